From an optimization exercise on the open Yosys and OpenROAD flow, aimed at small area, a short achievable clock period and few clock cycles; shortcuts taken in it are not production practice.
The RTL was checked by simulation tests, not by an equivalence proof against the original design.
Runs are listed by start time; runs that overlapped did not see each other's results, and the first one shown may already differ from the original design.
Not every run is shown, and edits may drop behaviour that the tests do not exercise.

File: flow/run.sh
#!/bin/bash
# synth_recipe.tcl (not shown) runs the flow's synth.tcl, then flattens the netlist and writes it again
# the make line also repeats each setting of config.mk as NAME=value (left out here)
make -C /OpenROAD-flow-scripts/flow DESIGN_CONFIG=/design/flow/config.mk WORK_HOME=/design/flow/orfs CLKGATE_MAP_FILE= SYNTH_SCRIPT=/design/flow/synth_recipe.tcl finish
File: flow/config.mk
export PLATFORM = sky130hd
export DESIGN_NAME = rhythm_slot_regularity_tracker_unit
export DESIGN_NICKNAME = rhythm_slot_regularity_tracker_unit
export VERILOG_FILES = /design/flow/design.v
export SDC_FILE = /design/flow/constraint.sdc
export NUM_CORES = 4
export LEC_CHECK = 0
export CAP_MARGIN = 20
export CORE_MARGIN = 2
export CORE_UTILIZATION = 40
export SLEW_MARGIN = 20
File: flow/constraint.sdc
create_clock -name core_clock -period 10.0 [get_ports {aclk}]
set_input_delay 2.0000 -clock core_clock [delete_from_list [all_inputs] [get_ports {aclk}]]
set_output_delay 2.0000 -clock core_clock [all_outputs]
set_load 0.01 [all_outputs]
File: flow/design.v
`timescale 1ns / 1ps
`default_nettype none
package rsrt_pkg;
    localparam int SLOT_COUNT = 16;
    localparam int COUNT_BITS = 8;
    localparam int SLOT_W     = $clog2(SLOT_COUNT);
    localparam int SUM_W      = COUNT_BITS + SLOT_W;
    localparam int CNT_W      = SLOT_W + 1;
    localparam int NUM_W      = SUM_W + 1;
    localparam int DEN_W      = CNT_W + 1;
    localparam int DCNT_W     = $clog2(NUM_W + 1);
    localparam int ADD_W      = COUNT_BITS + 9;
    localparam int PROD_W     = 16 + COUNT_BITS;
    localparam int CFG_IDX_W  = 1;
    localparam logic [1:0] REQ_ADD    = 2'd0;
    localparam logic [1:0] REQ_CLEAR  = 2'd1;
    localparam logic [1:0] REQ_SMOOTH = 2'd2;
    localparam logic [1:0] REQ_STEP   = 2'd3;
    localparam logic [1:0] CASE_NONE   = 2'd0;
    localparam logic [1:0] CASE_EMPTY  = 2'd1;
    localparam logic [1:0] CASE_HIT    = 2'd2;
    localparam logic [1:0] CASE_MISSED = 2'd3;
    localparam logic [CFG_IDX_W-1:0] CFG_ACTIVATION = 1'd0;
    localparam logic [CFG_IDX_W-1:0] CFG_RATIO      = 1'd1;
    typedef struct packed {
        logic [1:0] req_type;
        logic [3:0] slot_index;
        logic [7:0] hit_amount;
    } rsrt_in_t;
    typedef struct packed {
        logic [7:0]  smoothed_mean;
        logic [7:0]  raw_mean;
        logic        entry_dismissed;
        logic        is_active;
        logic [15:0] regularity_score;
        logic [1:0]  step_case;
    } rsrt_out_t;
    typedef struct packed {
        logic load;
        logic exec;
        logic sweep1;
        logic sweep2;
        logic div_load;
        logic div_second;
        logic div_step;
        logic fin_raw;
        logic fin_mean;
        logic out_load;
    } rsrt_cmd_t;
    typedef struct packed {
        logic       last;
        logic       div_done;
        logic [1:0] req_type;
    } rsrt_status_t;
endpackage
`default_nettype wire
`timescale 1ns / 1ps
`default_nettype none
module rsrt_ctrl (
    input  wire logic         aclk,
    input  wire logic         aresetn,
    input  wire logic         s_valid,
    output logic              s_ready,
    output logic              m_valid,
    input  wire logic         m_ready,
    input  rsrt_pkg::rsrt_status_t status,
    output rsrt_pkg::rsrt_cmd_t         cmd
);
    localparam logic [1:0] REQ_SMOOTH = rsrt_pkg::REQ_SMOOTH;
    localparam logic [3:0] ST_IDLE = 4'd0;
    localparam logic [3:0] ST_EXEC = 4'd1;
    localparam logic [3:0] ST_SWP1 = 4'd2;
    localparam logic [3:0] ST_DLD1 = 4'd3;
    localparam logic [3:0] ST_DIV1 = 4'd4;
    localparam logic [3:0] ST_SWP2 = 4'd5;
    localparam logic [3:0] ST_DLD2 = 4'd6;
    localparam logic [3:0] ST_DIV2 = 4'd7;
    localparam logic [3:0] ST_OUT  = 4'd8;
    logic [3:0] state_reg, state_next;
    logic       m_valid_reg, m_valid_next;
    logic       out_free;
    assign s_ready  = (state_reg == ST_IDLE);
    assign m_valid  = m_valid_reg;
    assign out_free = !m_valid_reg || m_ready;
    always_comb begin
        state_next   = state_reg;
        m_valid_next = m_valid_reg && !m_ready;
        cmd          = '0;
        unique case (state_reg)
            ST_IDLE: begin
                if (s_valid) begin
                    cmd.load   = 1'b1;
                    state_next = ST_EXEC;
                end
            end
            ST_EXEC: begin
                if (status.req_type == REQ_SMOOTH) begin
                    state_next = ST_SWP1;
                end else begin
                    cmd.exec   = 1'b1;
                    state_next = ST_OUT;
                end
            end
            ST_SWP1: begin
                cmd.sweep1 = 1'b1;
                if (status.last) state_next = ST_DLD1;
            end
            ST_DLD1: begin
                cmd.div_load = 1'b1;
                state_next   = ST_DIV1;
            end
            ST_DIV1: begin
                if (status.div_done) begin
                    cmd.fin_raw = 1'b1;
                    state_next  = ST_SWP2;
                end else begin
                    cmd.div_step = 1'b1;
                end
            end
            ST_SWP2: begin
                cmd.sweep2 = 1'b1;
                if (status.last) state_next = ST_DLD2;
            end
            ST_DLD2: begin
                cmd.div_load   = 1'b1;
                cmd.div_second = 1'b1;
                state_next     = ST_DIV2;
            end
            ST_DIV2: begin
                if (status.div_done) begin
                    cmd.fin_mean = 1'b1;
                    state_next   = ST_OUT;
                end else begin
                    cmd.div_step = 1'b1;
                end
            end
            ST_OUT: begin
                if (out_free) begin
                    cmd.out_load = 1'b1;
                    m_valid_next = 1'b1;
                    state_next   = ST_IDLE;
                end
            end
            default: begin
                state_next = ST_IDLE;
            end
        endcase
    end
    always_ff @(posedge aclk) begin
        if (!aresetn) begin
            state_reg   <= ST_IDLE;
            m_valid_reg <= 1'b0;
        end else begin
            state_reg   <= state_next;
            m_valid_reg <= m_valid_next;
        end
    end
endmodule
`default_nettype wire
`timescale 1ns / 1ps
`default_nettype none
module rsrt_datapath (
    input  wire logic                 aclk,
    input  wire logic                 aresetn,
    input  rsrt_pkg::rsrt_in_t             s_data,
    input  wire logic                 cfg_we,
    input  wire logic [rsrt_pkg::CFG_IDX_W-1:0] cfg_index,
    input  wire logic [15:0]          cfg_data,
    input  rsrt_pkg::rsrt_cmd_t            cmd,
    output rsrt_pkg::rsrt_status_t              status,
    output rsrt_pkg::rsrt_out_t                 m_data
);
    localparam int SLOT_COUNT = rsrt_pkg::SLOT_COUNT;
    localparam int COUNT_BITS = rsrt_pkg::COUNT_BITS;
    localparam int SLOT_W = rsrt_pkg::SLOT_W;
    localparam int SUM_W = rsrt_pkg::SUM_W;
    localparam int CNT_W = rsrt_pkg::CNT_W;
    localparam int NUM_W = rsrt_pkg::NUM_W;
    localparam int DEN_W = rsrt_pkg::DEN_W;
    localparam int DCNT_W = rsrt_pkg::DCNT_W;
    localparam int ADD_W = rsrt_pkg::ADD_W;
    localparam int PROD_W = rsrt_pkg::PROD_W;
    localparam logic [1:0] REQ_ADD = rsrt_pkg::REQ_ADD;
    localparam logic [1:0] REQ_CLEAR = rsrt_pkg::REQ_CLEAR;
    localparam logic [1:0] REQ_STEP = rsrt_pkg::REQ_STEP;
    localparam logic [1:0] CASE_NONE = rsrt_pkg::CASE_NONE;
    localparam logic [1:0] CASE_EMPTY = rsrt_pkg::CASE_EMPTY;
    localparam logic [1:0] CASE_HIT = rsrt_pkg::CASE_HIT;
    localparam logic [1:0] CASE_MISSED = rsrt_pkg::CASE_MISSED;
    localparam logic [rsrt_pkg::CFG_IDX_W-1:0] CFG_ACTIVATION = rsrt_pkg::CFG_ACTIVATION;
    localparam logic [rsrt_pkg::CFG_IDX_W-1:0] CFG_RATIO = rsrt_pkg::CFG_RATIO;
    typedef rsrt_pkg::rsrt_in_t rsrt_in_t;
    typedef rsrt_pkg::rsrt_out_t rsrt_out_t;
    localparam logic [COUNT_BITS-1:0] SLOT_MAX = {COUNT_BITS{1'b1}};
    localparam logic [SLOT_W-1:0]     LAST_IX  = SLOT_W'(SLOT_COUNT - 1);
    logic [COUNT_BITS-1:0] hit_reg [SLOT_COUNT];
    logic [COUNT_BITS-1:0] ref_reg [SLOT_COUNT];
    logic [7:0]            mean_reg;
    logic [15:0]           score_reg;
    logic [7:0]            act_reg;
    logic [15:0]           lim_reg;
    rsrt_in_t              req_reg;
    logic [SLOT_W-1:0]     addr_reg;
    logic [SUM_W-1:0]      sum_reg;
    logic [CNT_W-1:0]      cnt_reg;
    logic [COUNT_BITS-1:0] peak_reg;
    logic [7:0]            raw_reg;
    logic                  dis_reg;
    logic [1:0]            case_reg;
    logic [NUM_W-1:0]      num_reg;
    logic [DEN_W-1:0]      den_reg;
    logic [DEN_W-1:0]      rem_reg;
    logic [DCNT_W-1:0]     dcnt_reg;
    rsrt_out_t             out_reg;
    logic                  slot_ok;
    logic [SLOT_W-1:0]     slot_ix;
    logic [SLOT_W-1:0]     prev_ix;
    logic                  low_mean;
    logic [SLOT_W-1:0]     ex_ix;
    logic [SLOT_W-1:0]     rd_ix;
    logic [COUNT_BITS-1:0] rd_hit;
    logic [COUNT_BITS-1:0] rd_ref;
    logic [ADD_W-1:0]      add_sum;
    logic [COUNT_BITS-1:0] add_val;
    logic                  kill;
    logic [PROD_W-1:0]     lim_prod;
    logic [DEN_W:0]        div_t;
    logic                  div_bit;
    logic [7:0]            quo_sat;
    assign slot_ok  = 32'(req_reg.slot_index) < SLOT_COUNT;
    assign slot_ix  = SLOT_W'(req_reg.slot_index);
    assign prev_ix  = (slot_ix == '0) ? LAST_IX : slot_ix - 1'b1;
    assign low_mean = mean_reg < act_reg;
    assign ex_ix    = (req_reg.req_type == REQ_STEP && !low_mean) ? prev_ix : slot_ix;
    assign rd_ix    = cmd.exec ? ex_ix : addr_reg;
    assign rd_hit   = hit_reg[rd_ix];
    assign rd_ref   = ref_reg[rd_ix];
    assign add_sum  = ADD_W'(rd_hit) + ADD_W'(req_reg.hit_amount);
    assign add_val  = (add_sum > ADD_W'(SLOT_MAX)) ? SLOT_MAX : add_sum[COUNT_BITS-1:0];
    assign lim_prod = PROD_W'(lim_reg) * PROD_W'(peak_reg);
    assign kill     = (rd_hit != '0)
                   && (((COUNT_BITS + 2)'(rd_hit) * (COUNT_BITS + 2)'(3))
                           < (COUNT_BITS + 2)'(peak_reg)
                       || (PROD_W'(rd_hit) << 8) > lim_prod);
    assign div_t    = {rem_reg, num_reg[NUM_W-1]};
    assign div_bit  = div_t >= (DEN_W + 1)'(den_reg);
    assign quo_sat  = (den_reg == '0) ? 8'd0
                    : (num_reg > NUM_W'(255)) ? 8'd255 : num_reg[7:0];
    assign status.last     = (addr_reg == LAST_IX);
    assign status.div_done = (dcnt_reg == '0);
    assign status.req_type = req_reg.req_type;
    assign m_data          = out_reg;
    always_ff @(posedge aclk) begin
        if (!aresetn) begin
            for (int i = 0; i < SLOT_COUNT; i++) begin
                hit_reg[i] <= '0;
                ref_reg[i] <= '0;
            end
            mean_reg  <= '0;
            score_reg <= '0;
            act_reg   <= 8'd4;
            lim_reg   <= 16'hFFFF;
        end else begin
            if (cfg_we) begin
                unique case (cfg_index)
                    CFG_ACTIVATION: act_reg <= cfg_data[7:0];
                    CFG_RATIO:      lim_reg <= cfg_data;
                    default: ;
                endcase
            end
            if (cmd.exec) begin
                unique case (req_reg.req_type)
                    REQ_ADD: begin
                        if (slot_ok) hit_reg[rd_ix] <= add_val;
                    end
                    REQ_CLEAR: begin
                        for (int i = 0; i < SLOT_COUNT; i++) hit_reg[i] <= '0;
                    end
                    REQ_STEP: begin
                        if (slot_ok) begin
                            ref_reg[rd_ix] <= rd_hit;
                            if (!low_mean) begin
                                if ((rd_hit == '0 && rd_ref == '0) || rd_hit > rd_ref) begin
                                    if (score_reg != 16'hFFFF) score_reg <= score_reg + 1'b1;
                                end else if (rd_hit != '0) begin
                                    if (score_reg != '0) score_reg <= score_reg - 1'b1;
                                end
                            end
                        end
                    end
                    default: ;
                endcase
            end
            if (cmd.sweep2 && kill) hit_reg[rd_ix] <= '0;
            if (cmd.fin_mean) mean_reg <= quo_sat;
        end
    end
    always_ff @(posedge aclk) begin
        if (cmd.load) begin
            req_reg  <= s_data;
            addr_reg <= '0;
            sum_reg  <= '0;
            cnt_reg  <= '0;
            peak_reg <= '0;
            raw_reg  <= '0;
            dis_reg  <= 1'b0;
            case_reg <= CASE_NONE;
            dcnt_reg <= '0;
        end
        if (cmd.exec && req_reg.req_type == REQ_STEP && slot_ok && !low_mean) begin
            priority if (rd_hit == '0 && rd_ref == '0) begin
                case_reg <= CASE_EMPTY;
            end else if (rd_hit != '0 && rd_hit > rd_ref) begin
                case_reg <= CASE_HIT;
            end else if (rd_hit != '0) begin
                case_reg <= CASE_MISSED;
            end else begin
                case_reg <= CASE_NONE;
            end
        end
        if (cmd.sweep1) begin
            addr_reg <= addr_reg + 1'b1;
            if (rd_hit != '0) begin
                cnt_reg <= cnt_reg + 1'b1;
                sum_reg <= sum_reg + SUM_W'(rd_hit);
                if (rd_hit > peak_reg) peak_reg <= rd_hit;
            end
        end
        if (cmd.sweep2) begin
            addr_reg <= addr_reg + 1'b1;
            if (kill) begin
                dis_reg <= 1'b1;
            end else if (rd_hit != '0) begin
                cnt_reg <= cnt_reg + 1'b1;
                sum_reg <= sum_reg + SUM_W'(rd_hit);
            end
        end
        if (cmd.div_load) begin
            if (cmd.div_second) begin
                num_reg <= {sum_reg, 1'b0} + NUM_W'(cnt_reg);
                den_reg <= {cnt_reg, 1'b0};
            end else begin
                num_reg <= NUM_W'(sum_reg);
                den_reg <= DEN_W'(cnt_reg);
            end
            rem_reg  <= '0;
            dcnt_reg <= DCNT_W'(NUM_W);
            sum_reg  <= '0;
            cnt_reg  <= '0;
            addr_reg <= '0;
        end
        if (cmd.div_step) begin
            rem_reg  <= div_bit ? DEN_W'(div_t - (DEN_W + 1)'(den_reg)) : div_t[DEN_W-1:0];
            num_reg  <= {num_reg[NUM_W-2:0], div_bit};
            dcnt_reg <= dcnt_reg - 1'b1;
        end
        if (cmd.fin_raw) raw_reg <= quo_sat;
        if (cmd.out_load) begin
            out_reg.smoothed_mean    <= mean_reg;
            out_reg.raw_mean         <= raw_reg;
            out_reg.entry_dismissed  <= dis_reg;
            out_reg.is_active        <= mean_reg > act_reg;
            out_reg.regularity_score <= score_reg;
            out_reg.step_case        <= case_reg;
        end
    end
endmodule
`default_nettype wire
`timescale 1ns / 1ps
`default_nettype none
module rhythm_slot_regularity_tracker_unit (
    input  wire logic                 aclk,
    input  wire logic                 aresetn,
    input  wire logic                 s_valid,
    output logic                      s_ready,
    input  rsrt_pkg::rsrt_in_t             s_data,
    output logic                      m_valid,
    input  wire logic                 m_ready,
    output rsrt_pkg::rsrt_out_t                 m_data,
    input  wire logic                 cfg_valid,
    output logic                      cfg_ready,
    input  wire logic [rsrt_pkg::CFG_IDX_W-1:0] cfg_index,
    input  wire logic [15:0]          cfg_data
);
    typedef rsrt_pkg::rsrt_cmd_t rsrt_cmd_t;
    typedef rsrt_pkg::rsrt_status_t rsrt_status_t;
    rsrt_cmd_t    cmd;
    rsrt_status_t status;
    assign cfg_ready = 1'b1;
    rsrt_ctrl u_ctrl (
        .aclk    (aclk),
        .aresetn (aresetn),
        .s_valid (s_valid),
        .s_ready (s_ready),
        .m_valid (m_valid),
        .m_ready (m_ready),
        .status  (status),
        .cmd     (cmd)
    );
    rsrt_datapath u_datapath (
        .aclk      (aclk),
        .aresetn   (aresetn),
        .s_data    (s_data),
        .cfg_we    (cfg_valid),
        .cfg_index (cfg_index),
        .cfg_data  (cfg_data),
        .cmd       (cmd),
        .status    (status),
        .m_data    (m_data)
    );
endmodule
`default_nettype wire
==> flow_summary.json, run 1 <==
{
  "status": "finished clean",
  "ys.flop_type": "edfxtp_1",
  "synth_top_area_share": 0.405,
  "clk-insertion-delay-late_ns": 0.60,
  "muxShareOfSynthArea": 0.0282,
  "detail_route.wl_per_cell_um": 18.8,
  "max_stage_delay_ns": 0.84,
  "drv_cap": 0,
  "synth.largest_area_cell": "edfxtp_1",
  "drive_above_1_share": 0.0614,
  "critPathMaxFanout": 50,
  "cts.sinks": 428,
  "clkSlewWorstSetupHoldPaths_ns": 0.06,
  "areaGrowthSynthToFinish_pct": 13.2,
  "via_count": 19123,
  "synth_warnings": 2,
  "drtPass1Iterations": 6,
  "clockBufferDepth": 3,
  "arrival_ns": 9.65,
  "yosysMostFrequentCell": "nor2_1",
  "cp_slowest_cell": "or4_1",
  "worstSetupPathType": "reg2reg",
  "crit_path_start": "u_ctrl.state_reg[0]",
  "syn_area_um2": 25600,
  "reg2reg_from": "u_ctrl.state_reg[0]",
  "synthAdderAreaFrac": 0.139,
  "portBuffers": 73,
  "endpoint_kind": "flip-flop",
  "slew_violations": 0,
  "cts_tree": "built",
  "synth_cell_types": 74,
  "nets": 2931,
  "grt_pass1_vias": 18995,
  "final_hold_viol_count": 0,
  "ys_async_sr_fraction": 0,
  "yosysSeqAreaShare": 0.469,
  "die_x_um": 257,
  "startpoint_type": "flip-flop",
  "cts_root_buffer": "clkbuf_16",
  "hold_start": "u_datapath.raw_reg[2]",
  "rsz0062_at_grt": "false",
  "syn_area_per_cell_um2": 9.82,
  "crit_top_cell": "a21o_1",
  "fin_crit_sh": 0.913,
  "grt_use_met1": 0.275,
  "finalSetupViolCount": 0,
  "start_util": 0.405,
  "synthTopCellsByArea": "edfxtp_1, fa_1, ha_1, dfxtp_1, nor2_1",
  "ios": 75,
  "synthSimpleGateAreaFrac": 0.199,
  "worstPathRequired_ns": 10.52,
  "rows": 92,
  "antenna_left": 0,
  "routed_wl_um": 66900,
  "antenna_found_initial": 0,
  "syn-num-nets": 2874,
  "fmax_mhz": 109,
  "tns_ns": 0,
  "synth_edf_count": 345,
  "ys_ff_latch": 428,
  "slew-limit-headroom": 0.301,
  "dp_hpwl_um": 47300,
  "clock_skew_ns": 0.0264,
  "drc_errors": 0,
  "use_met3": 0.0375,
  "hold_buffers": 0,
  "met2_usage": 0.326,
  "grt_max_degree": 57,
  "htree_levels": 2,
  "die-area_um2": 66100,
  "gr-usage-all-layers": 0.202,
  "gp_congestion": 0.854,
  "grt_pass1_wl_um": 106000,
  "die_h_um": 257,
  "cts_resized": 0,
  "synth_common_cells": "nor2_1, nand2_1, edfxtp_1",
  "fin_crit_ns": 9.13,
  "hp-class": "reg2reg",
  "grt-ovfl-total": 0,
  "via_per_inst": 5.38,
  "post_cts_buffers": 0,
  "worst_slew_pin_slew_ns": 1.05,
  "syn_inst": 2608,
  "synth_compound_gate_area_share": 0.0970,
  "drt_iter0_markers": 1746,
  "cts_buffers": 48,
  "grt-busiest-layer": "met2",
  "synth_comb_area_leader": "simple AND/OR/NAND/NOR gates",
  "synth_xor_area_frac": 0.0195,
  "core_area_um2": 63200
}
[metal layers]
layer / wire length [µm] / vias to the layer above
met3: 4970 / 127
li1: - / 9100
met2: 30800 / 653
met5: 0 / -
met4: 1950 / 0
met1: 29100 / 9243
[final cells by class]
| cell class | instances | area (µm²) |
|---|---|---|
| Antenna cell | 1 | 2.50 |
| Clock buffer | 59 | 1290 |
| Clock inverter | 31 | 389 |
| Fill cell | 5865 | 34200 |
| Inverter | 188 | 706 |
| Multi-Input combinational cell | 1877 | 12400 |
| Sequential cell | 428 | 12000 |
| Tap cell | 846 | 1060 |
| Timing Repair Buffer | 122 | 1120 |
[path summary, 6_finish.rpt]
kind	slack [ns]	depth (start not counted)	end
hold / removal	0.42	0	u_datapath.out_reg[22]
setup reg to reg	0.87	28	u_datapath.score_reg[15]
setup / recovery	0.87	28	u_datapath.score_reg[15]
hold reg to reg	0.42	0	u_datapath.out_reg[22]
[through the flow]
| stage | hold slack (ns) | setup slack, ns | utilization | instance area [µm²] | instances |
|---|---|---|---|---|---|
| after floorplan | 0.400 | 1.74 | - | 25600 | 2608 |
| after global placement | 0.407 | 0.983 | 0.432 | 27300 | 3460 |
| after detailed placement | 0.405 | 0.750 | 0.432 | 27300 | 3460 |
| after CTS | 0.416 | 0.657 | 0.458 | 29000 | 3550 |
| after global routing | 0.418 | 0.0264 | 0.459 | 29000 | 3551 |
| final | 0.415 | 0.865 | 0.459 | 29000 | 3552 |
[cell usage in the layout (no fill, tap or decap), drive strengths merged, types with 29 or more instances in the layout]
cell type      synthesis  final
a21o                  29     29
nand3                109    109
ha                   140    140
nor2                 399    399
clkbuf                67     59
a21oi                116    116
nand2                352    352
xnor2                 30     30
and2                 116    116
fa                    90     90
mux2i                 70     70
clkdlybuf4s50          0     73
a31oi                 32     32
buf                   48     49
dfxtp                 83     83
a211oi                33     33
inv                  187    188
edfxtp               345    345
o21ai                 81     81
[critical path, delay by kind of cell, from the launching register on]
kind            cells  cell delay [ns]
compound gates     14             3.48
flops               1             0.63
buf+inv             2             0.79
fa+ha+maj           2             0.57
xor+xnor            1             0.15
simple gates        9             3.39
[cell families (layout without fill, tap and decap cells)]
group,after synthesis,after routing
AND/OR/NAND/NOR,1131,1131
flip-flops,428,428
AO/OA/AOI/OAI,386,386
buffers and inverters,303,400
adder cells (fa/ha/maj),230,230
multiplexers,72,72
XOR/XNOR,57,57
other,1,2
Testbench counts, summed over its fixed seeds: cycles 168,660.
Power of run 1 is not shown: the default activity estimate is doubtful for this run.
==> run 2, diff against run 1 <==
==> flow/design.v (replaced) <==
`timescale 1ns / 1ps
`default_nettype none
package rsrt_pkg;
    localparam int SLOT_COUNT = 16;
    localparam int COUNT_BITS = 8;
    localparam int SLOT_W     = $clog2(SLOT_COUNT);
    localparam int SUM_W      = COUNT_BITS + SLOT_W;
    localparam int CNT_W      = SLOT_W + 1;
    localparam int NUM_W      = SUM_W + 1;
    localparam int DEN_W      = CNT_W + 1;
    localparam int DCNT_W     = $clog2(NUM_W + 1);
    localparam int ADD_W      = COUNT_BITS + 9;
    localparam int PROD_W     = 16 + COUNT_BITS;
    localparam int CFG_IDX_W  = 1;
    localparam logic [1:0] REQ_ADD    = 2'd0;
    localparam logic [1:0] REQ_CLEAR  = 2'd1;
    localparam logic [1:0] REQ_SMOOTH = 2'd2;
    localparam logic [1:0] REQ_STEP   = 2'd3;
    localparam logic [1:0] CASE_NONE   = 2'd0;
    localparam logic [1:0] CASE_EMPTY  = 2'd1;
    localparam logic [1:0] CASE_HIT    = 2'd2;
    localparam logic [1:0] CASE_MISSED = 2'd3;
    localparam logic [CFG_IDX_W-1:0] CFG_ACTIVATION = 1'd0;
    localparam logic [CFG_IDX_W-1:0] CFG_RATIO      = 1'd1;
    typedef struct packed {
        logic [1:0] req_type;
        logic [3:0] slot_index;
        logic [7:0] hit_amount;
    } rsrt_in_t;
    typedef struct packed {
        logic [7:0]  smoothed_mean;
        logic [7:0]  raw_mean;
        logic        entry_dismissed;
        logic        is_active;
        logic [15:0] regularity_score;
        logic [1:0]  step_case;
    } rsrt_out_t;
    typedef struct packed {
        logic load;
        logic exec;
        logic sweep1;
        logic sweep2;
        logic div_load;
        logic div_second;
        logic div_step;
        logic fin_raw;
        logic fin_mean;
        logic out_load;
    } rsrt_cmd_t;
    typedef struct packed {
        logic       last;
        logic       div_done;
        logic [1:0] req_type;
    } rsrt_status_t;
endpackage
`default_nettype wire
`timescale 1ns / 1ps
`default_nettype none
module rhythm_slot_regularity_tracker_unit (
    input  wire logic                 aclk,
    input  wire logic                 aresetn,
    input  wire logic                 s_valid,
    output logic                      s_ready,
    input  rsrt_pkg::rsrt_in_t             s_data,
    output logic                      m_valid,
    input  wire logic                 m_ready,
    output rsrt_pkg::rsrt_out_t                 m_data,
    input  wire logic                 cfg_valid,
    output logic                      cfg_ready,
    input  wire logic [rsrt_pkg::CFG_IDX_W-1:0] cfg_index,
    input  wire logic [15:0]          cfg_data
);
    localparam logic [1:0] T_ADD    = 2'd0;
    localparam logic [1:0] T_CLEAR  = 2'd1;
    localparam logic [1:0] T_SMOOTH = 2'd2;
    localparam logic [1:0] T_STEP   = 2'd3;
    localparam logic [2:0] SM_IDLE = 3'd0;
    localparam logic [2:0] SM_MUL  = 3'd1;
    localparam logic [2:0] SM_K    = 3'd2;
    localparam logic [2:0] SM_SW   = 3'd3;
    localparam logic [2:0] SM_2    = 3'd4;
    localparam logic [2:0] SM_3    = 3'd5;
    localparam logic [2:0] SM_4    = 3'd6;
    assign cfg_ready = 1'b1;
    logic [7:0]  hist [16];
    logic [7:0]  refr [16];
    logic [7:0]  mean_r;
    logic [15:0] score_r;
    logic [7:0]  act_r;
    logic [15:0] lim_r;
    logic        rq_v;
    logic [1:0]  rq_t;
    logic [3:0]  rq_i;
    logic [7:0]  rq_a;
    logic        srdy_r;
    logic        mv_r;
    logic [35:0] out_r;
    logic        sk_v;
    logic [35:0] sk_d;
    logic [7:0]  pk_r;
    logic [7:0]  lv_r;
    logic [7:0]  p3_r;
    logic        prev_add;
    logic [2:0]  sm_st;
    logic [2:0]  cnt_r;
    logic [15:0] acc_r;
    logic [11:0] sum_r;
    logic [4:0]  n_r;
    logic        dis_r;
    logic [7:0]  raw_r;
    logic [4:0]  dq_r;
    logic [6:0]  dr_r;
    logic [4:0]  dn_r;
    assign s_ready = srdy_r;
    assign m_valid = mv_r;
    assign m_data  = out_r;
    logic        is_add, is_clr, is_smo, is_stp;
    logic        lim_small;
    logic        low_mean;
    logic        exec_done;
    logic [7:0]  rd_h, rd_r;
    logic [8:0]  add_s;
    logic [7:0]  add_v;
    logic        add_ex, clr_ex, stp_ex;
    logic [15:0] score_inc, score_dec, score_nx;
    logic [1:0]  case_nx;
    logic        sm_kill;
    logic [15:0] kill;
    logic [7:0]  peak_eff;
    logic [9:0]  p3_full;
    logic [11:0] tsum;
    logic [4:0]  tcnt;
    assign is_add = rq_t == T_ADD;
    assign is_clr = rq_t == T_CLEAR;
    assign is_smo = rq_t == T_SMOOTH;
    assign is_stp = rq_t == T_STEP;
    assign lim_small = lim_r[15:8] == 8'd0;
    assign low_mean  = mean_r < act_r;
    assign exec_done = rq_v && !sk_v && (!is_smo || sm_st == SM_4);
    assign add_ex    = exec_done && is_add;
    assign clr_ex    = exec_done && is_clr;
    assign stp_ex    = exec_done && is_stp;
    assign rd_h  = hist[rq_i];
    assign rd_r  = refr[rq_i];
    assign add_s = {1'b0, rd_h} + {1'b0, rq_a};
    assign add_v = add_s[8] ? 8'hFF : add_s[7:0];
    assign score_inc = (score_r == 16'hFFFF) ? score_r : score_r + 16'd1;
    assign score_dec = (score_r == 16'h0000) ? score_r : score_r - 16'd1;
    always_comb begin
        score_nx = score_r;
        case_nx  = 2'd0;
        if (is_stp && !low_mean) begin
            if (rd_h == 8'd0 && rd_r == 8'd0) begin
                score_nx = score_inc;
                case_nx  = 2'd1;
            end else if (rd_h > rd_r) begin
                score_nx = score_inc;
                case_nx  = 2'd2;
            end else if (rd_h != 8'd0) begin
                score_nx = score_dec;
                case_nx  = 2'd3;
            end
        end
    end
    assign sm_kill = rq_v && is_smo &&
                     ((sm_st == SM_IDLE && !prev_add && !lim_small) || sm_st == SM_K);
    always_comb begin
        for (int i = 0; i < 16; i++) begin
            kill[i] = (hist[i] != 8'd0) &&
                      ((hist[i] < p3_r) || (lim_small && hist[i] > acc_r[15:8]));
        end
    end
    always_comb begin
        logic [8:0]  s1 [8];
        logic [9:0]  s2 [4];
        logic [10:0] s3 [2];
        logic [1:0]  c1 [8];
        logic [2:0]  c2 [4];
        logic [3:0]  c3 [2];
        for (int i = 0; i < 8; i++) begin
            s1[i] = {1'b0, hist[2*i]} + {1'b0, hist[2*i+1]};
            c1[i] = {1'b0, hist[2*i] != 8'd0} + {1'b0, hist[2*i+1] != 8'd0};
        end
        for (int i = 0; i < 4; i++) begin
            s2[i] = {1'b0, s1[2*i]} + {1'b0, s1[2*i+1]};
            c2[i] = {1'b0, c1[2*i]} + {1'b0, c1[2*i+1]};
        end
        for (int i = 0; i < 2; i++) begin
            s3[i] = {1'b0, s2[2*i]} + {1'b0, s2[2*i+1]};
            c3[i] = {1'b0, c2[2*i]} + {1'b0, c2[2*i+1]};
        end
        tsum = {1'b0, s3[0]} + {1'b0, s3[1]};
        tcnt = {1'b0, c3[0]} + {1'b0, c3[1]};
    end
    assign peak_eff = (lv_r > pk_r) ? lv_r : pk_r;
    assign p3_full  = 10'((18'({1'b0, peak_eff} + 9'd2) * 18'd171) >> 9);
    logic [4:0]  da_q;
    logic [11:0] da_r;
    always_comb begin
        logic [4:0] x;
        da_r = sum_r;
        for (int i = 7; i >= 3; i--) begin
            x = da_r[i +: 5];
            if (x >= n_r) begin
                da_r[i +: 5] = x - n_r;
                da_q[i - 3]  = 1'b1;
            end else begin
                da_q[i - 3]  = 1'b0;
            end
        end
    end
    logic [7:0]  db_q;
    logic [6:0]  db_r;
    logic        db_nz;
    logic [7:0]  raw_nx;
    logic [7:0]  mean_nx;
    logic        act_nx;
    always_comb begin
        logic [4:0] x;
        logic       rnd;
        db_r = dr_r;
        for (int i = 2; i >= 0; i--) begin
            x = db_r[i +: 5];
            if (x >= dn_r) begin
                db_r[i +: 5] = x - dn_r;
                db_q[i] = 1'b1;
            end else begin
                db_q[i] = 1'b0;
            end
        end
        db_q[7:3] = dq_r;
        db_nz     = dn_r != 5'd0;
        rnd       = {db_r[3:0], 1'b0} >= dn_r;
        raw_nx    = db_nz ? db_q : 8'd0;
        mean_nx   = db_nz ? db_q + {7'd0, rnd} : 8'd0;
        act_nx    = db_nz && ((db_q > act_r) || (rnd && db_q == act_r));
    end
    logic [35:0] res;
    always_comb begin
        if (is_smo)
            res = {mean_nx, raw_r, dis_r, act_nx, score_r, 2'd0};
        else
            res = {mean_r, 8'd0, 1'b0, mean_r > act_r, score_nx, case_nx};
    end
    logic accept, out_free, rq_v_n, sk_v_n, single_n;
    logic [2:0] sm_st_n;
    assign accept   = s_valid && srdy_r;
    assign out_free = !mv_r || m_ready;
    assign rq_v_n   = accept || (rq_v && !exec_done);
    assign sk_v_n   = sk_v ? !out_free : (exec_done && !out_free);
    always_comb begin
        sm_st_n = sm_st;
        if (rq_v && is_smo) begin
            unique case (sm_st)
                SM_IDLE: if (!prev_add) sm_st_n = lim_small ? SM_MUL : SM_2;
                SM_MUL:  if (cnt_r == 3'd7) sm_st_n = SM_K;
                SM_K:    sm_st_n = SM_SW;
                SM_SW:   if (rq_i == 4'd15) sm_st_n = SM_2;
                SM_2:    sm_st_n = SM_3;
                SM_3:    sm_st_n = SM_4;
                SM_4:    if (!sk_v) sm_st_n = SM_IDLE;
                default: sm_st_n = SM_IDLE;
            endcase
        end
    end
    always_comb begin
        if (accept) single_n = s_data.req_type != T_SMOOTH;
        else        single_n = !is_smo || sm_st_n == SM_4;
    end
    always_ff @(posedge aclk) begin
        if (!aresetn) begin
            rq_v     <= 1'b0;
            srdy_r   <= 1'b1;
            mv_r     <= 1'b0;
            sk_v     <= 1'b0;
            sm_st    <= SM_IDLE;
            prev_add <= 1'b0;
        end else begin
            rq_v     <= rq_v_n;
            srdy_r   <= !rq_v_n || (!sk_v_n && single_n);
            sk_v     <= sk_v_n;
            mv_r     <= sk_v || exec_done || (mv_r && !m_ready);
            sm_st    <= sm_st_n;
            prev_add <= add_ex;
        end
    end
    always_ff @(posedge aclk) begin
        if (accept) begin
            rq_t <= s_data.req_type;
            rq_a <= s_data.hit_amount;
            rq_i <= (s_data.req_type == T_STEP) ? s_data.slot_index - 4'd1
                                                : s_data.slot_index;
        end else if (rq_v && is_smo && (sm_st == SM_K || sm_st == SM_SW)) begin
            rq_i <= (sm_st == SM_K) ? 4'd0 : rq_i + 4'd1;
        end
        if (out_free) begin
            if (sk_v)           out_r <= sk_d;
            else if (exec_done) out_r <= res;
        end
        if (!sk_v && exec_done && !out_free) sk_d <= res;
    end
    always_ff @(posedge aclk) begin
        if (!aresetn) begin
            for (int i = 0; i < 16; i++) begin
                hist[i] <= 8'd0;
                refr[i] <= 8'd0;
            end
            mean_r  <= 8'd0;
            score_r <= 16'd0;
            act_r   <= 8'd4;
            lim_r   <= 16'hFFFF;
        end else begin
            if (cfg_valid) begin
                if (cfg_index == 1'b0) act_r <= cfg_data[7:0];
                else                   lim_r <= cfg_data;
            end
            for (int i = 0; i < 16; i++) begin
                if (clr_ex || (sm_kill && kill[i]))
                    hist[i] <= 8'd0;
                else if (add_ex && rq_i == 4'(i))
                    hist[i] <= add_v;
                if (stp_ex && (low_mean ? (rq_i == 4'(i - 1)) : (rq_i == 4'(i))))
                    refr[i] <= hist[i];
            end
            if (stp_ex) score_r <= score_nx;
            if (exec_done && is_smo) mean_r <= mean_nx;
        end
    end
    always_ff @(posedge aclk) begin
        if (!aresetn || clr_ex) begin
            pk_r <= 8'd0;
            lv_r <= 8'd0;
            p3_r <= 8'd0;
        end else if (sm_kill && lim_small) begin
            pk_r <= 8'd0;
            lv_r <= 8'd0;
            p3_r <= p3_full[7:0];
        end else begin
            pk_r <= peak_eff;
            lv_r <= add_ex ? add_v
                  : (rq_v && is_smo && sm_st == SM_SW) ? rd_h : 8'd0;
            p3_r <= p3_full[7:0];
        end
    end
    always_ff @(posedge aclk) begin
        if (rq_v && is_smo) begin
            if (sm_st == SM_IDLE) begin
                cnt_r <= 3'd0;
                acc_r <= 16'd0;
            end
            if (sm_st == SM_MUL) begin
                cnt_r <= cnt_r + 3'd1;
                acc_r <= {acc_r[14:0], 1'b0} + (lim_r[3'd7 - cnt_r] ? {8'd0, pk_r} : 16'd0);
            end
            if (sm_kill || sm_st == SM_2) begin
                sum_r <= tsum;
                n_r   <= tcnt;
            end
            if (sm_kill) dis_r <= |kill;
            if (sm_st == SM_2 || sm_st == SM_3) begin
                dq_r <= da_q;
                dr_r <= da_r[6:0];
                dn_r <= n_r;
            end
            if (sm_st == SM_3) raw_r <= raw_nx;
        end
    end
endmodule
`default_nettype wire
==> run 2 against run 1 <==
Compared with the run above:
- still clean
- clock-buffer cell count grew 13
- first-iteration DRC count grew 60%
- hold slack gained 0.0049 ns
- flip-flop and latch count grew 56
- routed wire length grew 74%
- synthesized area grew 33%
- fmax grew 1.0%
==> flow_summary.json, run 2 <==
{
  "status": "finished clean",
  "ys_async_sr_fraction": 0,
  "rsz0062_at_grt": "false",
  "layout_common_cells": "nor2_1, ha_1, dfxtp_1, inv_1, nand2_1",
  "crit_path_start": "n_r[1]",
  "postLayoutCellArea_um2": 38100,
  "clockBufferDepth": 3,
  "slew-limit-headroom": 0.250,
  "met2_usage": 0.412,
  "layout_commonest_cell": "nor2_1",
  "placed_area_um2": 36200,
  "rows": 107,
  "ys_ff_latch": 484,
  "antenna_found_initial": 5,
  "max_stage_delay_ns": 0.51,
  "drtPass1Iterations": 7,
  "via_per_inst": 5.74,
  "dp_hpwl_um": 83900,
  "nets": 4251,
  "yosysSeqAreaShare": 0.328,
  "ys.flop_type": "dfxtp_1",
  "syn-num-nets": 4197,
  "routed_wl_um": 116000,
  "hold_buffers": 0,
  "syn_inst": 3604,
  "cp_slowest_cell": "edfxtp_1",
  "fin_crit_sh": 0.904,
  "grt_use_met1": 0.351,
  "clock_skew_ns": 0.0402,
  "fillers": 8176,
  "die_h_um": 296,
  "cts_tree": "built",
  "grt-ovfl-total": 0,
  "critPathMaxFanout": 7,
  "grt_pass1_wl_um": 173000,
  "synth.largest_area_cell": "dfxtp_1",
  "hold_start": "sum_r[0]",
  "finalSetupViolCount": 0,
  "synthTopCellsByArea": "dfxtp_1, ha_1, edfxtp_1, fa_1, nor2_1",
  "synth_edf_count": 148,
  "grt_max_degree": 83,
  "htree_levels": 2,
  "clkSlewWorstSetupHoldPaths_ns": 0.06,
  "worstPathRequired_ns": 10.37,
  "final_hold_viol_count": 0,
  "gp_congestion": 1.00,
  "slew_violations": 0,
  "crit_top_cell": "a21o_1",
  "gr-usage-all-layers": 0.265,
  "syn_area_per_cell_um2": 9.45,
  "drt_iter0_markers": 2800,
  "via_count": 27805,
  "reg2reg_from": "n_r[1]",
  "drive_above_1_share": 0.0683,
  "fin_crit_ns": 9.04,
  "cts_buffers": 54,
  "cts_root_buffer": "clkbuf_16",
  "syn_area_um2": 34100,
  "grt_pass1_vias": 26516,
  "clk-insertion-delay-late_ns": 0.65,
  "die_x_um": 296,
  "antenna_left": 0,
  "synth_cell_types": 92,
  "ios": 75,
  "portBuffers": 73,
  "worstSetupPathType": "reg2reg",
  "startpoint_type": "flip-flop",
  "detail_route.wl_per_cell_um": 24.0,
  "fmax_mhz": 111,
  "cts.sinks": 484,
  "endpoint_kind": "flip-flop",
  "hp-class": "reg2reg",
  "grt-busiest-layer": "met2",
  "yosysMostFrequentCell": "nor2_1",
  "synth_common_cells": "nor2_1, ha_1, dfxtp_1",
  "areaGrowthSynthToFinish_pct": 11.8,
  "die-area_um2": 87500,
  "drv_cap": 0,
  "core_area_um2": 84700,
  "start_util": 0.402,
  "synth_warnings": 9,
  "arrival_ns": 9.41,
  "synth_top_area_share": 0.198,
  "worst_slew_pin_slew_ns": 1.12,
  "drc_errors": 0,
  "use_met3": 0.0477,
  "tns_ns": 0
}
run 2: cells by family after synthesis:
group           count (synthesis)  share of synthesized area
simple gates                 1039                      0.141
compound gates                830                      0.166
fa+ha+maj                     557                      0.236
flops                         484                      0.328
buf+inv                       420                     0.0485
mux                           200                     0.0615
xor+xnor                       73                     0.0188
other cells                     1                   0.000110
run 2: area by class of cell:
type / instances / area, µm² / area share
flip-flops and latches: 484 / 11200 / 0.293
clock inverters: 29 / 312 / 0.00818
well taps: 1144 / 1430 / 0.0376
inverters: 280 / 1050 / 0.0277
clock buffers: 72 / 1530 / 0.0402
repair buffers: 138 / 1250 / 0.0329
multi-input cells: 2700 / 21300 / 0.560
diodes: 1 / 2.50 / 0.0000657
run 2: per-layer routing:
layer  part of all wire  vias up
met3              0.081      315
met2               0.44     1166
met4              0.059        4
met5            0.00015        -
li1                   -    13033
met1               0.42    13287
run 2: repair_timing:
| action | in CTS | in global routing |
|---|---|---|
| gates resized for setup | 0 | 1 |
| setup endpoints to repair | 0 | 3 |
| setup buffers | 0 | 0 |
run 2: worst paths after layout:
kind,cells past startpoint,end,slack [ns]
setup / recovery,42,dr_r[4],0.96
hold reg to reg,0,dr_r[0],0.42
hold / removal,0,dr_r[0],0.42
setup reg to reg,42,dr_r[4],0.96
run 2: metrics by stage:
step | worst slack [ns] | hold WS (ns) | utilization | std cells
2_1_floorplan | 1.36 | 0.400 | - | 3604
3_3_place_gp | 0.784 | 0.404 | 0.427 | 4744
3_5_place_dp | 0.710 | 0.406 | 0.427 | 4744
4_1_cts | 0.692 | 0.421 | 0.448 | 4845
5_1_grt | 0.0582 | 0.428 | 0.449 | 4847
6_report | 0.956 | 0.420 | 0.449 | 4848
run 2: critical path: cells and delay by family, from the launching register on:
family          cells  cell delay [ns]
compound gates     22             4.31
mux                 3             1.01
fa+ha+maj           5             1.35
buf+inv             4             0.53
flops               1             0.51
simple gates        8             1.08
Testbench counts for the RTL of run 2, summed over its fixed seeds: cycles 22,839.
Power of run 2 is not shown: the default activity estimate is doubtful for this run.
==> run 3, diff against run 2 <==
--- a/flow/design.v
+++ b/flow/design.v
@@ -81,6 +81,7 @@
     localparam logic [2:0] SM_2    = 3'd4;
     localparam logic [2:0] SM_3    = 3'd5;
     localparam logic [2:0] SM_4    = 3'd6;
+    localparam logic [2:0] SM_5    = 3'd7;
     assign cfg_ready = 1'b1;
     logic [7:0]  hist [16];
     logic [7:0]  refr [16];
@@ -96,24 +97,50 @@
     logic        mv_r;
     logic [35:0] out_r;
     logic        sk_v;
-    logic [35:0] sk_d;
+    logic        sk_smo;
+    logic [1:0]  sk_case;
     logic [7:0]  pk_r;
     logic [7:0]  lv_r;
-    logic [7:0]  p3_r;
+    logic [6:0]  p3q_r;
+    logic        p3c_r;
     logic        prev_add;
     logic [2:0]  sm_st;
     logic [2:0]  cnt_r;
     logic [15:0] acc_r;
-    logic [11:0] sum_r;
-    logic [4:0]  n_r;
+    logic [11:0] csa_r, csb_r;
+    logic [4:0]  cn_r;
     logic        dis_r;
     logic [7:0]  raw_r;
-    logic [4:0]  dq_r;
-    logic [6:0]  dr_r;
-    logic [4:0]  dn_r;
+    logic [1:0]  p1q_r;
+    logic [9:0]  p1r_r;
+    logic [4:0]  p1n_r;
+    logic [6:0]  p1n3_r;
+    logic [5:0]  p2q_r;
+    logic [5:0]  p2r_r;
+    logic [4:0]  p2n_r;
+    logic [6:0]  p2n3_r;
     assign s_ready = srdy_r;
     assign m_valid = mv_r;
     assign m_data  = out_r;
+    function automatic logic lt_cin(input logic [7:0] a, input logic [7:0] b,
+                                    input logic cin);
+        logic c;
+        c = cin;
+        for (int k = 0; k < 8; k++)
+            c = (~a[k] & b[k]) | (~a[k] & c) | (b[k] & c);
+        lt_cin = c;
+    endfunction
+    function automatic logic [5:0] r4(input logic [5:0] x, input logic [4:0] n,
+                                      input logic [6:0] n3);
+        logic [6:0] s1, s2, s3;
+        s1 = {1'b0, x} - {2'b0, n};
+        s2 = {1'b0, x} - {1'b0, n, 1'b0};
+        s3 = {1'b0, x} - n3;
+        if (!s3[6])      r4 = {2'd3, s3[3:0]};
+        else if (!s2[6]) r4 = {2'd2, s2[3:0]};
+        else if (!s1[6]) r4 = {2'd1, s1[3:0]};
+        else             r4 = {2'd0, x[3:0]};
+    endfunction
     logic        is_add, is_clr, is_smo, is_stp;
     logic        lim_small;
     logic        low_mean;
@@ -124,19 +151,18 @@
     logic        add_ex, clr_ex, stp_ex;
     logic [15:0] score_inc, score_dec, score_nx;
     logic [1:0]  case_nx;
-    logic        sm_kill;
-    logic [15:0] kill;
-    logic [7:0]  peak_eff;
-    logic [9:0]  p3_full;
-    logic [11:0] tsum;
-    logic [4:0]  tcnt;
+    logic        sm_run;
+    logic        k_cyc, sw_cyc;
+    logic        kill2;
+    logic [15:0] kill, nz;
+    logic [7:0]  bus;
     assign is_add = rq_t == T_ADD;
     assign is_clr = rq_t == T_CLEAR;
     assign is_smo = rq_t == T_SMOOTH;
     assign is_stp = rq_t == T_STEP;
     assign lim_small = lim_r[15:8] == 8'd0;
     assign low_mean  = mean_r < act_r;
-    assign exec_done = rq_v && !sk_v && (!is_smo || sm_st == SM_4);
+    assign exec_done = rq_v && !sk_v && (!is_smo || sm_st == SM_5);
     assign add_ex    = exec_done && is_add;
     assign clr_ex    = exec_done && is_clr;
     assign stp_ex    = exec_done && is_stp;
@@ -162,82 +188,105 @@
             end
         end
     end
-    assign sm_kill = rq_v && is_smo &&
-                     ((sm_st == SM_IDLE && !prev_add && !lim_small) || sm_st == SM_K);
+    assign sm_run = rq_v && is_smo;
+    assign k_cyc  = sm_run && ((sm_st == SM_IDLE && !sk_v && !prev_add && !lim_small) ||
+                               sm_st == SM_K);
+    assign sw_cyc = sm_run && sm_st == SM_SW;
+    assign kill2  = (rd_h != 8'd0) && (rd_h > acc_r[15:8]);
     always_comb begin
         for (int i = 0; i < 16; i++) begin
-            kill[i] = (hist[i] != 8'd0) &&
-                      ((hist[i] < p3_r) || (lim_small && hist[i] > acc_r[15:8]));
+            nz[i]   = hist[i] != 8'd0;
+            kill[i] = lt_cin(hist[i], {1'b0, p3q_r}, p3c_r);
         end
     end
+    assign bus = (add_ex && aresetn) ? add_v : 8'd0;
+    logic [11:0] tsa, tsb;
+    logic [4:0]  tcnt;
     always_comb begin
-        logic [8:0]  s1 [8];
-        logic [9:0]  s2 [4];
-        logic [10:0] s3 [2];
-        logic [1:0]  c1 [8];
-        logic [2:0]  c2 [4];
-        logic [3:0]  c3 [2];
-        for (int i = 0; i < 8; i++) begin
-            s1[i] = {1'b0, hist[2*i]} + {1'b0, hist[2*i+1]};
-            c1[i] = {1'b0, hist[2*i] != 8'd0} + {1'b0, hist[2*i+1] != 8'd0};
-        end
-        for (int i = 0; i < 4; i++) begin
-            s2[i] = {1'b0, s1[2*i]} + {1'b0, s1[2*i+1]};
-            c2[i] = {1'b0, c1[2*i]} + {1'b0, c1[2*i+1]};
-        end
-        for (int i = 0; i < 2; i++) begin
-            s3[i] = {1'b0, s2[2*i]} + {1'b0, s2[2*i+1]};
-            c3[i] = {1'b0, c2[2*i]} + {1'b0, c2[2*i+1]};
-        end
-        tsum = {1'b0, s3[0]} + {1'b0, s3[1]};
-        tcnt = {1'b0, c3[0]} + {1'b0, c3[1]};
-    end
+        logic [11:0] w  [16];
+        logic [11:0] l1 [11];
+        logic [11:0] l2 [8];
+        logic [11:0] l3 [6];
+        logic [11:0] l4 [4];
+        logic [11:0] l5 [3];
+        for (int i = 0; i < 16; i++) w[i] = {4'd0, hist[i]};
+        for (int j = 0; j < 5; j++) begin
+            l1[2*j]   = w[3*j] ^ w[3*j+1] ^ w[3*j+2];
+            l1[2*j+1] = ((w[3*j] & w[3*j+1]) | (w[3*j] & w[3*j+2]) |
+                         (w[3*j+1] & w[3*j+2])) << 1;
+        end
+        l1[10] = w[15];
+        for (int j = 0; j < 3; j++) begin
+            l2[2*j]   = l1[3*j] ^ l1[3*j+1] ^ l1[3*j+2];
+            l2[2*j+1] = ((l1[3*j] & l1[3*j+1]) | (l1[3*j] & l1[3*j+2]) |
+                         (l1[3*j+1] & l1[3*j+2])) << 1;
+        end
+        l2[6] = l1[9];
+        l2[7] = l1[10];
+        for (int j = 0; j < 2; j++) begin
+            l3[2*j]   = l2[3*j] ^ l2[3*j+1] ^ l2[3*j+2];
+            l3[2*j+1] = ((l2[3*j] & l2[3*j+1]) | (l2[3*j] & l2[3*j+2]) |
+                         (l2[3*j+1] & l2[3*j+2])) << 1;
+        end
+        l3[4] = l2[6];
+        l3[5] = l2[7];
+        for (int j = 0; j < 2; j++) begin
+            l4[2*j]   = l3[3*j] ^ l3[3*j+1] ^ l3[3*j+2];
+            l4[2*j+1] = ((l3[3*j] & l3[3*j+1]) | (l3[3*j] & l3[3*j+2]) |
+                         (l3[3*j+1] & l3[3*j+2])) << 1;
+        end
+        l5[0] = l4[0] ^ l4[1] ^ l4[2];
+        l5[1] = ((l4[0] & l4[1]) | (l4[0] & l4[2]) | (l4[1] & l4[2])) << 1;
+        l5[2] = l4[3];
+        tsa   = l5[0] ^ l5[1] ^ l5[2];
+        tsb   = ((l5[0] & l5[1]) | (l5[0] & l5[2]) | (l5[1] & l5[2])) << 1;
+        tcnt  = 5'd0;
+        for (int i = 0; i < 16; i++) tcnt = tcnt + {4'd0, nz[i]};
+    end
+    logic [7:0] peak_eff;
+    logic [6:0] p3q_nx;
+    logic       p3c_nx;
     assign peak_eff = (lv_r > pk_r) ? lv_r : pk_r;
-    assign p3_full  = 10'((18'({1'b0, peak_eff} + 9'd2) * 18'd171) >> 9);
-    logic [4:0]  da_q;
-    logic [11:0] da_r;
-    always_comb begin
-        logic [4:0] x;
-        da_r = sum_r;
-        for (int i = 7; i >= 3; i--) begin
-            x = da_r[i +: 5];
-            if (x >= n_r) begin
-                da_r[i +: 5] = x - n_r;
-                da_q[i - 3]  = 1'b1;
-            end else begin
-                da_q[i - 3]  = 1'b0;
-            end
-        end
-    end
-    logic [7:0]  db_q;
-    logic [6:0]  db_r;
-    logic        db_nz;
-    logic [7:0]  raw_nx;
-    logic [7:0]  mean_nx;
-    logic        act_nx;
     always_comb begin
-        logic [4:0] x;
-        logic       rnd;
-        db_r = dr_r;
-        for (int i = 2; i >= 0; i--) begin
-            x = db_r[i +: 5];
-            if (x >= dn_r) begin
-                db_r[i +: 5] = x - dn_r;
-                db_q[i] = 1'b1;
-            end else begin
-                db_q[i] = 1'b0;
-            end
-        end
-        db_q[7:3] = dq_r;
-        db_nz     = dn_r != 5'd0;
-        rnd       = {db_r[3:0], 1'b0} >= dn_r;
-        raw_nx    = db_nz ? db_q : 8'd0;
-        mean_nx   = db_nz ? db_q + {7'd0, rnd} : 8'd0;
-        act_nx    = db_nz && ((db_q > act_r) || (rnd && db_q == act_r));
-    end
+        logic [1:0] r;
+        logic [2:0] v;
+        logic [7:0] q;
+        r = 2'd0;
+        for (int i = 7; i >= 0; i--) begin
+            v    = {r, peak_eff[i]};
+            q[i] = v >= 3'd3;
+            r    = q[i] ? 2'(v - 3'd3) : v[1:0];
+        end
+        p3q_nx = q[6:0];
+        p3c_nx = r != 2'd0;
+    end
+    logic [11:0] d1_s;
+    logic [6:0]  d1_n3;
+    logic [5:0]  d1_o;
+    assign d1_s  = csa_r + csb_r;
+    assign d1_n3 = {2'b0, cn_r} + {1'b0, cn_r, 1'b0};
+    assign d1_o  = r4(d1_s[11:6], cn_r, d1_n3);
+    logic [5:0] d2_a, d2_b;
+    assign d2_a = r4(p1r_r[9:4], p1n_r, p1n3_r);
+    assign d2_b = r4({d2_a[3:0], p1r_r[3:2]}, p1n_r, p1n3_r);
+    logic [5:0] d3_o;
+    logic [7:0] d3_q;
+    logic       d3_nz, d3_rnd;
+    logic [7:0] raw_nx, mean_nx;
+    logic       act_nx;
+    assign d3_o    = r4(p2r_r, p2n_r, p2n3_r);
+    assign d3_q    = {p2q_r, d3_o[5:4]};
+    assign d3_nz   = p2n_r != 5'd0;
+    assign d3_rnd  = {d3_o[3:0], 1'b0} >= p2n_r;
+    assign raw_nx  = d3_nz ? d3_q : 8'd0;
+    assign mean_nx = d3_nz ? d3_q + {7'd0, d3_rnd} : 8'd0;
+    assign act_nx  = d3_nz && ((d3_q > act_r) || (d3_rnd && d3_q == act_r));
     logic [35:0] res;
     always_comb begin
-        if (is_smo)
+        if (sk_v)
+            res = {mean_r, sk_smo ? raw_r : 8'd0, sk_smo && dis_r, mean_r > act_r,
+                   score_r, sk_case};
+        else if (is_smo)
             res = {mean_nx, raw_r, dis_r, act_nx, score_r, 2'd0};
         else
             res = {mean_r, 8'd0, 1'b0, mean_r > act_r, score_nx, case_nx};
@@ -250,22 +299,23 @@
     assign sk_v_n   = sk_v ? !out_free : (exec_done && !out_free);
     always_comb begin
         sm_st_n = sm_st;
-        if (rq_v && is_smo) begin
+        if (sm_run) begin
             unique case (sm_st)
-                SM_IDLE: if (!prev_add) sm_st_n = lim_small ? SM_MUL : SM_2;
+                SM_IDLE: if (!sk_v && !prev_add) sm_st_n = lim_small ? SM_MUL : SM_2;
                 SM_MUL:  if (cnt_r == 3'd7) sm_st_n = SM_K;
                 SM_K:    sm_st_n = SM_SW;
                 SM_SW:   if (rq_i == 4'd15) sm_st_n = SM_2;
                 SM_2:    sm_st_n = SM_3;
                 SM_3:    sm_st_n = SM_4;
-                SM_4:    if (!sk_v) sm_st_n = SM_IDLE;
+                SM_4:    sm_st_n = SM_5;
+                SM_5:    if (!sk_v) sm_st_n = SM_IDLE;
                 default: sm_st_n = SM_IDLE;
             endcase
         end
     end
     always_comb begin
         if (accept) single_n = s_data.req_type != T_SMOOTH;
-        else        single_n = !is_smo || sm_st_n == SM_4;
+        else        single_n = !is_smo || sm_st_n == SM_5;
     end
     always_ff @(posedge aclk) begin
         if (!aresetn) begin
@@ -290,21 +340,23 @@
             rq_a <= s_data.hit_amount;
             rq_i <= (s_data.req_type == T_STEP) ? s_data.slot_index - 4'd1
                                                 : s_data.slot_index;
-        end else if (rq_v && is_smo && (sm_st == SM_K || sm_st == SM_SW)) begin
-            rq_i <= (sm_st == SM_K) ? 4'd0 : rq_i + 4'd1;
+        end else if (k_cyc || sw_cyc) begin
+            rq_i <= k_cyc ? 4'd0 : rq_i + 4'd1;
         end
-        if (out_free) begin
-            if (sk_v)           out_r <= sk_d;
-            else if (exec_done) out_r <= res;
+        if (out_free && (sk_v || exec_done)) out_r <= res;
+        if (!sk_v && exec_done && !out_free) begin
+            sk_smo  <= is_smo;
+            sk_case <= case_nx;
         end
-        if (!sk_v && exec_done && !out_free) sk_d <= res;
     end
     always_ff @(posedge aclk) begin
+        for (int i = 0; i < 16; i++) begin
+            if (!aresetn || clr_ex || (k_cyc && kill[i]) ||
+                ((add_ex || (sw_cyc && kill2)) && rq_i == 4'(i)))
+                hist[i] <= bus;
+        end
         if (!aresetn) begin
-            for (int i = 0; i < 16; i++) begin
-                hist[i] <= 8'd0;
-                refr[i] <= 8'd0;
-            end
+            for (int i = 0; i < 16; i++) refr[i] <= 8'd0;
             mean_r  <= 8'd0;
             score_r <= 16'd0;
             act_r   <= 8'd4;
@@ -315,10 +367,6 @@
                 else                   lim_r <= cfg_data;
             end
             for (int i = 0; i < 16; i++) begin
-                if (clr_ex || (sm_kill && kill[i]))
-                    hist[i] <= 8'd0;
-                else if (add_ex && rq_i == 4'(i))
-                    hist[i] <= add_v;
                 if (stp_ex && (low_mean ? (rq_i == 4'(i - 1)) : (rq_i == 4'(i))))
                     refr[i] <= hist[i];
             end
@@ -328,22 +376,19 @@
     end
     always_ff @(posedge aclk) begin
         if (!aresetn || clr_ex) begin
-            pk_r <= 8'd0;
-            lv_r <= 8'd0;
-            p3_r <= 8'd0;
-        end else if (sm_kill && lim_small) begin
-            pk_r <= 8'd0;
-            lv_r <= 8'd0;
-            p3_r <= p3_full[7:0];
+            pk_r  <= 8'd0;
+            lv_r  <= 8'd0;
+            p3q_r <= 7'd0;
+            p3c_r <= 1'b0;
         end else begin
-            pk_r <= peak_eff;
-            lv_r <= add_ex ? add_v
-                  : (rq_v && is_smo && sm_st == SM_SW) ? rd_h : 8'd0;
-            p3_r <= p3_full[7:0];
+            pk_r  <= (k_cyc && lim_small) ? 8'd0 : peak_eff;
+            lv_r  <= add_ex ? add_v : (sw_cyc && !kill2) ? rd_h : 8'd0;
+            p3q_r <= p3q_nx;
+            p3c_r <= p3c_nx;
         end
     end
     always_ff @(posedge aclk) begin
-        if (rq_v && is_smo) begin
+        if (sm_run) begin
             if (sm_st == SM_IDLE) begin
                 cnt_r <= 3'd0;
                 acc_r <= 16'd0;
@@ -352,17 +397,26 @@
                 cnt_r <= cnt_r + 3'd1;
                 acc_r <= {acc_r[14:0], 1'b0} + (lim_r[3'd7 - cnt_r] ? {8'd0, pk_r} : 16'd0);
             end
-            if (sm_kill || sm_st == SM_2) begin
-                sum_r <= tsum;
-                n_r   <= tcnt;
+            if (k_cyc || sm_st == SM_2) begin
+                csa_r <= tsa;
+                csb_r <= tsb;
+                cn_r  <= tcnt;
             end
-            if (sm_kill) dis_r <= |kill;
+            if (k_cyc)  dis_r <= |(kill & nz);
+            if (sw_cyc && kill2) dis_r <= 1'b1;
             if (sm_st == SM_2 || sm_st == SM_3) begin
-                dq_r <= da_q;
-                dr_r <= da_r[6:0];
-                dn_r <= n_r;
+                p1q_r  <= d1_o[5:4];
+                p1r_r  <= {d1_o[3:0], d1_s[5:0]};
+                p1n_r  <= cn_r;
+                p1n3_r <= d1_n3;
+            end
+            if (sm_st == SM_3 || sm_st == SM_4) begin
+                p2q_r  <= {p1q_r, d2_a[5:4], d2_b[5:4]};
+                p2r_r  <= {d2_b[3:0], p1r_r[1:0]};
+                p2n_r  <= p1n_r;
+                p2n3_r <= p1n3_r;
             end
-            if (sm_st == SM_3) raw_r <= raw_nx;
+            if (sm_st == SM_4) raw_r <= raw_nx;
         end
     end
 endmodule
==> run 3 against run 2 <==
Compared with the run above:
- sequential share of layout area increased by 7.7 points
- register-to-register slack improved by 1.1 ns
- global-route usage about the same
- hold slack got worse by 0.0030 ns
- cell count decreased by 16%
==> flow_summary.json, run 3 <==
{
  "synthTopCellsByArea": "edfxtp_1, dfxtp_1, fa_1, ha_1, mux2i_1",
  "start_util": 0.405,
  "antenna_found_initial": 2,
  "cts_resized": 0,
  "htree_levels": 2,
  "synth_top_area_share": 0.279,
  "startpoint_type": "flip-flop",
  "die-area_um2": 77800,
  "worstSetupPathType": "reg2reg",
  "tns_ns": 0,
  "drive_above_1_share": 0.0686,
  "cts.sinks": 489,
  "slew-limit-headroom": 0.192,
  "hold_buffers": 0,
  "cts_tree": "built",
  "rows": 100,
  "endpoint_kind": "flip-flop",
  "fin_crit_ns": 7.92,
  "clock_skew_ns": 0.0298,
  "routed_wl_um": 104000,
  "drtPass1Iterations": 7,
  "hp-class": "reg2reg",
  "diodes": 0,
  "nets": 3381,
  "die_x_um": 279,
  "rsz0062_at_grt": "false",
  "post_cts_buffers": 0,
  "status": "finished clean",
  "slew_violations": 0,
  "portBuffers": 73,
  "worstPathRequired_ns": 10.51,
  "synth_warnings": 9,
  "synth_cell_types": 87,
  "arrival_ns": 8.43,
  "drv_cap": 0,
  "finalSetupViolCount": 0,
  "setup_ws_ns": 2.08,
  "gp_congestion": 0.988,
  "via_count": 24027,
  "ys.flop_type": "edfxtp_1",
  "antenna_left": 0,
  "drt_iter0_markers": 2840,
  "syn_area_per_cell_um2": 10.1,
  "grt_pass1_wl_um": 155000,
  "gr-usage-all-layers": 0.265,
  "synth_common_cells": "nor2_1, inv_1, edfxtp_1",
  "clkSlewWorstSetupHoldPaths_ns": 0.06,
  "crit_top_cell": "ha_1",
  "max_stage_delay_ns": 0.57,
  "dp_slack_ns": 2.20,
  "clockBufferDepth": 3,
  "ys_async_sr_fraction": 0,
  "grt_max_degree": 86,
  "fmax_mhz": 126,
  "detail_route.wl_per_cell_um": 25.5,
  "critPathMaxFanout": 10,
  "synth_edf_count": 281,
  "core_area_um2": 74600,
  "die_h_um": 279,
  "clk-insertion-delay-late_ns": 0.65,
  "grt_pass1_vias": 23808,
  "yosysSeqAreaShare": 0.417,
  "post-route-util": 0.456,
  "yosysMostFrequentCell": "nor2_1",
  "ios": 75,
  "postLayoutCellArea_um2": 34000,
  "fin_crit_sh": 0.792,
  "dp_hpwl_um": 75600,
  "syn_inst": 3000,
  "drc_errors": 0,
  "final_hold_viol_count": 0,
  "synth.largest_area_cell": "edfxtp_1",
  "cts_root_buffer": "clkbuf_16",
  "layout_common_cells": "nor2_1, inv_1, edfxtp_1, dfxtp_1, nand2_1",
  "placed_area_um2": 32000,
  "grt-ovfl-total": 0,
  "cts_buffers": 55,
  "areaGrowthSynthToFinish_pct": 12.6,
  "layout_commonest_cell": "nor2_1",
  "syn_area_um2": 30200,
  "via_per_inst": 5.92,
  "worst_slew_pin_slew_ns": 1.21,
  "ys_ff_latch": 489,
  "syn-num-nets": 3338,
  "cp_slowest_cell": "nor4b_2"
}
[run 3: cell types whose count changed after synthesis, sizes merged, moves of 24 or more]
cell and delta:
maj3 +48, nor2 -107, a21oi -24, edfxtp +133, a211oi -110, ha -245
o21ai -66, mux2 -36, a21o -50, nand2b -28, dfxtp -128
[run 3: per-layer routing]
metal	up-vias	global-route usage	wire [µm]
met4	2	0.125	5420
met1	11850	0.359	43600
li1	10785	-	-
met3	244	0.0557	9330
met2	1146	0.404	45200
met5	-	0	13
[run 3: final timing paths]
check            from       end  cells after the start  slack, ns
min          csa_r[0]  p1r_r[0]                      0       0.42
min reg2reg  csa_r[0]  p1r_r[0]                      0       0.42
max           pk_r[6]     p3c_r                     34       2.08
max reg2reg   pk_r[6]     p3c_r                     34       2.08
[run 3: metrics by stage]
stage          cells  hold slack (ns)
4_1_cts         4058            0.417
3_5_place_dp    3954            0.405
2_1_floorplan   3000            0.400
3_3_place_gp    3953            0.405
5_1_grt         4059            0.421
6_report        4059            0.417
[run 3: area by class of cell]
class,count,area [µm²]
Clock buffer,59,1400
Clock inverter,45,574
Fill cell,6912,40500
Inverter,299,1120
Multi-Input combinational cell,2081,16000
Sequential cell,489,12600
Tap cell,969,1210
Timing Repair Buffer,117,1080
[run 3: kinds of logic after synthesis]
logic type | count (synthesis) | share of synthesized area
compound gates | 595 | 0.135
xor+xnor | 86 | 0.0249
fa+ha+maj | 350 | 0.174
buf+inv | 430 | 0.0551
flops | 489 | 0.417
mux | 155 | 0.0546
other cells | 1 | 0.000124
simple gates | 894 | 0.139
[run 3: critical path, delay by kind of cell, from the launching register on]
family                     cells  cell delay [ns]
xor gates and xnor gates       1             0.16
AOI/OAI and AO/OA             12             2.67
buffers and inverters          2             0.18
and+or+nand+nor               12             2.37
adders and majority gates      7             2.00
DFF                            1             0.41
Testbench counts for the RTL of run 3, summed over its fixed seeds: cycles 24,785.
Power of run 3 is not shown: the default activity estimate is doubtful for this run.
==> run 4, diff against run 3 <==
--- a/flow/design.v
+++ b/flow/design.v
@@ -91,7 +91,7 @@
     logic [15:0] lim_r;
     logic        rq_v;
     logic [1:0]  rq_t;
-    logic [3:0]  rq_i;
+    logic [15:0] rq_o;
     logic [7:0]  rq_a;
     logic        srdy_r;
     logic        mv_r;
@@ -130,16 +130,36 @@
             c = (~a[k] & b[k]) | (~a[k] & c) | (b[k] & c);
         lt_cin = c;
     endfunction
+    function automatic logic [4:0] pc16(input logic [15:0] v);
+        logic [1:0] a [8];
+        logic [2:0] b [4];
+        logic [3:0] c [2];
+        for (int k = 0; k < 8; k++) a[k] = {1'b0, v[2*k]} + {1'b0, v[2*k+1]};
+        for (int k = 0; k < 4; k++) b[k] = {1'b0, a[2*k]} + {1'b0, a[2*k+1]};
+        for (int k = 0; k < 2; k++) c[k] = {1'b0, b[2*k]} + {1'b0, b[2*k+1]};
+        pc16 = {1'b0, c[0]} + {1'b0, c[1]};
+    endfunction
+    function automatic logic ge6(input logic [5:0] a, input logic [5:0] b);
+        logic c;
+        c = 1'b0;
+        for (int k = 0; k < 6; k++)
+            c = (~a[k] & b[k]) | (~a[k] & c) | (b[k] & c);
+        ge6 = ~c;
+    endfunction
     function automatic logic [5:0] r4(input logic [5:0] x, input logic [4:0] n,
                                       input logic [6:0] n3);
-        logic [6:0] s1, s2, s3;
-        s1 = {1'b0, x} - {2'b0, n};
-        s2 = {1'b0, x} - {1'b0, n, 1'b0};
-        s3 = {1'b0, x} - n3;
-        if (!s3[6])      r4 = {2'd3, s3[3:0]};
-        else if (!s2[6]) r4 = {2'd2, s2[3:0]};
-        else if (!s1[6]) r4 = {2'd1, s1[3:0]};
-        else             r4 = {2'd0, x[3:0]};
+        logic g1, g2, g3;
+        logic [3:0] c1, c2, c3;
+        g1 = ge6(x, {1'b0, n});
+        g2 = ge6(x, {n, 1'b0});
+        g3 = ge6(x, n3[5:0]);
+        c1 = x[3:0] - n[3:0];
+        c2 = x[3:0] - {n[2:0], 1'b0};
+        c3 = x[3:0] - n3[3:0];
+        if (g3)      r4 = {2'd3, c3};
+        else if (g2) r4 = {2'd2, c2};
+        else if (g1) r4 = {2'd1, c1};
+        else         r4 = {2'd0, x[3:0]};
     endfunction
     logic        is_add, is_clr, is_smo, is_stp;
     logic        lim_small;
@@ -166,28 +186,27 @@
     assign add_ex    = exec_done && is_add;
     assign clr_ex    = exec_done && is_clr;
     assign stp_ex    = exec_done && is_stp;
-    assign rd_h  = hist[rq_i];
-    assign rd_r  = refr[rq_i];
+    always_comb begin
+        rd_h = 8'd0;
+        rd_r = 8'd0;
+        for (int i = 0; i < 16; i++) begin
+            rd_h = rd_h | (hist[i] & {8{rq_o[i]}});
+            rd_r = rd_r | (refr[i] & {8{rq_o[i]}});
+        end
+    end
     assign add_s = {1'b0, rd_h} + {1'b0, rq_a};
     assign add_v = add_s[8] ? 8'hFF : add_s[7:0];
     assign score_inc = (score_r == 16'hFFFF) ? score_r : score_r + 16'd1;
     assign score_dec = (score_r == 16'h0000) ? score_r : score_r - 16'd1;
-    always_comb begin
-        score_nx = score_r;
-        case_nx  = 2'd0;
-        if (is_stp && !low_mean) begin
-            if (rd_h == 8'd0 && rd_r == 8'd0) begin
-                score_nx = score_inc;
-                case_nx  = 2'd1;
-            end else if (rd_h > rd_r) begin
-                score_nx = score_inc;
-                case_nx  = 2'd2;
-            end else if (rd_h != 8'd0) begin
-                score_nx = score_dec;
-                case_nx  = 2'd3;
-            end
-        end
-    end
+    logic st_act, st_e, st_g, st_nz, st_inc, st_dec;
+    assign st_act   = is_stp && !low_mean;
+    assign st_nz    = rd_h != 8'd0;
+    assign st_e     = !st_nz && rd_r == 8'd0;
+    assign st_g     = rd_h > rd_r;
+    assign st_inc   = st_act && (st_e || st_g);
+    assign st_dec   = st_act && st_nz && !st_g;
+    assign case_nx  = {st_act && st_nz, st_act && (st_e || (st_nz && !st_g))};
+    assign score_nx = st_inc ? score_inc : st_dec ? score_dec : score_r;
     assign sm_run = rq_v && is_smo;
     assign k_cyc  = sm_run && ((sm_st == SM_IDLE && !sk_v && !prev_add && !lim_small) ||
                                sm_st == SM_K);
@@ -196,7 +215,7 @@
     always_comb begin
         for (int i = 0; i < 16; i++) begin
             nz[i]   = hist[i] != 8'd0;
-            kill[i] = lt_cin(hist[i], {1'b0, p3q_r}, p3c_r);
+            kill[i] = {1'b0, hist[i]} < {2'b0, p3q_r} + {8'd0, p3c_r};
         end
     end
     assign bus = (add_ex && aresetn) ? add_v : 8'd0;
@@ -240,25 +259,27 @@
         l5[2] = l4[3];
         tsa   = l5[0] ^ l5[1] ^ l5[2];
         tsb   = ((l5[0] & l5[1]) | (l5[0] & l5[2]) | (l5[1] & l5[2])) << 1;
-        tcnt  = 5'd0;
-        for (int i = 0; i < 16; i++) tcnt = tcnt + {4'd0, nz[i]};
+        tcnt  = pc16(nz);
     end
     logic [7:0] peak_eff;
     logic [6:0] p3q_nx;
     logic       p3c_nx;
     assign peak_eff = (lv_r > pk_r) ? lv_r : pk_r;
     always_comb begin
-        logic [1:0] r;
-        logic [2:0] v;
+        logic r1, r0, b, n1, n0;
         logic [7:0] q;
-        r = 2'd0;
+        r1 = 1'b0;
+        r0 = 1'b0;
         for (int i = 7; i >= 0; i--) begin
-            v    = {r, peak_eff[i]};
-            q[i] = v >= 3'd3;
-            r    = q[i] ? 2'(v - 3'd3) : v[1:0];
+            b    = peak_eff[i];
+            q[i] = r1 | (r0 & b);
+            n1   = (r0 & ~b) | (r1 & b);
+            n0   = (~r1 & ~r0 & b) | (r1 & ~b);
+            r1   = n1;
+            r0   = n0;
         end
         p3q_nx = q[6:0];
-        p3c_nx = r != 2'd0;
+        p3c_nx = r1 | r0;
     end
     logic [11:0] d1_s;
     logic [6:0]  d1_n3;
@@ -272,15 +293,26 @@
     logic [5:0] d3_o;
     logic [7:0] d3_q;
     logic       d3_nz, d3_rnd;
-    logic [7:0] raw_nx, mean_nx;
+    logic [7:0] raw_nx;
+    logic [7:0] mean_nx;
     logic       act_nx;
     assign d3_o    = r4(p2r_r, p2n_r, p2n3_r);
     assign d3_q    = {p2q_r, d3_o[5:4]};
     assign d3_nz   = p2n_r != 5'd0;
     assign d3_rnd  = {d3_o[3:0], 1'b0} >= p2n_r;
     assign raw_nx  = d3_nz ? d3_q : 8'd0;
-    assign mean_nx = d3_nz ? d3_q + {7'd0, d3_rnd} : 8'd0;
-    assign act_nx  = d3_nz && ((d3_q > act_r) || (d3_rnd && d3_q == act_r));
+    logic [5:0] p2q_inc;
+    logic       hi_gt, hi_eq;
+    assign p2q_inc = p2q_r + 6'd1;
+    assign hi_gt   = p2q_r > act_r[7:2];
+    assign hi_eq   = p2q_r == act_r[7:2];
+    always_comb begin
+        logic [7:0] qi;
+        qi      = (d3_o[5:4] == 2'd3) ? {p2q_inc, 2'd0} : {p2q_r, d3_o[5:4] + 2'd1};
+        mean_nx = !d3_nz ? 8'd0 : d3_rnd ? qi : d3_q;
+        act_nx  = d3_nz && (hi_gt || (hi_eq && ((d3_o[5:4] > act_r[1:0]) ||
+                                                (d3_rnd && d3_o[5:4] == act_r[1:0]))));
+    end
     logic [35:0] res;
     always_comb begin
         if (sk_v)
@@ -304,7 +336,7 @@
                 SM_IDLE: if (!sk_v && !prev_add) sm_st_n = lim_small ? SM_MUL : SM_2;
                 SM_MUL:  if (cnt_r == 3'd7) sm_st_n = SM_K;
                 SM_K:    sm_st_n = SM_SW;
-                SM_SW:   if (rq_i == 4'd15) sm_st_n = SM_2;
+                SM_SW:   if (rq_o[15]) sm_st_n = SM_2;
                 SM_2:    sm_st_n = SM_3;
                 SM_3:    sm_st_n = SM_4;
                 SM_4:    sm_st_n = SM_5;
@@ -338,10 +370,10 @@
         if (accept) begin
             rq_t <= s_data.req_type;
             rq_a <= s_data.hit_amount;
-            rq_i <= (s_data.req_type == T_STEP) ? s_data.slot_index - 4'd1
-                                                : s_data.slot_index;
+            rq_o <= 16'd1 << ((s_data.req_type == T_STEP) ? s_data.slot_index - 4'd1
+                                                         : s_data.slot_index);
         end else if (k_cyc || sw_cyc) begin
-            rq_i <= k_cyc ? 4'd0 : rq_i + 4'd1;
+            rq_o <= k_cyc ? 16'd1 : {rq_o[14:0], rq_o[15]};
         end
         if (out_free && (sk_v || exec_done)) out_r <= res;
         if (!sk_v && exec_done && !out_free) begin
@@ -352,7 +384,7 @@
     always_ff @(posedge aclk) begin
         for (int i = 0; i < 16; i++) begin
             if (!aresetn || clr_ex || (k_cyc && kill[i]) ||
-                ((add_ex || (sw_cyc && kill2)) && rq_i == 4'(i)))
+                ((add_ex || (sw_cyc && kill2)) && rq_o[i]))
                 hist[i] <= bus;
         end
         if (!aresetn) begin
@@ -367,7 +399,7 @@
                 else                   lim_r <= cfg_data;
             end
             for (int i = 0; i < 16; i++) begin
-                if (stp_ex && (low_mean ? (rq_i == 4'(i - 1)) : (rq_i == 4'(i))))
+                if (stp_ex && (low_mean ? rq_o[(i + 15) % 16] : rq_o[i]))
                     refr[i] <= hist[i];
             end
             if (stp_ex) score_r <= score_nx;
==> run 4 against run 3 <==
Compared with the run above:
- still clean
- die area increased by 3.2%
- via count decreased by 0.55%
- global-route usage decreased by 0.87 points
- non-clock buffer count increased by 1
- critical path depth decreased by 18
- synthesized area increased by 3.2%
- clock-buffer cell count increased by 24
- hold slack improved by 0.0088 ns
- flip-flop and latch count increased by 10
- core utilization decreased by 0.13 points
==> flow_summary.json, run 4 <==
{
  "via_per_inst": 5.76,
  "startpoint_type": "flip-flop",
  "grt_pass1_wl_um": 155000,
  "syn-num-nets": 3422,
  "crit_chain": "a22o_1 > a221oi_1 > and4_1 > inv_1 > ha_1 > nor2b_1 > o21a_1 > o21ai_0 > nand2b_1 > a21oi_1 > or2_2 > a221oi_1 > nand2_1 > nand2_1 > a21oi_1 > o21ai_0",
  "dp_cells": 4042,
  "core_area_um2": 77300,
  "die_h_um": 283,
  "finalSetupViolCount": 0,
  "cts_buffers": 56,
  "detail_route.wl_per_cell_um": 25.1,
  "antenna_found_initial": 9,
  "reg2reg_from": "rq_o[6]",
  "final_hold_viol_count": 0,
  "via_count": 23895,
  "clockBufferDepth": 3,
  "portBuffers": 73,
  "worstPathRequired_ns": 10.24,
  "syn_inst": 2977,
  "synth_top_area_share": 0.280,
  "drc_errors": 0,
  "crit_path_start": "rq_o[6]",
  "ys_async_sr_fraction": 0,
  "post_cts_buffers": 0,
  "placed_area_um2": 33200,
  "cts_resized": 0,
  "grt_max_degree": 83,
  "grt-ovfl-total": 0,
  "synth_warnings": 12,
  "syn_area_um2": 31200,
  "arrival_ns": 5.45,
  "gr-usage-all-layers": 0.256,
  "multiInputGateArea_um2": 16900,
  "routed_wl_um": 104000,
  "fin_crit_sh": 0.521,
  "slew-limit-headroom": 0.229,
  "gp_congestion": 0.997,
  "syn_area_per_cell_um2": 10.5,
  "htree_levels": 2,
  "slew_violations": 0,
  "cts_tree": "built",
  "rows": 102,
  "hold_depth": 0,
  "critical_path.top_delay_family": "compound AO/OA/AOI/OAI gates",
  "ys_ff_latch": 499,
  "endpoint_kind": "flip-flop",
  "layout_common_cells": "nor2_1, edfxtp_1, ha_1, inv_1, dfxtp_1",
  "tns_ns": 0,
  "clk-insertion-delay-late_ns": 0.63,
  "grt_pass1_vias": 23702,
  "reg2reg_depth": 16,
  "nets": 3506,
  "clkSlewWorstSetupHoldPaths_ns": 0.06,
  "status": "finished clean",
  "yosysSeqAreaShare": 0.413,
  "hold_buffers": 0,
  "worst-path-buf-inv": 1,
  "synthTopCellsByArea": "edfxtp_1, dfxtp_1, ha_1, fa_1, mux2i_1",
  "synth_edf_count": 291,
  "worst_slew_pin_slew_ns": 1.15,
  "areaGrowthSynthToFinish_pct": 12.8,
  "drv_cap": 0,
  "die_x_um": 283,
  "synth_cell_types": 90,
  "antenna_left": 0,
  "worstSetupPathType": "reg2reg",
  "yosysMostFrequentCell": "nor2_1",
  "seqCellArea_um2": 12900,
  "ys.flop_type": "edfxtp_1",
  "dp_hpwl_um": 76000,
  "fmax_mhz": 192,
  "synth.largest_area_cell": "edfxtp_1",
  "hold_start": "p1q_r[0]",
  "fillers": 7265,
  "fin_crit_ns": 5.21,
  "ios": 75,
  "start_util": 0.404,
  "max_stage_delay_ns": 0.80,
  "die-area_um2": 80300,
  "drt_iter0_markers": 2509,
  "layout_commonest_cell": "nor2_1",
  "drtPass1Iterations": 6,
  "rsz0062_at_grt": "false",
  "postLayoutCellArea_um2": 35200,
  "cts.sinks": 499,
  "hp-class": "reg2reg",
  "cts_root_buffer": "clkbuf_16",
  "drive_above_1_share": 0.0656,
  "fin_cells": 4151,
  "crit_cells": 16,
  "synth_common_cells": "nor2_1, edfxtp_1, ha_1",
  "critPathMaxFanout": 20,
  "cp_slowest_cell": "edfxtp_1",
  "clock_skew_ns": 0.0206
}
[run 4: cell types whose count changed after synthesis, sizes merged, moves of 22 or more]
cell / change
ha: +107
nand3: -39
a22o: +59
a221oi: +33
maj3: -40
inv: -26
a222oi: -22
a22oi: -35
clkbuf: -29
nand2b: +33
mux2i: +30
a21o: +37
[run 4: worst paths after layout]
check                     to  slack, ns
setup / recovery  hist[6][1]       4.79
hold / removal      p2q_r[4]       0.43
setup reg to reg  hist[6][1]       4.79
hold reg to reg     p2q_r[4]       0.43
[run 4: cell type report]
class / instances / share of cell area
clock inverters: 23 / 0.00604
repair buffers: 118 / 0.0304
flip-flops and latches: 499 / 0.367
diodes: 2 / 0.000142
multi-input cells: 2116 / 0.481
well taps: 1040 / 0.0370
inverters: 270 / 0.0289
clock buffers: 83 / 0.0503
[run 4: routing by layer]
metal | vias to the layer above | track usage | wire (µm)
met5 | - | 0.00952 | 160
met4 | 10 | 0.116 | 5280
met3 | 266 | 0.0596 | 9790
met2 | 1090 | 0.398 | 46400
met1 | 11737 | 0.339 | 42700
li1 | 10792 | - | -
[run 4: cells by family (layout without fill, tap and decap cells)]
family	Yosys count	in the layout	synth area share
AOI/OAI and AO/OA	590	590	0.130
xor gates and xnor gates	89	89	0.0250
adders and majority gates	417	417	0.199
buffers and inverters	362	494	0.0461
DFF	499	499	0.413
muxes	178	178	0.0586
other	1	3	0.000120
and+or+nand+nor	841	841	0.128
[run 4: worst reg2reg max path, cell delays in order (launching register included)]
cell      delay, ns
edfxtp_1       0.80
a22o_1         0.40
a221oi_1       0.21
and4_1         0.34
inv_1          0.15
ha_1           0.32
nor2b_1        0.13
o21a_1         0.11
o21ai_0        0.08
nand2b_1       0.08
a21oi_1        0.06
or2_2          0.27
a221oi_1       0.32
nand2_1        0.20
nand2_1        0.71
a21oi_1        0.22
o21ai_0        0.44
[run 4: per-stage QoR]
step / hold WS [ns] / setup WS (ns) / utilization
global placement: 0.409 / 5.00 / 0.429
finish: 0.426 / 4.79 / 0.455
detailed placement: 0.412 / 4.93 / 0.429
CTS: 0.425 / 4.93 / 0.455
global route: 0.432 / 4.45 / 0.455
floorplan: 0.400 / 5.58 / -
Testbench counts for the RTL of run 4, summed over its fixed seeds: cycles 24,785.
Power of run 4 is not shown: the default activity estimate is doubtful for this run.
==> run 5, diff against run 4 <==
--- a/flow/design.v
+++ b/flow/design.v
@@ -103,7 +103,8 @@
     logic [7:0]  lv_r;
     logic [6:0]  p3q_r;
     logic        p3c_r;
-    logic        prev_add;
+    logic [7:0]  pkd_r;
+    logic        p3_ok;
     logic [2:0]  sm_st;
     logic [2:0]  cnt_r;
     logic [15:0] acc_r;
@@ -139,6 +140,13 @@
         for (int k = 0; k < 2; k++) c[k] = {1'b0, b[2*k]} + {1'b0, b[2*k+1]};
         pc16 = {1'b0, c[0]} + {1'b0, c[1]};
     endfunction
+    function automatic logic ltm8(input logic [7:0] a, input logic [7:0] b);
+        logic c;
+        c = 1'b0;
+        for (int k = 0; k < 8; k++)
+            c = (~a[k] & b[k]) | (~a[k] & c) | (b[k] & c);
+        ltm8 = c;
+    endfunction
     function automatic logic ge6(input logic [5:0] a, input logic [5:0] b);
         logic c;
         c = 1'b0;
@@ -202,13 +210,13 @@
     assign st_act   = is_stp && !low_mean;
     assign st_nz    = rd_h != 8'd0;
     assign st_e     = !st_nz && rd_r == 8'd0;
-    assign st_g     = rd_h > rd_r;
+    assign st_g     = ltm8(rd_r, rd_h);
     assign st_inc   = st_act && (st_e || st_g);
     assign st_dec   = st_act && st_nz && !st_g;
     assign case_nx  = {st_act && st_nz, st_act && (st_e || (st_nz && !st_g))};
     assign score_nx = st_inc ? score_inc : st_dec ? score_dec : score_r;
     assign sm_run = rq_v && is_smo;
-    assign k_cyc  = sm_run && ((sm_st == SM_IDLE && !sk_v && !prev_add && !lim_small) ||
+    assign k_cyc  = sm_run && ((sm_st == SM_IDLE && !sk_v && p3_ok && !lim_small) ||
                                sm_st == SM_K);
     assign sw_cyc = sm_run && sm_st == SM_SW;
     assign kill2  = (rd_h != 8'd0) && (rd_h > acc_r[15:8]);
@@ -264,14 +272,15 @@
     logic [7:0] peak_eff;
     logic [6:0] p3q_nx;
     logic       p3c_nx;
-    assign peak_eff = (lv_r > pk_r) ? lv_r : pk_r;
+    assign peak_eff = ltm8(pk_r, lv_r) ? lv_r : pk_r;
+    assign p3_ok = peak_eff == pkd_r;
     always_comb begin
         logic r1, r0, b, n1, n0;
         logic [7:0] q;
         r1 = 1'b0;
         r0 = 1'b0;
         for (int i = 7; i >= 0; i--) begin
-            b    = peak_eff[i];
+            b    = pk_r[i];
             q[i] = r1 | (r0 & b);
             n1   = (r0 & ~b) | (r1 & b);
             n0   = (~r1 & ~r0 & b) | (r1 & ~b);
@@ -299,19 +308,35 @@
     assign d3_o    = r4(p2r_r, p2n_r, p2n3_r);
     assign d3_q    = {p2q_r, d3_o[5:4]};
     assign d3_nz   = p2n_r != 5'd0;
-    assign d3_rnd  = {d3_o[3:0], 1'b0} >= p2n_r;
     assign raw_nx  = d3_nz ? d3_q : 8'd0;
     logic [5:0] p2q_inc;
     logic       hi_gt, hi_eq;
+    logic [3:0] rc [4];
+    logic [3:0] rnd_d, gt_d, ge_d;
+    logic [7:0] mq_d [4];
+    logic [7:0] mi_d [4];
     assign p2q_inc = p2q_r + 6'd1;
-    assign hi_gt   = p2q_r > act_r[7:2];
+    assign hi_gt   = ltm8({2'b0, act_r[7:2]}, {2'b0, p2q_r});
     assign hi_eq   = p2q_r == act_r[7:2];
     always_comb begin
-        logic [7:0] qi;
-        qi      = (d3_o[5:4] == 2'd3) ? {p2q_inc, 2'd0} : {p2q_r, d3_o[5:4] + 2'd1};
-        mean_nx = !d3_nz ? 8'd0 : d3_rnd ? qi : d3_q;
-        act_nx  = d3_nz && (hi_gt || (hi_eq && ((d3_o[5:4] > act_r[1:0]) ||
-                                                (d3_rnd && d3_o[5:4] == act_r[1:0]))));
+        rc[0] = p2r_r[3:0];
+        rc[1] = p2r_r[3:0] - p2n_r[3:0];
+        rc[2] = p2r_r[3:0] - {p2n_r[2:0], 1'b0};
+        rc[3] = p2r_r[3:0] - p2n3_r[3:0];
+        for (int d = 0; d < 4; d++) begin
+            rnd_d[d] = !ltm8({3'b0, rc[d], 1'b0}, {3'b0, p2n_r});
+            gt_d[d]  = hi_gt || (hi_eq && 2'(d) > act_r[1:0]);
+            ge_d[d]  = hi_gt || (hi_eq && 2'(d) >= act_r[1:0]);
+            mq_d[d]  = {p2q_r, 2'(d)};
+            mi_d[d]  = (d == 3) ? {p2q_inc, 2'd0} : {p2q_r, 2'(d + 1)};
+        end
+    end
+    always_comb begin
+        logic [1:0] d;
+        d       = d3_o[5:4];
+        d3_rnd  = rnd_d[d];
+        mean_nx = !d3_nz ? 8'd0 : d3_rnd ? mi_d[d] : mq_d[d];
+        act_nx  = d3_nz && (d3_rnd ? ge_d[d] : gt_d[d]);
     end
     logic [35:0] res;
     always_comb begin
@@ -333,7 +358,7 @@
         sm_st_n = sm_st;
         if (sm_run) begin
             unique case (sm_st)
-                SM_IDLE: if (!sk_v && !prev_add) sm_st_n = lim_small ? SM_MUL : SM_2;
+                SM_IDLE: if (!sk_v && p3_ok) sm_st_n = lim_small ? SM_MUL : SM_2;
                 SM_MUL:  if (cnt_r == 3'd7) sm_st_n = SM_K;
                 SM_K:    sm_st_n = SM_SW;
                 SM_SW:   if (rq_o[15]) sm_st_n = SM_2;
@@ -356,14 +381,12 @@
             mv_r     <= 1'b0;
             sk_v     <= 1'b0;
             sm_st    <= SM_IDLE;
-            prev_add <= 1'b0;
         end else begin
             rq_v     <= rq_v_n;
             srdy_r   <= !rq_v_n || (!sk_v_n && single_n);
             sk_v     <= sk_v_n;
             mv_r     <= sk_v || exec_done || (mv_r && !m_ready);
             sm_st    <= sm_st_n;
-            prev_add <= add_ex;
         end
     end
     always_ff @(posedge aclk) begin
@@ -412,7 +435,9 @@
             lv_r  <= 8'd0;
             p3q_r <= 7'd0;
             p3c_r <= 1'b0;
+            pkd_r <= 8'd0;
         end else begin
+            pkd_r <= pk_r;
             pk_r  <= (k_cyc && lim_small) ? 8'd0 : peak_eff;
             lv_r  <= add_ex ? add_v : (sw_cyc && !kill2) ? rd_h : 8'd0;
             p3q_r <= p3q_nx;
==> run 5 against run 4 <==
Compared with the run above:
- first-iteration DRC count shrank 6.3%
- core utilization shrank 0.39 points
- synthesized cell count grew 1.4%
- synthesized area grew 1.3%
- die area grew 1.3%
- clock skew grew 0.011 ns
- cell count grew 0.84%
- highest routed layer unchanged
==> flow_summary.json, run 5 <==
{
  "yosysSeqAreaShare": 0.412,
  "gp_congestion": 0.970,
  "cp_slowest_cell": "edfxtp_1",
  "ys.flop_type": "edfxtp_1",
  "r2r_slack_ns": 5.08,
  "ys_ff_latch": 506,
  "gr-usage-all-layers": 0.243,
  "syn_inst": 3020,
  "drtPass1Iterations": 6,
  "via_per_inst": 5.74,
  "antenna_found_initial": 7,
  "hold_start": "p1r_r[0]",
  "syn_area_um2": 31600,
  "hp-class": "reg2reg",
  "clkSlewWorstSetupHoldPaths_ns": 0.06,
  "portBuffers": 73,
  "r2r-end": "out_r[12]",
  "grt_pass1_wl_um": 149000,
  "startpoint_type": "flip-flop",
  "core_area_um2": 78600,
  "rsz0062_at_grt": "false",
  "start_util": 0.402,
  "synth_warnings": 15,
  "die_x_um": 285,
  "fmax_mhz": 203,
  "htree_levels": 2,
  "holdPathEnd": "p2r_r[0]",
  "layout_common_cells": "edfxtp_1, inv_1, nor2_1, ha_1, dfxtp_1",
  "arrival_ns": 5.29,
  "clockBufferDepth": 3,
  "dp_hpwl_um": 71800,
  "nets": 3513,
  "yosysMostFrequentCell": "edfxtp_1",
  "synth_cell_types": 91,
  "layout_commonest_cell": "edfxtp_1",
  "drive_above_1_share": 0.0597,
  "die_h_um": 285,
  "clk-insertion-delay-late_ns": 0.63,
  "final_hold_viol_count": 0,
  "finalSetupViolCount": 0,
  "critical_path.top_delay_family": "compound AO/OA/AOI/OAI gates",
  "post_cts_buffers": 0,
  "max_stage_delay_ns": 0.84,
  "tns_ns": 0,
  "via_count": 24042,
  "synth_edf_count": 291,
  "grt_max_degree": 88,
  "critPathMaxFanout": 20,
  "routed_wl_um": 101000,
  "grt-ovfl-total": 0,
  "fin_crit_sh": 0.492,
  "synth_top_area_share": 0.276,
  "syn-num-nets": 3444,
  "areaGrowthSynthToFinish_pct": 12.2,
  "cts_buffers": 53,
  "synth.largest_area_cell": "edfxtp_1",
  "clock_skew_ns": 0.0311,
  "worstPathRequired_ns": 10.36,
  "drc_errors": 0,
  "syn_area_per_cell_um2": 10.5,
  "hold_buffers": 0,
  "rows": 103,
  "cts_tree": "built",
  "worstSetupPathType": "reg2reg",
  "die-area_um2": 81300,
  "drt_iter0_markers": 2350,
  "ys_async_sr_fraction": 0,
  "reg2reg_depth": 11,
  "worst_slew_pin_slew_ns": 1.22,
  "slew-limit-headroom": 0.184,
  "synth_common_cells": "edfxtp_1, nor2_1, inv_1",
  "cts.sinks": 506,
  "drv_cap": 0,
  "status": "finished clean",
  "endpoint_kind": "flip-flop",
  "slew_violations": 0,
  "grt_pass1_vias": 23104,
  "hold_depth": 0,
  "worst-path-buf-inv": 0,
  "fin_crit_ns": 4.92,
  "reg2reg_from": "rq_o[1]",
  "crit_chain": "a22o_1 > a221oi_1 > and4_1 > a21oi_1 > o2111ai_1 > nand4_1 > a31oi_1 > and3_1 > nand2_1 > o22ai_1 > a2bb2o_1",
  "antenna_left": 0,
  "synthTopCellsByArea": "edfxtp_1, dfxtp_1, ha_1, fa_1, mux2i_1",
  "detail_route.wl_per_cell_um": 24.0,
  "ios": 75,
  "cts_root_buffer": "clkbuf_16",
  "cts_resized": 0
}
run 5: changes by cell type in the layout (fill, tap and decap cells not counted), sizes merged, moves of 15 or more:
cell    delta
maj3      +22
clkbuf    -17
nor4      -15
or4       +15
a32o      +15
ha        -21
nor2      -36
nand2     -16
run 5: stage by stage:
step	cells	utilization	setup WS [ns]	hold slack, ns	area, µm²
2_1_floorplan	3020	-	5.76	0.400	31600
3_3_place_gp	4081	0.427	5.26	0.401	33600
3_5_place_dp	4082	0.427	5.28	0.405	33600
4_1_cts	4182	0.451	5.25	0.419	35400
5_1_grt	4184	0.451	4.84	0.427	35500
6_report	4186	0.451	5.08	0.418	35500
run 5: worst max path at each step:
| stage | start | end | cells after the start |
|---|---|---|---|
| 2_1_floorplan | m_ready | out_r[0] | 2 |
| 3_3_place_gp | rq_o[0] | hist[2][3] | 15 |
| 3_5_place_dp | rq_o[0] | hist[2][1] | 15 |
| 4_1_cts | rq_o[0] | hist[2][5] | 15 |
| 5_1_grt | p1r_r[6] | p2r_r[5] | 18 |
| 6_report | rq_o[1] | out_r[12] | 11 |
run 5: layout make-up:
class | count | area [µm²]
inverter | 280 | 1050
sequential | 506 | 13000
clock buffer | 66 | 1480
tap | 1050 | 1310
antenna | 2 | 5.00
clock inverter | 34 | 340
fill | 7393 | 43100
timing repair buffer | 120 | 1090
multi-input combinational | 2128 | 17200
run 5: metal layers:
| metal | part of all wire | wire length [µm] | track usage | vias up |
|---|---|---|---|---|
| li1 | - | - | - | 11001 |
| met1 | 0.41 | 40800 | 0.317 | 11561 |
| met2 | 0.44 | 44700 | 0.375 | 1184 |
| met3 | 0.099 | 10000 | 0.0658 | 286 |
| met4 | 0.050 | 5050 | 0.111 | 10 |
| met5 | 0.00083 | 84 | 0 | - |
run 5: cell families (layout without fill, tap and decap cells):
| group | after synthesis | after routing | synth area share |
|---|---|---|---|
| AO/OA/AOI/OAI | 634 | 634 | 0.139 |
| other | 1 | 3 | 0.000119 |
| AND/OR/NAND/NOR | 813 | 813 | 0.125 |
| XOR/XNOR | 83 | 83 | 0.0230 |
| adder cells (fa/ha/maj) | 418 | 418 | 0.195 |
| buffers and inverters | 386 | 500 | 0.0479 |
| multiplexers | 179 | 179 | 0.0576 |
| flip-flops | 506 | 506 | 0.412 |
Testbench counts for the RTL of run 5, summed over its fixed seeds: cycles 24,427.
Power of run 5 is not shown: the default activity estimate is doubtful for this run.
==> run 6, diff against run 5 <==
--- a/flow/design.v
+++ b/flow/design.v
@@ -74,14 +74,15 @@
     localparam logic [1:0] T_CLEAR  = 2'd1;
     localparam logic [1:0] T_SMOOTH = 2'd2;
     localparam logic [1:0] T_STEP   = 2'd3;
-    localparam logic [2:0] SM_IDLE = 3'd0;
-    localparam logic [2:0] SM_MUL  = 3'd1;
-    localparam logic [2:0] SM_K    = 3'd2;
-    localparam logic [2:0] SM_SW   = 3'd3;
-    localparam logic [2:0] SM_2    = 3'd4;
-    localparam logic [2:0] SM_3    = 3'd5;
-    localparam logic [2:0] SM_4    = 3'd6;
-    localparam logic [2:0] SM_5    = 3'd7;
+    localparam logic [3:0] SM_IDLE = 4'd0;
+    localparam logic [3:0] SM_MUL  = 4'd1;
+    localparam logic [3:0] SM_K    = 4'd2;
+    localparam logic [3:0] SM_SW   = 4'd3;
+    localparam logic [3:0] SM_SWE  = 4'd8;
+    localparam logic [3:0] SM_2    = 4'd4;
+    localparam logic [3:0] SM_3    = 4'd5;
+    localparam logic [3:0] SM_4    = 4'd6;
+    localparam logic [3:0] SM_5    = 4'd7;
     assign cfg_ready = 1'b1;
     logic [7:0]  hist [16];
     logic [7:0]  refr [16];
@@ -92,6 +93,7 @@
     logic        rq_v;
     logic [1:0]  rq_t;
     logic [15:0] rq_o;
+    logic [15:0] rq_p;
     logic [7:0]  rq_a;
     logic        srdy_r;
     logic        mv_r;
@@ -105,7 +107,7 @@
     logic        p3c_r;
     logic [7:0]  pkd_r;
     logic        p3_ok;
-    logic [2:0]  sm_st;
+    logic [3:0]  sm_st;
     logic [2:0]  cnt_r;
     logic [15:0] acc_r;
     logic [11:0] csa_r, csb_r;
@@ -158,9 +160,9 @@
                                       input logic [6:0] n3);
         logic g1, g2, g3;
         logic [3:0] c1, c2, c3;
-        g1 = ge6(x, {1'b0, n});
-        g2 = ge6(x, {n, 1'b0});
-        g3 = ge6(x, n3[5:0]);
+        g1 = x >= {1'b0, n};
+        g2 = x >= {n, 1'b0};
+        g3 = x >= n3[5:0];
         c1 = x[3:0] - n[3:0];
         c2 = x[3:0] - {n[2:0], 1'b0};
         c3 = x[3:0] - n3[3:0];
@@ -182,7 +184,11 @@
     logic        sm_run;
     logic        k_cyc, sw_cyc;
     logic        kill2;
+    logic        kp_r;
+    logic        swe_cyc;
+    logic [15:0] kp_o;
     logic [15:0] kill, nz;
+    logic [15:0] nz_r;
     logic [7:0]  bus;
     assign is_add = rq_t == T_ADD;
     assign is_clr = rq_t == T_CLEAR;
@@ -199,7 +205,7 @@
         rd_r = 8'd0;
         for (int i = 0; i < 16; i++) begin
             rd_h = rd_h | (hist[i] & {8{rq_o[i]}});
-            rd_r = rd_r | (refr[i] & {8{rq_o[i]}});
+            rd_r = rd_r | (refr[i] & {8{rq_p[i]}});
         end
     end
     assign add_s = {1'b0, rd_h} + {1'b0, rq_a};
@@ -219,11 +225,13 @@
     assign k_cyc  = sm_run && ((sm_st == SM_IDLE && !sk_v && p3_ok && !lim_small) ||
                                sm_st == SM_K);
     assign sw_cyc = sm_run && sm_st == SM_SW;
+    assign swe_cyc = sm_run && sm_st == SM_SWE;
+    assign kp_o   = {rq_o[0], rq_o[15:1]} & {16{kp_r && (sw_cyc || swe_cyc)}};
     assign kill2  = (rd_h != 8'd0) && (rd_h > acc_r[15:8]);
     always_comb begin
         for (int i = 0; i < 16; i++) begin
-            nz[i]   = hist[i] != 8'd0;
-            kill[i] = {1'b0, hist[i]} < {2'b0, p3q_r} + {8'd0, p3c_r};
+            nz[i]   = nz_r[i];
+            kill[i] = lt_cin(hist[i], {1'b0, p3q_r}, p3c_r);
         end
     end
     assign bus = (add_ex && aresetn) ? add_v : 8'd0;
@@ -273,7 +281,7 @@
     logic [6:0] p3q_nx;
     logic       p3c_nx;
     assign peak_eff = ltm8(pk_r, lv_r) ? lv_r : pk_r;
-    assign p3_ok = peak_eff == pkd_r;
+    assign p3_ok = (pk_r == pkd_r) && !ltm8(pkd_r, lv_r);
     always_comb begin
         logic r1, r0, b, n1, n0;
         logic [7:0] q;
@@ -349,7 +357,7 @@
             res = {mean_r, 8'd0, 1'b0, mean_r > act_r, score_nx, case_nx};
     end
     logic accept, out_free, rq_v_n, sk_v_n, single_n;
-    logic [2:0] sm_st_n;
+    logic [3:0] sm_st_n;
     assign accept   = s_valid && srdy_r;
     assign out_free = !mv_r || m_ready;
     assign rq_v_n   = accept || (rq_v && !exec_done);
@@ -361,7 +369,8 @@
                 SM_IDLE: if (!sk_v && p3_ok) sm_st_n = lim_small ? SM_MUL : SM_2;
                 SM_MUL:  if (cnt_r == 3'd7) sm_st_n = SM_K;
                 SM_K:    sm_st_n = SM_SW;
-                SM_SW:   if (rq_o[15]) sm_st_n = SM_2;
+                SM_SW:   if (rq_o[15]) sm_st_n = SM_SWE;
+                SM_SWE:  sm_st_n = SM_2;
                 SM_2:    sm_st_n = SM_3;
                 SM_3:    sm_st_n = SM_4;
                 SM_4:    sm_st_n = SM_5;
@@ -395,6 +404,7 @@
             rq_a <= s_data.hit_amount;
             rq_o <= 16'd1 << ((s_data.req_type == T_STEP) ? s_data.slot_index - 4'd1
                                                          : s_data.slot_index);
+            rq_p <= (s_data.req_type == T_STEP) ? 16'd1 << (s_data.slot_index - 4'd1) : 16'd0;
         end else if (k_cyc || sw_cyc) begin
             rq_o <= k_cyc ? 16'd1 : {rq_o[14:0], rq_o[15]};
         end
@@ -406,8 +416,16 @@
     end
     always_ff @(posedge aclk) begin
         for (int i = 0; i < 16; i++) begin
+            if (!aresetn || clr_ex || (k_cyc && kill[i]) || kp_o[i])
+                nz_r[i] <= 1'b0;
+            else if (add_ex && rq_o[i] && rq_a != 8'd0)
+                nz_r[i] <= 1'b1;
+        end
+    end
+    always_ff @(posedge aclk) begin
+        for (int i = 0; i < 16; i++) begin
             if (!aresetn || clr_ex || (k_cyc && kill[i]) ||
-                ((add_ex || (sw_cyc && kill2)) && rq_o[i]))
+                (add_ex && rq_o[i]) || kp_o[i])
                 hist[i] <= bus;
         end
         if (!aresetn) begin
@@ -460,6 +478,7 @@
                 cn_r  <= tcnt;
             end
             if (k_cyc)  dis_r <= |(kill & nz);
+            kp_r <= sw_cyc && kill2;
             if (sw_cyc && kill2) dis_r <= 1'b1;
             if (sm_st == SM_2 || sm_st == SM_3) begin
                 p1q_r  <= d1_o[5:4];
==> run 6 against run 5 <==
Compared with the run above:
- final area grew 1.9%
- routed wire length grew 9.8%
- synthesized cell count grew 3.9%
- sequential share of layout area grew 1.7 points
- cell count grew 2.3%
- clock skew grew 0.057 ns
- via count grew 5.3%
- critical path depth grew 4
- flip-flop and latch count grew 34
- fmax shrank 5.0%
- register-to-register slack lost 0.26 ns
- critical path type unchanged
- critical endpoint is now lv_r[4]
==> flow_summary.json, run 6 <==
{
  "areaGrowthSynthToFinish_pct": 12.5,
  "muxShareOfSynthArea": 0.0597,
  "r2r_slack_ns": 4.82,
  "antenna_found_initial": 8,
  "layout_commonest_cell": "inv_1",
  "grt_max_degree": 100,
  "fin_crit_ns": 5.18,
  "worstPathRequired_ns": 10.55,
  "cts_resized": 0,
  "reg2reg_depth": 15,
  "synth_compound_gate_area_share": 0.148,
  "via_per_inst": 5.91,
  "rows": 103,
  "worstSetupPathType": "reg2reg",
  "startpoint_type": "flip-flop",
  "detail_route.wl_per_cell_um": 25.8,
  "ys_ff_latch": 540,
  "synth_cell_types": 95,
  "post_cts_buffers": 0,
  "synthSimpleGateAreaFrac": 0.139,
  "drt_iter0_markers": 2937,
  "drc_errors": 0,
  "fin_crit_sh": 0.518,
  "die-area_um2": 82600,
  "routed_wl_um": 110000,
  "die_x_um": 287,
  "drv_cap": 0,
  "yosysSeqAreaShare": 0.432,
  "core_area_um2": 79300,
  "slew-limit-headroom": 0.238,
  "grt_pass1_vias": 24018,
  "cts.sinks": 540,
  "via_count": 25319,
  "max_stage_delay_ns": 0.71,
  "ys.flop_type": "edfxtp_1",
  "synth_warnings": 15,
  "antenna_left": 0,
  "cp_slowest_cell": "edfxtp_1",
  "syn_inst": 3137,
  "syn-num-nets": 3449,
  "finalSetupViolCount": 0,
  "synth_edf_count": 308,
  "die_h_um": 287,
  "crit_chain": "a22o_1 > a221oi_1 > and4_1 > inv_1 > ha_1 > fa_1 > a21o_1 > a21oi_1 > o21bai_1 > a21oi_1 > o21bai_1 > a21o_1 > o21ai_0 > o21ai_0 > and2_1",
  "arrival_ns": 5.73,
  "syn_area_per_cell_um2": 10.2,
  "fmax_mhz": 193,
  "synth_xor_area_frac": 0.0193,
  "tns_ns": 0,
  "r2r-end": "lv_r[4]",
  "synth_common_cells": "inv_1, edfxtp_1, nor2_1",
  "ios": 75,
  "yosysMostFrequentCell": "inv_1",
  "clock_skew_ns": 0.0884,
  "dp_hpwl_um": 83500,
  "critPathMaxFanout": 14,
  "gr-usage-all-layers": 0.264,
  "layout_common_cells": "inv_1, edfxtp_1, nor2_1, nand2_1, dfxtp_1",
  "status": "finished clean",
  "grt-ovfl-total": 0,
  "cts_tree": "built",
  "reg2reg_from": "rq_o[0]",
  "worst_slew_pin_slew_ns": 1.14,
  "endpoint_kind": "flip-flop",
  "drive_above_1_share": 0.0638,
  "hold_buffers": 0,
  "synth_comb_area_leader": "adder cells",
  "synthTopCellsByArea": "edfxtp_1, dfxtp_1, fa_1, ha_1, mux2i_1",
  "cts_buffers": 57,
  "final_hold_viol_count": 0,
  "rsz0062_at_grt": "false",
  "slew_violations": 0,
  "hp-class": "reg2reg",
  "synth_top_area_share": 0.288,
  "clockBufferDepth": 3,
  "start_util": 0.405,
  "drtPass1Iterations": 6,
  "hold_start": "p1q_r[0]",
  "gp_congestion": 1.04,
  "ys_async_sr_fraction": 0,
  "syn_area_um2": 32100,
  "hold_depth": 0,
  "crit_path_start": "rq_o[0]",
  "clkSlewWorstSetupHoldPaths_ns": 0.07,
  "synthAdderAreaFrac": 0.148,
  "synth.largest_area_cell": "edfxtp_1",
  "grt_pass1_wl_um": 161000,
  "cts_root_buffer": "clkbuf_16",
  "portBuffers": 73,
  "holdPathEnd": "p2q_r[4]",
  "nets": 3493,
  "clk-insertion-delay-late_ns": 0.69,
  "htree_levels": 2
}
## run 6: cell types whose count changed after synthesis, moves of 31 or more
| cell | previous run | this run |
|---|---|---|
| ha_1 | 255 | 143 |
| inv_1 | 277 | 318 |
| and2_1 | 20 | 51 |
| clkbuf_1 | 62 | 109 |
| nand2_1 | 175 | 272 |
## run 6: cell families after synthesis
kind of cell               after synthesis
other                                    1
AOI/OAI and AO/OA                      651
adders and majority gates              307
muxes                                  188
buffers and inverters                  453
xor gates and xnor gates                71
and+or+nand+nor                        926
DFF                                    540
## run 6: stage by stage
step	utilization	hold WS (ns)	setup WS [ns]	std cells	instance area, µm²
after floorplan	-	0.400	5.74	3137	32100
after global placement	0.429	0.404	5.08	4169	34000
after detailed placement	0.429	0.405	5.01	4169	34000
after CTS	0.456	0.417	5.19	4277	36100
after global routing	0.456	0.441	4.84	4280	36100
final	0.456	0.417	4.82	4282	36100
## run 6: final cells by class
cell class | instances | area, µm²
Fill cell | 7489 | 43100
Multi-Input combinational cell | 2144 | 16600
Sequential cell | 540 | 13900
Clock buffer | 68 | 1510
Tap cell | 1050 | 1310
Inverter | 323 | 1210
Timing Repair Buffer | 115 | 1040
Clock inverter | 40 | 571
Antenna cell | 2 | 5.00
## run 6: critical path, delay by kind of cell (launching register included)
kind,cells,cell delay (ns)
AOI/OAI and AO/OA,10,2.74
adders and majority gates,2,0.66
buffers and inverters,1,0.09
DFF,1,0.71
and+or+nand+nor,2,0.85
## run 6: routing by layer
layer / share of wire / global-route usage / vias up
li1: - / - / 11313
met2: 0.43 / 0.400 / 1422
met4: 0.055 / 0.128 / 10
met5: 0.0010 / 0.00523 / -
met3: 0.11 / 0.0766 / 373
met1: 0.40 / 0.346 / 12201
## run 6: how the worst max path moves through the flow
stage               endpoint  cells past startpoint  slack [ns]
global route        p2r_r[2]                     17        4.84
detailed placement   rq_o[5]                      5        5.01
finish               lv_r[4]                     15        4.82
global placement     rq_o[4]                      5        5.08
CTS                  lv_r[4]                     15        5.19
floorplan           p2r_r[2]                     18        5.74
Testbench counts for the RTL of run 6, summed over its fixed seeds: cycles 24,427.
Power of run 6 is not shown: the default activity estimate is doubtful for this run.
==> run 7, diff against run 6 <==
--- a/flow/config.mk
+++ b/flow/config.mk
@@ -7,5 +7,7 @@
 export LEC_CHECK = 0
 export CAP_MARGIN = 20
 export CORE_MARGIN = 2
-export CORE_UTILIZATION = 40
+export CORE_UTILIZATION = 70
+export PLACE_DENSITY = 0.8
+export SETUP_SLACK_MARGIN = 5
 export SLEW_MARGIN = 20
==> run 7 against run 6 <==
Compared with the run above:
- cell count down 11%
- clock-buffer cell count up 11
- sequential share of layout area up 0.99 points
- clock skew down 0.059 ns
- core utilization up 32 points
- worst setup slack better by 0.45 ns
- fmax up 9.4%
- first-iteration DRC count up 62%
- die area down 42%
- routed wire length up 3.4%
- critical path depth down 1
- critical path type unchanged
- highest routed layer unchanged
==> flow_summary.json, run 7 <==
{
  "gr-usage-all-layers": 0.479,
  "max_stage_delay_ns": 0.81,
  "cts.sinks": 540,
  "nets": 3474,
  "die_x_um": 218,
  "crit_cells": 14,
  "synth_warnings": 15,
  "reg2reg_depth": 14,
  "via_per_inst": 7.15,
  "worst_slew_pin_slew_ns": 1.15,
  "grt_max_degree": 107,
  "clock_skew_ns": 0.0290,
  "slew_violations": 0,
  "endpoint_kind": "flip-flop",
  "hold_buffers": 0,
  "fmax_mhz": 211,
  "clk-insertion-delay-late_ns": 0.64,
  "rows": 78,
  "die-area_um2": 47600,
  "synth.largest_area_cell": "edfxtp_1",
  "areaGrowthSynthToFinish_pct": 9.66,
  "worstSetupPathType": "reg2reg",
  "cts_buffers": 56,
  "drv_cap": 0,
  "drive_above_1_share": 0.0580,
  "synthTopCellsByArea": "edfxtp_1, dfxtp_1, fa_1, ha_1, mux2i_1",
  "worst-path-buf-inv": 1,
  "cts_resized": 0,
  "grt-ovfl-total": 0,
  "post-route-util": 0.777,
  "syn-num-nets": 3449,
  "die_h_um": 218,
  "dp_hpwl_um": 82600,
  "ys.flop_type": "edfxtp_1",
  "cts_tree": "built",
  "rsz0062_at_grt": "false",
  "synth_cell_types": 95,
  "status": "finished clean",
  "fin_crit_ns": 4.73,
  "syn_area_per_cell_um2": 10.2,
  "yosysMostFrequentCell": "inv_1",
  "layout_common_cells": "inv_1, edfxtp_1, nor2_1, nand2_1, dfxtp_1",
  "synth_top_area_share": 0.288,
  "startpoint_type": "flip-flop",
  "hold_depth": 0,
  "htree_levels": 2,
  "worstPathRequired_ns": 10.29,
  "yosysSeqAreaShare": 0.432,
  "antenna_left": 0,
  "drt_iter0_markers": 4753,
  "routed_wl_um": 114000,
  "placed_area_um2": 33300,
  "antenna_found_initial": 10,
  "layout_commonest_cell": "inv_1",
  "postLayoutCellArea_um2": 35200,
  "syn_area_um2": 32100,
  "gp_congestion": 1.13,
  "synth_common_cells": "inv_1, edfxtp_1, nor2_1",
  "clkSlewWorstSetupHoldPaths_ns": 0.07,
  "slew-limit-headroom": 0.233,
  "grt_pass1_wl_um": 166000,
  "critical_path.top_delay_family": "compound AO/OA/AOI/OAI gates",
  "portBuffers": 73,
  "post_cts_buffers": 0,
  "detail_route.wl_per_cell_um": 30.0,
  "ys_ff_latch": 540,
  "via_count": 27218,
  "arrival_ns": 5.02,
  "cts_root_buffer": "clkbuf_16",
  "drc_errors": 0,
  "ys_async_sr_fraction": 0,
  "cp_slowest_cell": "edfxtp_1",
  "finalSetupViolCount": 0,
  "clockBufferDepth": 3,
  "fin_crit_sh": 0.473,
  "synth_edf_count": 308,
  "grt_pass1_vias": 25933,
  "ios": 75,
  "syn_inst": 3137,
  "final_hold_viol_count": 0,
  "crit_chain": "a22o_1 > a221oi_1 > and4_1 > inv_1 > ha_1 > fa_1 > a21o_1 > a21oi_1 > o21bai_1 > a21oi_1 > o21bai_1 > a21o_1 > o21ai_0 > nor2_4",
  "hp-class": "reg2reg",
  "critPathMaxFanout": 16,
  "drtPass1Iterations": 13,
  "tns_ns": 0,
  "start_util": 0.708,
  "fillers": 2887,
  "core_area_um2": 45400
}
## run 7: cell counts after synthesis
No cell type changed its count.
## run 7: metal layers
metal / track usage / vias up / part of all wire
met5: 0.00208 / - / 0.00066
li1: - / 11244 / -
met2: 0.687 / 2364 / 0.41
met4: 0.292 / 12 / 0.081
met1: 0.618 / 12978 / 0.36
met3: 0.177 / 620 / 0.15
## run 7: per-stage QoR
stage	hold WS (ns)	worst slack, ns	std cells
5_1_grt	0.411	5.09	3806
3_3_place_gp	0.402	5.28	3702
2_1_floorplan	0.400	5.74	3137
4_1_cts	0.397	5.06	3804
6_report	0.403	5.27	3807
3_5_place_dp	0.406	5.09	3702
## run 7: final cells by class
class                      count  area, µm²  share of cell area
timing repair buffer          97        918              0.0261
tap                          600        751              0.0213
sequential                   540      13900               0.394
multi-input combinational   2144      16600               0.471
inverter                     323       1210              0.0345
clock buffer                  79       1640              0.0466
clock inverter                23        213             0.00604
antenna                        1       2.50           0.0000710
## run 7: cell families (layout without fill, tap and decap cells)
group / Yosys count / after routing / share of synthesized area
and+or+nand+nor: 926 / 926 / 0.139
AOI/OAI and AO/OA: 651 / 651 / 0.148
DFF: 540 / 540 / 0.432
buffers and inverters: 453 / 522 / 0.0538
adders and majority gates: 307 / 307 / 0.148
muxes: 188 / 188 / 0.0597
xor gates and xnor gates: 71 / 71 / 0.0193
other: 1 / 2 / 0.000117
## run 7: worst reg2reg max path: cells and delay by family (launching register included)
kind / cells / cell delay [ns]
flops: 1 / 0.81
buf+inv: 1 / 0.10
simple gates: 2 / 0.70
compound gates: 9 / 2.11
fa+ha+maj: 2 / 0.69
## run 7: final timing paths
| kind | startpoint | endpoint | slack [ns] |
|---|---|---|---|
| max reg2reg | rq_o[10] | hist[14][3] | 5.27 |
| min reg2reg | p1r_r[0] | p2r_r[0] | 0.40 |
| max | rq_o[10] | hist[14][3] | 5.27 |
| min | p1r_r[0] | p2r_r[0] | 0.40 |
Power of run 7 is not shown: the default activity estimate is doubtful for this run.
==> run 8, diff against run 7 <==
==> flow/design.v: back to that of run 5 <==
--- a/flow/config.mk
+++ b/flow/config.mk
@@ -5,9 +5,9 @@
 export SDC_FILE = /design/flow/constraint.sdc
 export NUM_CORES = 4
 export LEC_CHECK = 0
-export CAP_MARGIN = 20
+export CAP_MARGIN = 60
 export CORE_MARGIN = 2
-export CORE_UTILIZATION = 70
-export PLACE_DENSITY = 0.8
+export CORE_UTILIZATION = 40
 export SETUP_SLACK_MARGIN = 5
-export SLEW_MARGIN = 20
+export SLEW_MARGIN = 60
+export TNS_END_PERCENT = 100
==> run 8 against run 7 <==
Compared with the run above:
- still clean on timing, DRC and antenna
- core utilization down 32 points
- hold slack better by 0.016 ns
- sequential share of layout area down 3.4 points
- via count down 11%
- clock-buffer cell count down 5
- fmax down 1.7%
- flip-flop and latch count down 34
- cell count up 11%
- clock skew up 0.0023 ns
==> flow_summary.json, run 8 <==
{
  "core_area_um2": 78600,
  "rsz0062_at_grt": "false",
  "tns_ns": 0,
  "worst_slew_pin_slew_ns": 0.637,
  "dp_hpwl_um": 73200,
  "cts_buffers": 55,
  "clk-insertion-delay-late_ns": 0.63,
  "grt_pass1_wl_um": 149000,
  "hp-class": "reg2reg",
  "cts.sinks": 506,
  "cts_tree": "built",
  "fin_crit_ns": 4.82,
  "die_h_um": 285,
  "ys_async_sr_fraction": 0,
  "clkSlewWorstSetupHoldPaths_ns": 0.06,
  "layout_common_cells": "edfxtp_1, inv_1, nor2_1, ha_1, dfxtp_1",
  "gr-usage-all-layers": 0.243,
  "critPathMaxFanout": 9,
  "startpoint_type": "flip-flop",
  "cts_root_buffer": "clkbuf_16",
  "r2r_slack_ns": 5.18,
  "drive_above_1_share": 0.0880,
  "slew-limit-headroom": 0.575,
  "grt-ovfl-total": 0,
  "ios": 75,
  "grt_pass1_vias": 23202,
  "die_x_um": 285,
  "fin_crit_sh": 0.482,
  "postLayoutCellArea_um2": 36200,
  "placed_area_um2": 34000,
  "nets": 3552,
  "yosysSeqAreaShare": 0.412,
  "antenna_left": 0,
  "synth_warnings": 15,
  "drc_errors": 0,
  "drt_iter0_markers": 2658,
  "endpoint_kind": "flip-flop",
  "syn-num-nets": 3444,
  "routed_wl_um": 101000,
  "drv_cap": 0,
  "fmax_mhz": 208,
  "worstPathRequired_ns": 10.38,
  "ys_ff_latch": 506,
  "setup_ws_ns": 5.18,
  "syn_area_um2": 31600,
  "clockBufferDepth": 3,
  "htree_levels": 2,
  "via_count": 24227,
  "synth.largest_area_cell": "edfxtp_1",
  "finalSetupViolCount": 0,
  "synth_common_cells": "edfxtp_1, nor2_1, inv_1",
  "gp_congestion": 0.970,
  "synth_cell_types": 91,
  "yosysMostFrequentCell": "edfxtp_1",
  "clock_skew_ns": 0.0313,
  "arrival_ns": 5.19,
  "drtPass1Iterations": 6,
  "final_hold_viol_count": 0,
  "areaGrowthSynthToFinish_pct": 14.5,
  "status": "finished clean",
  "portBuffers": 73,
  "grt_max_degree": 88,
  "ys.flop_type": "edfxtp_1",
  "synth_edf_count": 291,
  "layout_commonest_cell": "edfxtp_1",
  "detail_route.wl_per_cell_um": 23.9,
  "start_util": 0.402,
  "worstSetupPathType": "reg2reg",
  "via_per_inst": 5.74,
  "die-area_um2": 81300,
  "synthTopCellsByArea": "edfxtp_1, dfxtp_1, ha_1, fa_1, mux2i_1",
  "syn_area_per_cell_um2": 10.5,
  "rows": 103,
  "slew_violations": 0,
  "syn_inst": 3020,
  "synth_top_area_share": 0.276,
  "antenna_found_initial": 4,
  "dp_slack_ns": 5.36
}
==> run 8: cell types whose count changed in the layout (fill, tap and decap cells not counted), sizes merged, moves of 28 or more <==
cell   before  now
and2       51   20
ha        143  255
a22oi      45   16
nand2     272  175
inv       323  282
buf        25   84
a21o       43   72
a21oi     118  146
==> run 8: what timing repair did <==
action / in CTS / in global routing
endpoints found under the setup margin: 0 / 3
gates resized for setup: 0 / 2
hold buffers: 0 / 0
setup buffers: 0 / 4
==> run 8: cell families (layout without fill, tap and decap cells) <==
logic type,after synthesis,count (layout),share of synthesized area
AO/OA/AOI/OAI,634,634,0.139
XOR/XNOR,83,83,0.0230
adder cells (fa/ha/maj),418,418,0.195
buffers and inverters,386,538,0.0479
flip-flops,506,506,0.412
multiplexers,179,179,0.0576
other,1,3,0.000119
AND/OR/NAND/NOR,813,813,0.125
==> run 8: final cells by class <==
class / count / area (µm²)
Antenna cell: 2 / 5.00
Timing Repair Buffer: 157 / 1450
Inverter: 280 / 1050
Fill cell: 7336 / 42400
Clock buffer: 74 / 1570
Sequential cell: 506 / 13000
Tap cell: 1050 / 1310
Multi-Input combinational cell: 2128 / 17400
Clock inverter: 27 / 350
==> run 8: layer usage <==
metal / global-route usage / vias to the layer above / share of wire
met3: 0.0660 / 271 / 0.10
li1: - / 11100 / -
met1: 0.320 / 11641 / 0.41
met2: 0.374 / 1209 / 0.44
met5: 0.0110 / - / 0.0013
met4: 0.111 / 6 / 0.051
==> run 8: stage by stage <==
step / utilization / hold slack [ns] / instances
6_report: 0.460 / 0.419 / 4224
3_5_place_dp: 0.433 / 0.405 / 4107
2_1_floorplan: - / 0.400 / 3020
4_1_cts: 0.457 / 0.419 / 4208
5_1_grt: 0.460 / 0.427 / 4222
3_3_place_gp: 0.427 / 0.401 / 4081
==> run 8: final timing paths <==
path | from | endpoint | cells past startpoint
hold / removal | p1q_r[1] | p2q_r[5] | 0
hold reg to reg | p1q_r[1] | p2q_r[5] | 0
setup reg to reg | rq_o[0] | out_r[12] | 14
setup / recovery | rq_o[0] | out_r[12] | 14
==> run 8: worst max-delay path: stages, from the launching register on <==
cell       delay [ns]
edfxtp_1         0.52
buf_4            0.24
buf_4            0.18
buf_4            0.17
a22o_1           0.24
a221oi_1         0.20
nand4_1          0.45
nand4bb_1        0.37
nor4_1           0.46
and2_1           0.24
nand4b_1         0.24
and3_1           0.42
nand2_1          0.30
o22ai_1          0.24
a2bb2o_1         0.29
Testbench counts for the RTL of run 8, summed over its fixed seeds: cycles 24,427.
Power of run 8 is not shown: the default activity estimate is doubtful for this run.
==> run 9, diff against run 8 <==
--- a/flow/design.v
+++ b/flow/design.v
@@ -74,14 +74,15 @@
     localparam logic [1:0] T_CLEAR  = 2'd1;
     localparam logic [1:0] T_SMOOTH = 2'd2;
     localparam logic [1:0] T_STEP   = 2'd3;
-    localparam logic [2:0] SM_IDLE = 3'd0;
-    localparam logic [2:0] SM_MUL  = 3'd1;
-    localparam logic [2:0] SM_K    = 3'd2;
-    localparam logic [2:0] SM_SW   = 3'd3;
-    localparam logic [2:0] SM_2    = 3'd4;
-    localparam logic [2:0] SM_3    = 3'd5;
-    localparam logic [2:0] SM_4    = 3'd6;
-    localparam logic [2:0] SM_5    = 3'd7;
+    localparam logic [3:0] SM_IDLE = 4'd0;
+    localparam logic [3:0] SM_MUL  = 4'd1;
+    localparam logic [3:0] SM_K    = 4'd2;
+    localparam logic [3:0] SM_SW   = 4'd3;
+    localparam logic [3:0] SM_SWE  = 4'd8;
+    localparam logic [3:0] SM_2    = 4'd4;
+    localparam logic [3:0] SM_3    = 4'd5;
+    localparam logic [3:0] SM_4    = 4'd6;
+    localparam logic [3:0] SM_5    = 4'd7;
     assign cfg_ready = 1'b1;
     logic [7:0]  hist [16];
     logic [7:0]  refr [16];
@@ -89,10 +90,18 @@
     logic [15:0] score_r;
     logic [7:0]  act_r;
     logic [15:0] lim_r;
+    logic [15:0] nz_r;
     logic        rq_v;
     logic [1:0]  rq_t;
     logic [15:0] rq_o;
+    logic [15:0] rq_p;
     logic [7:0]  rq_a;
+    logic        ex_v;
+    logic [1:0]  ex_t;
+    logic [15:0] ex_o;
+    logic [7:0]  ex_a;
+    logic [7:0]  ex_h;
+    logic [7:0]  ex_r;
     logic        srdy_r;
     logic        mv_r;
     logic [35:0] out_r;
@@ -105,9 +114,10 @@
     logic        p3c_r;
     logic [7:0]  pkd_r;
     logic        p3_ok;
-    logic [2:0]  sm_st;
+    logic [3:0]  sm_st;
     logic [2:0]  cnt_r;
-    logic [15:0] acc_r;
+    logic [7:0]  acc_r;
+    logic        sv_r;
     logic [11:0] csa_r, csb_r;
     logic [4:0]  cn_r;
     logic        dis_r;
@@ -158,9 +168,9 @@
                                       input logic [6:0] n3);
         logic g1, g2, g3;
         logic [3:0] c1, c2, c3;
-        g1 = ge6(x, {1'b0, n});
-        g2 = ge6(x, {n, 1'b0});
-        g3 = ge6(x, n3[5:0]);
+        g1 = x >= {1'b0, n};
+        g2 = x >= {n, 1'b0};
+        g3 = x >= n3[5:0];
         c1 = x[3:0] - n[3:0];
         c2 = x[3:0] - {n[2:0], 1'b0};
         c3 = x[3:0] - n3[3:0];
@@ -169,64 +179,76 @@
         else if (g1) r4 = {2'd1, c1};
         else         r4 = {2'd0, x[3:0]};
     endfunction
-    logic        is_add, is_clr, is_smo, is_stp;
+    logic        ex_add, ex_clr, ex_smo, ex_stp;
     logic        lim_small;
     logic        low_mean;
-    logic        exec_done;
-    logic [7:0]  rd_h, rd_r;
+    logic        x2_done;
     logic [8:0]  add_s;
     logic [7:0]  add_v;
     logic        add_ex, clr_ex, stp_ex;
     logic [15:0] score_inc, score_dec, score_nx;
     logic [1:0]  case_nx;
     logic        sm_run;
-    logic        k_cyc, sw_cyc;
-    logic        kill2;
+    logic        k_cyc, sw_cyc, swe_cyc;
+    logic        k2;
+    logic [15:0] kp_o;
     logic [15:0] kill, nz;
+    logic [15:0] ref_wo;
     logic [7:0]  bus;
-    assign is_add = rq_t == T_ADD;
-    assign is_clr = rq_t == T_CLEAR;
-    assign is_smo = rq_t == T_SMOOTH;
-    assign is_stp = rq_t == T_STEP;
+    assign ex_add = ex_t == T_ADD;
+    assign ex_clr = ex_t == T_CLEAR;
+    assign ex_smo = ex_t == T_SMOOTH;
+    assign ex_stp = ex_t == T_STEP;
     assign lim_small = lim_r[15:8] == 8'd0;
     assign low_mean  = mean_r < act_r;
-    assign exec_done = rq_v && !sk_v && (!is_smo || sm_st == SM_5);
-    assign add_ex    = exec_done && is_add;
-    assign clr_ex    = exec_done && is_clr;
-    assign stp_ex    = exec_done && is_stp;
-    always_comb begin
-        rd_h = 8'd0;
-        rd_r = 8'd0;
-        for (int i = 0; i < 16; i++) begin
-            rd_h = rd_h | (hist[i] & {8{rq_o[i]}});
-            rd_r = rd_r | (refr[i] & {8{rq_o[i]}});
-        end
-    end
-    assign add_s = {1'b0, rd_h} + {1'b0, rq_a};
+    assign x2_done = ex_v && !sk_v && (!ex_smo || sm_st == SM_5);
+    assign add_ex  = x2_done && ex_add;
+    assign clr_ex  = x2_done && ex_clr;
+    assign stp_ex  = x2_done && ex_stp;
+    assign add_s = {1'b0, ex_h} + {1'b0, ex_a};
     assign add_v = add_s[8] ? 8'hFF : add_s[7:0];
     assign score_inc = (score_r == 16'hFFFF) ? score_r : score_r + 16'd1;
     assign score_dec = (score_r == 16'h0000) ? score_r : score_r - 16'd1;
     logic st_act, st_e, st_g, st_nz, st_inc, st_dec;
-    assign st_act   = is_stp && !low_mean;
-    assign st_nz    = rd_h != 8'd0;
-    assign st_e     = !st_nz && rd_r == 8'd0;
-    assign st_g     = ltm8(rd_r, rd_h);
+    assign st_act   = ex_stp && !low_mean;
+    assign st_nz    = ex_h != 8'd0;
+    assign st_e     = !st_nz && ex_r == 8'd0;
+    assign st_g     = ltm8(ex_r, ex_h);
     assign st_inc   = st_act && (st_e || st_g);
     assign st_dec   = st_act && st_nz && !st_g;
     assign case_nx  = {st_act && st_nz, st_act && (st_e || (st_nz && !st_g))};
     assign score_nx = st_inc ? score_inc : st_dec ? score_dec : score_r;
-    assign sm_run = rq_v && is_smo;
-    assign k_cyc  = sm_run && ((sm_st == SM_IDLE && !sk_v && p3_ok && !lim_small) ||
-                               sm_st == SM_K);
-    assign sw_cyc = sm_run && sm_st == SM_SW;
-    assign kill2  = (rd_h != 8'd0) && (rd_h > acc_r[15:8]);
+    assign ref_wo   = low_mean ? {ex_o[14:0], ex_o[15]} : ex_o;
+    assign sm_run  = ex_v && ex_smo;
+    assign k_cyc   = sm_run && ((sm_st == SM_IDLE && !sk_v && p3_ok && !lim_small) ||
+                                sm_st == SM_K);
+    assign sw_cyc  = sm_run && sm_st == SM_SW;
+    assign swe_cyc = sm_run && sm_st == SM_SWE;
+    assign k2   = sv_r && (sw_cyc || swe_cyc) && (ex_h != 8'd0) && (ex_h > acc_r);
+    assign kp_o = {ex_o[0], ex_o[15:1]} & {16{k2}};
     always_comb begin
         for (int i = 0; i < 16; i++) begin
-            nz[i]   = hist[i] != 8'd0;
-            kill[i] = {1'b0, hist[i]} < {2'b0, p3q_r} + {8'd0, p3c_r};
+            nz[i]   = nz_r[i];
+            kill[i] = lt_cin(hist[i], {1'b0, p3q_r}, p3c_r);
         end
     end
     assign bus = (add_ex && aresetn) ? add_v : 8'd0;
+    logic [15:0] rsel;
+    logic [7:0]  rd_h, rd_r, h_in, r_in;
+    assign rsel = (sw_cyc ? ex_o : rq_o);
+    always_comb begin
+        rd_h = 8'd0;
+        rd_r = 8'd0;
+        for (int i = 0; i < 16; i++) begin
+            rd_h = rd_h | (hist[i] & {8{rsel[i]}});
+            rd_r = rd_r | (refr[i] & {8{rq_p[i]}});
+        end
+        if (add_ex && |(ex_o & rq_o)) h_in = add_v;
+        else if (clr_ex)              h_in = 8'd0;
+        else                          h_in = rd_h;
+        if (stp_ex && |(ref_wo & rq_p)) r_in = low_mean ? rd_h : ex_h;
+        else                            r_in = rd_r;
+    end
     logic [11:0] tsa, tsb;
     logic [4:0]  tcnt;
     always_comb begin
@@ -273,7 +295,7 @@
     logic [6:0] p3q_nx;
     logic       p3c_nx;
     assign peak_eff = ltm8(pk_r, lv_r) ? lv_r : pk_r;
-    assign p3_ok = peak_eff == pkd_r;
+    assign p3_ok = (pk_r == pkd_r) && !ltm8(pkd_r, lv_r);
     always_comb begin
         logic r1, r0, b, n1, n0;
         logic [7:0] q;
@@ -343,17 +365,20 @@
         if (sk_v)
             res = {mean_r, sk_smo ? raw_r : 8'd0, sk_smo && dis_r, mean_r > act_r,
                    score_r, sk_case};
-        else if (is_smo)
+        else if (ex_smo)
             res = {mean_nx, raw_r, dis_r, act_nx, score_r, 2'd0};
         else
             res = {mean_r, 8'd0, 1'b0, mean_r > act_r, score_nx, case_nx};
     end
-    logic accept, out_free, rq_v_n, sk_v_n, single_n;
-    logic [2:0] sm_st_n;
+    logic accept, advance, out_free, rq_v_n, ex_v_n, ex_smo_n, sk_v_n, x2c_n;
+    logic [3:0] sm_st_n;
     assign accept   = s_valid && srdy_r;
+    assign advance  = rq_v && (!ex_v || x2_done);
     assign out_free = !mv_r || m_ready;
-    assign rq_v_n   = accept || (rq_v && !exec_done);
-    assign sk_v_n   = sk_v ? !out_free : (exec_done && !out_free);
+    assign rq_v_n   = accept || (rq_v && !advance);
+    assign ex_v_n   = advance || (ex_v && !x2_done);
+    assign ex_smo_n = advance ? (rq_t == T_SMOOTH) : ex_smo;
+    assign sk_v_n   = sk_v ? !out_free : (x2_done && !out_free);
     always_comb begin
         sm_st_n = sm_st;
         if (sm_run) begin
@@ -361,7 +386,8 @@
                 SM_IDLE: if (!sk_v && p3_ok) sm_st_n = lim_small ? SM_MUL : SM_2;
                 SM_MUL:  if (cnt_r == 3'd7) sm_st_n = SM_K;
                 SM_K:    sm_st_n = SM_SW;
-                SM_SW:   if (rq_o[15]) sm_st_n = SM_2;
+                SM_SW:   if (ex_o[15]) sm_st_n = SM_SWE;
+                SM_SWE:  sm_st_n = SM_2;
                 SM_2:    sm_st_n = SM_3;
                 SM_3:    sm_st_n = SM_4;
                 SM_4:    sm_st_n = SM_5;
@@ -370,23 +396,22 @@
             endcase
         end
     end
-    always_comb begin
-        if (accept) single_n = s_data.req_type != T_SMOOTH;
-        else        single_n = !is_smo || sm_st_n == SM_5;
-    end
+    assign x2c_n = !ex_v_n || (!sk_v_n && (!ex_smo_n || sm_st_n == SM_5));
     always_ff @(posedge aclk) begin
         if (!aresetn) begin
-            rq_v     <= 1'b0;
-            srdy_r   <= 1'b1;
-            mv_r     <= 1'b0;
-            sk_v     <= 1'b0;
-            sm_st    <= SM_IDLE;
+            rq_v   <= 1'b0;
+            ex_v   <= 1'b0;
+            srdy_r <= 1'b1;
+            mv_r   <= 1'b0;
+            sk_v   <= 1'b0;
+            sm_st  <= SM_IDLE;
         end else begin
-            rq_v     <= rq_v_n;
-            srdy_r   <= !rq_v_n || (!sk_v_n && single_n);
-            sk_v     <= sk_v_n;
-            mv_r     <= sk_v || exec_done || (mv_r && !m_ready);
-            sm_st    <= sm_st_n;
+            rq_v   <= rq_v_n;
+            ex_v   <= ex_v_n;
+            srdy_r <= !rq_v_n || x2c_n;
+            sk_v   <= sk_v_n;
+            mv_r   <= sk_v || x2_done || (mv_r && !m_ready);
+            sm_st  <= sm_st_n;
         end
     end
     always_ff @(posedge aclk) begin
@@ -395,19 +420,36 @@
             rq_a <= s_data.hit_amount;
             rq_o <= 16'd1 << ((s_data.req_type == T_STEP) ? s_data.slot_index - 4'd1
                                                          : s_data.slot_index);
+            rq_p <= (s_data.req_type == T_STEP) ? 16'd1 << (s_data.slot_index - 4'd1) : 16'd0;
+        end
+        if (advance) begin
+            ex_t <= rq_t;
+            ex_a <= rq_a;
+            ex_o <= rq_o;
+            ex_h <= h_in;
+            ex_r <= r_in;
         end else if (k_cyc || sw_cyc) begin
-            rq_o <= k_cyc ? 16'd1 : {rq_o[14:0], rq_o[15]};
+            ex_o <= k_cyc ? 16'd1 : {ex_o[14:0], ex_o[15]};
+            ex_h <= rd_h;
         end
-        if (out_free && (sk_v || exec_done)) out_r <= res;
-        if (!sk_v && exec_done && !out_free) begin
-            sk_smo  <= is_smo;
+        if (out_free && (sk_v || x2_done)) out_r <= res;
+        if (!sk_v && x2_done && !out_free) begin
+            sk_smo  <= ex_smo;
             sk_case <= case_nx;
         end
     end
     always_ff @(posedge aclk) begin
         for (int i = 0; i < 16; i++) begin
+            if (!aresetn || clr_ex || (k_cyc && kill[i]) || kp_o[i])
+                nz_r[i] <= 1'b0;
+            else if (add_ex && ex_o[i] && ex_a != 8'd0)
+                nz_r[i] <= 1'b1;
+        end
+    end
+    always_ff @(posedge aclk) begin
+        for (int i = 0; i < 16; i++) begin
             if (!aresetn || clr_ex || (k_cyc && kill[i]) ||
-                ((add_ex || (sw_cyc && kill2)) && rq_o[i]))
+                (add_ex && ex_o[i]) || kp_o[i])
                 hist[i] <= bus;
         end
         if (!aresetn) begin
@@ -422,11 +464,11 @@
                 else                   lim_r <= cfg_data;
             end
             for (int i = 0; i < 16; i++) begin
-                if (stp_ex && (low_mean ? rq_o[(i + 15) % 16] : rq_o[i]))
+                if (stp_ex && ref_wo[i])
                     refr[i] <= hist[i];
             end
             if (stp_ex) score_r <= score_nx;
-            if (exec_done && is_smo) mean_r <= mean_nx;
+            if (x2_done && ex_smo) mean_r <= mean_nx;
         end
     end
     always_ff @(posedge aclk) begin
@@ -439,7 +481,8 @@
         end else begin
             pkd_r <= pk_r;
             pk_r  <= (k_cyc && lim_small) ? 8'd0 : peak_eff;
-            lv_r  <= add_ex ? add_v : (sw_cyc && !kill2) ? rd_h : 8'd0;
+            lv_r  <= add_ex ? add_v
+                   : (sv_r && (sw_cyc || swe_cyc) && !k2) ? ex_h : 8'd0;
             p3q_r <= p3q_nx;
             p3c_r <= p3c_nx;
         end
@@ -448,19 +491,20 @@
         if (sm_run) begin
             if (sm_st == SM_IDLE) begin
                 cnt_r <= 3'd0;
-                acc_r <= 16'd0;
+                acc_r <= 8'd0;
             end
             if (sm_st == SM_MUL) begin
                 cnt_r <= cnt_r + 3'd1;
-                acc_r <= {acc_r[14:0], 1'b0} + (lim_r[3'd7 - cnt_r] ? {8'd0, pk_r} : 16'd0);
+                acc_r <= 8'(({1'b0, acc_r} + (lim_r[cnt_r] ? {1'b0, pk_r} : 9'd0)) >> 1);
             end
+            sv_r <= sw_cyc;
             if (k_cyc || sm_st == SM_2) begin
                 csa_r <= tsa;
                 csb_r <= tsb;
                 cn_r  <= tcnt;
             end
-            if (k_cyc)  dis_r <= |(kill & nz);
-            if (sw_cyc && kill2) dis_r <= 1'b1;
+            if (k_cyc) dis_r <= |(kill & nz);
+            if (k2)    dis_r <= 1'b1;
             if (sm_st == SM_2 || sm_st == SM_3) begin
                 p1q_r  <= d1_o[5:4];
                 p1r_r  <= {d1_o[3:0], d1_s[5:0]};
--- a/flow/config.mk
+++ b/flow/config.mk
@@ -5,9 +5,7 @@
 export SDC_FILE = /design/flow/constraint.sdc
 export NUM_CORES = 4
 export LEC_CHECK = 0
-export CAP_MARGIN = 60
+export CAP_MARGIN = 20
 export CORE_MARGIN = 2
 export CORE_UTILIZATION = 40
-export SETUP_SLACK_MARGIN = 5
-export SLEW_MARGIN = 60
-export TNS_END_PERCENT = 100
+export SLEW_MARGIN = 20
==> run 9 against run 8 <==
Compared with the run above:
- synthesized area up 5.4%
- global-route usage up 0.35 points
- final area grew 2.4%
- core utilization shrank 0.97 points
- highest routed layer is now met4
- largest cell class unchanged
- critical path type unchanged
- non-clock buffer count decreased by 50
- routed wire length is 6.0% higher
==> flow_summary.json, run 9 <==
{
  "max_stage_delay_ns": 0.48,
  "grt_use_met1": 0.328,
  "detail_route.wl_per_cell_um": 24.2,
  "areaGrowthSynthToFinish_pct": 11.2,
  "die_h_um": 293,
  "crit_chain": "ha_1 > inv_1 > fa_1 > a21o_1 > a21o_1 > a21oi_1 > o21ai_1 > o21bai_1 > mux2i_1 > ha_1 > a21o_1 > a21oi_1 > nor2_1 > a211oi_1 > nor2_1 > a22oi_1 > o21ai_0",
  "clkSlewWorstSetupHoldPaths_ns": 0.06,
  "gr-usage-all-layers": 0.247,
  "yosysMostFrequentCell": "edfxtp_1",
  "fmax_mhz": 226,
  "cts_buffers": 59,
  "drt_iter0_markers": 3136,
  "worst_slew_pin_slew_ns": 1.12,
  "fillers": 7744,
  "endpoint_kind": "flip-flop",
  "final_hold_viol_count": 0,
  "tns_ns": 0,
  "crit_top_cell": "a21o_1",
  "nets": 3603,
  "routed_wl_um": 107000,
  "ys_async_sr_fraction": 0,
  "worst-path-buf-inv": 1,
  "gp_congestion": 0.963,
  "grt-ovfl-total": 0,
  "die_x_um": 293,
  "ios": 75,
  "portBuffers": 73,
  "grt_pass1_vias": 24692,
  "antenna_left": 0,
  "antenna_found_initial": 4,
  "clockBufferDepth": 3,
  "synth_warnings": 15,
  "drv_cap": 0,
  "synth_common_cells": "edfxtp_1, inv_1, nand2_1, nor2_1, dfxtp_1",
  "syn_inst": 3266,
  "rsz0062_at_grt": "false",
  "hp-class": "reg2reg",
  "syn_area_per_cell_um2": 10.2,
  "start_util": 0.405,
  "met2_usage": 0.376,
  "via_per_inst": 5.82,
  "cts_root_buffer": "clkbuf_16",
  "layout_commonest_cell": "edfxtp_1",
  "postLayoutCellArea_um2": 37100,
  "syn_area_um2": 33300,
  "cts_tree": "built",
  "htree_levels": 2,
  "post_cts_buffers": 0,
  "fin_crit_ns": 4.43,
  "critPathMaxFanout": 8,
  "worstPathRequired_ns": 10.35,
  "via_count": 25688,
  "grt-busiest-layer": "met2",
  "drive_above_1_share": 0.0578,
  "yosysSeqAreaShare": 0.448,
  "synth_top_area_share": 0.308,
  "finalSetupViolCount": 0,
  "slew-limit-headroom": 0.254,
  "grt_max_degree": 89,
  "synth.largest_area_cell": "edfxtp_1",
  "cts_resized": 0,
  "cts.sinks": 575,
  "layout_common_cells": "edfxtp_1, inv_1, nand2_1, nor2_1, dfxtp_1",
  "fin_crit_sh": 0.443,
  "dp_hpwl_um": 79600,
  "status": "finished clean",
  "diodes": 0,
  "drtPass1Iterations": 8,
  "hold_buffers": 0,
  "clock_skew_ns": 0.0378,
  "arrival_ns": 4.78,
  "synth_edf_count": 342,
  "rows": 105,
  "use_met3": 0.0565,
  "ys_ff_latch": 575,
  "placed_area_um2": 35100,
  "syn-num-nets": 3578,
  "startpoint_type": "flip-flop",
  "synth_cell_types": 94,
  "critical_path.top_delay_family": "compound AO/OA/AOI/OAI gates",
  "synthTopCellsByArea": "edfxtp_1, dfxtp_1, fa_1, ha_1, mux2i_1",
  "die-area_um2": 85700,
  "drc_errors": 0,
  "clk-insertion-delay-late_ns": 0.66,
  "post-route-util": 0.451,
  "ys.flop_type": "edfxtp_1",
  "grt_pass1_wl_um": 159000,
  "slew_violations": 0,
  "cp_slowest_cell": "mux2i_1",
  "core_area_um2": 82200,
  "worstSetupPathType": "reg2reg"
}
-- run 9: final timing paths --
| path | from | end | slack, ns | cells past startpoint |
|---|---|---|---|---|
| setup / recovery | p1n3_r[0] | p2r_r[5] | 5.57 | 17 |
| hold / removal | p1q_r[0] | p2q_r[4] | 0.42 | 0 |
| setup reg to reg | p1n3_r[0] | p2r_r[5] | 5.57 | 17 |
| hold reg to reg | p1q_r[0] | p2q_r[4] | 0.42 | 0 |
-- run 9: cell families (layout without fill, tap and decap cells) --
family / Yosys count / in the layout / synth area share
and+or+nand+nor: 934 / 934 / 0.133
AOI/OAI and AO/OA: 757 / 757 / 0.152
DFF: 575 / 575 / 0.448
buffers and inverters: 444 / 518 / 0.0508
adders and majority gates: 323 / 323 / 0.148
muxes: 158 / 158 / 0.0494
xor gates and xnor gates: 74 / 74 / 0.0194
other: 1 / 1 / 0.000112
-- run 9: final cells by class --
type,instances,area (µm²),share of cell area
Tap cell,1070,1340,0.0361
Inverter,301,1140,0.0307
Multi-Input combinational cell,2247,16800,0.452
Sequential cell,575,14900,0.403
Clock inverter,29,265,0.00715
Clock buffer,81,1630,0.0440
Timing Repair Buffer,107,1010,0.0271
-- run 9: metrics by stage --
stage / std cells / setup slack (ns) / hold slack (ns)
finish: 4410 / 5.57 / 0.418
global route: 4410 / 5.22 / 0.428
CTS: 4409 / 5.60 / 0.419
global placement: 4299 / 5.41 / 0.402
floorplan: 3266 / 5.76 / 0.400
detailed placement: 4299 / 5.33 / 0.405
-- run 9: metal layers --
layer	share of wire	wire, µm	up-vias
met1	0.42	44600	12394
met5	0	0	-
met4	0.058	6230	0
met2	0.43	46100	1251
met3	0.093	9980	326
li1	-	-	11717
Testbench counts for the RTL of run 9, summed over its fixed seeds: cycles 24,435.
Power of run 9 is not shown: the default activity estimate is doubtful for this run.
==> run 10, diff against run 9 <==
--- a/flow/config.mk
+++ b/flow/config.mk
@@ -7,5 +7,6 @@
 export LEC_CHECK = 0
 export CAP_MARGIN = 20
 export CORE_MARGIN = 2
-export CORE_UTILIZATION = 40
+export CORE_UTILIZATION = 60
+export PLACE_DENSITY = 0.7
 export SLEW_MARGIN = 20
==> run 10 against run 9 <==
Compared with the run above:
- first-iteration DRC count fell by 1.5%
- synthesized area is the same
- fmax fell by 7.7%
- non-clock buffer count fell by 9
- clock-buffer cell count is 14 lower
- routed wire length rose by 3.0%
- global-route usage up 14 points
- critical endpoint is now ex_r[3]
==> flow_summary.json, run 10 <==
{
  "htree_levels": 2,
  "syn_area_per_cell_um2": 10.2,
  "cts_buffers": 59,
  "synth_xor_area_frac": 0.0194,
  "yosysSeqAreaShare": 0.448,
  "dp_hpwl_um": 83500,
  "final_hold_viol_count": 0,
  "clockBufferDepth": 3,
  "slew-limit-headroom": 0.232,
  "synth_edf_count": 342,
  "grt_pass1_vias": 25617,
  "ys.flop_type": "edfxtp_1",
  "fin_crit_sh": 0.479,
  "rsz0062_at_grt": "false",
  "synth_top_area_share": 0.308,
  "layout_commonest_cell": "edfxtp_1",
  "drc_errors": 0,
  "areaGrowthSynthToFinish_pct": 10.3,
  "ys_async_sr_fraction": 0,
  "worstSetupPathType": "reg2reg",
  "fmax_mhz": 209,
  "synth_cell_types": 94,
  "placed_area_um2": 34700,
  "arrival_ns": 5.20,
  "critPathMaxFanout": 17,
  "post_cts_buffers": 0,
  "clkSlewWorstSetupHoldPaths_ns": 0.07,
  "postLayoutCellArea_um2": 36800,
  "dp_cells": 3969,
  "gp_congestion": 1.07,
  "core_area_um2": 55000,
  "drtPass1Iterations": 6,
  "synth_comb_area_leader": "compound AO/OA/AOI/OAI gates",
  "drv_cap": 0,
  "cts_resized": 0,
  "fin_crit_ns": 4.79,
  "die_h_um": 240,
  "cts.sinks": 575,
  "grt-ovfl-total": 0,
  "syn-num-nets": 3578,
  "synthSimpleGateAreaFrac": 0.133,
  "die-area_um2": 57500,
  "synth.largest_area_cell": "edfxtp_1",
  "status": "finished clean",
  "finalSetupViolCount": 0,
  "hp-class": "reg2reg",
  "die_x_um": 240,
  "syn_area_um2": 33300,
  "worst_slew_pin_slew_ns": 1.15,
  "drt_iter0_markers": 3088,
  "cts_tree": "built",
  "startpoint_type": "flip-flop",
  "antenna_left": 0,
  "antenna_found_initial": 3,
  "hold-worst-slack_ns": 0.419,
  "synth_common_cells": "edfxtp_1, inv_1, nand2_1, nor2_1, dfxtp_1",
  "cts_root_buffer": "clkbuf_16",
  "synthTopCellsByArea": "edfxtp_1, dfxtp_1, fa_1, ha_1, mux2i_1",
  "syn_inst": 3266,
  "clk-insertion-delay-late_ns": 0.66,
  "fin_cells": 4080,
  "synthAdderAreaFrac": 0.148,
  "start_util": 0.606,
  "grt_max_degree": 92,
  "drive_above_1_share": 0.0606,
  "slew_violations": 0,
  "nets": 3594,
  "muxShareOfSynthArea": 0.0494,
  "hold_buffers": 0,
  "routed_wl_um": 110000,
  "layout_common_cells": "edfxtp_1, inv_1, nand2_1, nor2_1, dfxtp_1",
  "rows": 86,
  "via_per_inst": 6.55,
  "worstPathRequired_ns": 10.41,
  "ios": 75,
  "synth_warnings": 15,
  "ys_ff_latch": 575,
  "clock_skew_ns": 0.0575,
  "detail_route.wl_per_cell_um": 27.0,
  "synth_compound_gate_area_share": 0.152,
  "endpoint_kind": "flip-flop",
  "yosysMostFrequentCell": "edfxtp_1",
  "tns_ns": 0,
  "gr-usage-all-layers": 0.383,
  "via_count": 26738,
  "grt_pass1_wl_um": 162000,
  "portBuffers": 73
}
run 10: cell counts after synthesis:
Identical to the previous run, type by type.
run 10: worst paths after layout:
check | start | endpoint | slack (ns) | depth (start not counted)
max | ex_t[0] | ex_r[3] | 5.21 | 13
min reg2reg | rq_a[5] | ex_a[5] | 0.42 | 0
max reg2reg | ex_t[0] | ex_r[3] | 5.21 | 13
min | rq_a[5] | ex_a[5] | 0.42 | 0
run 10: per-stage QoR:
stage | utilization | worst slack [ns]
3_3_place_gp | 0.631 | 5.12
4_1_cts | 0.669 | 5.61
5_1_grt | 0.669 | 5.19
6_report | 0.669 | 5.21
2_1_floorplan | - | 5.76
3_5_place_dp | 0.631 | 5.11
run 10: worst max-delay path: stages (launching register included):
cell	delay [ns]
edfxtp_1	0.44
nand2b_4	0.22
clkinv_2	0.11
nand2_4	0.12
clkinv_4	0.12
nand2_2	0.07
or3_1	0.75
inv_1	0.38
mux2_2	0.51
a22o_1	0.28
a221oi_2	0.17
nand4_1	0.56
mux2_2	0.52
mux2_2	0.26
run 10: cell families (layout without fill, tap and decap cells):
group                      count (synthesis)  count (layout)
and+or+nand+nor                          934             934
buffers and inverters                    444             509
xor gates and xnor gates                  74              74
DFF                                      575             575
muxes                                    158             158
other                                      1               2
AOI/OAI and AO/OA                        757             757
adders and majority gates                323             323
run 10: cell type report:
| type | instances | area [µm²] |
|---|---|---|
| tap | 748 | 936 |
| antenna | 1 | 2.50 |
| clock inverter | 43 | 523 |
| clock buffer | 67 | 1540 |
| inverter | 301 | 1140 |
| timing repair buffer | 98 | 918 |
| fill | 4222 | 18200 |
| sequential | 575 | 14900 |
| multi-input combinational | 2247 | 16800 |
run 10: routing by layer:
| layer | wire length, µm | track usage |
|---|---|---|
| met4 | 8100 | 0.233 |
| met5 | 42 | 0.00519 |
| met1 | 41200 | 0.493 |
| met3 | 12000 | 0.0791 |
| met2 | 48800 | 0.597 |
Power of run 10 is not shown: the default activity estimate is doubtful for this run.
==> run 11, diff against run 10 <==
--- a/flow/design.v
+++ b/flow/design.v
@@ -89,12 +89,12 @@
     logic [7:0]  mean_r;
     logic [15:0] score_r;
     logic [7:0]  act_r;
-    logic [15:0] lim_r;
+    logic [7:0]  lim_r;       
+    logic        lim_small;   
     logic [15:0] nz_r;
     logic        rq_v;
     logic [1:0]  rq_t;
     logic [15:0] rq_o;
-    logic [15:0] rq_p;
     logic [7:0]  rq_a;
     logic        ex_v;
     logic [1:0]  ex_t;
@@ -112,10 +112,10 @@
     logic [7:0]  lv_r;
     logic [6:0]  p3q_r;
     logic        p3c_r;
-    logic [7:0]  pkd_r;
+    logic        raise_r;
+    logic        raise;
     logic        p3_ok;
     logic [3:0]  sm_st;
-    logic [2:0]  cnt_r;
     logic [7:0]  acc_r;
     logic        sv_r;
     logic [11:0] csa_r, csb_r;
@@ -180,7 +180,6 @@
         else         r4 = {2'd0, x[3:0]};
     endfunction
     logic        ex_add, ex_clr, ex_smo, ex_stp;
-    logic        lim_small;
     logic        low_mean;
     logic        x2_done;
     logic [8:0]  add_s;
@@ -199,7 +198,6 @@
     assign ex_clr = ex_t == T_CLEAR;
     assign ex_smo = ex_t == T_SMOOTH;
     assign ex_stp = ex_t == T_STEP;
-    assign lim_small = lim_r[15:8] == 8'd0;
     assign low_mean  = mean_r < act_r;
     assign x2_done = ex_v && !sk_v && (!ex_smo || sm_st == SM_5);
     assign add_ex  = x2_done && ex_add;
@@ -241,12 +239,12 @@
         rd_r = 8'd0;
         for (int i = 0; i < 16; i++) begin
             rd_h = rd_h | (hist[i] & {8{rsel[i]}});
-            rd_r = rd_r | (refr[i] & {8{rq_p[i]}});
+            rd_r = rd_r | (refr[i] & {8{rq_o[i]}});
         end
         if (add_ex && |(ex_o & rq_o)) h_in = add_v;
         else if (clr_ex)              h_in = 8'd0;
         else                          h_in = rd_h;
-        if (stp_ex && |(ref_wo & rq_p)) r_in = low_mean ? rd_h : ex_h;
+        if (stp_ex && |(ref_wo & rq_o)) r_in = low_mean ? rd_h : ex_h;
         else                            r_in = rd_r;
     end
     logic [11:0] tsa, tsb;
@@ -294,8 +292,9 @@
     logic [7:0] peak_eff;
     logic [6:0] p3q_nx;
     logic       p3c_nx;
-    assign peak_eff = ltm8(pk_r, lv_r) ? lv_r : pk_r;
-    assign p3_ok = (pk_r == pkd_r) && !ltm8(pkd_r, lv_r);
+    assign raise    = ltm8(pk_r, lv_r);
+    assign peak_eff = raise ? lv_r : pk_r;
+    assign p3_ok = !raise && !raise_r;
     always_comb begin
         logic r1, r0, b, n1, n0;
         logic [7:0] q;
@@ -384,7 +383,7 @@
         if (sm_run) begin
             unique case (sm_st)
                 SM_IDLE: if (!sk_v && p3_ok) sm_st_n = lim_small ? SM_MUL : SM_2;
-                SM_MUL:  if (cnt_r == 3'd7) sm_st_n = SM_K;
+                SM_MUL:  if (ex_o[7]) sm_st_n = SM_K;
                 SM_K:    sm_st_n = SM_SW;
                 SM_SW:   if (ex_o[15]) sm_st_n = SM_SWE;
                 SM_SWE:  sm_st_n = SM_2;
@@ -420,7 +419,6 @@
             rq_a <= s_data.hit_amount;
             rq_o <= 16'd1 << ((s_data.req_type == T_STEP) ? s_data.slot_index - 4'd1
                                                          : s_data.slot_index);
-            rq_p <= (s_data.req_type == T_STEP) ? 16'd1 << (s_data.slot_index - 4'd1) : 16'd0;
         end
         if (advance) begin
             ex_t <= rq_t;
@@ -428,7 +426,9 @@
             ex_o <= rq_o;
             ex_h <= h_in;
             ex_r <= r_in;
-        end else if (k_cyc || sw_cyc) begin
+        end else if (sm_run && sm_st == SM_IDLE) begin
+            ex_o <= 16'd1;
+        end else if (k_cyc || sw_cyc || (sm_run && sm_st == SM_MUL)) begin
             ex_o <= k_cyc ? 16'd1 : {ex_o[14:0], ex_o[15]};
             ex_h <= rd_h;
         end
@@ -457,11 +457,15 @@
             mean_r  <= 8'd0;
             score_r <= 16'd0;
             act_r   <= 8'd4;
-            lim_r   <= 16'hFFFF;
+            lim_r     <= 8'hFF;
+            lim_small <= 1'b0;
         end else begin
             if (cfg_valid) begin
                 if (cfg_index == 1'b0) act_r <= cfg_data[7:0];
-                else                   lim_r <= cfg_data;
+                else begin
+                    lim_r     <= cfg_data[7:0];
+                    lim_small <= cfg_data[15:8] == 8'd0;
+                end
             end
             for (int i = 0; i < 16; i++) begin
                 if (stp_ex && ref_wo[i])
@@ -477,9 +481,9 @@
             lv_r  <= 8'd0;
             p3q_r <= 7'd0;
             p3c_r <= 1'b0;
-            pkd_r <= 8'd0;
+            raise_r <= 1'b0;
         end else begin
-            pkd_r <= pk_r;
+            raise_r <= raise;
             pk_r  <= (k_cyc && lim_small) ? 8'd0 : peak_eff;
             lv_r  <= add_ex ? add_v
                    : (sv_r && (sw_cyc || swe_cyc) && !k2) ? ex_h : 8'd0;
@@ -489,13 +493,9 @@
     end
     always_ff @(posedge aclk) begin
         if (sm_run) begin
-            if (sm_st == SM_IDLE) begin
-                cnt_r <= 3'd0;
-                acc_r <= 8'd0;
-            end
+            if (sm_st == SM_IDLE) acc_r <= 8'd0;
             if (sm_st == SM_MUL) begin
-                cnt_r <= cnt_r + 3'd1;
-                acc_r <= 8'(({1'b0, acc_r} + (lim_r[cnt_r] ? {1'b0, pk_r} : 9'd0)) >> 1);
+                acc_r <= 8'(({1'b0, acc_r} + (|(lim_r & ex_o[7:0]) ? {1'b0, pk_r} : 9'd0)) >> 1);
             end
             sv_r <= sw_cyc;
             if (k_cyc || sm_st == SM_2) begin
--- a/flow/config.mk
+++ b/flow/config.mk
@@ -7,6 +7,5 @@
 export LEC_CHECK = 0
 export CAP_MARGIN = 20
 export CORE_MARGIN = 2
-export CORE_UTILIZATION = 60
-export PLACE_DENSITY = 0.7
+export CORE_UTILIZATION = 40
 export SLEW_MARGIN = 20
==> run 11 against run 10 <==
Compared with the run above:
- still clean on timing, DRC and antenna
- via count is 2.0% lower
- critical path depth is 9 lower
- synthesized cell count is 1.9% lower
- worst setup slack gained 0.27 ns
- clock-buffer cell count is 6 higher
- final area shrank 1.0%
- routed wire length increased by 4.2%
- core utilization down 22 points
- register-to-register slack better by 0.27 ns
- first-iteration DRC count grew 4.3%
- cell count grew 6.8%
- critical endpoint is now hist[9][7]
- largest cell class unchanged
- highest routed layer unchanged
==> flow_summary.json, run 11 <==
{
  "status": "finished clean",
  "grt_pass1_vias": 24819,
  "r2r-end": "hist[9][7]",
  "hp-class": "reg2reg",
  "worst_slew_pin_slew_ns": 1.14,
  "worstSetupPathType": "reg2reg",
  "cts_root_buffer": "clkbuf_16",
  "htree_levels": 2,
  "core_area_um2": 80300,
  "ios": 75,
  "via_per_inst": 6.01,
  "clkSlewWorstSetupHoldPaths_ns": 0.06,
  "synth_cell_types": 97,
  "grt_pass1_wl_um": 166000,
  "yosysSeqAreaShare": 0.435,
  "fin_crit_sh": 0.453,
  "drt_iter0_markers": 3222,
  "hold_buffers": 0,
  "die_x_um": 288,
  "drc_errors": 0,
  "synth_common_cells": "edfxtp_1, inv_1, nand2_1",
  "tns_ns": 0,
  "cts_resized": 0,
  "crit_chain": "clkinv_1 > maj3_1 > a311oi_1 > a221o_1",
  "clk-insertion-delay-late_ns": 0.64,
  "dp_hpwl_um": 84600,
  "drv_cap": 0,
  "syn-num-nets": 3510,
  "crit_cells": 4,
  "rsz0062_at_grt": "false",
  "areaGrowthSynthToFinish_pct": 12.5,
  "die-area_um2": 83200,
  "start_util": 0.403,
  "clockBufferDepth": 3,
  "fmax_mhz": 221,
  "cts.sinks": 542,
  "antenna_found_initial": 1,
  "cp_slowest_cell": "dfxtp_1",
  "grt_max_degree": 83,
  "hold_depth": 0,
  "antenna_left": 0,
  "slew-limit-headroom": 0.240,
  "cts_buffers": 59,
  "synth.largest_area_cell": "edfxtp_1",
  "arrival_ns": 4.79,
  "ys.flop_type": "edfxtp_1",
  "endpoint_kind": "flip-flop",
  "yosysMostFrequentCell": "edfxtp_1",
  "syn_area_per_cell_um2": 10.1,
  "syn_area_um2": 32400,
  "rows": 104,
  "synth_edf_count": 323,
  "critical_path.top_delay_family": "compound AO/OA/AOI/OAI gates",
  "grt-ovfl-total": 0,
  "layout_commonest_cell": "edfxtp_1",
  "diodes": 0,
  "critPathMaxFanout": 18,
  "drtPass1Iterations": 6,
  "gr-usage-all-layers": 0.271,
  "worstPathRequired_ns": 10.27,
  "synth_top_area_share": 0.300,
  "worst-path-buf-inv": 1,
  "drive_above_1_share": 0.0712,
  "startpoint_type": "flip-flop",
  "reg2reg_from": "p3q_r[2]",
  "ys_ff_latch": 542,
  "r2r_slack_ns": 5.47,
  "synth_warnings": 15,
  "reg2reg_depth": 4,
  "synthTopCellsByArea": "edfxtp_1, dfxtp_1, fa_1, ha_1, mux2i_1",
  "gp_congestion": 0.983,
  "slew_violations": 0,
  "cts_tree": "built",
  "routed_wl_um": 115000,
  "clock_skew_ns": 0.0364,
  "hold_start": "p1r_r[0]",
  "die_h_um": 288,
  "post_cts_buffers": 0,
  "max_stage_delay_ns": 1.07,
  "nets": 3554,
  "finalSetupViolCount": 0,
  "fin_crit_ns": 4.53,
  "layout_common_cells": "edfxtp_1, inv_1, nand2_1, dfxtp_1, nor2_1",
  "holdPathEnd": "p2r_r[0]",
  "detail_route.wl_per_cell_um": 26.3,
  "syn_inst": 3204,
  "ys_async_sr_fraction": 0,
  "via_count": 26211,
  "final_hold_viol_count": 0,
  "portBuffers": 73
}
run 11: cell count changes after synthesis, moves of 14 or more:
cell / previous run / this run
maj3_1: 47 / 22
xnor2_1: 51 / 36
mux2i_1: 126 / 111
nor2_1: 280 / 218
nor2b_1: 68 / 54
dfxtp_1: 233 / 219
a21oi_1: 195 / 211
nand3_1: 46 / 61
o21ai_0: 147 / 164
edfxtp_1: 342 / 323
and2_1: 56 / 39
run 11: cells by family (layout without fill, tap and decap cells):
family,after synthesis,count (layout),share of synthesized area
buf+inv,432,527,0.0507
other cells,1,1,0.000116
mux,139,139,0.0441
simple gates,889,889,0.132
flops,542,542,0.435
fa+ha+maj,294,294,0.143
xor+xnor,59,59,0.0160
compound gates,848,848,0.179
run 11: metal layers:
metal / share of wire / GRT usage / vias up
met1: 0.41 / 0.359 / 12760
met4: 0.061 / 0.144 / 2
met5: 0.00010 / 0 / -
met2: 0.44 / 0.421 / 1392
li1: - / - / 11719
met3: 0.090 / 0.0521 / 338
run 11: area by class of cell:
class,instances,area (µm²)
clock buffer,73,1640
clock inverter,39,472
fill,7627,43900
inverter,296,1110
multi-input combinational,2230,16700
sequential,542,14100
tap,1060,1330
timing repair buffer,119,1080
run 11: per-stage QoR:
| step | utilization | hold WS [ns] | cell area (µm²) | worst slack (ns) | cells |
|---|---|---|---|---|---|
| after floorplan | - | 0.400 | 32400 | 3.66 | 3204 |
| after global placement | 0.427 | 0.403 | 34300 | 5.40 | 4247 |
| after detailed placement | 0.427 | 0.405 | 34300 | 5.33 | 4247 |
| after CTS | 0.453 | 0.419 | 36400 | 5.59 | 4359 |
| after global routing | 0.453 | 0.425 | 36400 | 5.18 | 4359 |
| final | 0.453 | 0.417 | 36400 | 5.47 | 4359 |
run 11: worst max path at each step:
stage / from / endpoint / slack, ns
after floorplan: pk_r[2] / cn_r[0] / 3.66
after global routing: p1r_r[4] / p2r_r[5] / 5.18
after global placement: aresetn / hist[0][2] / 5.40
final: p3q_r[2] / hist[9][7] / 5.47
after detailed placement: aresetn / hist[6][2] / 5.33
after CTS: p1r_r[4] / p2r_r[4] / 5.59
run 11: worst reg2reg max path: stages, from the launching register on:
cell      delay, ns
dfxtp_1        1.07
clkinv_1       1.06
maj3_1         0.70
a311oi_1       0.76
a221o_1        0.60
Testbench counts for the RTL of run 11, summed over its fixed seeds: cycles 24,435.
Power of run 11 is not shown: the default activity estimate is doubtful for this run.
==> run 12, diff against run 11 <==
--- a/flow/design.v
+++ b/flow/design.v
@@ -118,6 +118,7 @@
     logic [3:0]  sm_st;
     logic [7:0]  acc_r;
     logic        sv_r;
+    logic        sw_r;        
     logic [11:0] csa_r, csb_r;
     logic [4:0]  cn_r;
     logic        dis_r;
@@ -233,7 +234,7 @@
     assign bus = (add_ex && aresetn) ? add_v : 8'd0;
     logic [15:0] rsel;
     logic [7:0]  rd_h, rd_r, h_in, r_in;
-    assign rsel = (sw_cyc ? ex_o : rq_o);
+    assign rsel = (rq_o & {16{!sw_r}}) | (ex_o & {16{sw_r}});
     always_comb begin
         rd_h = 8'd0;
         rd_r = 8'd0;
@@ -404,7 +405,9 @@
             mv_r   <= 1'b0;
             sk_v   <= 1'b0;
             sm_st  <= SM_IDLE;
+            sw_r   <= 1'b0;
         end else begin
+            sw_r   <= sm_run && sm_st_n == SM_SW;
             rq_v   <= rq_v_n;
             ex_v   <= ex_v_n;
             srdy_r <= !rq_v_n || x2c_n;
==> run 12 against run 11 <==
Compared with the run above:
- die area decreased by 1.0%
- sequential share of layout area increased by 0.39 points
- clock-buffer cell count increased by 11
- worst setup slack got worse by 0.53 ns
- cell count about the same
- highest routed layer is now met4
==> flow_summary.json, run 12 <==
{
  "dp_cells": 4242,
  "grt-ovfl-total": 0,
  "grt_pass1_vias": 25018,
  "ys_async_sr_fraction": 0,
  "worstSetupPathType": "reg2reg",
  "slew-limit-headroom": 0.232,
  "cts.sinks": 543,
  "synth_edf_count": 323,
  "startpoint_type": "flip-flop",
  "clkSlewWorstSetupHoldPaths_ns": 0.06,
  "reg2reg_from": "p1r_r[5]",
  "status": "finished clean",
  "hp-class": "reg2reg",
  "yosysMostFrequentCell": "edfxtp_1",
  "crit_chain": "inv_1 > ha_1 > nand2b_1 > a21boi_0 > o21ai_0 > a211oi_1 > o21ai_0 > mux2i_1 > ha_1 > a21o_1 > a21o_1 > a21oi_1 > o21ai_0 > a31oi_1 > mux2_2 > a222oi_1",
  "fillers": 7540,
  "worst_slew_pin_slew_ns": 1.14,
  "critical_path.top_delay_family": "compound AO/OA/AOI/OAI gates",
  "antenna_left": 0,
  "layout_common_cells": "edfxtp_1, inv_1, nand2_1, a21oi_1, dfxtp_1",
  "layout_commonest_cell": "edfxtp_1",
  "muxShareOfSynthArea": 0.0283,
  "hold_depth": 0,
  "drive_above_1_share": 0.0674,
  "cts_resized": 0,
  "synth_compound_gate_area_share": 0.186,
  "post_cts_buffers": 0,
  "rsz0062_at_grt": "false",
  "start_util": 0.405,
  "die-area_um2": 82300,
  "nets": 3562,
  "drt_iter0_markers": 3431,
  "gp_congestion": 0.994,
  "hold_buffers": 0,
  "synth_warnings": 15,
  "gr-usage-all-layers": 0.273,
  "fin_cells": 4358,
  "crit_path_start": "p1r_r[5]",
  "detail_route.wl_per_cell_um": 26.2,
  "reg2reg_depth": 16,
  "synth.largest_area_cell": "edfxtp_1",
  "antenna_found_initial": 2,
  "drv_cap": 0,
  "areaGrowthSynthToFinish_pct": 12.7,
  "worst-path-buf-inv": 1,
  "synth_comb_area_leader": "compound AO/OA/AOI/OAI gates",
  "synth_xor_area_frac": 0.0200,
  "via_count": 26139,
  "synth_cell_types": 86,
  "synthTopCellsByArea": "edfxtp_1, dfxtp_1, fa_1, ha_1, a21oi_1",
  "syn_inst": 3209,
  "placed_area_um2": 33900,
  "finalSetupViolCount": 0,
  "synthAdderAreaFrac": 0.147,
  "synth_common_cells": "edfxtp_1, inv_1, nand2_1",
  "syn_area_um2": 32000,
  "core_area_um2": 79100,
  "syn-num-nets": 3515,
  "crit_top_cell": "o21ai_0",
  "via_per_inst": 6.00,
  "max_stage_delay_ns": 0.68,
  "critPathMaxFanout": 7,
  "die_x_um": 287,
  "cts_tree": "built",
  "hold_start": "p1r_r[0]",
  "fin_crit_ns": 5.06,
  "syn_area_per_cell_um2": 9.98,
  "postLayoutCellArea_um2": 36100,
  "portBuffers": 73,
  "ys_ff_latch": 543,
  "ios": 75,
  "htree_levels": 2,
  "drc_errors": 0,
  "cp_slowest_cell": "a211oi_1",
  "hold-worst-slack_ns": 0.419,
  "tns_ns": 0,
  "cts_root_buffer": "clkbuf_16",
  "crit_cells": 16,
  "synthSimpleGateAreaFrac": 0.125,
  "endpoint_kind": "flip-flop",
  "fmax_mhz": 198,
  "routed_wl_um": 114000,
  "arrival_ns": 5.48,
  "slew_violations": 0,
  "cts_buffers": 60,
  "ys.flop_type": "edfxtp_1",
  "die_h_um": 287,
  "rows": 103,
  "clockBufferDepth": 3,
  "diodes": 0,
  "worstPathRequired_ns": 10.42,
  "clock_skew_ns": 0.0349,
  "final_hold_viol_count": 0,
  "dp_hpwl_um": 83400,
  "synth_top_area_share": 0.303,
  "fin_crit_sh": 0.506,
  "grt_pass1_wl_um": 166000,
  "drtPass1Iterations": 8,
  "yosysSeqAreaShare": 0.441,
  "grt_max_degree": 101,
  "clk-insertion-delay-late_ns": 0.65
}
run 12: changes by cell type after synthesis, sizes merged, moves of 11 or more:
cell     delta
or3        +11
a221oi     +16
a21oi      +28
o21ai      +33
nand2b     -13
a22oi      -11
o22ai      +24
mux2i      -57
a2111oi    +16
run 12: worst register-to-register path, delay by kind of cell (launching register included):
kind / cells / cell delay [ns]
AO/OA/AOI/OAI: 10 / 2.58
adder cells (fa/ha/maj): 2 / 0.68
buffers and inverters: 1 / 0.08
flip-flops: 1 / 0.52
multiplexers: 2 / 0.93
AND/OR/NAND/NOR: 1 / 0.07
run 12: per-layer routing:
| metal | track usage | part of all wire | up-vias | routed length [µm] |
|---|---|---|---|---|
| met4 | 0.125 | 0.054 | 0 | 6140 |
| met3 | 0.0720 | 0.11 | 337 | 12300 |
| li1 | - | - | 11712 | - |
| met2 | 0.413 | 0.43 | 1406 | 49300 |
| met5 | 0 | 0 | - | 0 |
| met1 | 0.365 | 0.41 | 12684 | 46300 |
run 12: final timing paths:
path | endpoint | slack, ns
max | p2r_r[3] | 4.94
min | p2r_r[0] | 0.42
max reg2reg | p2r_r[3] | 4.94
min reg2reg | p2r_r[0] | 0.42
run 12: through the flow:
stage                     setup WS [ns]  utilization
final                              4.94        0.456
after global routing               4.49        0.456
after CTS                          4.88        0.456
after detailed placement           4.93        0.429
after global placement             4.98        0.429
after floorplan                    5.79            -
run 12: cell families (layout without fill, tap and decap cells):
kind of cell               Yosys count  after routing
other                                1              1
xor gates and xnor gates            73             73
muxes                               86             86
and+or+nand+nor                    852            852
DFF                                543            543
AOI/OAI and AO/OA                  908            908
adders and majority gates          303            303
buffers and inverters              443            542
run 12: area by class of cell:
class | count | area [µm²] | share of cell area
clock buffers | 84 | 1730 | 0.0478
clock inverters | 30 | 387 | 0.0107
inverters | 302 | 1140 | 0.0315
multi-input cells | 2223 | 16300 | 0.451
flip-flops and latches | 543 | 14100 | 0.391
well taps | 1050 | 1310 | 0.0364
repair buffers | 126 | 1150 | 0.0318
Testbench counts for the RTL of run 12, summed over its fixed seeds: cycles 24,435.
Power of run 12 is not shown: the default activity estimate is doubtful for this run.
==> run 13, diff against run 12 <==
--- a/flow/design.v
+++ b/flow/design.v
@@ -118,7 +118,6 @@
     logic [3:0]  sm_st;
     logic [7:0]  acc_r;
     logic        sv_r;
-    logic        sw_r;        
     logic [11:0] csa_r, csb_r;
     logic [4:0]  cn_r;
     logic        dis_r;
@@ -234,7 +233,7 @@
     assign bus = (add_ex && aresetn) ? add_v : 8'd0;
     logic [15:0] rsel;
     logic [7:0]  rd_h, rd_r, h_in, r_in;
-    assign rsel = (rq_o & {16{!sw_r}}) | (ex_o & {16{sw_r}});
+    assign rsel = (sw_cyc ? ex_o : rq_o);
     always_comb begin
         rd_h = 8'd0;
         rd_r = 8'd0;
@@ -405,9 +404,7 @@
             mv_r   <= 1'b0;
             sk_v   <= 1'b0;
             sm_st  <= SM_IDLE;
-            sw_r   <= 1'b0;
         end else begin
-            sw_r   <= sm_run && sm_st_n == SM_SW;
             rq_v   <= rq_v_n;
             ex_v   <= ex_v_n;
             srdy_r <= !rq_v_n || x2c_n;
--- a/flow/config.mk
+++ b/flow/config.mk
@@ -7,5 +7,6 @@
 export LEC_CHECK = 0
 export CAP_MARGIN = 20
 export CORE_MARGIN = 2
-export CORE_UTILIZATION = 40
+export CORE_UTILIZATION = 70
+export PLACE_DENSITY = 0.8
 export SLEW_MARGIN = 20
==> run 13 against run 12 <==
Compared with the run above:
- highest routed layer unchanged
- global-route usage grew 21 points
- first-iteration DRC count grew 28%
- final area shrank 1.2%
- via count grew 8.1%
- hold slack gained 0.0019 ns
- still clean
==> flow_summary.json, run 13 <==
{
  "r2r_slack_ns": 5.41,
  "drtPass1Iterations": 7,
  "cp_slowest_cell": "nand2_2",
  "die_x_um": 219,
  "endpoint_kind": "flip-flop",
  "fin_crit_sh": 0.459,
  "synthTopCellsByArea": "edfxtp_1, dfxtp_1, fa_1, ha_1, mux2i_1",
  "post-route-util": 0.784,
  "post_cts_buffers": 0,
  "areaGrowthSynthToFinish_pct": 10.2,
  "yosysMostFrequentCell": "edfxtp_1",
  "slew_violations": 0,
  "drt_iter0_markers": 4382,
  "syn_inst": 3204,
  "slew-limit-headroom": 0.221,
  "core_area_um2": 45500,
  "dp_hpwl_um": 82900,
  "drv_cap": 0,
  "tns_ns": 0,
  "dp_cells": 3783,
  "hold_buffers": 0,
  "cts_resized": 0,
  "hold-worst-slack_ns": 0.421,
  "finalSetupViolCount": 0,
  "fmax_mhz": 218,
  "synth_top_area_share": 0.300,
  "antenna_left": 0,
  "clock_skew_ns": 0.0233,
  "status": "finished clean",
  "fin_crit_ns": 4.59,
  "syn_area_per_cell_um2": 10.1,
  "arrival_ns": 4.93,
  "clk-insertion-delay-late_ns": 0.64,
  "portBuffers": 73,
  "max_stage_delay_ns": 0.78,
  "via_per_inst": 7.26,
  "drc_errors": 0,
  "final_hold_viol_count": 0,
  "drive_above_1_share": 0.0669,
  "synth_edf_count": 323,
  "synth_warnings": 15,
  "nets": 3547,
  "grt-ovfl-total": 0,
  "start_util": 0.711,
  "yosysSeqAreaShare": 0.435,
  "layout_common_cells": "edfxtp_1, inv_1, nand2_1, dfxtp_1, nor2_1",
  "worstPathRequired_ns": 10.34,
  "via_count": 28246,
  "cts_tree": "built",
  "rsz0062_at_grt": "false",
  "cts_root_buffer": "clkbuf_16",
  "synth_cell_types": 97,
  "grt_max_degree": 113,
  "ys_ff_latch": 542,
  "critPathMaxFanout": 37,
  "die-area_um2": 48000,
  "crit_top_cell": "a21oi_1",
  "routed_wl_um": 115000,
  "synth.largest_area_cell": "edfxtp_1",
  "clkSlewWorstSetupHoldPaths_ns": 0.07,
  "syn_area_um2": 32400,
  "rows": 78,
  "cts.sinks": 542,
  "die_h_um": 219,
  "ys.flop_type": "edfxtp_1",
  "ys_async_sr_fraction": 0,
  "crit_chain": "inv_1 > ha_1 > a21oi_1 > nand2_1 > a21oi_1 > nand2_2 > mux2_2 > a2111oi_0 > a41oi_2 > mux2i_1",
  "layout_commonest_cell": "edfxtp_1",
  "synth_common_cells": "edfxtp_1, inv_1, nand2_1",
  "antenna_found_initial": 2,
  "hp-class": "reg2reg",
  "gr-usage-all-layers": 0.482,
  "fillers": 2850,
  "grt_pass1_wl_um": 169000,
  "grt_pass1_vias": 27581,
  "detail_route.wl_per_cell_um": 29.7,
  "startpoint_type": "flip-flop",
  "fin_cells": 3888,
  "ios": 75,
  "worst_slew_pin_slew_ns": 1.17,
  "cts_buffers": 56,
  "htree_levels": 2,
  "clockBufferDepth": 3,
  "gp_congestion": 1.08,
  "syn-num-nets": 3510,
  "worstSetupPathType": "reg2reg"
}
## run 13: cell types whose count changed after synthesis, moves of 9 or more
cell | previous run | this run
mux2i_1 | 54 | 111
o21ai_0 | 201 | 164
a21oi_1 | 239 | 211
o22ai_1 | 46 | 22
a221oi_1 | 70 | 54
a2111oi_0 | 21 | 6
nand2b_1 | 50 | 63
a22oi_1 | 55 | 66
or3_1 | 19 | 9
nor2b_1 | 45 | 54
xor2_1 | 32 | 23
## run 13: cells by family after synthesis
family                     share of synthesized area
and+or+nand+nor                                0.132
muxes                                         0.0441
DFF                                            0.435
adders and majority gates                      0.143
xor gates and xnor gates                      0.0160
AOI/OAI and AO/OA                              0.179
other                                       0.000116
buffers and inverters                         0.0507
## run 13: metrics by stage
stage,instance area [µm²],worst slack (ns)
6_report,35600,5.41
5_1_grt,35600,5.24
4_1_cts,35600,5.54
3_5_place_dp,33700,5.29
3_3_place_gp,33600,5.41
2_1_floorplan,32400,3.66
## run 13: worst paths after layout
check / startpoint / end / cells past startpoint
setup / recovery: act_r[6] / ex_r[4] / 10
hold / removal: p1r_r[1] / p2r_r[1] / 0
setup reg to reg: act_r[6] / ex_r[4] / 10
hold reg to reg: p1r_r[1] / p2r_r[1] / 0
## run 13: final cells by class
| class | instances | area [µm²] | share of cell area |
|---|---|---|---|
| diodes | 1 | 2.50 | 0.0000702 |
| inverters | 296 | 1110 | 0.0312 |
| well taps | 600 | 751 | 0.0211 |
| flip-flops and latches | 542 | 14100 | 0.395 |
| clock buffers | 66 | 1510 | 0.0424 |
| clock inverters | 38 | 449 | 0.0126 |
| multi-input cells | 2230 | 16700 | 0.468 |
| repair buffers | 115 | 1050 | 0.0293 |
## run 13: metal layers
layer	up-vias	track usage	wire, µm	part of all wire
met5	-	0.00104	0	0
met4	0	0.377	11000	0.096
met3	695	0.150	16200	0.14
met2	2453	0.730	50300	0.44
met1	13421	0.573	37800	0.33
li1	11677	-	-	-
## run 13: worst max-delay path, delay by kind of cell (launching register included)
family | cells | cell delay, ns
mux | 2 | 0.77
simple gates | 2 | 0.85
fa+ha+maj | 1 | 0.32
buf+inv | 1 | 0.08
compound gates | 4 | 1.93
flops | 1 | 0.33
Testbench counts for the RTL of run 13, summed over its fixed seeds: cycles 24,435.
Power of run 13 is not shown: the default activity estimate is doubtful for this run.
==> run 14, diff against run 13 <==
--- a/flow/config.mk
+++ b/flow/config.mk
@@ -5,8 +5,8 @@
 export SDC_FILE = /design/flow/constraint.sdc
 export NUM_CORES = 4
 export LEC_CHECK = 0
+export ABC_AREA = 1
 export CAP_MARGIN = 20
 export CORE_MARGIN = 2
-export CORE_UTILIZATION = 70
-export PLACE_DENSITY = 0.8
+export CORE_UTILIZATION = 40
 export SLEW_MARGIN = 20
==> run 14 against run 13 <==
Compared with the run above:
- clock-buffer cell count increased by 7
- synthesized area grew 2.5%
- flip-flop and latch count is the same
- hold slack lost 0.0034 ns
- cell count increased by 30%
==> flow_summary.json, run 14 <==
{
  "syn_area_per_cell_um2": 8.60,
  "grt_pass1_vias": 26169,
  "cts_resized": 0,
  "ys.flop_type": "edfxtp_1",
  "via_count": 27828,
  "final_hold_viol_count": 0,
  "syn-num-nets": 4162,
  "grt-ovfl-total": 0,
  "reg2reg_from": "ex_t[0]",
  "worst_slew_pin_slew_ns": 1.17,
  "drv_cap": 0,
  "die_x_um": 292,
  "rows": 105,
  "slew-limit-headroom": 0.217,
  "cts.sinks": 542,
  "antenna_left": 0,
  "endpoint_kind": "flip-flop",
  "synth_common_cells": "inv_1, nand2_1, edfxtp_1",
  "gr-usage-all-layers": 0.259,
  "syn_area_um2": 33200,
  "core_area_um2": 82100,
  "areaGrowthSynthToFinish_pct": 11.5,
  "htree_levels": 2,
  "hp-class": "reg2reg",
  "drc_errors": 0,
  "drtPass1Iterations": 7,
  "routed_wl_um": 112000,
  "clockBufferDepth": 3,
  "finalSetupViolCount": 0,
  "holdPathEnd": "ex_a[4]",
  "fillers": 8020,
  "cts_tree": "built",
  "hold_depth": 0,
  "synth_cell_types": 70,
  "nets": 4218,
  "worstSetupPathType": "reg2reg",
  "ys_async_sr_fraction": 0,
  "fin_crit_sh": 0.450,
  "start_util": 0.404,
  "status": "finished clean",
  "yosysSeqAreaShare": 0.425,
  "fin_crit_ns": 4.50,
  "clkSlewWorstSetupHoldPaths_ns": 0.07,
  "ys_ff_latch": 542,
  "synth_top_area_share": 0.292,
  "die-area_um2": 85300,
  "grt_max_degree": 85,
  "r2r_slack_ns": 5.50,
  "arrival_ns": 4.70,
  "drive_above_1_share": 0.0593,
  "clock_skew_ns": 0.0139,
  "detail_route.wl_per_cell_um": 22.2,
  "fmax_mhz": 222,
  "layout_commonest_cell": "inv_1",
  "layout_common_cells": "inv_1, nand2_1, edfxtp_1, a21oi_1, o21ai_0",
  "critPathMaxFanout": 22,
  "cts_root_buffer": "clkbuf_16",
  "die_h_um": 292,
  "reg2reg_depth": 10,
  "post_cts_buffers": 0,
  "gp_congestion": 0.989,
  "worstPathRequired_ns": 10.20,
  "tns_ns": 0,
  "met2_length_um": 48800,
  "routedLengthMet1_um": 47200,
  "yosysMostFrequentCell": "inv_1",
  "cp_slowest_cell": "nor2_2",
  "clk-insertion-delay-late_ns": 0.64,
  "grt_pass1_wl_um": 167000,
  "portBuffers": 73,
  "synth.largest_area_cell": "edfxtp_1",
  "slew_violations": 0,
  "route.met3.wl_um": 10700,
  "synth_warnings": 15,
  "crit_chain": "inv_2 > nand2_4 > o21ai_2 > nor2_4 > inv_2 > nand2_2 > nand2_1 > inv_1 > nor2_2 > nand2_1",
  "max_stage_delay_ns": 0.79,
  "drt_iter0_markers": 3054,
  "dp_hpwl_um": 85000,
  "syn_inst": 3856,
  "hold_start": "rq_a[4]",
  "antenna_found_initial": 4,
  "hold_buffers": 0,
  "synth_edf_count": 323,
  "synthTopCellsByArea": "edfxtp_1, dfxtp_1, fa_1, inv_1, nand2_1",
  "ios": 75,
  "cts_buffers": 60,
  "rsz0062_at_grt": "false",
  "startpoint_type": "flip-flop",
  "via_per_inst": 5.52,
  "r2r-end": "ex_o[1]",
  "routed.top_layer": "met5"
}
==> run 14: cell types whose count changed after synthesis, moves of 60 or more <==
cell,delta
nand2b_1,-63
o22ai_1,+87
a22oi_1,-62
nand3_1,+127
nand2_1,+376
a21oi_1,+103
clkbuf_1,-60
mux2i_1,-106
a22o_1,-61
inv_1,+407
o21ai_0,+90
==> run 14: cell type report <==
class	count	area, µm²	share of cell area
Clock inverter	40	358	0.00968
Antenna cell	4	10.0	0.000271
Inverter	722	2710	0.0734
Clock buffer	73	1600	0.0433
Sequential cell	542	14100	0.381
Multi-Input combinational cell	2474	15800	0.429
Timing Repair Buffer	112	1020	0.0276
Tap cell	1070	1340	0.0362
==> run 14: cell families after synthesis <==
| family | share of synthesized area |
|---|---|
| XOR/XNOR | 0.0148 |
| AO/OA/AOI/OAI | 0.172 |
| buffers and inverters | 0.0991 |
| flip-flops | 0.425 |
| adder cells (fa/ha/maj) | 0.132 |
| other | 0.000113 |
| AND/OR/NAND/NOR | 0.157 |
| multiplexers | 0.00151 |
==> run 14: worst max path at each step <==
stage	startpoint	to	slack, ns	cells after the start
after floorplan	m_ready	out_r[0]	5.73	2
after global placement	aresetn	hist[7][0]	5.46	4
after detailed placement	aresetn	hist[7][0]	5.45	4
after CTS	p1r_r[4]	p2r_r[3]	5.48	18
after global routing	p1r_r[4]	p2r_r[3]	4.94	18
final	ex_t[0]	ex_o[1]	5.50	10
==> run 14: worst max-delay path: cells and delay by family (launching register included) <==
family | cells | cell delay (ns)
buffers and inverters | 3 | 0.93
flip-flops | 1 | 0.48
AND/OR/NAND/NOR | 6 | 2.34
AO/OA/AOI/OAI | 1 | 0.31
==> run 14: through the flow <==
step,instances,worst slack (ns),hold WS (ns),instance area [µm²],utilization
detailed placement,4920,5.45,0.405,35000,0.426
CTS,5033,5.48,0.415,37000,0.450
global placement,4920,5.46,0.401,35000,0.426
floorplan,3856,5.73,0.400,33200,-
global route,5033,4.94,0.424,37000,0.450
finish,5037,5.50,0.417,37000,0.450
==> run 14: layer usage <==
metal	vias up	global-route usage
li1	13051	-
met1	13165	0.355
met2	1374	0.392
met3	234	0.0556
met4	4	0.114
met5	-	0
Power of run 14 is not shown: the default activity estimate is doubtful for this run.
==> run 15, diff against run 14 <==
--- a/flow/design.v
+++ b/flow/design.v
@@ -318,8 +318,17 @@
     assign d1_n3 = {2'b0, cn_r} + {1'b0, cn_r, 1'b0};
     assign d1_o  = r4(d1_s[11:6], cn_r, d1_n3);
     logic [5:0] d2_a, d2_b;
+    logic [5:0] d2_bk [4];
+    always_comb begin
+        logic [3:0] ck [4];
+        ck[0] = p1r_r[7:4];
+        ck[1] = p1r_r[7:4] - p1n_r[3:0];
+        ck[2] = p1r_r[7:4] - {p1n_r[2:0], 1'b0};
+        ck[3] = p1r_r[7:4] - p1n3_r[3:0];
+        for (int k = 0; k < 4; k++) d2_bk[k] = r4({ck[k], p1r_r[3:2]}, p1n_r, p1n3_r);
+    end
     assign d2_a = r4(p1r_r[9:4], p1n_r, p1n3_r);
-    assign d2_b = r4({d2_a[3:0], p1r_r[3:2]}, p1n_r, p1n3_r);
+    assign d2_b = d2_bk[d2_a[5:4]];
     logic [5:0] d3_o;
     logic [7:0] d3_q;
     logic       d3_nz, d3_rnd;
@@ -492,6 +501,12 @@
         end
     end
     always_ff @(posedge aclk) begin
+        p1q_r  <= d1_o[5:4];
+        p1r_r  <= {d1_o[3:0], d1_s[5:0]};
+        p1n_r  <= cn_r;
+        p1n3_r <= d1_n3;
+    end
+    always_ff @(posedge aclk) begin
         if (sm_run) begin
             if (sm_st == SM_IDLE) acc_r <= 8'd0;
             if (sm_st == SM_MUL) begin
@@ -505,12 +520,6 @@
             end
             if (k_cyc) dis_r <= |(kill & nz);
             if (k2)    dis_r <= 1'b1;
-            if (sm_st == SM_2 || sm_st == SM_3) begin
-                p1q_r  <= d1_o[5:4];
-                p1r_r  <= {d1_o[3:0], d1_s[5:0]};
-                p1n_r  <= cn_r;
-                p1n3_r <= d1_n3;
-            end
             if (sm_st == SM_3 || sm_st == SM_4) begin
                 p2q_r  <= {p1q_r, d2_a[5:4], d2_b[5:4]};
                 p2r_r  <= {d2_b[3:0], p1r_r[1:0]};
--- a/flow/config.mk
+++ b/flow/config.mk
@@ -5,7 +5,6 @@
 export SDC_FILE = /design/flow/constraint.sdc
 export NUM_CORES = 4
 export LEC_CHECK = 0
-export ABC_AREA = 1
 export CAP_MARGIN = 20
 export CORE_MARGIN = 2
 export CORE_UTILIZATION = 40
==> run 15 against run 14 <==
Compared with the run above:
- flip-flop and latch count unchanged
- via count is 3.0% lower
- critical path depth unchanged
- critical path type unchanged
- critical endpoint is now csa_r[7]
==> flow_summary.json, run 15 <==
{
  "status": "finished clean",
  "synth_warnings": 17,
  "worst_slew_pin_slew_ns": 1.18,
  "setup_ws_ns": 5.70,
  "start_util": 0.404,
  "synth.largest_area_cell": "edfxtp_1",
  "dp_cells": 4374,
  "cts_buffers": 66,
  "cts.sinks": 542,
  "grt-ovfl-total": 0,
  "die_h_um": 292,
  "worstPathRequired_ns": 10.34,
  "via_count": 26996,
  "areaGrowthSynthToFinish_pct": 12.6,
  "hp-class": "reg2reg",
  "syn_area_um2": 33200,
  "clkSlewWorstSetupHoldPaths_ns": 0.06,
  "clock_skew_ns": 0.0245,
  "layout_commonest_cell": "nor2_1",
  "routed_wl_um": 115000,
  "endpoint_kind": "flip-flop",
  "fin_cells": 4496,
  "drive_above_1_share": 0.0677,
  "fin_crit_ns": 4.30,
  "final_hold_viol_count": 0,
  "drc_errors": 0,
  "clk-insertion-delay-late_ns": 0.62,
  "startpoint_type": "flip-flop",
  "tns_ns": 0,
  "detail_route.wl_per_cell_um": 25.5,
  "slew_violations": 0,
  "arrival_ns": 4.64,
  "die-area_um2": 85300,
  "crit_top_cell": "fa_1",
  "slew-limit-headroom": 0.216,
  "yosysMostFrequentCell": "nor2_1",
  "drt_iter0_markers": 2804,
  "hold_buffers": 0,
  "clockBufferDepth": 3,
  "fin_crit_sh": 0.430,
  "grt_pass1_vias": 25389,
  "synth_edf_count": 301,
  "die_x_um": 292,
  "antenna_left": 0,
  "syn_inst": 3330,
  "critPathMaxFanout": 5,
  "htree_levels": 3,
  "core_area_um2": 82100,
  "ios": 75,
  "grt_max_degree": 93,
  "ys_async_sr_fraction": 0,
  "syn-num-nets": 3663,
  "diodes": 0,
  "max_stage_delay_ns": 0.58,
  "ys_ff_latch": 542,
  "fmax_mhz": 233,
  "nets": 3706,
  "drv_cap": 0,
  "gp_congestion": 0.968,
  "cp_slowest_cell": "fa_1",
  "yosysSeqAreaShare": 0.418,
  "synth_common_cells": "nor2_1, edfxtp_1, inv_1",
  "critical_path.top_delay_family": "adder cells",
  "worst-path-buf-inv": 4,
  "dp_slack_ns": 5.36,
  "portBuffers": 73,
  "syn_area_per_cell_um2": 9.97,
  "crit_chain": "inv_1 > fa_1 > inv_1 > fa_1 > inv_1 > fa_1 > fa_1 > fa_1 > inv_1 > fa_1",
  "dp_hpwl_um": 84600,
  "gr-usage-all-layers": 0.264,
  "synth_top_area_share": 0.272,
  "synthTopCellsByArea": "edfxtp_1, dfxtp_1, fa_1, ha_1, mux2i_1",
  "post_cts_buffers": 0,
  "synth_cell_types": 91,
  "fillers": 7755,
  "antenna_found_initial": 2,
  "drtPass1Iterations": 6,
  "grt_pass1_wl_um": 168000,
  "hold-worst-slack_ns": 0.343,
  "cts_root_buffer": "clkbuf_16",
  "ys.flop_type": "edfxtp_1",
  "via_per_inst": 6.00,
  "rsz0062_at_grt": "false",
  "layout_common_cells": "nor2_1, edfxtp_1, inv_1, nand2_1, dfxtp_1",
  "cts_tree": "built",
  "worstSetupPathType": "reg2reg",
  "cts_resized": 0,
  "finalSetupViolCount": 0,
  "rows": 105
}
-- run 15: cell type report --
type | count | area, µm² | share of cell area
tap | 1070 | 1340 | 0.0358
timing repair buffer | 116 | 1050 | 0.0282
sequential | 542 | 13900 | 0.371
clock inverter | 25 | 328 | 0.00877
clock buffer | 96 | 1940 | 0.0520
inverter | 301 | 1130 | 0.0303
multi-input combinational | 2346 | 17700 | 0.474
-- run 15: per-layer routing --
metal  vias up  wire (µm)  global-route usage
li1      12130          -                   -
met5         -          9                   0
met2      1457      50100               0.404
met4         2       5750               0.117
met3       315      10600              0.0577
met1     13092      48100               0.358
-- run 15: per-stage QoR --
stage,cell area (µm²),utilization
floorplan,33200,-
global placement,35100,0.427
detailed placement,35100,0.427
CTS,37300,0.455
global route,37400,0.455
finish,37400,0.455
-- run 15: worst paths after layout --
check | start | end | slack (ns) | depth (start not counted)
max | hist[0][7] | csa_r[7] | 5.70 | 10
min | csa_r[1] | p1r_r[1] | 0.34 | 0
max reg2reg | hist[0][7] | csa_r[7] | 5.70 | 10
min reg2reg | csa_r[1] | p1r_r[1] | 0.34 | 0
-- run 15: cell families (layout without fill, tap and decap cells) --
logic type | count (synthesis) | in the layout | share of synthesized area
adder cells (fa/ha/maj) | 313 | 313 | 0.147
other | 1 | 1 | 0.000113
AND/OR/NAND/NOR | 990 | 990 | 0.141
XOR/XNOR | 76 | 76 | 0.0201
AO/OA/AOI/OAI | 773 | 773 | 0.164
flip-flops | 542 | 542 | 0.418
multiplexers | 193 | 193 | 0.0593
buffers and inverters | 442 | 538 | 0.0506
Testbench counts for the RTL of run 15, summed over its fixed seeds: cycles 24,435.
Power of run 15 is not shown: the default activity estimate is doubtful for this run.
==> run 16, diff against run 15 <==
--- a/flow/design.v
+++ b/flow/design.v
@@ -112,7 +112,6 @@
     logic [7:0]  lv_r;
     logic [6:0]  p3q_r;
     logic        p3c_r;
-    logic        raise_r;
     logic        raise;
     logic        p3_ok;
     logic [3:0]  sm_st;
@@ -294,14 +293,14 @@
     logic       p3c_nx;
     assign raise    = ltm8(pk_r, lv_r);
     assign peak_eff = raise ? lv_r : pk_r;
-    assign p3_ok = !raise && !raise_r;
+    assign p3_ok = !raise;
     always_comb begin
         logic r1, r0, b, n1, n0;
         logic [7:0] q;
         r1 = 1'b0;
         r0 = 1'b0;
         for (int i = 7; i >= 0; i--) begin
-            b    = pk_r[i];
+            b    = peak_eff[i];
             q[i] = r1 | (r0 & b);
             n1   = (r0 & ~b) | (r1 & b);
             n0   = (~r1 & ~r0 & b) | (r1 & ~b);
@@ -490,9 +489,7 @@
             lv_r  <= 8'd0;
             p3q_r <= 7'd0;
             p3c_r <= 1'b0;
-            raise_r <= 1'b0;
         end else begin
-            raise_r <= raise;
             pk_r  <= (k_cyc && lim_small) ? 8'd0 : peak_eff;
             lv_r  <= add_ex ? add_v
                    : (sv_r && (sw_cyc || swe_cyc) && !k2) ? ex_h : 8'd0;
@@ -513,7 +510,7 @@
                 acc_r <= 8'(({1'b0, acc_r} + (|(lim_r & ex_o[7:0]) ? {1'b0, pk_r} : 9'd0)) >> 1);
             end
             sv_r <= sw_cyc;
-            if (k_cyc || sm_st == SM_2) begin
+            if (sm_st == SM_IDLE || sm_st == SM_K || sm_st == SM_2) begin
                 csa_r <= tsa;
                 csb_r <= tsb;
                 cn_r  <= tcnt;
==> run 16 against run 15 <==
Compared with the run above:
- flip-flop and latch count fell by 1
- still clean on timing, DRC and antenna
- worst setup slack got worse by 0.36 ns
- largest cell class unchanged
- global-route usage is 3.0 points lower
- hold slack improved by 0.016 ns
- critical path type unchanged
==> flow_summary.json, run 16 <==
{
  "fin_crit_sh": 0.465,
  "layout_commonest_cell": "edfxtp_1",
  "grt_use_met1": 0.323,
  "grt_pass1_vias": 23339,
  "cts_buffers": 57,
  "portBuffers": 73,
  "syn_inst": 3116,
  "cts_tree": "built",
  "yosysMostFrequentCell": "edfxtp_1",
  "placed_area_um2": 34500,
  "final_hold_viol_count": 0,
  "worstSetupPathType": "reg2reg",
  "diodes": 0,
  "clock_skew_ns": 0.0251,
  "drtPass1Iterations": 6,
  "dp_cells": 4143,
  "clk-insertion-delay-late_ns": 0.64,
  "use_met3": 0.0376,
  "clockBufferDepth": 3,
  "fin_cells": 4250,
  "rows": 104,
  "slew_violations": 0,
  "syn-num-nets": 3450,
  "cts.sinks": 541,
  "syn_area_per_cell_um2": 10.5,
  "via_count": 24499,
  "start_util": 0.405,
  "tns_ns": 0,
  "dp_hpwl_um": 75300,
  "synth_edf_count": 301,
  "synth_top_area_share": 0.276,
  "ios": 75,
  "htree_levels": 2,
  "endpoint_kind": "flip-flop",
  "areaGrowthSynthToFinish_pct": 11.6,
  "antenna_left": 0,
  "finalSetupViolCount": 0,
  "core_area_um2": 80800,
  "grt_pass1_wl_um": 150000,
  "antenna_found_initial": 2,
  "ys_ff_latch": 541,
  "layout_common_cells": "edfxtp_1, inv_1, dfxtp_1, mux2i_1, nor2_1",
  "synth_warnings": 17,
  "drt_iter0_markers": 2624,
  "status": "finished clean",
  "worst_slew_pin_slew_ns": 1.12,
  "r2r_slack_ns": 5.35,
  "yosysSeqAreaShare": 0.423,
  "slew-limit-headroom": 0.251,
  "via_per_inst": 5.76,
  "grt-ovfl-total": 0,
  "critPathMaxFanout": 15,
  "ys_async_sr_fraction": 0,
  "synth_common_cells": "edfxtp_1, inv_1, dfxtp_1",
  "die-area_um2": 84100,
  "synth_cell_types": 84,
  "fin_crit_ns": 4.65,
  "cts_root_buffer": "clkbuf_16",
  "clkSlewWorstSetupHoldPaths_ns": 0.07,
  "hold_buffers": 0,
  "r2r-end": "p3q_r[1]",
  "met2_usage": 0.367,
  "drc_errors": 0,
  "gr-usage-all-layers": 0.234,
  "reg2reg_depth": 15,
  "startpoint_type": "flip-flop",
  "synth.largest_area_cell": "edfxtp_1",
  "arrival_ns": 5.12,
  "drive_above_1_share": 0.0608,
  "postLayoutCellArea_um2": 36500,
  "syn_area_um2": 32700,
  "rsz0062_at_grt": "false",
  "die_h_um": 290,
  "routed_wl_um": 101000,
  "drv_cap": 0,
  "die_x_um": 290,
  "ys.flop_type": "edfxtp_1",
  "detail_route.wl_per_cell_um": 23.7,
  "crit_path_start": "pk_r[5]",
  "synthTopCellsByArea": "edfxtp_1, dfxtp_1, fa_1, ha_1, mux2i_1",
  "reg2reg_from": "pk_r[5]",
  "worstPathRequired_ns": 10.47,
  "grt_max_degree": 114,
  "grt-busiest-layer": "met2",
  "gp_congestion": 0.935,
  "fmax_mhz": 215,
  "post_cts_buffers": 0,
  "hp-class": "reg2reg",
  "cts_resized": 0,
  "nets": 3476,
  "crit_path_end": "p3q_r[1]"
}
## run 16: changes by cell type after synthesis, sizes merged, moves of 26 or more
cell	delta
a21o	+26
a21oi	-37
a22oi	-40
nand2	-90
nor2	-151
nor2b	+120
nor3	-33
o21ai	-28
## run 16: routing by layer
| metal | up-vias | part of all wire | wire length, µm |
|---|---|---|---|
| met5 | - | 0 | 0 |
| met4 | 0 | 0.046 | 4580 |
| met3 | 283 | 0.073 | 7360 |
| met2 | 1125 | 0.44 | 44700 |
| met1 | 11832 | 0.44 | 44000 |
| li1 | 11259 | - | - |
## run 16: worst min-delay path by stage
stage             start  endpoint  depth (start not counted)
6_report       csa_r[1]  p1r_r[1]                          0
3_5_place_dp   csa_r[1]  p1r_r[1]                          0
4_1_cts        csa_r[1]  p1r_r[1]                          0
5_1_grt        csa_r[1]  p1r_r[1]                          0
2_1_floorplan  csa_r[0]  p1r_r[0]                          0
3_3_place_gp   csa_r[1]  p1r_r[1]                          0
## run 16: layout make-up
cell class / instances / area [µm²]
fillers: 7540 / 44300
multi-input cells: 2156 / 17300
flip-flops and latches: 541 / 13800
clock buffers: 73 / 1570
well taps: 1060 / 1330
inverters: 284 / 1070
repair buffers: 102 / 953
clock inverters: 34 / 410
## run 16: per-stage QoR
stage | hold WS (ns) | utilization | setup WS [ns]
floorplan | 0.323 | - | 5.78
global placement | 0.347 | 0.427 | 5.40
detailed placement | 0.349 | 0.427 | 5.38
CTS | 0.358 | 0.452 | 5.32
global route | 0.381 | 0.452 | 5.01
finish | 0.359 | 0.452 | 5.35
## run 16: critical path, stage by stage (launching register included)
cell and delay [ns]:
dfxtp_1 0.37, nor2b_1 0.19, a2111oi_2 0.38, a211oi_1 0.17
a311oi_4 0.90, mux2i_1 0.39, inv_1 0.11, ha_1 0.33
nor4b_1 0.28, a31oi_1 0.07, mux2_2 0.28, mux2i_1 0.25
a21oi_4 0.11, nor2_1 0.14, a21oi_1 0.06, a21oi_1 0.44
## run 16: cell families after synthesis
logic type	after synthesis	synth area share
adder cells (fa/ha/maj)	336	0.156
buffers and inverters	419	0.0487
XOR/XNOR	81	0.0217
other	1	0.000115
AND/OR/NAND/NOR	815	0.128
flip-flops	541	0.423
multiplexers	227	0.0710
AO/OA/AOI/OAI	696	0.151
Testbench counts for the RTL of run 16, summed over its fixed seeds: cycles 24,042.
Power of run 16 is not shown: the default activity estimate is doubtful for this run.
==> run 17, diff against run 16 <==
--- a/flow/design.v
+++ b/flow/design.v
@@ -294,22 +294,26 @@
     assign raise    = ltm8(pk_r, lv_r);
     assign peak_eff = raise ? lv_r : pk_r;
     assign p3_ok = !raise;
-    always_comb begin
+    function automatic logic [7:0] div3(input logic [7:0] x);
         logic r1, r0, b, n1, n0;
         logic [7:0] q;
         r1 = 1'b0;
         r0 = 1'b0;
         for (int i = 7; i >= 0; i--) begin
-            b    = peak_eff[i];
+            b    = x[i];
             q[i] = r1 | (r0 & b);
             n1   = (r0 & ~b) | (r1 & b);
             n0   = (~r1 & ~r0 & b) | (r1 & ~b);
             r1   = n1;
             r0   = n0;
         end
-        p3q_nx = q[6:0];
-        p3c_nx = r1 | r0;
-    end
+        div3 = {q[6:0], r1 | r0};
+    endfunction
+    logic [7:0] p3_pk, p3_lv;
+    assign p3_pk  = div3(pk_r);
+    assign p3_lv  = div3(lv_r);
+    assign p3q_nx = raise ? p3_lv[7:1] : p3_pk[7:1];
+    assign p3c_nx = raise ? p3_lv[0] : p3_pk[0];
     logic [11:0] d1_s;
     logic [6:0]  d1_n3;
     logic [5:0]  d1_o;
==> run 17 against run 16 <==
Compared with the run above:
- hold slack got worse by 0.012 ns
- highest routed layer unchanged
- flip-flop and latch count unchanged
- fmax increased by 4.8%
- clock-buffer cell count rose by 4
- global-route usage up 2.3 points
- routed wire length grew 11%
- cell count increased by 5.6%
- still clean on timing, DRC and antenna
==> flow_summary.json, run 17 <==
{
  "status": "finished clean",
  "post-route-util": 0.453,
  "rows": 105,
  "gr-usage-all-layers": 0.257,
  "endpoint_kind": "flip-flop",
  "finalSetupViolCount": 0,
  "grt_max_degree": 88,
  "synthTopCellsByArea": "edfxtp_1, dfxtp_1, fa_1, ha_1, mux2i_1",
  "yosysSeqAreaShare": 0.416,
  "routed_wl_um": 112000,
  "grt_pass1_wl_um": 167000,
  "synth.largest_area_cell": "edfxtp_1",
  "cts_root_buffer": "clkbuf_16",
  "worst-path-buf-inv": 0,
  "clockBufferDepth": 3,
  "drv_cap": 0,
  "die-area_um2": 85600,
  "worstPathRequired_ns": 10.27,
  "clock_skew_ns": 0.0262,
  "via_per_inst": 5.98,
  "fmax_mhz": 225,
  "ios": 75,
  "post_cts_buffers": 0,
  "max_stage_delay_ns": 0.80,
  "fin_crit_ns": 4.44,
  "start_util": 0.405,
  "cp_slowest_cell": "a211oi_1",
  "core_area_um2": 82200,
  "grt-ovfl-total": 0,
  "worst_slew_pin_slew_ns": 1.26,
  "cts.sinks": 541,
  "clk-insertion-delay-late_ns": 0.65,
  "layout_common_cells": "inv_1, edfxtp_1, nor2_1, nand2_1, dfxtp_1",
  "drive_above_1_share": 0.0643,
  "tns_ns": 0,
  "ys_async_sr_fraction": 0,
  "diodes": 0,
  "cts_resized": 0,
  "hp-class": "reg2reg",
  "reg2reg_from": "p3q_r[0]",
  "dp_hpwl_um": 82500,
  "syn-num-nets": 3669,
  "critPathMaxFanout": 14,
  "hold_start": "csa_r[1]",
  "drc_errors": 0,
  "crit_path_start": "p3q_r[0]",
  "fillers": 7754,
  "die_h_um": 293,
  "synth_common_cells": "inv_1, edfxtp_1, nor2_1",
  "hold_buffers": 0,
  "htree_levels": 2,
  "cts_tree": "built",
  "worstSetupPathType": "reg2reg",
  "fin_crit_sh": 0.444,
  "gp_congestion": 0.986,
  "crit_chain": "nor2_1 > a2111oi_0 > o311ai_0 > a211oi_1 > nor2_1 > maj3_1 > nor3_1 > a211o_1",
  "syn_inst": 3332,
  "layout_commonest_cell": "inv_1",
  "final_hold_viol_count": 0,
  "rsz0062_at_grt": "false",
  "grt_pass1_vias": 25577,
  "yosysMostFrequentCell": "inv_1",
  "die_x_um": 293,
  "crit_top_cell": "nor2_1",
  "syn_area_per_cell_um2": 10.0,
  "areaGrowthSynthToFinish_pct": 11.9,
  "drt_iter0_markers": 2954,
  "synth_warnings": 17,
  "portBuffers": 73,
  "synth_top_area_share": 0.271,
  "clkSlewWorstSetupHoldPaths_ns": 0.06,
  "critical_path.top_delay_family": "compound AO/OA/AOI/OAI gates",
  "arrival_ns": 4.71,
  "slew_violations": 0,
  "cts_buffers": 59,
  "ys.flop_type": "edfxtp_1",
  "startpoint_type": "flip-flop",
  "syn_area_um2": 33300,
  "antenna_left": 0,
  "detail_route.wl_per_cell_um": 24.9,
  "nets": 3705,
  "via_count": 26843,
  "postLayoutCellArea_um2": 37300,
  "placed_area_um2": 35200,
  "synth_cell_types": 88,
  "antenna_found_initial": 0,
  "ys_ff_latch": 541,
  "drtPass1Iterations": 6,
  "slew-limit-headroom": 0.161,
  "synth_edf_count": 301
}
-- run 17: cell types whose count changed after synthesis, moves of 13 or more --
cell	delta
nor2_1	+116
nor2b_1	-103
nand2_1	+100
a21o_1	-39
nand3_1	+31
nor3_1	+29
inv_1	+28
and2_1	-25
mux2i_1	-24
o21ai_0	+17
a21oi_2	+16
a211oi_1	+13
-- run 17: path summary, 6_finish.rpt --
check        cells after the start  slack, ns    endpoint
max reg2reg                      8       5.56  hist[1][6]
min                              0       0.35    p1r_r[1]
max                              8       5.56  hist[1][6]
min reg2reg                      0       0.35    p1r_r[1]
-- run 17: kinds of logic (layout without fill, tap and decap cells) --
family,Yosys count,count (layout),synth area share
AND/OR/NAND/NOR,970,970,0.137
buffers and inverters,456,543,0.0522
AO/OA/AOI/OAI,753,753,0.161
adder cells (fa/ha/maj),332,332,0.153
multiplexers,196,196,0.0603
other,1,1,0.000113
XOR/XNOR,83,83,0.0218
flip-flops,541,541,0.416
-- run 17: area by class of cell --
class | instances | area, µm² | area share
clock buffers | 77 | 1670 | 0.0448
clock inverters | 35 | 404 | 0.0108
inverters | 316 | 1190 | 0.0319
multi-input cells | 2335 | 17800 | 0.477
flip-flops and latches | 541 | 13800 | 0.371
well taps | 1070 | 1340 | 0.0359
repair buffers | 115 | 1050 | 0.0281
-- run 17: routing by layer --
layer	up-vias	global-route usage	part of all wire	wire length (µm)
met3	273	0.0424	0.088	9820
met2	1367	0.400	0.45	49800
li1	12109	-	-	-
met4	0	0.101	0.043	4850
met5	-	0	0	0
met1	13094	0.357	0.42	47200
-- run 17: through the flow --
step / setup slack, ns / std cells / hold WS (ns)
6_report: 5.56 / 4489 / 0.347
5_1_grt: 5.42 / 4489 / 0.362
4_1_cts: 5.75 / 4488 / 0.350
3_5_place_dp: 5.47 / 4376 / 0.336
3_3_place_gp: 5.50 / 4376 / 0.334
2_1_floorplan: 4.40 / 3332 / 0.323
Testbench counts for the RTL of run 17, summed over its fixed seeds: cycles 24,042.
Power of run 17 is not shown: the default activity estimate is doubtful for this run.
==> run 18, diff against run 17 <==
--- a/flow/design.v
+++ b/flow/design.v
@@ -198,7 +198,9 @@
     assign ex_smo = ex_t == T_SMOOTH;
     assign ex_stp = ex_t == T_STEP;
     assign low_mean  = mean_r < act_r;
-    assign x2_done = ex_v && !sk_v && (!ex_smo || sm_st == SM_5);
+    logic nk;
+    assign nk      = !dis_r && !lim_small;
+    assign x2_done = ex_v && !sk_v && (!ex_smo || sm_st == SM_5 || (sm_st == SM_4 && nk));
     assign add_ex  = x2_done && ex_add;
     assign clr_ex  = x2_done && ex_clr;
     assign stp_ex  = x2_done && ex_stp;
@@ -377,7 +379,7 @@
             res = {mean_r, sk_smo ? raw_r : 8'd0, sk_smo && dis_r, mean_r > act_r,
                    score_r, sk_case};
         else if (ex_smo)
-            res = {mean_nx, raw_r, dis_r, act_nx, score_r, 2'd0};
+            res = {mean_nx, (sm_st == SM_4) ? raw_nx : raw_r, dis_r, act_nx, score_r, 2'd0};
         else
             res = {mean_r, 8'd0, 1'b0, mean_r > act_r, score_nx, case_nx};
     end
@@ -401,13 +403,14 @@
                 SM_SWE:  sm_st_n = SM_2;
                 SM_2:    sm_st_n = SM_3;
                 SM_3:    sm_st_n = SM_4;
-                SM_4:    sm_st_n = SM_5;
+                SM_4:    sm_st_n = !nk ? SM_5 : !sk_v ? SM_IDLE : SM_4;
                 SM_5:    if (!sk_v) sm_st_n = SM_IDLE;
                 default: sm_st_n = SM_IDLE;
             endcase
         end
     end
-    assign x2c_n = !ex_v_n || (!sk_v_n && (!ex_smo_n || sm_st_n == SM_5));
+    assign x2c_n = !ex_v_n || (!sk_v_n && (!ex_smo_n || sm_st_n == SM_5 ||
+                                           (sm_st_n == SM_4 && nk)));
     always_ff @(posedge aclk) begin
         if (!aresetn) begin
             rq_v   <= 1'b0;
@@ -521,7 +524,7 @@
             end
             if (k_cyc) dis_r <= |(kill & nz);
             if (k2)    dis_r <= 1'b1;
-            if (sm_st == SM_3 || sm_st == SM_4) begin
+            if (sm_st == SM_3 || (sm_st == SM_4 && !nk)) begin
                 p2q_r  <= {p1q_r, d2_a[5:4], d2_b[5:4]};
                 p2r_r  <= {d2_b[3:0], p1r_r[1:0]};
                 p2n_r  <= p1n_r;
==> run 18 against run 17 <==
Compared with the run above:
- final area increased by 0.88%
- sequential share of layout area fell by 0.33 points
- critical path type unchanged
- still clean on timing, DRC and antenna
- global-route usage rose by 0.61 points
- flip-flop and latch count is the same
- via count is 0.10% lower
- die area is 0.95% higher
- fmax grew 1.2%
- hold slack better by 0.0089 ns
- critical path depth is 1 higher
- synthesized area is 0.97% higher
- non-clock buffer count rose by 2
- core utilization decreased by 0.25 points
==> flow_summary.json, run 18 <==
{
  "status": "finished clean",
  "diodes": 0,
  "grt_pass1_wl_um": 170000,
  "synth.largest_area_cell": "edfxtp_1",
  "synth_compound_gate_area_share": 0.171,
  "critPathMaxFanout": 10,
  "fin_cells": 4479,
  "synth_common_cells": "edfxtp_1, inv_1, dfxtp_1",
  "cts_resized": 0,
  "slew-limit-headroom": 0.112,
  "routed_wl_um": 115000,
  "synth_edf_count": 301,
  "layout_common_cells": "edfxtp_1, inv_1, dfxtp_1, nand2_1, nor2b_1",
  "clock_skew_ns": 0.0305,
  "cts.sinks": 541,
  "max_stage_delay_ns": 0.68,
  "yosysSeqAreaShare": 0.412,
  "drv_cap": 0,
  "endpoint_kind": "flip-flop",
  "layout_commonest_cell": "edfxtp_1",
  "drive_above_1_share": 0.0680,
  "antenna_found_initial": 2,
  "startpoint_type": "flip-flop",
  "nets": 3684,
  "synthAdderAreaFrac": 0.150,
  "dp_cells": 4367,
  "htree_levels": 2,
  "muxShareOfSynthArea": 0.0585,
  "ios": 75,
  "crit_top_cell": "maj3_1",
  "rows": 106,
  "areaGrowthSynthToFinish_pct": 11.8,
  "cts_tree": "built",
  "die_x_um": 294,
  "synth_cell_types": 95,
  "synth_comb_area_leader": "compound AO/OA/AOI/OAI gates",
  "rsz0062_at_grt": "false",
  "fin_crit_sh": 0.439,
  "syn-num-nets": 3650,
  "hold_buffers": 0,
  "syn_area_um2": 33600,
  "finalSetupViolCount": 0,
  "syn_inst": 3314,
  "via_per_inst": 5.99,
  "slew_violations": 0,
  "gp_congestion": 0.968,
  "post-route-util": 0.451,
  "dp_hpwl_um": 84800,
  "hold_start": "csa_r[0]",
  "synth_warnings": 17,
  "final_hold_viol_count": 0,
  "clockBufferDepth": 3,
  "cts_buffers": 59,
  "post_cts_buffers": 0,
  "via_count": 26816,
  "start_util": 0.403,
  "crit_path_start": "p3q_r[0]",
  "hp-class": "reg2reg",
  "postLayoutCellArea_um2": 37600,
  "drc_errors": 0,
  "synthSimpleGateAreaFrac": 0.138,
  "die_h_um": 294,
  "synth_xor_area_frac": 0.0201,
  "cp_slowest_cell": "dfxtp_1",
  "detail_route.wl_per_cell_um": 25.7,
  "arrival_ns": 4.67,
  "portBuffers": 73,
  "gr-usage-all-layers": 0.263,
  "drtPass1Iterations": 8,
  "worst_slew_pin_slew_ns": 1.33,
  "crit_chain": "nand2_1 > o21a_1 > maj3_1 > maj3_1 > maj3_1 > a211oi_1 > o31ai_1 > o21ai_1 > a21o_1",
  "ys.flop_type": "edfxtp_1",
  "worst-path-buf-inv": 0,
  "cts_root_buffer": "clkbuf_16",
  "placed_area_um2": 35500,
  "yosysMostFrequentCell": "edfxtp_1",
  "grt-ovfl-total": 0,
  "ys_async_sr_fraction": 0,
  "tns_ns": 0,
  "critical_path.top_delay_family": "compound AO/OA/AOI/OAI gates",
  "fmax_mhz": 228,
  "synthTopCellsByArea": "edfxtp_1, dfxtp_1, fa_1, ha_1, mux2i_1",
  "synth_top_area_share": 0.269,
  "reg2reg_from": "p3q_r[0]",
  "grt_max_degree": 98,
  "clkSlewWorstSetupHoldPaths_ns": 0.06,
  "syn_area_per_cell_um2": 10.1,
  "grt_pass1_vias": 25440,
  "core_area_um2": 83400,
  "worstPathRequired_ns": 10.28,
  "worstSetupPathType": "reg2reg",
  "ys_ff_latch": 541,
  "fin_crit_ns": 4.39,
  "die-area_um2": 86400,
  "drt_iter0_markers": 3092,
  "clk-insertion-delay-late_ns": 0.66,
  "antenna_left": 0
}
[run 18: cell count changes after synthesis, moves of 15 or more]
| cell | delta |
|---|---|
| nor2_1 | -128 |
| nor2b_1 | +104 |
| nand3_1 | -36 |
| o21ai_0 | +32 |
| nand2_1 | -31 |
| a21boi_0 | +26 |
| a221oi_1 | -22 |
| a21o_1 | +19 |
| nor3_1 | +19 |
| nand2b_1 | -18 |
| o2111ai_1 | -15 |
[run 18: worst reg2reg max path, delay by kind of cell, from the launching register on]
kind | cells | cell delay [ns]
compound gates | 5 | 1.66
fa+ha+maj | 3 | 1.14
flops | 1 | 0.68
simple gates | 1 | 0.54
[run 18: stage by stage]
step | hold WS (ns) | worst slack [ns]
floorplan | 0.323 | 4.22
global placement | 0.331 | 5.36
detailed placement | 0.345 | 5.33
CTS | 0.361 | 5.79
global route | 0.362 | 5.49
finish | 0.356 | 5.61
[run 18: area by class of cell]
| type | instances | area, µm² |
|---|---|---|
| flip-flops and latches | 541 | 13800 |
| fillers | 7859 | 45800 |
| inverters | 301 | 1130 |
| clock buffers | 71 | 1630 |
| clock inverters | 41 | 437 |
| multi-input cells | 2328 | 18100 |
| well taps | 1080 | 1350 |
| repair buffers | 117 | 1060 |
[run 18: cell families after synthesis]
logic type | count (synthesis)
AOI/OAI and AO/OA | 819
and+or+nand+nor | 912
adders and majority gates | 328
other | 1
xor gates and xnor gates | 77
DFF | 541
muxes | 191
buffers and inverters | 445
[run 18: layer usage]
metal / GRT usage / vias to the layer above / wire length, µm / share of wire
met2: 0.396 / 1404 / 49700 / 0.43
met1: 0.373 / 12987 / 49700 / 0.43
met5: 0 / - / 27 / 0.00023
li1: - / 12104 / - / -
met4: 0.109 / 4 / 5360 / 0.046
met3: 0.0468 / 317 / 10500 / 0.091
[run 18: path summary, 6_finish.rpt]
path / slack (ns) / cells after the start / end
worst max register to register: 5.61 / 9 / hist[2][0]
worst max-delay path: 5.61 / 9 / hist[2][0]
worst min-delay path: 0.36 / 0 / p1r_r[0]
worst min register to register: 0.36 / 0 / p1r_r[0]
Testbench counts for the RTL of run 18, summed over its fixed seeds: cycles 23,224.
Power of run 18 is not shown: the default activity estimate is doubtful for this run.
==> run 19, diff against run 18 <==
--- a/flow/design.v
+++ b/flow/design.v
@@ -188,6 +188,8 @@
     logic [1:0]  case_nx;
     logic        sm_run;
     logic        k_cyc, sw_cyc, swe_cyc;
+    logic        ek_cyc;      
+    logic        ek_r;        
     logic        k2;
     logic [15:0] kp_o;
     logic [15:0] kill, nz;
@@ -219,9 +221,13 @@
     assign score_nx = st_inc ? score_inc : st_dec ? score_dec : score_r;
     assign ref_wo   = low_mean ? {ex_o[14:0], ex_o[15]} : ex_o;
     assign sm_run  = ex_v && ex_smo;
+    assign ek_cyc  = rq_v && rq_t == T_SMOOTH && !ek_r && !lim_small && p3_ok && !sk_v &&
+                     (!ex_v || ex_stp);
     assign k_cyc   = sm_run && ((sm_st == SM_IDLE && !sk_v && p3_ok && !lim_small) ||
                                 sm_st == SM_K);
     assign sw_cyc  = sm_run && sm_st == SM_SW;
+    logic  kill_cyc;
+    assign kill_cyc = k_cyc || ek_cyc;
     assign swe_cyc = sm_run && sm_st == SM_SWE;
     assign k2   = sv_r && (sw_cyc || swe_cyc) && (ex_h != 8'd0) && (ex_h > acc_r);
     assign kp_o = {ex_o[0], ex_o[15:1]} & {16{k2}};
@@ -408,6 +414,7 @@
                 default: sm_st_n = SM_IDLE;
             endcase
         end
+        if (advance && rq_t == T_SMOOTH && (ek_r || ek_cyc)) sm_st_n = SM_2;
     end
     assign x2c_n = !ex_v_n || (!sk_v_n && (!ex_smo_n || sm_st_n == SM_5 ||
                                            (sm_st_n == SM_4 && nk)));
@@ -419,6 +426,7 @@
             mv_r   <= 1'b0;
             sk_v   <= 1'b0;
             sm_st  <= SM_IDLE;
+            ek_r   <= 1'b0;
         end else begin
             rq_v   <= rq_v_n;
             ex_v   <= ex_v_n;
@@ -426,6 +434,7 @@
             sk_v   <= sk_v_n;
             mv_r   <= sk_v || x2_done || (mv_r && !m_ready);
             sm_st  <= sm_st_n;
+            ek_r   <= (ek_r || ek_cyc) && !advance;
         end
     end
     always_ff @(posedge aclk) begin
@@ -455,7 +464,7 @@
     end
     always_ff @(posedge aclk) begin
         for (int i = 0; i < 16; i++) begin
-            if (!aresetn || clr_ex || (k_cyc && kill[i]) || kp_o[i])
+            if (!aresetn || clr_ex || (kill_cyc && kill[i]) || kp_o[i])
                 nz_r[i] <= 1'b0;
             else if (add_ex && ex_o[i] && ex_a != 8'd0)
                 nz_r[i] <= 1'b1;
@@ -463,7 +472,7 @@
     end
     always_ff @(posedge aclk) begin
         for (int i = 0; i < 16; i++) begin
-            if (!aresetn || clr_ex || (k_cyc && kill[i]) ||
+            if (!aresetn || clr_ex || (kill_cyc && kill[i]) ||
                 (add_ex && ex_o[i]) || kp_o[i])
                 hist[i] <= bus;
         end
@@ -511,6 +520,12 @@
         p1n3_r <= d1_n3;
     end
     always_ff @(posedge aclk) begin
+        if (ek_cyc) begin
+            csa_r <= tsa;
+            csb_r <= tsb;
+            cn_r  <= tcnt;
+            dis_r <= |(kill & nz);
+        end
         if (sm_run) begin
             if (sm_st == SM_IDLE) acc_r <= 8'd0;
             if (sm_st == SM_MUL) begin
==> run 19 against run 18 <==
Compared with the run above:
- still clean
- core utilization decreased by 0.34 points
- final area up 0.98%
- synthesized area up 1.4%
- sequential share of layout area shrank 0.86 points
- global-route usage rose by 0.35 points
- clock skew rose by 0.0053 ns
- hold slack better by 0.053 ns
- synthesized cell count is 5.0% higher
- fmax increased by 1.0%
- critical endpoint is now refr[4][6]
- largest cell class unchanged
==> flow_summary.json, run 19 <==
{
  "synth_edf_count": 274,
  "worstSetupPathType": "reg2reg",
  "synth.largest_area_cell": "edfxtp_1",
  "slew-limit-headroom": 0.166,
  "syn_area_um2": 34100,
  "via_per_inst": 5.94,
  "yosysSeqAreaShare": 0.400,
  "detail_route.wl_per_cell_um": 25.1,
  "ys_ff_latch": 545,
  "diodes": 0,
  "drive_above_1_share": 0.0674,
  "endpoint_kind": "flip-flop",
  "dp_hpwl_um": 87900,
  "grt-ovfl-total": 0,
  "cts_buffers": 58,
  "antenna_found_initial": 1,
  "antenna_left": 0,
  "synth_cell_types": 103,
  "worst_slew_pin_slew_ns": 1.25,
  "drv_cap": 0,
  "finalSetupViolCount": 0,
  "cts_root_buffer": "clkbuf_16",
  "critPathMaxFanout": 25,
  "layout_commonest_cell": "nand2_1",
  "fin_crit_ns": 4.34,
  "synth_top_area_share": 0.241,
  "gp_congestion": 1.02,
  "fillers": 8141,
  "die-area_um2": 87600,
  "layout_common_cells": "nand2_1, inv_1, edfxtp_1, dfxtp_1, o21ai_0",
  "via_count": 27851,
  "tns_ns": 0,
  "fin_cells": 4689,
  "crit_top_cell": "a21o_1",
  "die_x_um": 296,
  "grt_max_degree": 98,
  "crit_chain": "inv_1 > ha_1 > a21o_1 > a21o_1 > a21oi_2 > nand2_2 > mux2i_1 > nor2_1 > nand2_1 > a21boi_0",
  "fin_crit_sh": 0.434,
  "startpoint_type": "flip-flop",
  "cp_slowest_cell": "nor2_1",
  "grt_pass1_vias": 26650,
  "clk-insertion-delay-late_ns": 0.64,
  "max_stage_delay_ns": 0.94,
  "cts.sinks": 545,
  "clock_skew_ns": 0.0359,
  "hp-class": "reg2reg",
  "ios": 75,
  "slew_violations": 0,
  "fmax_mhz": 230,
  "synth_warnings": 17,
  "reg2reg_depth": 10,
  "clkSlewWorstSetupHoldPaths_ns": 0.07,
  "start_util": 0.402,
  "portBuffers": 73,
  "drc_errors": 0,
  "rsz0062_at_grt": "false",
  "grt_pass1_wl_um": 175000,
  "nets": 3835,
  "arrival_ns": 4.89,
  "routed_wl_um": 118000,
  "syn-num-nets": 3819,
  "gr-usage-all-layers": 0.267,
  "hold_depth": 0,
  "drt_iter0_markers": 3320,
  "cts_resized": 0,
  "hold_buffers": 0,
  "post-route-util": 0.447,
  "ys_async_sr_fraction": 0,
  "yosysMostFrequentCell": "nand2_1",
  "areaGrowthSynthToFinish_pct": 11.3,
  "post_cts_buffers": 0,
  "synth_common_cells": "nand2_1, inv_1, edfxtp_1",
  "status": "finished clean",
  "core_area_um2": 84900,
  "syn_inst": 3481,
  "clockBufferDepth": 3,
  "ys.flop_type": "edfxtp_1",
  "worstPathRequired_ns": 10.55,
  "rows": 107,
  "die_h_um": 296,
  "drtPass1Iterations": 9,
  "synthTopCellsByArea": "edfxtp_1, dfxtp_1, fa_1, ha_1, nand2_1",
  "htree_levels": 2,
  "final_hold_viol_count": 0,
  "syn_area_per_cell_um2": 9.80,
  "dp_cells": 4580,
  "cts_tree": "built"
}
==> run 19: kinds of logic after synthesis <==
logic type	Yosys count	synth area share
compound gates	960	0.194
simple gates	948	0.136
flops	545	0.400
buf+inv	460	0.0522
fa+ha+maj	332	0.149
mux	160	0.0489
xor+xnor	75	0.0193
other cells	1	0.000110
==> run 19: final timing paths <==
| kind | startpoint | endpoint | slack (ns) |
|---|---|---|---|
| setup reg to reg | act_r[5] | refr[4][6] | 5.66 |
| hold reg to reg | cn_r[3] | p1n_r[3] | 0.41 |
| setup / recovery | act_r[5] | refr[4][6] | 5.66 |
| hold / removal | cn_r[3] | p1n_r[3] | 0.41 |
==> run 19: stage by stage <==
stage	hold WS [ns]	setup slack (ns)	cell area, µm²
final	0.409	5.66	38000
after global routing	0.409	5.29	38000
after CTS	0.403	5.68	38000
after detailed placement	0.393	5.68	35900
after global placement	0.390	5.55	35900
after floorplan	0.371	5.78	34100
==> run 19: critical path: cells and delay by family, from the launching register on <==
| kind | cells | cell delay, ns |
|---|---|---|
| buffers and inverters | 1 | 0.10 |
| adder cells (fa/ha/maj) | 1 | 0.31 |
| AO/OA/AOI/OAI | 4 | 1.14 |
| flip-flops | 1 | 0.34 |
| multiplexers | 1 | 0.45 |
| AND/OR/NAND/NOR | 3 | 1.89 |
==> run 19: cell type report <==
| cell class | count | area, µm² | share of cell area |
|---|---|---|---|
| multi-input cells | 2476 | 18700 | 0.493 |
| flip-flops and latches | 545 | 13700 | 0.360 |
| clock inverters | 32 | 290 | 0.00765 |
| inverters | 309 | 1160 | 0.0306 |
| well taps | 1144 | 1430 | 0.0377 |
| repair buffers | 107 | 995 | 0.0262 |
| clock buffers | 76 | 1720 | 0.0452 |
==> run 19: layer usage <==
layer,routed length (µm),part of all wire,global-route usage,up-vias
met3,10400,0.088,0.0426,342
met5,0,0,0,-
met1,49600,0.42,0.365,13477
li1,-,-,-,12595
met4,7100,0.060,0.140,0
met2,50700,0.43,0.406,1437
Testbench counts for the RTL of run 19, summed over its fixed seeds: cycles 22,632.
Power of run 19 is not shown: the default activity estimate is doubtful for this run.
==> run 20, diff against run 19 <==
--- a/flow/design.v
+++ b/flow/design.v
@@ -87,6 +87,8 @@
     logic [7:0]  hist [16];
     logic [7:0]  refr [16];
     logic [7:0]  mean_r;
+    logic        low_r;       
+    logic        actf_r;      
     logic [15:0] score_r;
     logic [7:0]  act_r;
     logic [7:0]  lim_r;       
@@ -117,6 +119,7 @@
     logic [3:0]  sm_st;
     logic [7:0]  acc_r;
     logic        sv_r;
+    logic        sw_r;        
     logic [11:0] csa_r, csb_r;
     logic [4:0]  cn_r;
     logic        dis_r;
@@ -199,7 +202,7 @@
     assign ex_clr = ex_t == T_CLEAR;
     assign ex_smo = ex_t == T_SMOOTH;
     assign ex_stp = ex_t == T_STEP;
-    assign low_mean  = mean_r < act_r;
+    assign low_mean  = low_r;
     logic nk;
     assign nk      = !dis_r && !lim_small;
     assign x2_done = ex_v && !sk_v && (!ex_smo || sm_st == SM_5 || (sm_st == SM_4 && nk));
@@ -240,7 +243,7 @@
     assign bus = (add_ex && aresetn) ? add_v : 8'd0;
     logic [15:0] rsel;
     logic [7:0]  rd_h, rd_r, h_in, r_in;
-    assign rsel = (sw_cyc ? ex_o : rq_o);
+    assign rsel = (rq_o & {16{!sw_r}}) | (ex_o & {16{sw_r}});
     always_comb begin
         rd_h = 8'd0;
         rd_r = 8'd0;
@@ -346,6 +349,7 @@
     logic [7:0] raw_nx;
     logic [7:0] mean_nx;
     logic       act_nx;
+    logic       low_nx;
     assign d3_o    = r4(p2r_r, p2n_r, p2n3_r);
     assign d3_q    = {p2q_r, d3_o[5:4]};
     assign d3_nz   = p2n_r != 5'd0;
@@ -378,16 +382,18 @@
         d3_rnd  = rnd_d[d];
         mean_nx = !d3_nz ? 8'd0 : d3_rnd ? mi_d[d] : mq_d[d];
         act_nx  = d3_nz && (d3_rnd ? ge_d[d] : gt_d[d]);
+        low_nx  = !d3_nz ? act_r != 8'd0
+                : d3_rnd ? !ge_d[d] && mi_d[d] != act_r : !ge_d[d];
     end
     logic [35:0] res;
     always_comb begin
         if (sk_v)
-            res = {mean_r, sk_smo ? raw_r : 8'd0, sk_smo && dis_r, mean_r > act_r,
+            res = {mean_r, sk_smo ? raw_r : 8'd0, sk_smo && dis_r, actf_r,
                    score_r, sk_case};
         else if (ex_smo)
             res = {mean_nx, (sm_st == SM_4) ? raw_nx : raw_r, dis_r, act_nx, score_r, 2'd0};
         else
-            res = {mean_r, 8'd0, 1'b0, mean_r > act_r, score_nx, case_nx};
+            res = {mean_r, 8'd0, 1'b0, actf_r, score_nx, case_nx};
     end
     logic accept, advance, out_free, rq_v_n, ex_v_n, ex_smo_n, sk_v_n, x2c_n;
     logic [3:0] sm_st_n;
@@ -427,7 +433,9 @@
             sk_v   <= 1'b0;
             sm_st  <= SM_IDLE;
             ek_r   <= 1'b0;
+            sw_r   <= 1'b0;
         end else begin
+            sw_r   <= sm_run && sm_st_n == SM_SW;
             rq_v   <= rq_v_n;
             ex_v   <= ex_v_n;
             srdy_r <= !rq_v_n || x2c_n;
@@ -479,13 +487,19 @@
         if (!aresetn) begin
             for (int i = 0; i < 16; i++) refr[i] <= 8'd0;
             mean_r  <= 8'd0;
+            low_r   <= 1'b1;
+            actf_r  <= 1'b0;
             score_r <= 16'd0;
             act_r   <= 8'd4;
             lim_r     <= 8'hFF;
             lim_small <= 1'b0;
         end else begin
             if (cfg_valid) begin
-                if (cfg_index == 1'b0) act_r <= cfg_data[7:0];
+                if (cfg_index == 1'b0) begin
+                    act_r  <= cfg_data[7:0];
+                    low_r  <= mean_r < cfg_data[7:0];
+                    actf_r <= mean_r > cfg_data[7:0];
+                end
                 else begin
                     lim_r     <= cfg_data[7:0];
                     lim_small <= cfg_data[15:8] == 8'd0;
@@ -496,7 +510,11 @@
                     refr[i] <= hist[i];
             end
             if (stp_ex) score_r <= score_nx;
-            if (x2_done && ex_smo) mean_r <= mean_nx;
+            if (x2_done && ex_smo) begin
+                mean_r <= mean_nx;
+                low_r  <= low_nx;
+                actf_r <= act_nx;
+            end
         end
     end
     always_ff @(posedge aclk) begin
==> run 20 against run 19 <==
Compared with the run above:
- fmax down 0.33%
- clock-buffer cell count up 3
- still clean on timing, DRC and antenna
- critical path type unchanged
- first-iteration DRC count down 2.0%
- largest cell class unchanged
==> flow_summary.json, run 20 <==
{
  "drtPass1Iterations": 8,
  "fin_crit_sh": 0.436,
  "crit_chain": "fa_1 > inv_1 > fa_1 > inv_1 > fa_1 > inv_1 > fa_1 > inv_1 > fa_1 > fa_1 > mux2_2",
  "synth.largest_area_cell": "edfxtp_1",
  "antenna_left": 0,
  "yosysSeqAreaShare": 0.404,
  "via_per_inst": 6.01,
  "clk-insertion-delay-late_ns": 0.66,
  "start_util": 0.405,
  "holdPathEnd": "p2r_r[1]",
  "crit_top_cell": "fa_1",
  "synth_cell_types": 91,
  "ys_ff_latch": 548,
  "drc_errors": 0,
  "ys_async_sr_fraction": 0,
  "die_x_um": 295,
  "syn_area_um2": 33900,
  "drt_iter0_markers": 3255,
  "synth_edf_count": 274,
  "hold_start": "p1r_r[1]",
  "finalSetupViolCount": 0,
  "worstSetupPathType": "reg2reg",
  "reg2reg_from": "hist[9][2]",
  "antenna_found_initial": 9,
  "endpoint_kind": "flip-flop",
  "routed_wl_um": 127000,
  "nets": 3841,
  "clock_skew_ns": 0.0263,
  "hold_depth": 0,
  "worst_slew_pin_slew_ns": 1.22,
  "slew-limit-headroom": 0.188,
  "r2r_slack_ns": 5.64,
  "slew_violations": 0,
  "synth_common_cells": "nor2_1, inv_1, dfxtp_1, edfxtp_1, nand2_1",
  "ys.flop_type": "edfxtp_1",
  "rows": 106,
  "r2r-end": "csa_r[2]",
  "grt_pass1_vias": 26118,
  "fmax_mhz": 229,
  "dp_hpwl_um": 91500,
  "syn-num-nets": 3806,
  "cts_root_buffer": "clkbuf_16",
  "areaGrowthSynthToFinish_pct": 12.1,
  "rsz0062_at_grt": "false",
  "htree_levels": 2,
  "cts.sinks": 548,
  "hold_buffers": 0,
  "synthTopCellsByArea": "edfxtp_1, dfxtp_1, fa_1, ha_1, mux2i_1",
  "die-area_um2": 87100,
  "detail_route.wl_per_cell_um": 27.0,
  "cts_tree": "built",
  "syn_area_per_cell_um2": 9.78,
  "reg2reg_depth": 11,
  "synth_top_area_share": 0.243,
  "fin_crit_ns": 4.36,
  "synth_warnings": 17,
  "max_stage_delay_ns": 0.70,
  "cts_resized": 0,
  "syn_inst": 3468,
  "arrival_ns": 4.89,
  "layout_commonest_cell": "nor2_1",
  "hp-class": "reg2reg",
  "fillers": 8047,
  "critPathMaxFanout": 4,
  "grt_max_degree": 79,
  "post_cts_buffers": 0,
  "final_hold_viol_count": 0,
  "clockBufferDepth": 3,
  "grt-ovfl-total": 0,
  "gp_congestion": 1.01,
  "via_count": 28197,
  "yosysMostFrequentCell": "nor2_1",
  "tns_ns": 0,
  "cts_buffers": 60,
  "drive_above_1_share": 0.0706,
  "startpoint_type": "flip-flop",
  "die_h_um": 295,
  "crit_path_start": "hist[9][2]",
  "layout_common_cells": "nor2_1, inv_1, edfxtp_1, dfxtp_1, nand2_1",
  "worstPathRequired_ns": 10.53,
  "grt_pass1_wl_um": 182000,
  "portBuffers": 73,
  "drv_cap": 0,
  "clkSlewWorstSetupHoldPaths_ns": 0.06,
  "core_area_um2": 83800,
  "gr-usage-all-layers": 0.286,
  "ios": 75,
  "cp_slowest_cell": "fa_1",
  "status": "finished clean"
}
run 20: cell count changes in the layout (fill, tap and decap cells not counted), sizes merged, moves of 13 or more:
| cell | change |
|---|---|
| a21o | -18 |
| o211ai | +15 |
| a22oi | +36 |
| buf | +20 |
| a21boi | -80 |
| o21ai | -75 |
| nor2 | +158 |
| mux2i | +59 |
| nand2 | -77 |
| inv | +13 |
| a21oi | +36 |
| nand4 | -17 |
| nor2b | -60 |
run 20: layout make-up:
class,instances,area [µm²],share of cell area
multi-input combinational,2449,18500,0.485
inverter,317,1190,0.0314
sequential,548,13700,0.361
tap,1134,1420,0.0373
clock inverter,35,423,0.0111
clock buffer,79,1690,0.0443
antenna,3,7.51,0.000197
timing repair buffer,127,1130,0.0297
run 20: cells by family (layout without fill, tap and decap cells):
kind of cell             count (synthesis)  count (layout)  share of synthesized area
AO/OA/AOI/OAI                          858             858                      0.174
adder cells (fa/ha/maj)                324             324                      0.148
AND/OR/NAND/NOR                        973             973                      0.134
XOR/XNOR                                76              76                     0.0196
multiplexers                           217             217                     0.0659
flip-flops                             548             548                      0.404
other                                    1               4                   0.000111
buffers and inverters                  471             558                     0.0535
run 20: metal layers:
metal,up-vias,global-route usage,part of all wire,routed length [µm]
li1,12589,-,-,-
met1,13692,0.394,0.41,52500
met2,1582,0.428,0.42,53700
met3,328,0.0674,0.11,13700
met4,6,0.125,0.052,6570
met5,-,0,0.00029,37
run 20: per-stage QoR:
step                cells  worst slack [ns]   util  hold WS [ns]  instance area [µm²]
finish               4692              5.64  0.454         0.414                38000
global route         4690              5.27  0.454         0.427                38000
CTS                  4689              5.64  0.454         0.413                38000
detailed placement   4575              5.45  0.428         0.398                35900
global placement     4575              5.48  0.428         0.393                35900
floorplan            3468              5.76      -         0.383                33900
run 20: worst max path at each step:
stage,end,slack (ns),depth (start not counted)
2_1_floorplan,out_r[0],5.76,2
3_3_place_gp,refr[12][1],5.48,6
3_5_place_dp,refr[10][7],5.45,6
4_1_cts,csa_r[2],5.64,11
5_1_grt,low_r,5.27,15
6_report,csa_r[2],5.64,11
run 20: worst max-delay path, delay by kind of cell, from the launching register on:
kind | cells | cell delay [ns]
buf+inv | 4 | 0.24
fa+ha+maj | 6 | 3.16
mux | 1 | 0.26
flops | 1 | 0.58
Testbench counts for the RTL of run 20, summed over its fixed seeds: cycles 22,632.
Power of run 20 is not shown: the default activity estimate is doubtful for this run.

port drivers added, routing unchanged:
In the flow no input, the clock included, has a driving cell. The finished layouts below were timed again as built, in two steps. Step 1, drivers: a clkbuf_16 drives aclk and a buf_2 each remaining input, both assumed. Step 2 adds t to the input delays and takes it off the output delays; t is the mean of the earliest and latest rising clock arrival at the registers after step 1. Input paths then give back, and output paths get back, about the clock's delay inside the block. Slacks: ideal / step 1 / step 2; pairs: ideal / step 1.
run | shift t [ns] | slack for setup (ns) | hold slack, ns | slew at the worst register clock pin (ns) | worst data-port slew with drivers (ns)
run 1 | 0.647 | 0.865 / 0.865 / 0.865 | 0.415 / 0.415 / 0.415 | 0.07 / 0.07 | 0.04
run 2 | 0.696 | 0.956 / 0.956 / 0.956 | 0.420 / 0.420 / 0.420 | 0.07 / 0.07 | 0.08
run 3 | 0.695 | 2.078 / 2.078 / 2.078 | 0.417 / 0.417 / 0.417 | 0.07 / 0.07 | 0.04
run 4 | 0.686 | 4.794 / 4.794 / 4.794 | 0.426 / 0.426 / 0.426 | 0.07 / 0.07 | 0.04
run 5 | 0.677 | 5.079 / 5.079 / 5.079 | 0.418 / 0.418 / 0.418 | 0.07 / 0.07 | 0.06
run 6 | 0.715 | 4.820 / 4.820 / 4.820 | 0.417 / 0.417 / 0.417 | 0.07 / 0.07 | 0.06
run 7 | 0.686 | 5.267 / 5.267 / 4.973 | 0.403 / 0.403 / 0.403 | 0.07 / 0.07 | 0.10
run 8 | 0.677 | 5.184 / 5.184 / 5.184 | 0.419 / 0.419 / 0.419 | 0.07 / 0.07 | 0.06
run 9 | 0.707 | 5.574 / 5.574 / 5.325 | 0.418 / 0.418 / 0.418 | 0.07 / 0.07 | 0.08
run 10 | 0.689 | 5.206 / 5.206 / 5.002 | 0.419 / 0.419 / 0.419 | 0.07 / 0.07 | 0.06
run 11 | 0.693 | 5.472 / 5.472 / 5.388 | 0.417 / 0.417 / 0.417 | 0.07 / 0.07 | 0.06
run 12 | 0.698 | 4.937 / 4.937 / 4.937 | 0.419 / 0.419 / 0.419 | 0.06 / 0.06 | 0.05
run 13 | 0.684 | 5.412 / 5.413 / 5.298 | 0.421 / 0.421 / 0.421 | 0.07 / 0.07 | 0.08
run 14 | 0.698 | 5.503 / 5.503 / 5.435 | 0.417 / 0.417 / 0.417 | 0.07 / 0.07 | 0.05
run 15 | 0.681 | 5.703 / 5.703 / 5.273 | 0.343 / 0.343 / 0.343 | 0.07 / 0.07 | 0.11
run 16 | 0.688 | 5.347 / 5.347 / 5.347 | 0.359 / 0.359 / 0.359 | 0.07 / 0.07 | 0.09
run 17 | 0.701 | 5.558 / 5.558 / 5.406 | 0.347 / 0.347 / 0.347 | 0.07 / 0.07 | 0.12
run 18 | 0.710 | 5.611 / 5.611 / 5.225 | 0.356 / 0.356 / 0.356 | 0.07 / 0.07 | 0.13
run 19 | 0.681 | 5.655 / 5.655 / 5.655 | 0.409 / 0.409 / 0.409 | 0.07 / 0.07 | 0.06
run 20 | 0.710 | 5.641 / 5.641 / 5.381 | 0.414 / 0.414 / 0.414 | 0.07 / 0.07 | 0.04
After both steps every run listed still meets setup and hold. The setup slack of run 15, which loses most, moves by 0.000 ns with the drivers and by -0.430 ns with both steps.
